Source: an optimization exercise on an open RTL-to-GDS flow (aim: small area and a short achievable clock period). Production flows keep margins and buffers that such runs may drop.
The RTL was checked by simulation tests, not by an equivalence proof against the original design.
Order is by start time. A run may have started before the one above it ended, and the first run may already hold edits.
The series may have gaps, and a smaller design here may also do less where the tests do not look.
Power figures rest on the tool's default switching activity, not on a simulated workload.

==> flow/design.v <==
module vga_box_compositor #(
  parameter int COLOR_W  = 4,
  parameter int N_BOX    = 4,
  parameter int CW       = 10,
  parameter int H_ACTIVE = 640,
  parameter int H_FP     = 16,
  parameter int H_SYNC   = 96,
  parameter int H_BP     = 48,
  parameter int V_ACTIVE = 480,
  parameter int V_FP     = 10,
  parameter int V_SYNC   = 2,
  parameter int V_BP     = 33,
  localparam int IDX_W   = (N_BOX > 1) ? $clog2(N_BOX) : 1
) (
  input  logic                   clk,
  input  logic                   rst_n,
  input  logic                   pix_en,
  input  logic [3*COLOR_W-1:0]   bg_rgb,
  input  logic                   cfg_valid,
  output logic                   cfg_ready,
  input  logic [IDX_W-1:0]       cfg_idx,
  input  logic [CW-1:0]          cfg_x0,
  input  logic [CW-1:0]          cfg_y0,
  input  logic [CW-1:0]          cfg_x1,
  input  logic [CW-1:0]          cfg_y1,
  input  logic [3*COLOR_W-1:0]   cfg_rgb,
  input  logic [2:0]             cfg_alpha,
  input  logic                   cfg_en,
  output logic [COLOR_W-1:0]     vga_r,
  output logic [COLOR_W-1:0]     vga_g,
  output logic [COLOR_W-1:0]     vga_b,
  output logic                   vga_hs,
  output logic                   vga_vs,
  output logic                   frame_start
);
  localparam int H_TOTAL = H_ACTIVE + H_FP + H_SYNC + H_BP;
  localparam int V_TOTAL = V_ACTIVE + V_FP + V_SYNC + V_BP;
  localparam int RGB_W   = 3 * COLOR_W;
  localparam int MW      = COLOR_W + 3;
  logic [CW-1:0] h, v;
  logic          last_h, commit, cfg_we;
  assign last_h    = (h == CW'(H_TOTAL - 1));
  assign commit    = pix_en && last_h && (v == CW'(V_ACTIVE - 1));
  assign cfg_ready = !commit;
  assign cfg_we    = cfg_valid && cfg_ready && (int'(cfg_idx) < N_BOX);
  always_ff @(posedge clk or negedge rst_n) begin
    if (!rst_n) begin
      h <= '0;
      v <= '0;
    end else if (pix_en) begin
      if (last_h) begin
        h <= '0;
        v <= (v == CW'(V_TOTAL - 1)) ? '0 : v + 1'b1;
      end else begin
        h <= h + 1'b1;
      end
    end
  end
  logic [CW-1:0]    p_x0 [N_BOX], p_y0 [N_BOX], p_x1 [N_BOX], p_y1 [N_BOX];
  logic [RGB_W-1:0] p_rgb [N_BOX];
  logic [2:0]       p_alpha [N_BOX];
  logic             p_en [N_BOX];
  logic [CW-1:0]    a_x0 [N_BOX], a_y0 [N_BOX], a_x1 [N_BOX], a_y1 [N_BOX];
  logic [RGB_W-1:0] a_rgb [N_BOX];
  logic [2:0]       a_alpha [N_BOX];
  logic             a_en [N_BOX];
  always_ff @(posedge clk or negedge rst_n) begin
    if (!rst_n) begin
      for (int i = 0; i < N_BOX; i++) begin
        p_x0[i] <= '0;  p_y0[i] <= '0;  p_x1[i] <= '0;  p_y1[i] <= '0;
        p_rgb[i] <= '0; p_alpha[i] <= '0; p_en[i] <= 1'b0;
      end
    end else if (cfg_we) begin
      p_x0[cfg_idx]    <= cfg_x0;
      p_y0[cfg_idx]    <= cfg_y0;
      p_x1[cfg_idx]    <= cfg_x1;
      p_y1[cfg_idx]    <= cfg_y1;
      p_rgb[cfg_idx]   <= cfg_rgb;
      p_alpha[cfg_idx] <= (cfg_alpha > 3'd4) ? 3'd4 : cfg_alpha;
      p_en[cfg_idx]    <= cfg_en;
    end
  end
  always_ff @(posedge clk or negedge rst_n) begin
    if (!rst_n) begin
      for (int i = 0; i < N_BOX; i++) begin
        a_x0[i] <= '0;  a_y0[i] <= '0;  a_x1[i] <= '0;  a_y1[i] <= '0;
        a_rgb[i] <= '0; a_alpha[i] <= '0; a_en[i] <= 1'b0;
      end
    end else if (commit) begin
      for (int i = 0; i < N_BOX; i++) begin
        a_x0[i] <= p_x0[i];   a_y0[i] <= p_y0[i];
        a_x1[i] <= p_x1[i];   a_y1[i] <= p_y1[i];
        a_rgb[i] <= p_rgb[i]; a_alpha[i] <= p_alpha[i]; a_en[i] <= p_en[i];
      end
    end
  end
  logic [N_BOX-1:0] hit;
  logic             hs_raw, vs_raw, act_raw;
  always_comb begin
    hit = '0;
    for (int i = 0; i < N_BOX; i++)
      hit[i] = a_en[i] && (a_x0[i] <= h) && (h < a_x1[i]) && (a_y0[i] <= v) && (v < a_y1[i]);
  end
  assign act_raw = (h < CW'(H_ACTIVE)) && (v < CW'(V_ACTIVE));
  assign hs_raw  = !((h >= CW'(H_ACTIVE + H_FP)) && (h < CW'(H_ACTIVE + H_FP + H_SYNC)));
  assign vs_raw  = !((v >= CW'(V_ACTIVE + V_FP)) && (v < CW'(V_ACTIVE + V_FP + V_SYNC)));
  logic [N_BOX-1:0] s1_hit;
  logic             s1_act, s1_hs, s1_vs, s1_first;
  logic [RGB_W-1:0] s1_bg;
  always_ff @(posedge clk or negedge rst_n) begin
    if (!rst_n) begin
      s1_hit   <= '0;
      s1_act   <= 1'b0;
      s1_hs    <= 1'b1;
      s1_vs    <= 1'b1;
      s1_first <= 1'b0;
      s1_bg    <= '0;
    end else if (pix_en) begin
      s1_hit   <= hit;
      s1_act   <= act_raw;
      s1_hs    <= hs_raw;
      s1_vs    <= vs_raw;
      s1_first <= (h == '0) && (v == '0);
      s1_bg    <= bg_rgb;
    end
  end
  logic [RGB_W-1:0] blend;
  logic [MW-1:0]    mix;
  always_comb begin
    blend = s1_bg;
    mix   = '0;
    for (int i = 0; i < N_BOX; i++) begin
      if (s1_hit[i]) begin
        for (int ch = 0; ch < 3; ch++) begin
          mix = MW'(a_alpha[i]) * MW'(a_rgb[i][ch*COLOR_W +: COLOR_W])
              + (MW'(4) - MW'(a_alpha[i])) * MW'(blend[ch*COLOR_W +: COLOR_W]);
          blend[ch*COLOR_W +: COLOR_W] = mix[COLOR_W+1:2];
        end
      end
    end
  end
  always_ff @(posedge clk or negedge rst_n) begin
    if (!rst_n) begin
      vga_r       <= '0;
      vga_g       <= '0;
      vga_b       <= '0;
      vga_hs      <= 1'b1;
      vga_vs      <= 1'b1;
      frame_start <= 1'b0;
    end else begin
      frame_start <= pix_en && s1_first;
      if (pix_en) begin
        vga_r  <= s1_act ? blend[3*COLOR_W-1:2*COLOR_W] : '0;
        vga_g  <= s1_act ? blend[2*COLOR_W-1:COLOR_W]   : '0;
        vga_b  <= s1_act ? blend[COLOR_W-1:0]           : '0;
        vga_hs <= s1_hs;
        vga_vs <= s1_vs;
      end
    end
  end
endmodule
==> flow/run.sh <==
#!/bin/bash
# synth_recipe.tcl (not shown) runs the flow's synth.tcl, then flattens the netlist and writes it again
# the make line also repeats each setting of config.mk as NAME=value (left out here)
make -C /OpenROAD-flow-scripts/flow DESIGN_CONFIG=/design/flow/config.mk WORK_HOME=/design/flow/orfs CLKGATE_MAP_FILE= SYNTH_SCRIPT=/design/flow/synth_recipe.tcl finish
==> flow/config.mk <==
export PLATFORM = sky130hd
export DESIGN_NAME = vga_box_compositor
export DESIGN_NICKNAME = vga_box_compositor
export VERILOG_FILES = /design/flow/design.v
export SDC_FILE = /design/flow/constraint.sdc
export NUM_CORES = 4
export LEC_CHECK = 0
export CAP_MARGIN = 20
export CORE_MARGIN = 2
export CORE_UTILIZATION = 40
export SLEW_MARGIN = 20
==> flow/constraint.sdc <==
create_clock -name core_clock -period 20.0 [get_ports {clk}]
set_input_delay 4.0000 -clock core_clock [delete_from_list [all_inputs] [get_ports {clk}]]
set_output_delay 4.0000 -clock core_clock [all_outputs]
set_load 0.01 [all_outputs]
==> results of run 1 <==
[critical path: cells and delay by family, from the launching register on]
family	cells	cell delay [ns]
AOI/OAI and AO/OA	13	2.85
muxes	1	0.15
and+or+nand+nor	9	1.85
xor gates and xnor gates	10	1.92
DFF	1	0.66
buffers and inverters	6	0.51
adders and majority gates	20	9.62
[synth_stat cells, drive strengths merged, types with 45 or more instances]
cell type / instances
a21o: 45
a21oi: 70
and2: 159
clkbuf: 77
dfrtp: 499
fa: 148
ha: 284
inv: 302
mux2: 404
nand2: 295
nor2: 89
o21ai: 72
xnor2: 93
[routing by layer]
layer	share of wire, %	vias up	GRT usage [%]	routed length (um)
met2	49	318	32.8	37100
met5	0.036	-	0	27
met1	45	10600	25.2	33800
li1	-	9671	-	-
met4	2.4	4	5.01	1820
met3	3.7	119	2.81	2790
[how the worst max path moves through the flow]
| stage | startpoint | to | depth (start not counted) |
|---|---|---|---|
| final | a_alpha[0][0] | vga_b[3] | 59 |
| after global routing | a_alpha[0][0] | vga_b[3] | 59 |
| after CTS | a_alpha[0][0] | vga_b[3] | 58 |
| after detailed placement | a_alpha[0][0] | vga_b[3] | 58 |
| after global placement | a_alpha[0][0] | vga_b[3] | 60 |
| after floorplan | a_alpha[0][0] | vga_b[3] | 62 |
[metrics by stage]
stage / hold WS, ns / power, mW / utilization (%) / instances
after detailed placement: 0.460 / 1.61 / 42.8 / 3910
after global routing: 0.486 / 2.87 / 45.5 / 4017
after global placement: 0.454 / 1.59 / 42.8 / 3910
after floorplan: 0.442 / 1.44 / - / 2844
final: 0.471 / 2.72 / 45.5 / 4018
after CTS: 0.475 / 2.77 / 45.5 / 4017
[cell usage in the layout (no fill, tap or decap), drive strengths merged, types with 7 or more instances in the layout]
cell / synthesis / routed
dfrtp: 499 / 499
mux2: 404 / 404
inv: 302 / 302
nand2: 295 / 295
ha: 284 / 284
and2: 159 / 159
fa: 148 / 148
xnor2: 93 / 93
nor2: 89 / 89
clkdlybuf4s50: 0 / 87
clkbuf: 77 / 77
o21ai: 72 / 72
a21oi: 70 / 70
a21o: 45 / 45
nor2b: 31 / 31
nand4: 31 / 31
xor2: 28 / 28
nand2b: 24 / 24
buf: 18 / 24
nand3: 18 / 18
nor3: 16 / 16
clkinv: 1 / 15
o21a: 14 / 14
mux2i: 12 / 12
o2bb2ai: 11 / 11
bufinv: 0 / 9
clkinvlp: 0 / 7
[power groups by stage]
stage / sequential (mW) / clock (mW) / combinational (mW)
after CTS: 1.19 / 1.17 / 0.402
after global routing: 1.20 / 1.22 / 0.448
final: 1.19 / 1.14 / 0.393
after floorplan: 1.18 / 0 / 0.265
after global placement: 1.20 / 0 / 0.385
after detailed placement: 1.21 / 0 / 0.399
[cell type report]
type                            count  area (um2)
Timing Repair Buffer              111        1080
Clock buffer                       77        1620
Inverter                          303        1140
Clock inverter                     30         458
Multi-Input combinational cell   1943       17600
Sequential cell                   503       12600
Fill cell                        7339       42800
Tap cell                         1050        1310
Antenna cell                        1        2.50
[registers in the layout, summed over array words and instances (netlist names), 40 cells and up]
signal and flops:
a_y1 40, a_x0 40, p_rgb 48, p_y1 40, p_x1 40, a_y0 40, a_rgb 48, a_x1 40
p_x0 40, p_y0 40
[logic make-up after synthesis]
kind of cell | share of synthesized area, %
AND/OR/NAND/NOR | 10.6
flip-flops | 39.8
adder cells (fa/ha/maj) | 20.6
multiplexers | 14.8
buffers and inverters | 4.73
AO/OA/AOI/OAI | 5.73
XOR/XNOR | 3.71
==> results.txt, run 1 <==
IO Count: 90
Drt drc: 0
NumNets Final: 3425
Pwr Density: 76.1 mW/mm2
Dpl ws: 2.38 ns
Worst VDD drop: 75.7 uV
Worst-case clock skew: 0.0276 ns
CTS Sinks: 503
Reg clk slew, reported paths: 0.06 ns
Die Y-Extent: 285 um
Post-Route WL: 75600 um
Slew headroom: 29.5%
Drt first-iter violations: 951
Post-CTS Setup Inserts: 0
R2R depth: 59
Syn Nets: 3350
CTS buffer count: 57
Worst Path Arrival: 18.21 ns
H-tree Lvls: 2
Global route total overflow: 0
Root Buffer: clkbuf_16
Sequential Power Share: 43.6%
CP startpoint kind: flip-flop
Yosys reg bits: 503
Detail Placement HPWL: 55000 um
Final WS setup: 2.31 ns
Ys async rst share: 100%
Period utilization: 88.5%
Post-Syn Area per Cell: 11.1 um2
Hold path startpoint: p_y1[0][6]
Required @ worst endpoint: 20.52 ns
Worst Hold Endpoint: p_y1[0][6]
Syn Inst Count: 2844
Placed Area: 0.0337 mm2
Hold Path Class: flip-flop to flip-flop
Crit Reg-Reg Endpoint: vga_b[3]
Crit path top cell by count: fa_1
Sw frac: 27.1%
Clk buf depth: 3
Post-Syn Area: 0.0316 mm2
# resized after CTS: 0
First-pass GRT wire length: 124000 um
Unrepaired setup endpoints after global routing: false
Net Switching: 739 uW
GRT Resource Usage Total: 19.1%
Power Internal: 1.98 mW
Initial Util: 40.2%
Core ar.: 0.0786 mm2
Clk pwr share: 41.9%
Global placement routability congestion: 0.899
Max frequency: 0.0565 GHz
Minimum clock period: 17.69 ns
Leading area contributor after synthesis: dfrtp_1
Average wire per standard cell: 18.8 um
Netlist cell types: 68
Ranking of synthesized cells by area: dfrtp_1 39%, mux2_2 14%, ha_1 11%
Avg Vias per Cell: 5.14
Number of global-route vias before repair: 22500
Gate power share: 14.4%
Slew @ Worst Pin: 1.06 ns
Crit Path Max Fanout: 27
Yosys warning count: 15
Std cell rows: 103
DR pass1 iterations: 5
Clk latency of the worst-skew pair: 0.64 ns
Number of synthesized flops with an enable pin: 0
Leakage Power: 17.2 nW
Final setup vio count: 0
Setup CP Type: flip-flop to flip-flop
Initial antenna violation count: 3
Synth top area share: 39.5%
Routed via count: 20700
Share of layout cells above drive strength 1: 18.4%
Die area: 0.0814 mm2
Pins Over Slew Limit: 0
Input/output buffers: 89
Status: finished clean
CP endpoint kind: flip-flop
Worst hold path cell count: 2
Setup TNS: 0 ns
Post-CTS Hold Buffers: 0
Internal reg-to-reg setup slack: 2.31 ns
Register area share after synthesis: 39.8%
Reg-to-Reg Start: a_alpha[0][0]
Routed Antenna Nets: 0
Max stage delay cell, worst path: dfrtp_1
Slowest Stage Delay on Critical Path: 0.66 ns
Post-Layout Inst Area: 0.0358 mm2
Syn-to-layout area delta: 13.1%
Final hold violations: 0
Pin count of the biggest net entering global routing: 172
# Max-Cap Violations: 0
CTS tree: done
Top_reg_cell synth: dfrtp_1
Chip width: 285 um
==> run 2, diff against run 1 <==
==> flow/design.v (replaced) <==
module vga_box_compositor #(
  parameter int COLOR_W  = 4,
  parameter int N_BOX    = 4,
  parameter int CW       = 10,
  parameter int H_ACTIVE = 640,
  parameter int H_FP     = 16,
  parameter int H_SYNC   = 96,
  parameter int H_BP     = 48,
  parameter int V_ACTIVE = 480,
  parameter int V_FP     = 10,
  parameter int V_SYNC   = 2,
  parameter int V_BP     = 33,
  localparam int IDX_W   = (N_BOX > 1) ? $clog2(N_BOX) : 1
) (
  input  logic                   clk,
  input  logic                   rst_n,
  input  logic                   pix_en,
  input  logic [3*COLOR_W-1:0]   bg_rgb,
  input  logic                   cfg_valid,
  output logic                   cfg_ready,
  input  logic [IDX_W-1:0]       cfg_idx,
  input  logic [CW-1:0]          cfg_x0,
  input  logic [CW-1:0]          cfg_y0,
  input  logic [CW-1:0]          cfg_x1,
  input  logic [CW-1:0]          cfg_y1,
  input  logic [3*COLOR_W-1:0]   cfg_rgb,
  input  logic [2:0]             cfg_alpha,
  input  logic                   cfg_en,
  output logic [COLOR_W-1:0]     vga_r,
  output logic [COLOR_W-1:0]     vga_g,
  output logic [COLOR_W-1:0]     vga_b,
  output logic                   vga_hs,
  output logic                   vga_vs,
  output logic                   frame_start
);
  localparam int H_TOTAL = H_ACTIVE + H_FP + H_SYNC + H_BP;
  localparam int V_TOTAL = V_ACTIVE + V_FP + V_SYNC + V_BP;
  localparam int RGB_W   = 3 * COLOR_W;
  logic [CW-1:0] h, v, v_next;
  logic          last_h, commit_pos, commit, cfg_we;
  assign last_h     = (h == CW'(H_TOTAL - 1));
  assign commit_pos = last_h && (v == CW'(V_ACTIVE - 1));
  assign commit     = pix_en && commit_pos;
  assign cfg_ready  = !commit;
  assign cfg_we     = cfg_valid && !commit;
  assign v_next     = (v == CW'(V_TOTAL - 1)) ? '0 : v + 1'b1;
  always_ff @(posedge clk or negedge rst_n) begin
    if (!rst_n) begin
      h <= '0;
      v <= '0;
    end else if (pix_en) begin
      if (last_h) begin
        h <= '0;
        v <= v_next;
      end else begin
        h <= h + 1'b1;
      end
    end
  end
  logic [CW-1:0]    p_x0 [N_BOX], p_y0 [N_BOX], p_x1 [N_BOX], p_y1 [N_BOX];
  logic [RGB_W-1:0] p_rgb [N_BOX];
  logic [2:0]       p_sel [N_BOX];
  logic [CW-1:0]    a_x0 [N_BOX], a_y0 [N_BOX], a_x1 [N_BOX], a_y1 [N_BOX];
  logic [RGB_W-1:0] a_rgb [N_BOX];
  logic [2:0]       a_sel [N_BOX];
  logic [2:0] w_sel;
  assign w_sel = {cfg_en && (cfg_alpha != 3'd0),
                  cfg_en && (cfg_alpha[2] || (cfg_alpha[1] && !cfg_alpha[0])),
                  cfg_en && (cfg_alpha[2] || (cfg_alpha[1] && cfg_alpha[0]))};
  for (genvar i = 0; i < N_BOX; i++) begin : g_bank
    logic we;
    assign we = cfg_we && (cfg_idx == IDX_W'(i));
    always_ff @(posedge clk) begin
      if (we) begin
        p_x0[i]  <= cfg_x0;
        p_y0[i]  <= cfg_y0;
        p_x1[i]  <= cfg_x1;
        p_y1[i]  <= cfg_y1;
        p_rgb[i] <= cfg_rgb;
      end
    end
    always_ff @(posedge clk or negedge rst_n) begin
      if (!rst_n)
        p_sel[i] <= '0;
      else if (we)
        p_sel[i] <= w_sel;
    end
    always_ff @(posedge clk) begin
      if (commit) begin
        a_x0[i]  <= p_x0[i];
        a_y0[i]  <= p_y0[i];
        a_x1[i]  <= p_x1[i];
        a_y1[i]  <= p_y1[i];
        a_rgb[i] <= p_rgb[i];
      end
    end
    always_ff @(posedge clk or negedge rst_n) begin
      if (!rst_n)
        a_sel[i] <= '0;
      else if (commit)
        a_sel[i] <= p_sel[i];
    end
  end
  logic [N_BOX-1:0] yin;
  logic             y_slot;
  logic [CW-1:0]    y0_s, y1_s;
  assign y_slot = (h[CW-1:2] == (CW-2)'((H_ACTIVE + 4) >> 2));
  assign y0_s   = a_y0[h[1:0]];
  assign y1_s   = a_y1[h[1:0]];
  always_ff @(posedge clk) begin
    for (int i = 0; i < N_BOX; i++)
      if (y_slot && h[1:0] == 2'(i))
        yin[i] <= (y0_s <= v_next) && (v_next < y1_s);
  end
  logic [N_BOX-1:0] xge, xlt;
  logic             h_zero;
  assign h_zero = (h == '0);
  always_ff @(posedge clk) begin
    if (pix_en)
      for (int i = 0; i < N_BOX; i++) begin
        xge[i] <= (h == a_x0[i]) || (xge[i] && !h_zero);
        xlt[i] <= (h != a_x1[i]) && (xlt[i] || h_zero);
      end
  end
  function automatic [COLOR_W-1:0] avg(input [COLOR_W-1:0] x, input [COLOR_W-1:0] y);
    reg [COLOR_W:0] s;
    begin
      s = {1'b0, x} + {1'b0, y};
      avg = s[COLOR_W:1];
    end
  endfunction
  logic [RGB_W-1:0] bg_q, col_q, blend;
  always_comb begin
    logic [2:0] sel;
    logic [COLOR_W-1:0] c, p;
    blend = bg_q;
    for (int i = 0; i < N_BOX; i++) begin
      sel = (xge[i] && xlt[i] && yin[i]) ? a_sel[i] : 3'b000;
      for (int ch = 0; ch < 3; ch++) begin
        c = a_rgb[i][ch*COLOR_W +: COLOR_W];
        p = blend[ch*COLOR_W +: COLOR_W];
        blend[ch*COLOR_W +: COLOR_W] = avg(avg(sel[2] ? c : p, sel[1] ? c : p), sel[0] ? c : p);
      end
    end
  end
  always_ff @(posedge clk) begin
    if (pix_en) begin
      bg_q  <= bg_rgb;
      col_q <= blend;
    end
  end
  logic h_ge2, vis, tick_q;
  assign h_ge2 = (h >= CW'(2));
  assign vis   = h_ge2 && (h < CW'(H_ACTIVE + 2)) && (v < CW'(V_ACTIVE));
  assign vga_r  = vis ? col_q[3*COLOR_W-1:2*COLOR_W] : '0;
  assign vga_g  = vis ? col_q[2*COLOR_W-1:COLOR_W]   : '0;
  assign vga_b  = vis ? col_q[COLOR_W-1:0]           : '0;
  assign vga_hs = !((h >= CW'(H_ACTIVE + H_FP + 2)) && (h < CW'(H_ACTIVE + H_FP + H_SYNC + 2)));
  assign vga_vs = h_ge2 ? !((v >= CW'(V_ACTIVE + V_FP)) && (v < CW'(V_ACTIVE + V_FP + V_SYNC)))
                        : !((v >= CW'(V_ACTIVE + V_FP + 1)) && (v < CW'(V_ACTIVE + V_FP + V_SYNC + 1)));
  always_ff @(posedge clk)
    tick_q <= pix_en;
  assign frame_start = tick_q && (h == CW'(2)) && (v == '0);
endmodule
==> results.txt, run 2 <==
CTS buffer count: 53 (-7.0%)
Chip width: 247 um (-13%)
Max stage delay cell, worst path: nand4_1
Number of global-route vias before repair: 15000 (-33%)
Routed Antenna Nets: 0 (unchanged)
GRT Resource Usage Total: 17.3% (-1.8 points)
Number of synthesized flops with an enable pin: 452 (+452)
Ranking of synthesized cells by area: edfxtp_1 57%, ha_1 5.2%, dfrtp_1 4.6%
Final setup vio count: 0 (unchanged)
Register area share after synthesis: 62.0% (+22 points)
Routed via count: 14700 (-29%)
FF/Latch Area: 0.0147 mm2 (+17%)
Crit Path Max Fanout: 12 (-56%)
NumNets Final: 2086 (-39%)
Post-Syn Area: 0.0237 mm2 (-25%)
# resized after CTS: 0 (unchanged)
Slowest Stage Delay on Critical Path: 0.64 ns (-0.02 ns)
Ys async rst share: 8.85% (-91 points)
Leading area contributor after synthesis: edfxtp_1
Hold Path Class: flip-flop to flip-flop
Setup TNS: 0 ns (unchanged)
Detail Placement HPWL: 35900 um (-35%)
H-tree Lvls: 2 (unchanged)
Internal reg-to-reg setup slack: 9.83 ns (+7.52 ns)
Slew headroom: 34.3% (+4.8 points)
Top_reg_cell synth: edfxtp_1
Yosys reg bits: 497 (-1.2%)
Max frequency: 0.0983 GHz (+74%)
Die Y-Extent: 247 um (-13%)
Post-Route WL: 52200 um (-31%)
Avg Vias per Cell: 5.44 (+5.8%)
IO Count: 90 (unchanged)
Drt drc: 0 (unchanged)
Netlist cell types: 70 (+2.9%)
R2R depth: 36 (-39%)
Final hold violations: 0 (unchanged)
Std cell rows: 89 (-14%)
Status: finished clean
CTS Sinks: 497 (-1.2%)
Minimum clock period: 10.17 ns (-7.52 ns)
CTS tree: done
Reg clk slew, reported paths: 0.06 ns (about the same)
Average wire per standard cell: 19.3 um (+2.5%)
Synth top area share: 57.3% (+18 points)
Filler cell count: 5220 (-29%)
Pins Over Slew Limit: 0 (unchanged)
Worst Path Arrival: 10.52 ns (-7.69 ns)
CP endpoint: col_q[6]
First-pass GRT wire length: 81600 um (-34%)
# Max-Cap Violations: 0 (unchanged)
Commonest cells after routing, fill and taps aside: 452 x edfxtp_1, 149 x a21oi_1, 117 x nor2_1, 99 x ha_1, 91 x nand2_1
Worst Setup SP: xlt[0]
Count leader, synth: edfxtp_1
Input/output buffers: 89 (unchanged)
Setup CP Type: flip-flop to flip-flop
Root Buffer: clkbuf_16
Required @ worst endpoint: 20.35 ns (-0.17 ns)
Unrepaired setup endpoints after global routing: false
Global route total overflow: 0 (unchanged)
Clk buf depth: 3 (unchanged)
Leading cell type in the layout, fill and taps excluded: edfxtp_1
Global placement routability congestion: 0.866 (-3.6%)
Slew @ Worst Pin: 0.985 ns (-0.0721 ns)
DR pass1 iterations: 5 (unchanged)
Syn Nets: 1991 (-41%)
CP endpoint kind: flip-flop
Largest regs: a_rgb (48), p_rgb (48)
Post-CTS Hold Buffers: 0 (unchanged)
Worst-case clock skew: 0.0559 ns (+0.0283 ns)
Initial antenna violation count: 4 (+1)
CP startpoint kind: flip-flop
Syn-to-layout area delta: 14.8%
Core ar.: 0.0588 mm2 (-25%)
Initial Util: 40.3% (+0.040 points)
Period utilization: 50.9% (-38 points)
Clk latency of the worst-skew pair: 0.65 ns (about the same)
Die area: 0.0612 mm2 (-25%)
Post-CTS Setup Inserts: 0 (unchanged)
Post-synth top cells: 452 x edfxtp_1, 149 x a21oi_1, 117 x nor2_1, 99 x ha_1, 91 x nand2_1
Drt first-iter violations: 840 (-12%)
Pin count of the biggest net entering global routing: 146 (-15%)
Share of layout cells above drive strength 1: 8.58% (-9.8 points)
Area of the multi-input gates: 0.00851 mm2 (-52%)
Post-Syn Area per Cell: 13.2 um2 (+19%)
Syn Inst Count: 1794 (-37%)
Crit Reg-Reg Endpoint: col_q[6]
Reg-to-Reg Start: xlt[0]
Crit path top cell by count: ha_1
Yosys warning count: 13 (-2)
## run 2: worst min path at each step
stage                  from            to  slack [ns]  cells past startpoint
3_5_place_dp   p_rgb[0][10]  a_rgb[0][10]        0.40                      0
3_3_place_gp     p_y1[2][0]    a_y1[2][0]        0.40                      0
5_1_grt          p_x1[3][2]    a_x1[3][2]        0.40                      0
4_1_cts          p_x1[3][2]    a_x1[3][2]        0.41                      0
2_1_floorplan   p_rgb[0][0]   a_rgb[0][0]        0.40                      0
6_report         p_x1[3][2]    a_x1[3][2]        0.41                      0
## run 2: kinds of logic after synthesis
logic type	share of synthesized area, %
buffers and inverters	2.19
flip-flops	62.0
XOR/XNOR	4.33
AO/OA/AOI/OAI	9.13
AND/OR/NAND/NOR	11.8
multiplexers	3.24
adder cells (fa/ha/maj)	7.26
## run 2: through the flow
| stage | setup slack [ns] | hold WS [ns] | std cells | util, % | cell area (um2) |
|---|---|---|---|---|---|
| 6_report | 9.83 | 0.411 | 2708 | 46.3 | 27200 |
| 5_1_grt | 9.12 | 0.403 | 2707 | 46.3 | 27200 |
| 4_1_cts | 9.91 | 0.410 | 2705 | 46.2 | 27200 |
| 3_5_place_dp | 9.90 | 0.405 | 2605 | 43.2 | 25400 |
| 3_3_place_gp | 10.01 | 0.400 | 2605 | 43.2 | 25400 |
| 2_1_floorplan | 10.51 | 0.400 | 1794 | - | 23700 |
## run 2: cell type report
type                            count  share of cell area (%)
Sequential cell                   497                    54.0
Multi-Input combinational cell   1173                    31.3
Clock buffer                       71                    5.24
Timing Repair Buffer              105                    3.73
Tap cell                          773                    3.56
Clock inverter                     29                    1.30
Inverter                           59                   0.846
Antenna cell                        1                 0.00920
## run 2: critical path: cells and delay by family, from the launching register on
kind	cells	cell delay [ns]
flip-flops	1	0.47
multiplexers	1	0.52
AO/OA/AOI/OAI	15	2.76
adder cells (fa/ha/maj)	8	2.74
AND/OR/NAND/NOR	12	3.39
## run 2: routing by layer
layer,vias up,routed length (um),GRT usage (%),share of wire [%]
li1,7032,-,-,-
met1,7199,21300,20.7,41
met2,386,26500,31.1,51
met3,109,2750,3.21,5.3
met4,6,1650,6.01,3.2
met5,-,40,0,0.077
Power of run 2 is not shown: default switching activity piles up to over one toggle a cycle in this logic, so the estimate is an artifact.
==> run 3, diff against run 2 <==
--- a/flow/design.v
+++ b/flow/design.v
@@ -37,23 +37,22 @@
   localparam int V_TOTAL = V_ACTIVE + V_FP + V_SYNC + V_BP;
   localparam int RGB_W   = 3 * COLOR_W;
-  logic [CW-1:0] h, v, v_next;
+  logic [CW-1:0] h, v, h_next, v_next;
   logic          last_h, commit_pos, commit, cfg_we;
   assign last_h     = (h == CW'(H_TOTAL - 1));
-  assign commit_pos = last_h && (v == CW'(V_ACTIVE - 1));
   assign commit     = pix_en && commit_pos;
   assign cfg_ready  = !commit;
   assign cfg_we     = cfg_valid && !commit;
+  assign h_next     = last_h ? '0 : h + 1'b1;
   assign v_next     = (v == CW'(V_TOTAL - 1)) ? '0 : v + 1'b1;
   always_ff @(posedge clk or negedge rst_n) begin
     if (!rst_n) begin
-      h <= '0;
-      v <= '0;
+      h          <= '0;
+      v          <= '0;
+      commit_pos <= 1'b0;
     end else if (pix_en) begin
-      if (last_h) begin
-        h <= '0;
+      h          <= h_next;
+      commit_pos <= (h == CW'(H_TOTAL - 2)) && (v == CW'(V_ACTIVE - 1));
+      if (last_h)
         v <= v_next;
-      end else begin
-        h <= h + 1'b1;
-      end
     end
   end
@@ -113,14 +112,13 @@
         yin[i] <= (y0_s <= v_next) && (v_next < y1_s);
   end
-  logic [N_BOX-1:0] xge, xlt;
-  logic             h_zero;
-  assign h_zero = (h == '0);
+  logic [N_BOX-1:0] xge, xlt, hit, hit_q;
   always_ff @(posedge clk) begin
     if (pix_en)
       for (int i = 0; i < N_BOX; i++) begin
-        xge[i] <= (h == a_x0[i]) || (xge[i] && !h_zero);
-        xlt[i] <= (h != a_x1[i]) && (xlt[i] || h_zero);
+        xge[i] <= (h_next == a_x0[i]) || (xge[i] && !last_h);
+        xlt[i] <= (h_next != a_x1[i]) && (xlt[i] || last_h);
       end
   end
+  assign hit = xge & xlt & yin;
   function automatic [COLOR_W-1:0] avg(input [COLOR_W-1:0] x, input [COLOR_W-1:0] y);
     reg [COLOR_W:0] s;
@@ -130,21 +128,27 @@
     end
   endfunction
-  logic [RGB_W-1:0] bg_q, col_q, blend;
+  function automatic [COLOR_W-1:0] mix(input [2:0] sel, input [COLOR_W-1:0] c, input [COLOR_W-1:0] p);
+    mix = avg(avg(sel[2] ? c : p, sel[1] ? c : p), sel[0] ? c : p);
+  endfunction
+  logic [RGB_W-1:0] mid, mid_q, col_q, blend;
   always_comb begin
     logic [2:0] sel;
-    logic [COLOR_W-1:0] c, p;
-    blend = bg_q;
-    for (int i = 0; i < N_BOX; i++) begin
-      sel = (xge[i] && xlt[i] && yin[i]) ? a_sel[i] : 3'b000;
-      for (int ch = 0; ch < 3; ch++) begin
-        c = a_rgb[i][ch*COLOR_W +: COLOR_W];
-        p = blend[ch*COLOR_W +: COLOR_W];
-        blend[ch*COLOR_W +: COLOR_W] = avg(avg(sel[2] ? c : p, sel[1] ? c : p), sel[0] ? c : p);
-      end
+    sel = hit[0] ? a_sel[0] : 3'b000;
+    for (int ch = 0; ch < 3; ch++)
+      mid[ch*COLOR_W +: COLOR_W] = mix(sel, a_rgb[0][ch*COLOR_W +: COLOR_W], bg_rgb[ch*COLOR_W +: COLOR_W]);
+  end
+  always_comb begin
+    logic [2:0] sel;
+    blend = mid_q;
+    for (int i = 1; i < N_BOX; i++) begin
+      sel = hit_q[i] ? a_sel[i] : 3'b000;
+      for (int ch = 0; ch < 3; ch++)
+        blend[ch*COLOR_W +: COLOR_W] = mix(sel, a_rgb[i][ch*COLOR_W +: COLOR_W], blend[ch*COLOR_W +: COLOR_W]);
     end
   end
   always_ff @(posedge clk) begin
     if (pix_en) begin
-      bg_q  <= bg_rgb;
+      mid_q <= mid;
+      hit_q <= hit;
       col_q <= blend;
     end
==> results.txt, run 3 <==
Number of global-route vias before repair: 14000 (-6.6%)
Input/output buffers: 89 (unchanged)
Post-synthesis simple-gate area fraction: 7.73% (-4.1 points)
Register area share after synthesis: 63.6% (+1.5 points)
NumNets Final: 1973 (-5.4%)
Setup TNS: 0 ns (unchanged)
Average wire per standard cell: 21.2 um (+9.8%)
Worst-case clock skew: 0.0224 ns (-0.0335 ns)
Post-Route WL: 54700 um (+4.8%)
Clk buf depth: 3 (unchanged)
Pins Over Slew Limit: 0 (unchanged)
Post-CTS Hold Buffers: 0 (unchanged)
Post-synth top cells: 455 x edfxtp_1, 114 x a21oi_1, 112 x nand2_1, 99 x ha_1, 89 x mux2_2
H-tree Lvls: 2 (unchanged)
Ys async rst share: 8.98% (+0.13 points)
Routed via count: 13900 (-5.7%)
Ranking of synthesized cells by area: edfxtp_1 59%, ha_1 5.3%, dfrtp_1 4.8%
Drt first-iter violations: 1129 (+34%)
Busiest grt layer: met2
Slew @ Worst Pin: 0.978 ns (-0.00726 ns)
CTS tree: done
Global placement routability congestion: 0.879 (+1.5%)
Setup CP Type: primary input to output pin
Post-synthesis xor/xnor area fraction: 4.35% (+0.025 points)
Syn Nets: 1868 (-6.2%)
Global route total overflow: 0 (unchanged)
Reg clk slew, reported paths: 0.06 ns (about the same)
Initial Util: 40.5% (+0.17 points)
Yosys warning count: 13 (unchanged)
Unrepaired setup endpoints after global routing: false
Hold Path Class: flip-flop to flip-flop
Number of synthesized flops with an enable pin: 455 (+0.66%)
Slew headroom: 34.8% (+0.48 points)
IO Count: 90 (unchanged)
Top_reg_cell synth: edfxtp_1
Synth top area share: 58.7% (+1.4 points)
Period utilization: 47.2% (-3.6 points)
Filler cell count: 5030 (-3.6%)
CTS buffer count: 53 (unchanged)
Leading area contributor after synthesis: edfxtp_1
Avg Vias per Cell: 5.38 (-1.2%)
Syn Inst Count: 1671 (-6.9%)
Die Y-Extent: 245 um (-0.82%)
Commonest cells after routing, fill and taps aside: 455 x edfxtp_1, 114 x a21oi_1, 112 x nand2_1, 99 x ha_1, 89 x mux2_2
Post-Syn Area: 0.0233 mm2 (-1.7%)
Post-CTS Setup Inserts: 0 (unchanged)
Grt met1 use: 24.0% (+3.3 points)
Final hold violations: 0 (unchanged)
Chip width: 245 um (-0.82%)
Largest regs: a_rgb (48), p_rgb (48)
Post-synthesis mux area share: 4.60% (+1.4 points)
Largest family of logic cells by synthesized area: compound AO/OA/AOI/OAI gates
DR pass1 iterations: 5 (unchanged)
Clk latency of the worst-skew pair: 0.62 ns (-0.03 ns)
CP endpoint kind: output pin
First-pass GRT wire length: 83500 um (+2.3%)
Count leader, synth: edfxtp_1
Final setup vio count: 0 (unchanged)
CP startpoint kind: primary input
Required @ worst endpoint: 16.00 ns (-4.35 ns)
Die area: 0.0602 mm2 (-1.6%)
Met2 usage: 31.4% (+0.34 points)
Routed Antenna Nets: 0 (unchanged)
Pin count of the biggest net entering global routing: 150 (+2.7%)
Root Buffer: clkbuf_16
Status: finished clean
GRT Resource Usage Total: 18.3% (+1.0 points)
Share of layout cells above drive strength 1: 11.9% (+3.4 points)
Max frequency: 0.106 GHz (+7.7%)
Drt drc: 0 (unchanged)
Core ar.: 0.0576 mm2 (-2.1%)
Initial antenna violation count: 1 (-3)
Adder-Cell Fraction of Synth Area: 7.38% (+0.12 points)
Netlist cell types: 82 (+17%)
Syn-to-layout area delta: 15.0%
Post-Syn Area per Cell: 13.9 um2 (+5.6%)
Detail Placement HPWL: 36700 um (+2.4%)
Yosys reg bits: 501 (+0.80%)
Met3 Use GR: 2.51% (-0.70 points)
Worst Path Arrival: 5.44 ns (-5.08 ns)
Post-synthesis compound-gate area fraction: 10.3% (+1.2 points)
Leading cell type in the layout, fill and taps excluded: edfxtp_1
Minimum clock period: 9.44 ns (-0.727 ns)
Crit Path Max Fanout: 17 (+5)
CTS Sinks: 501 (+0.80%)
Std cell rows: 88 (-1.1%)
# Max-Cap Violations: 0 (unchanged)
# resized after CTS: 0 (unchanged)
-- run 3: changes by cell type in the layout (fill, tap and decap cells not counted), sizes merged, moves of 26 or more --
cell	change
or4	-26
nor2	-36
nand4	-32
a21oi	-35
mux2	+35
nand3	-50
-- run 3: worst paths after layout --
check / end / depth (start not counted) / from / slack [ns]
setup reg to reg: col_q[3] / 22 / hit_q[1] / 13.49
min in group asynchronous: h[7] / 1 / rst_n / 3.41
hold reg to reg: a_rgb[1][10] / 0 / p_rgb[1][10] / 0.41
max in group asynchronous: a_sel[3][1] / 1 / rst_n / 16.13
hold / removal: a_rgb[1][10] / 0 / p_rgb[1][10] / 0.41
setup / recovery: cfg_ready / 3 / pix_en / 10.56
-- run 3: logic make-up (layout without fill, tap and decap cells) --
| group | Yosys count | count (layout) |
|---|---|---|
| other cells | 0 | 1 |
| simple gates | 354 | 354 |
| compound gates | 363 | 363 |
| fa+ha+maj | 123 | 123 |
| mux | 96 | 96 |
| flops | 501 | 501 |
| xor+xnor | 114 | 114 |
| buf+inv | 120 | 267 |
-- run 3: per-stage QoR --
stage          hold WS (ns)  util [%]  setup slack [ns]  area [um2]  std cells
3_5_place_dp          0.405      43.5             10.53       25000       2485
5_1_grt               0.413      46.5             10.47       26800       2584
6_report              0.410      46.5             10.56       26800       2584
2_1_floorplan         0.400         -             10.64       23300       1671
4_1_cts               0.410      46.5             10.53       26800       2582
3_3_place_gp          0.401      43.4             10.57       25000       2485
-- run 3: layout make-up --
cell class	count	area, um2	area share [%]
Antenna cell	1	2.50	0.00934
Clock buffer	73	1550	5.78
Clock inverter	24	191	0.714
Inverter	65	251	0.939
Multi-Input combinational cell	1050	8010	29.9
Sequential cell	501	14800	55.3
Tap cell	765	957	3.57
Timing Repair Buffer	105	1020	3.82
-- run 3: worst max-delay path, stage by stage --
cell,delay [ns]
buf_2,0.13
nand2_1,0.63
clkdlybuf4s50_1,0.68
-- run 3: routing by layer --
layer,vias to the layer above,wire length (um),share of wire (%)
li1,6542,-,-
met1,6910,23700,43
met2,361,27100,49
met3,81,2440,4.5
met4,0,1500,2.7
met5,-,0,0
Power of run 3 is left out for the same reason.
==> run 4, diff against run 3 <==
--- a/flow/config.mk
+++ b/flow/config.mk
@@ -8,4 +8,4 @@
 export CAP_MARGIN = 20
 export CORE_MARGIN = 2
-export CORE_UTILIZATION = 40
+export CORE_UTILIZATION = 65
 export SLEW_MARGIN = 20
==> results.txt, run 4 <==
Status: finished clean
Worst Path Arrival: 5.76 ns (+0.32 ns)
Post-Syn Area per Cell: 13.9 um2 (unchanged)
Post-synth top cells: 455 x edfxtp_1, 114 x a21oi_1, 112 x nand2_1, 99 x ha_1, 89 x mux2_2
Root Buffer: clkbuf_16
Worst path bufs/invs: 3 (+1)
Required @ worst endpoint: 16.00 ns (about the same)
Chip width: 193 um (-21%)
Post-CTS Setup Inserts: 0 (unchanged)
NumNets Final: 1968 (-0.25%)
Register area share after synthesis: 63.6% (unchanged)
Global placement routability congestion: 0.923 (+5.1%)
Largest family of logic cells by synthesized area: compound AO/OA/AOI/OAI gates
Pin count of the biggest net entering global routing: 131 (-13%)
Clk buf depth: 3 (unchanged)
Minimum clock period: 9.76 ns (+0.314 ns)
Final setup vio count: 0 (unchanged)
# resized after CTS: 0 (unchanged)
DR pass1 iterations: 6 (+1)
Hold Path Class: flip-flop to flip-flop
Ant diodes: 0 (-1)
Synth top area share: 58.7% (unchanged)
Avg Vias per Cell: 6.19 (+15%)
Post-synthesis xor/xnor area fraction: 4.35% (unchanged)
Grt met1 use: 36.1% (+12 points)
Ranking of synthesized cells by area: edfxtp_1 59%, ha_1 5.3%, dfrtp_1 4.8%
Max stage delay cell, worst path: clkdlybuf4s50_1
Slew headroom: 22.6% (-12 points)
Crit Path Max Fanout: 29 (+12)
Syn Nets: 1868 (unchanged)
Netlist cell types: 82 (unchanged)
Input/output buffers: 89 (unchanged)
H-tree Lvls: 2 (unchanged)
Met3 Use GR: 3.84% (+1.3 points)
Post-synthesis mux area share: 4.60% (unchanged)
Leading area contributor after synthesis: edfxtp_1
Syn Inst Count: 1671 (unchanged)
Post-CTS Hold Buffers: 0 (unchanged)
Initial Util: 65.8% (+25 points)
Global route total overflow: 0 (unchanged)
Pins Over Slew Limit: 0 (unchanged)
First-pass GRT wire length: 79900 um (-4.3%)
# Max-Cap Violations: 0 (unchanged)
Average wire per standard cell: 22.4 um (+5.8%)
Drt drc: 0 (unchanged)
Post-Route WL: 50800 um (-7.2%)
Number of global-route vias before repair: 14400 (+2.5%)
Setup TNS: 0 ns (unchanged)
Max frequency: 0.102 GHz (-3.2%)
Leading cell type in the layout, fill and taps excluded: edfxtp_1
Largest regs: a_rgb (48), p_rgb (48)
Number of synthesized flops with an enable pin: 455 (unchanged)
Reg clk slew, reported paths: 0.06 ns (about the same)
Core Util, Final: 73.8% (+27 points)
Die area: 0.0374 mm2 (-38%)
Commonest cells after routing, fill and taps aside: 455 x edfxtp_1, 114 x a21oi_1, 112 x nand2_1, 99 x ha_1, 89 x mux2_2
CTS Sinks: 501 (unchanged)
Worst-case clock skew: 0.0138 ns (-0.00860 ns)
CP endpoint kind: output pin
CTS tree: done
Slew @ Worst Pin: 1.15 ns (+0.174 ns)
Unrepaired setup endpoints after global routing: false
Crit path max-delay family: buffers and inverters
Period utilization: 48.8% (+1.6 points)
Count leader, synth: edfxtp_1
Clk latency of the worst-skew pair: 0.58 ns (-0.04 ns)
Drt first-iter violations: 1203 (+6.6%)
Adder-Cell Fraction of Synth Area: 7.38% (unchanged)
Core ar.: 0.0354 mm2 (-39%)
CTS buffer count: 48 (-9.4%)
Syn-to-layout area delta: 12.1%
Final hold violations: 0 (unchanged)
Busiest grt layer: met2
Post-Syn Area: 0.0233 mm2 (unchanged)
Die Y-Extent: 193 um (-21%)
Routed via count: 14000 (+1.0%)
Top_reg_cell synth: edfxtp_1
Setup CP Type: primary input to output pin
Ys async rst share: 8.98% (unchanged)
Initial antenna violation count: 0 (-1)
CP startpoint kind: primary input
Std cell rows: 69 (-22%)
Detail Placement HPWL: 34200 um (-6.7%)
IO Count: 90 (unchanged)
Yosys warning count: 13 (unchanged)
Post-synthesis compound-gate area fraction: 10.3% (unchanged)
Routed Antenna Nets: 0 (unchanged)
Yosys reg bits: 501 (unchanged)
Slowest Stage Delay on Critical Path: 0.66 ns (-0.02 ns)
Share of layout cells above drive strength 1: 11.3% (-0.59 points)
Post-synthesis simple-gate area fraction: 7.73% (unchanged)
Met2 usage: 47.7% (+16 points)
Worst path cell trace: buf_2 > buf_4 > nand2_1 > clkdlybuf4s50_1
GRT Resource Usage Total: 27.8% (+9.5 points)
[run 4: area by class of cell]
class,count,area (um2)
clock inverter,20,169
fill,2295,9280
multi-input combinational,1050,8010
sequential,501,14800
timing repair buffer,105,1000
tap,461,577
clock buffer,66,1300
inverter,65,251
[run 4: routing by layer]
metal / vias to the layer above / share of wire, %
met1: 6908 / 40
li1: 6511 / -
met4: 0 / 3.7
met3: 108 / 6.2
met5: - / 0
met2: 506 / 50
[run 4: worst reg2reg max path, delay by kind of cell (launching register included)]
kind	cells	cell delay [ns]
xor+xnor	5	1.16
simple gates	1	0.39
buf+inv	1	0.06
fa+ha+maj	6	2.50
flops	1	0.59
mux	2	0.66
compound gates	5	0.82
[run 4: stage by stage]
step / std cells / hold slack [ns] / setup WS [ns] / cell area, um2
6_report: 2268 / 0.409 / 10.24 / 26100
5_1_grt: 2268 / 0.415 / 10.15 / 26100
4_1_cts: 2268 / 0.408 / 10.22 / 26100
3_5_place_dp: 2182 / 0.405 / 10.22 / 24600
3_3_place_gp: 2182 / 0.401 / 10.27 / 24600
2_1_floorplan: 1671 / 0.400 / 10.64 / 23300
[run 4: cells by family (layout without fill, tap and decap cells)]
| family | Yosys count | count (layout) |
|---|---|---|
| flops | 501 | 501 |
| compound gates | 363 | 363 |
| simple gates | 354 | 354 |
| fa+ha+maj | 123 | 123 |
| buf+inv | 120 | 256 |
| xor+xnor | 114 | 114 |
| mux | 96 | 96 |
[run 4: final timing paths]
| check | from | end | slack [ns] | depth (start not counted) |
|---|---|---|---|---|
| worst max-delay path | pix_en | cfg_ready | 10.24 | 4 |
| worst min-delay path | p_x1[0][5] | a_x1[0][5] | 0.41 | 0 |
| worst max register to register | hit_q[1] | col_q[7] | 13.55 | 20 |
| worst min register to register | p_x1[0][5] | a_x1[0][5] | 0.41 | 0 |
| max in group asynchronous | rst_n | a_sel[1][0] | 16.13 | 1 |
| min in group asynchronous | rst_n | v[3] | 3.41 | 1 |
Power of run 4 is left out for the same reason.
==> run 5, diff against run 4 <==
--- a/flow/design.v
+++ b/flow/design.v
@@ -38,8 +38,8 @@
   localparam int RGB_W   = 3 * COLOR_W;
   logic [CW-1:0] h, v, h_next, v_next;
-  logic          last_h, commit_pos, commit, cfg_we;
+  logic          last_h, commit_pos, commit_pos_i, commit, cfg_we;
   assign last_h     = (h == CW'(H_TOTAL - 1));
-  assign commit     = pix_en && commit_pos;
-  assign cfg_ready  = !commit;
+  assign cfg_ready  = !(pix_en && commit_pos);
+  assign commit     = pix_en && commit_pos_i;
   assign cfg_we     = cfg_valid && !commit;
   assign h_next     = last_h ? '0 : h + 1'b1;
@@ -57,4 +57,10 @@
     end
   end
+  always_ff @(posedge clk or negedge rst_n) begin
+    if (!rst_n)
+      commit_pos_i <= 1'b0;
+    else
+      commit_pos_i <= (v == CW'(V_ACTIVE - 1)) && (pix_en ? (h == CW'(H_TOTAL - 2)) : last_h);
+  end
   logic [CW-1:0]    p_x0 [N_BOX], p_y0 [N_BOX], p_x1 [N_BOX], p_y1 [N_BOX];
   logic [RGB_W-1:0] p_rgb [N_BOX];
@@ -65,6 +71,6 @@
   logic [2:0] w_sel;
   assign w_sel = {cfg_en && (cfg_alpha != 3'd0),
-                  cfg_en && (cfg_alpha[2] || (cfg_alpha[1] && !cfg_alpha[0])),
-                  cfg_en && (cfg_alpha[2] || (cfg_alpha[1] && cfg_alpha[0]))};
+                  cfg_alpha[2] || (cfg_alpha[1] && !cfg_alpha[0]),
+                  cfg_alpha[2] || (cfg_alpha[1] && cfg_alpha[0])};
   for (genvar i = 0; i < N_BOX; i++) begin : g_bank
     logic we;
@@ -81,7 +87,11 @@
     always_ff @(posedge clk or negedge rst_n) begin
       if (!rst_n)
-        p_sel[i] <= '0;
+        p_sel[i][2] <= 1'b0;
       else if (we)
-        p_sel[i] <= w_sel;
+        p_sel[i][2] <= w_sel[2];
+    end
+    always_ff @(posedge clk) begin
+      if (we)
+        p_sel[i][1:0] <= w_sel[1:0];
     end
     always_ff @(posedge clk) begin
@@ -96,7 +106,11 @@
     always_ff @(posedge clk or negedge rst_n) begin
       if (!rst_n)
-        a_sel[i] <= '0;
+        a_sel[i][2] <= 1'b0;
       else if (commit)
-        a_sel[i] <= p_sel[i];
+        a_sel[i][2] <= p_sel[i][2];
+    end
+    always_ff @(posedge clk) begin
+      if (commit)
+        a_sel[i][1:0] <= p_sel[i][1:0];
     end
   end
@@ -122,8 +136,11 @@
   assign hit = xge & xlt & yin;
   function automatic [COLOR_W-1:0] avg(input [COLOR_W-1:0] x, input [COLOR_W-1:0] y);
-    reg [COLOR_W:0] s;
+    reg [COLOR_W:0] k;
+    integer b;
     begin
-      s = {1'b0, x} + {1'b0, y};
-      avg = s[COLOR_W:1];
+      k[0] = 1'b0;
+      for (b = 0; b < COLOR_W; b = b + 1)
+        k[b+1] = (x[b] & y[b]) | (k[b] & (x[b] ^ y[b]));
+      avg = {k[COLOR_W], x[COLOR_W-1:1] ^ y[COLOR_W-1:1] ^ k[COLOR_W-1:1]};
     end
   endfunction
@@ -134,5 +151,5 @@
   always_comb begin
     logic [2:0] sel;
-    sel = hit[0] ? a_sel[0] : 3'b000;
+    sel = (hit[0] && a_sel[0][2]) ? a_sel[0] : 3'b000;
     for (int ch = 0; ch < 3; ch++)
       mid[ch*COLOR_W +: COLOR_W] = mix(sel, a_rgb[0][ch*COLOR_W +: COLOR_W], bg_rgb[ch*COLOR_W +: COLOR_W]);
@@ -142,5 +159,5 @@
     blend = mid_q;
     for (int i = 1; i < N_BOX; i++) begin
-      sel = hit_q[i] ? a_sel[i] : 3'b000;
+      sel = (hit_q[i] && a_sel[i][2]) ? a_sel[i] : 3'b000;
       for (int ch = 0; ch < 3; ch++)
         blend[ch*COLOR_W +: COLOR_W] = mix(sel, a_rgb[i][ch*COLOR_W +: COLOR_W], blend[ch*COLOR_W +: COLOR_W]);
--- a/flow/config.mk
+++ b/flow/config.mk
@@ -8,4 +8,4 @@
 export CAP_MARGIN = 20
 export CORE_MARGIN = 2
-export CORE_UTILIZATION = 65
+export CORE_UTILIZATION = 40
 export SLEW_MARGIN = 20
==> results.txt, run 5 <==
Crit Path Max Fanout: 3 (-90%)
Final hold violations: 0 (unchanged)
Slowest Stage Delay on Critical Path: 0.55 ns (-0.11 ns)
Post-Route WL: 43900 um (-14%)
Post-Syn Area per Cell: 15.3 um2 (+9.7%)
Routed Antenna Nets: 0 (unchanged)
Largest regs: a_rgb (48), p_rgb (48)
Ranking of synthesized cells by area: edfxtp_1 65%, fa_1 6.6%, dfrtp_1 3.5%
Busiest grt layer: met2
Minimum clock period: 8.81 ns (-0.944 ns)
DR pass1 iterations: 5 (-1)
Avg Vias per Cell: 5.24 (-15%)
CTS Sinks: 502 (+0.20%)
Met2 usage: 26.9% (-21 points)
Worst Path Arrival: 4.81 ns (-0.95 ns)
Global route total overflow: 0 (unchanged)
Crit path max-delay family: buffers and inverters
Unrepaired setup endpoints after global routing: false
Number of global-route vias before repair: 11800 (-18%)
# resized after CTS: 0 (unchanged)
Initial antenna violation count: 0 (unchanged)
# Max-Cap Violations: 0 (unchanged)
CP startpoint kind: primary input
Drt drc: 0 (unchanged)
Commonest cells after routing, fill and taps aside: 471 x edfxtp_1, 118 x nand2_1, 88 x clkdlybuf4s50_1, 80 x nor2_1, 72 x fa_1
Root Buffer: clkbuf_16
Input/output buffers: 89 (unchanged)
Std cell rows: 85 (+23%)
Setup TNS: 0 ns (unchanged)
H-tree Lvls: 2 (unchanged)
Core ar.: 0.0538 mm2 (+52%)
Max stage delay cell, worst path: clkdlybuf4s50_1
Ys async rst share: 5.98% (-3.0 points)
Leading area contributor after synthesis: edfxtp_1
Slew @ Worst Pin: 1.03 ns (-0.120 ns)
Reg clk slew, reported paths: 0.06 ns (about the same)
Syn Inst Count: 1423 (-15%)
Syn-to-layout area delta: 15.4%
IO Count: 90 (unchanged)
First-pass GRT wire length: 67300 um (-16%)
Die Y-Extent: 237 um (+23%)
Netlist cell types: 71 (-13%)
NumNets Final: 1697 (-14%)
Clk buf depth: 3 (unchanged)
Chip width: 237 um (+23%)
Synth top area share: 65.0% (+6.3 points)
Syn Nets: 1596 (-15%)
Top_reg_cell synth: edfxtp_1
Clk latency of the worst-skew pair: 0.59 ns (about the same)
Yosys reg bits: 502 (+0.20%)
Required @ worst endpoint: 16.00 ns (about the same)
Max frequency: 0.113 GHz (+11%)
Hold Path Class: flip-flop to flip-flop
Detail Placement HPWL: 28000 um (-18%)
Status: finished clean
Period utilization: 44.1% (-4.7 points)
Number of synthesized flops with an enable pin: 471 (+3.5%)
Routed via count: 11800 (-16%)
Worst path bufs/invs: 2 (-1)
Die area: 0.0563 mm2 (+51%)
Pins Over Slew Limit: 0 (unchanged)
CTS buffer count: 52 (+8.3%)
Yosys warning count: 13 (unchanged)
CP endpoint kind: output pin
Global placement routability congestion: 0.794 (-14%)
Met3 Use GR: 2.46% (-1.4 points)
Final setup vio count: 0 (unchanged)
Share of layout cells above drive strength 1: 9.72% (-1.6 points)
Ant diodes: 0 (unchanged)
Pin count of the biggest net entering global routing: 134 (+2.3%)
Post-synth top cells: 471 x edfxtp_1, 118 x nand2_1, 80 x nor2_1, 72 x fa_1, 59 x inv_1
CTS tree: done
Drt first-iter violations: 958 (-20%)
Post-CTS Setup Inserts: 0 (unchanged)
GRT Resource Usage Total: 15.7% (-12 points)
Setup CP Type: primary input to output pin
Register area share after synthesis: 68.5% (+5.0 points)
Average wire per standard cell: 19.4 um (-13%)
Post-Syn Area: 0.0218 mm2 (-6.6%)
Post-CTS Hold Buffers: 0 (unchanged)
Slew headroom: 31.2% (+8.6 points)
Worst-case clock skew: 0.0187 ns (+0.00486 ns)
Leading cell type in the layout, fill and taps excluded: edfxtp_1
Grt met1 use: 20.4% (-16 points)
Worst path cell trace: buf_2 > nand2_1 > clkdlybuf4s50_1
Initial Util: 40.4% (-25 points)
Count leader, synth: edfxtp_1
[run 5: cell count changes in the layout (fill, tap and decap cells not counted), sizes merged, moves of 12 or more]
| cell | delta |
|---|---|
| a21o | -33 |
| fa | +48 |
| dfrtp | -15 |
| xnor2 | -39 |
| a21oi | -56 |
| mux2i | +42 |
| mux2 | -58 |
| nand2b | -12 |
| o21ai | -20 |
| ha | -72 |
| o22ai | +19 |
| edfxtp | +16 |
| nor2b | -14 |
[run 5: stage by stage]
stage               util [%]  instances  hold slack [ns]  setup slack (ns)  cell area (um2)
detailed placement      43.5       2165            0.405             11.17            23400
floorplan                  -       1423            0.400             10.72            21800
finish                  46.7       2259            0.406             11.19            25100
global placement        43.5       2165            0.401             11.16            23400
global route            46.7       2259            0.412             11.16            25100
CTS                     46.6       2258            0.408             11.17            25100
[run 5: metal layers]
metal / wire length, um / vias up
li1: - / 5541
met5: 0 / -
met1: 18900 / 5947
met2: 21800 / 282
met3: 2000 / 75
met4: 1170 / 0
[run 5: final timing paths]
path,slack (ns),startpoint,end,depth (start not counted)
max,11.19,pix_en,cfg_ready,3
min,0.41,p_sel[2][1],a_sel[2][1],0
max reg2reg,12.11,hit_q[1],col_q[10],22
min reg2reg,0.41,p_sel[2][1],a_sel[2][1],0
max in group asynchronous,15.85,rst_n,p_sel[1][2],2
min in group asynchronous,3.83,rst_n,commit_pos_i,2
[run 5: final cells by class]
type	count	area, um2
clock buffer	61	1360
clock inverter	32	337
fill	4670	28700
inverter	59	229
multi-input combinational	804	6380
sequential	502	14900
tap	696	871
timing repair buffer	105	1030
[run 5: cell families after synthesis]
group / share of synthesized area [%]
xor gates and xnor gates: 2.69
and+or+nand+nor: 7.20
muxes: 3.86
adders and majority gates: 8.18
AOI/OAI and AO/OA: 7.34
DFF: 68.5
buffers and inverters: 2.19
Power of run 5 is not shown: the default activity estimate is doubtful for this run.
==> run 6, diff against run 5 <==
==> flow/flow/run.sh (new file) <==
#!/bin/bash
export BUFFER_PORTS_ARGS="-buffer_cell sky130_fd_sc_hd__buf_2"
bash standard.sh > standard.log 2>&1
==> flow/standard.sh (new file) <==
#!/bin/bash
# synth_recipe.tcl (not shown) runs the flow's synth.tcl, then flattens the netlist and writes it again
# the make line also repeats each setting of config.mk as NAME=value (left out here)
make -C /OpenROAD-flow-scripts/flow DESIGN_CONFIG=/design/flow/config.mk WORK_HOME=/design/flow/orfs CLKGATE_MAP_FILE= SYNTH_SCRIPT=/design/flow/synth_recipe.tcl "${@:-finish}"
--- a/flow/config.mk
+++ b/flow/config.mk
@@ -9,3 +9,4 @@
 export CORE_MARGIN = 2
 export CORE_UTILIZATION = 40
+export CTS_BUF_LIST = sky130_fd_sc_hd__clkbuf_4 sky130_fd_sc_hd__clkbuf_8
 export SLEW_MARGIN = 20
removed: flow/run.sh
==> results.txt, run 6 <==
Status: finished clean
Worst Path Arrival: 4.58 ns (-0.23 ns)
Post-Route WL: 44400 um (+1.2%)
Minimum clock period: 8.58 ns (-0.236 ns)
Netlist cell types: 71 (unchanged)
Syn Inst Count: 1423 (unchanged)
Crit Path Max Fanout: 6 (+3)
H-tree Lvls: 3 (+1)
Die area: 0.0563 mm2 (unchanged)
CP startpoint kind: primary input
Root Buffer: clkbuf_8
Share of layout cells above drive strength 1: 17.2% (+7.5 points)
Core ar.: 0.0538 mm2 (unchanged)
Final hold violations: 0 (unchanged)
Top_reg_cell synth: edfxtp_1
Post-Syn Area per Cell: 15.3 um2 (unchanged)
Final setup vio count: 0 (unchanged)
Dpl ws: 11.39 ns (+0.216 ns)
Average wire per standard cell: 19.2 um (-1.0%)
Syn Nets: 1596 (unchanged)
Die Y-Extent: 237 um (unchanged)
Detail Placement HPWL: 28200 um (+0.71%)
Slew headroom: 30.4% (-0.83 points)
Ranking of synthesized cells by area: edfxtp_1 65%, fa_1 6.6%, dfrtp_1 3.5%
Unrepaired setup endpoints after global routing: false
Setup CP Type: primary input to output pin
Drt drc: 0 (unchanged)
First-pass GRT wire length: 68400 um (+1.6%)
Met1 Routed Length: 18800 um (-0.35%)
Std cell rows: 85 (unchanged)
Max frequency: 0.117 GHz (+2.8%)
Period utilization: 42.9% (-1.2 points)
Post-synth top cells: 471 x edfxtp_1, 118 x nand2_1, 80 x nor2_1, 72 x fa_1, 59 x inv_1
NumNets Final: 1726 (+1.7%)
CTS Sinks: 502 (unchanged)
Count leader, synth: edfxtp_1
Initial Util: 40.4% (unchanged)
Required @ worst endpoint: 16.00 ns (about the same)
IO Count: 90 (unchanged)
Syn-to-layout area delta: 12.3%
CP endpoint kind: output pin
Input/output buffers: 89 (unchanged)
Global route total overflow: 0 (unchanged)
Slew @ Worst Pin: 1.04 ns (+0.0125 ns)
Commonest cells after routing, fill and taps aside: 471 x edfxtp_1, 118 x nand2_1, 89 x buf_2, 85 x clkbuf_8, 80 x nor2_1
Routed via count: 12100 (+2.3%)
Final WS setup: 11.42 ns (+0.236 ns)
Yosys warning count: 13 (unchanged)
Routed Antenna Nets: 0 (unchanged)
Worst-case clock skew: 0.0339 ns (+0.0153 ns)
Initial antenna violation count: 5 (+5)
GRT Resource Usage Total: 15.9% (+0.20 points)
Filler cell count: 4767 (+2.1%)
Chip width: 237 um (unchanged)
Post-Layout Inst Area: 0.0244 mm2 (-2.7%)
Clk buf depth: 3 (unchanged)
CTS buffer count: 84 (+62%)
Clk latency of the worst-skew pair: 0.65 ns (+0.06 ns)
Post-Syn Area: 0.0218 mm2 (unchanged)
Largest regs: a_rgb (48), p_rgb (48)
Register area share after synthesis: 68.5% (unchanged)
Leading area contributor after synthesis: edfxtp_1
Placed Area: 0.0229 mm2 (-1.9%)
Post-CTS Setup Inserts: 0 (unchanged)
Pins Over Slew Limit: 0 (unchanged)
Hold Path Class: flip-flop to flip-flop
Setup TNS: 0 ns (unchanged)
Avg Vias per Cell: 5.25 (+0.11%)
Post-CTS Hold Buffers: 0 (unchanged)
Number of synthesized flops with an enable pin: 471 (unchanged)
Synth top area share: 65.0% (unchanged)
Number of global-route vias before repair: 12200 (+4.0%)
Drt first-iter violations: 822 (-14%)
Top routing layer in use: met5
# Max-Cap Violations: 0 (unchanged)
Reg clk slew, reported paths: 0.06 ns (about the same)
Global placement routability congestion: 0.801 (+0.91%)
Ys async rst share: 5.98% (unchanged)
Met2 WL: 22000 um (+0.54%)
Yosys reg bits: 502 (unchanged)
DR pass1 iterations: 5 (unchanged)
Pin count of the biggest net entering global routing: 138 (+3.0%)
# resized after CTS: 0 (unchanged)
Leading cell type in the layout, fill and taps excluded: edfxtp_1
Met3 wire len: 2540 um (+27%)
CTS tree: done
## run 6: cell counts after synthesis
Identical to the previous run, type by type.
## run 6: worst paths after layout
kind,slack (ns),end,depth (start not counted),from
worst min register to register,0.41,a_y0[3][3],0,p_y0[3][3]
max in group asynchronous,16.10,v[1],1,rst_n
worst min-delay path,0.41,a_y0[3][3],0,p_y0[3][3]
worst max register to register,12.10,col_q[2],22,a_sel[1][2]
min in group asynchronous,3.41,h[9],1,rst_n
worst max-delay path,11.42,cfg_ready,3,pix_en
## run 6: cell type report
class | count | area (um2) | share of cell area, %
antenna | 4 | 10.0 | 0.0410
clock buffer | 100 | 1280 | 5.25
clock inverter | 42 | 193 | 0.789
inverter | 59 | 229 | 0.937
multi-input combinational | 804 | 6380 | 26.1
sequential | 502 | 14900 | 61.1
tap | 696 | 871 | 3.57
timing repair buffer | 102 | 543 | 2.22
## run 6: worst max-delay path, stage by stage
cell,delay (ns)
buf_2,0.26
nand2_1,0.14
buf_2,0.17
## run 6: metrics by stage
stage / utilization, % / hold slack (ns) / std cells
after CTS: 45.4 / 0.405 / 2305
final: 45.4 / 0.406 / 2309
after floorplan: - / 0.400 / 1423
after detailed placement: 42.6 / 0.405 / 2163
after global routing: 45.4 / 0.411 / 2307
after global placement: 42.6 / 0.401 / 2163
## run 6: routing by layer
layer  up-vias  global-route usage [%]
li1       5602                       -
met1      6084                    20.3
met2       341                    26.7
met3        90                    3.24
met4         4                    6.40
met5         -                       0
## run 6: kinds of logic after synthesis
family,count (synthesis),synth area share [%]
buffers and inverters,117,2.19
adder cells (fa/ha/maj),99,8.18
XOR/XNOR,66,2.69
multiplexers,80,3.86
AO/OA/AOI/OAI,234,7.34
AND/OR/NAND/NOR,325,7.20
flip-flops,502,68.5
Power of run 6 is not shown: the default activity estimate is doubtful for this run.
==> run 7, diff against run 6 <==
==> flow/flow/run.sh (replaced) <==
#!/bin/bash
export BUFFER_PORTS_ARGS="-buffer_cell sky130_fd_sc_hd__buf_1"
export SETUP_SLACK_MARGIN=11.7
bash standard.sh > standard.log 2>&1
==> results.txt, run 7 <==
R2R depth: 22 (unchanged)
Syn Inst Count: 1423 (unchanged)
Max frequency: 0.121 GHz (+3.4%)
Worst-case clock skew: 0.0307 ns (-0.00322 ns)
Netlist cell types: 71 (unchanged)
Pins Over Slew Limit: 0 (unchanged)
Post-synth top cells: 471 x edfxtp_1, 118 x nand2_1, 80 x nor2_1, 72 x fa_1, 59 x inv_1
Post-Syn Area per Cell: 15.3 um2 (unchanged)
Syn-to-layout area delta: 13.0%
Hold path startpoint: p_x0[0][7]
Slew headroom: 23.8% (-6.6 points)
Global route total overflow: 0 (unchanged)
Placed Cells: 2163 (unchanged)
Commonest cells after routing, fill and taps aside: 471 x edfxtp_1, 116 x nand2_1, 94 x clkbuf_8, 86 x buf_1, 80 x nor2_1
Final hold violations: 0 (unchanged)
Routed Antenna Nets: 0 (unchanged)
Initial Util: 40.4% (unchanged)
CTS buffer count: 83 (-1.2%)
DR pass1 iterations: 6 (+1)
Clk latency of the worst-skew pair: 0.65 ns (about the same)
Status: finished clean
Minimum clock period: 8.30 ns (-0.281 ns)
Worst Path Arrival: 4.30 ns (-0.28 ns)
Syn Nets: 1596 (unchanged)
H-tree Lvls: 3 (unchanged)
Yosys reg bits: 502 (unchanged)
WHS: 0.403 ns (-0.00230 ns)
Chip width: 237 um (unchanged)
Hold Path Class: flip-flop to flip-flop
Leading cell type in the layout, fill and taps excluded: edfxtp_1
# Max-Cap Violations: 0 (unchanged)
Yosys warning count: 13 (unchanged)
Crit Reg-Reg Endpoint: col_q[2]
Count leader, synth: edfxtp_1
Number of synthesized flops with an enable pin: 471 (unchanged)
Worst Hold Endpoint: a_x0[0][7]
Setup TNS: 0 ns (unchanged)
IO Count: 90 (unchanged)
Root Buffer: clkbuf_8
Reg-to-Reg Start: a_sel[1][2]
GRT Resource Usage Total: 16.2% (+0.28 points)
Post-Route WL: 44800 um (+0.90%)
Routed via count: 12100 (-0.55%)
Largest regs: a_rgb (48), p_rgb (48)
CTS tree: done
Die Y-Extent: 237 um (unchanged)
First-pass GRT wire length: 69200 um (+1.3%)
Drt drc: 0 (unchanged)
Internal reg-to-reg setup slack: 12.17 ns (+0.07 ns)
Global placement routability congestion: 0.802 (+0.15%)
Leading area contributor after synthesis: edfxtp_1
CP startpoint kind: primary input
Clk buf depth: 3 (unchanged)
Die area: 0.0563 mm2 (unchanged)
CP endpoint kind: output pin
Top_reg_cell synth: edfxtp_1
Post-Syn Area: 0.0218 mm2 (unchanged)
Register area share after synthesis: 68.5% (unchanged)
Slew @ Worst Pin: 1.13 ns (+0.0884 ns)
Initial antenna violation count: 1 (-4)
Crit Path Max Fanout: 2 (-4)
Final Non-Filler Cells: 2312 (+0.13%)
Share of layout cells above drive strength 1: 13.3% (-4.0 points)
NumNets Final: 1726 (unchanged)
Worst hold path cell count: 0 (unchanged)
Ranking of synthesized cells by area: edfxtp_1 65%, fa_1 6.6%, dfrtp_1 3.5%
Avg Vias per Cell: 5.21 (-0.68%)
Post-CTS Hold Buffers: 0 (unchanged)
Input/output buffers: 89 (unchanged)
CTS Sinks: 502 (unchanged)
Core ar.: 0.0538 mm2 (unchanged)
Final setup vio count: 0 (unchanged)
Drt first-iter violations: 848 (+3.2%)
Required @ worst endpoint: 16.00 ns (about the same)
Ys async rst share: 5.98% (unchanged)
Period utilization: 41.5% (-1.4 points)
Reg clk slew, reported paths: 0.05 ns (about the same)
Synth top area share: 65.0% (unchanged)
Std cell rows: 85 (unchanged)
Number of global-route vias before repair: 12300 (+0.79%)
Detail Placement HPWL: 28300 um (+0.42%)
Setup CP Type: primary input to output pin
Unrepaired setup endpoints after global routing: true
Average wire per standard cell: 19.4 um (+0.77%)
Pin count of the biggest net entering global routing: 137 (-0.72%)
[run 7: cell types whose count changed in the layout (fill, tap and decap cells not counted), sizes merged]
| cell | change |
|---|---|
| clkbuf | +33 |
| clkinv | -26 |
| diode | -3 |
| bufinv | +2 |
| clkinvlp | -2 |
| buf | -1 |
[run 7: worst max-delay path by stage]
stage	depth (start not counted)	to	slack, ns	start
floorplan	5	p_sel[1][2]	10.78	pix_en
global placement	3	cfg_ready	11.58	pix_en
detailed placement	3	cfg_ready	11.58	pix_en
CTS	3	cfg_ready	11.70	pix_en
global route	3	cfg_ready	11.70	pix_en
finish	3	cfg_ready	11.70	pix_en
[run 7: layout make-up]
| cell class | instances | area, um2 |
|---|---|---|
| antenna | 1 | 2.50 |
| clock buffer | 131 | 1570 |
| clock inverter | 16 | 125 |
| fill | 4726 | 29200 |
| inverter | 59 | 229 |
| multi-input combinational | 804 | 6400 |
| sequential | 502 | 14900 |
| tap | 696 | 871 |
| timing repair buffer | 103 | 469 |
[run 7: cell families after synthesis]
logic type	after synthesis	synth area share [%]
buf+inv	117	2.19
simple gates	325	7.20
mux	80	3.86
fa+ha+maj	99	8.18
compound gates	234	7.34
flops	502	68.5
xor+xnor	66	2.69
[run 7: critical path, stage by stage]
cell       delay (ns)
clkbuf_16        0.13
nand2_4          0.06
buf_6            0.10
[run 7: per-layer routing]
layer / GRT usage (%) / vias to the layer above / routed length, um
met3: 3.65 / 61 / 2610
li1: - / 5612 / -
met5: 0 / - / 0
met1: 20.5 / 6061 / 18900
met2: 27.2 / 320 / 22300
met4: 6.14 / 0 / 962
[run 7: timing repair]
item,CTS,global route
setup buffers,1,0
setup endpoints to repair,1,3
resized for setup,5,1
[run 7: stage by stage]
stage	area (um2)	setup WS (ns)	util (%)
after global placement	22800	11.58	42.4
after global routing	24600	11.70	45.7
final	24600	11.70	45.7
after detailed placement	22800	11.58	42.4
after floorplan	21800	10.78	-
after CTS	24600	11.70	45.7
Power of run 7 is not shown: the default activity estimate is doubtful for this run.
==> run 8, diff against run 7 <==
--- a/flow/config.mk
+++ b/flow/config.mk
@@ -6,4 +6,5 @@
 export NUM_CORES = 4
 export LEC_CHECK = 0
+export ABC_AREA = 1
 export CAP_MARGIN = 20
 export CORE_MARGIN = 2
==> results.txt, run 8 <==
Status: finished clean
Max frequency: 0.119 GHz (-1.3%)
CTS Sinks: 502 (unchanged)
Clk latency of the worst-skew pair: 0.64 ns (about the same)
Reg clk slew, reported paths: 0.06 ns (about the same)
Worst Path Arrival: 4.41 ns (+0.11 ns)
Slowest Stage Delay on Critical Path: 0.13 ns (about the same)
First-pass GRT wire length: 69100 um (-0.19%)
Initial antenna violation count: 2 (+1)
Share of layout cells above drive strength 1: 10.1% (-3.2 points)
Reg-to-Reg Start: a_sel[1][2]
Setup CP Type: primary input to output pin
Slew headroom: 30.6% (+6.8 points)
Worst-case clock skew: 0.0186 ns (-0.0121 ns)
Crit Path Max Fanout: 2 (unchanged)
Yosys reg bits: 502 (unchanged)
Yosys warning count: 13 (unchanged)
Avg Vias per Cell: 4.94 (-5.3%)
Global route total overflow: 0 (unchanged)
Hold Path Class: flip-flop to flip-flop
Period utilization: 42.0% (+0.55 points)
Minimum clock period: 8.41 ns (+0.110 ns)
Pin count of the biggest net entering global routing: 77 (-44%)
Die Y-Extent: 238 um (+0.12%)
Worst Setup SP: pix_en
Largest regs: a_rgb (48), p_rgb (48)
# Max-Cap Violations: 0 (unchanged)
Chip width: 238 um (+0.12%)
Clk buf depth: 3 (unchanged)
Ys async rst share: 5.98% (unchanged)
Drt drc: 0 (unchanged)
Netlist cell types: 41 (-42%)
Synth top area share: 64.8% (-0.16 points)
Ranking of synthesized cells by area: edfxtp_1 65%, fa_1 6.6%, nand2_1 6.0%
Final setup vio count: 0 (unchanged)
Routed Antenna Nets: 0 (unchanged)
DR pass1 iterations: 5 (-1)
Unrepaired setup endpoints after global routing: true
Die area: 0.0564 mm2 (+0.24%)
Post-Syn Area per Cell: 12.7 um2 (-17%)
CP endpoint kind: output pin
Post-Route WL: 44500 um (-0.76%)
Syn Nets: 1885 (+18%)
Worst path bufs/invs: 3 (+1)
IO Count: 90 (unchanged)
Input/output buffers: 89 (unchanged)
Leading area contributor after synthesis: edfxtp_1
Core ar.: 0.0539 mm2 (+0.20%)
Slew @ Worst Pin: 1.03 ns (-0.103 ns)
Drt first-iter violations: 863 (+1.8%)
Number of synthesized flops with an enable pin: 471 (unchanged)
Average wire per standard cell: 16.9 um (-13%)
Commonest cells after routing, fill and taps aside: 471 x edfxtp_1, 348 x nand2_1, 213 x inv_1, 123 x o21ai_0, 105 x nor2_1
Std cell rows: 85 (unchanged)
Register area share after synthesis: 68.4% (-0.17 points)
Global placement routability congestion: 0.827 (+3.1%)
Number of global-route vias before repair: 13200 (+7.0%)
NumNets Final: 2036 (+18%)
Syn-to-layout area delta: 14.2%
Syn Inst Count: 1712 (+20%)
Worst path cell trace: clkbuf_16 > buf_12 > nand2_8 > buf_6
Routed via count: 13000 (+7.7%)
Crit path max-delay family: buffers and inverters
Leading cell type in the layout, fill and taps excluded: edfxtp_1
GRT Resource Usage Total: 16.0% (-0.22 points)
Top_reg_cell synth: edfxtp_1
Hold path startpoint: p_x0[1][1]
Setup TNS: 0 ns (unchanged)
Initial Util: 40.5% (about the same)
Count leader, synth: edfxtp_1
Detail Placement HPWL: 28400 um (+0.26%)
Post-synth top cells: 471 x edfxtp_1, 351 x nand2_1, 215 x inv_1, 123 x o21ai_0, 105 x nor2_1
Pins Over Slew Limit: 0 (unchanged)
Root Buffer: clkbuf_8
Max stage delay cell, worst path: buf_12
CTS tree: done
Final hold violations: 0 (unchanged)
CP startpoint kind: primary input
CTS buffer count: 85 (+2.4%)
Required @ worst endpoint: 16.00 ns (about the same)
Post-CTS Hold Buffers: 0 (unchanged)
H-tree Lvls: 3 (unchanged)
Post-Syn Area: 0.0218 mm2 (+0.25%)
[run 8: cell types whose count changed in the layout (fill, tap and decap cells not counted), moves of 16 or more]
cell / change
a222oi_1: -20
and2_1: -18
clkbuf_4: -16
inv_1: +155
mux2_2: -31
mux2i_1: -49
nand2_1: +232
nand3_1: +31
nor2_1: +25
o21ai_0: +70
xnor2_1: -30
[run 8: path summary, 6_finish.rpt]
path                               end  slack [ns]  depth (start not counted)
max in group asynchronous  a_sel[1][2]       15.99                          1
setup reg to reg              col_q[2]       12.05                         26
min in group asynchronous         h[6]        3.45                          1
setup / recovery             cfg_ready       11.59                          4
hold / removal              a_x0[1][1]        0.40                          0
hold reg to reg             a_x0[1][1]        0.40                          0
[run 8: layer usage]
layer	wire length (um)	part of all wire [%]	vias to the layer above	track usage, %
met1	18600	42	6395	19.6
met3	2400	5.4	76	2.97
met5	0	0	-	0
met2	22400	50	308	27.8
li1	-	-	6205	-
met4	1110	2.5	0	6.56
[run 8: layout make-up]
type,instances,area [um2]
tap,696,871
inverter,216,816
fill,4806,29000
timing repair buffer,108,569
multi-input combinational,950,5950
clock inverter,40,338
antenna,2,5.00
clock buffer,115,1450
sequential,502,14900
[run 8: cells by family (layout without fill, tap and decap cells)]
group / Yosys count / in the layout / synth area share, %
compound gates: 226 / 226 / 5.75
xor+xnor: 31 / 31 / 1.43
fa+ha+maj: 99 / 99 / 8.16
buf+inv: 261 / 479 / 4.63
flops: 502 / 502 / 68.4
other cells: 0 / 2 / 0
simple gates: 593 / 594 / 11.7
[run 8: worst reg2reg max path, stage by stage, from the launching register on]
cell     delay, ns
dfrtp_2       0.46
nand2_4       0.16
inv_1         0.10
nand2_4       0.18
o21ai_0       0.15
fa_1          0.42
fa_1          0.49
inv_1         0.05
fa_1          0.43
fa_1          0.50
inv_1         0.07
nand2_1       0.07
o21ai_0       0.16
fa_1          0.48
fa_1          0.49
inv_1         0.05
fa_1          0.43
fa_1          0.49
inv_1         0.06
nand2_1       0.07
o21ai_0       0.14
fa_1          0.45
inv_1         0.08
fa_1          0.44
fa_1          0.45
fa_1          0.39
fa_1          0.44
[run 8: timing repair]
item | 4_1_cts | 5_1_grt
cloned | 2 | 1
setup endpoints to repair | 7 | 7
gates resized for setup | 13 | 4
setup buffers | 3 | 1
pin swaps | 0 | 1
[run 8: through the flow]
step	area (um2)	setup slack (ns)	util (%)	std cells	hold WS [ns]
4_1_cts	24900	11.59	46.1	2625	0.389
5_1_grt	24900	11.59	46.2	2628	0.411
2_1_floorplan	21800	11.37	-	1712	0.400
3_5_place_dp	22900	10.98	42.6	2465	0.405
3_3_place_gp	22900	10.98	42.6	2465	0.400
6_report	24900	11.59	46.2	2629	0.405
Power of run 8 is not shown: the default activity estimate is doubtful for this run.
==> run 9, diff against run 8 <==
--- a/flow/config.mk
+++ b/flow/config.mk
@@ -6,8 +6,9 @@
 export NUM_CORES = 4
 export LEC_CHECK = 0
-export ABC_AREA = 1
 export CAP_MARGIN = 20
 export CORE_MARGIN = 2
 export CORE_UTILIZATION = 40
-export CTS_BUF_LIST = sky130_fd_sc_hd__clkbuf_4 sky130_fd_sc_hd__clkbuf_8
+export CTS_BUF_LIST = sky130_fd_sc_hd__clkbuf_16
+export CTS_CLUSTER_DIAMETER = 60
+export CTS_CLUSTER_SIZE = 30
 export SLEW_MARGIN = 20
==> results.txt, run 9 <==
Status: finished clean
Pin count of the biggest net entering global routing: 137 (+78%)
Final hold violations: 0 (unchanged)
Syn-to-layout area delta: 11.2%
Post-CTS Hold Buffers: 0 (unchanged)
CTS tree: done
Hold Path Class: flip-flop to flip-flop
Avg Vias per Cell: 5.27 (+6.6%)
Initial Util: 40.4% (about the same)
Reg clk slew, reported paths: 0.09 ns (+0.03 ns)
Initial antenna violation count: 0 (-2)
IO Count: 90 (unchanged)
Input/output buffers: 89 (unchanged)
Clk latency of the worst-skew pair: 0.57 ns (-0.07 ns)
Worst Setup SP: pix_en
GRT Resource Usage Total: 15.8% (-0.22 points)
CTS Sinks: 502 (unchanged)
Leading area contributor after synthesis: edfxtp_1
Slowest Stage Delay on Critical Path: 0.14 ns (about the same)
Detail Placement HPWL: 28300 um (-0.26%)
H-tree Lvls: 2 (-1)
Slew @ Worst Pin: 1.10 ns (+0.0732 ns)
Die area: 0.0563 mm2 (-0.24%)
Syn Inst Count: 1423 (-17%)
Number of synthesized flops with an enable pin: 471 (unchanged)
CP endpoint kind: output pin
# Max-Cap Violations: 0 (unchanged)
Setup TNS: 0 ns (unchanged)
Pins Over Slew Limit: 0 (unchanged)
Worst-case clock skew: 0.0256 ns (+0.00695 ns)
Top_reg_cell synth: edfxtp_1
Clk buf depth: 3 (unchanged)
First-pass GRT wire length: 67500 um (-2.3%)
Required @ worst endpoint: 16.00 ns (about the same)
Post-Syn Area per Cell: 15.3 um2 (+20%)
CP startpoint kind: primary input
Die Y-Extent: 237 um (-0.12%)
Syn Nets: 1596 (-15%)
Largest regs: a_rgb (48), p_rgb (48)
Root Buffer: clkbuf_16
Crit Reg-Reg Endpoint: col_q[6]
Drt first-iter violations: 1064 (+23%)
Setup CP Type: primary input to output pin
Max stage delay cell, worst path: clkbuf_16
Filler cell count: 4691 (-2.4%)
Share of layout cells above drive strength 1: 8.81% (-1.3 points)
Period utilization: 41.5% (-0.54 points)
Final setup vio count: 0 (unchanged)
Global placement routability congestion: 0.802 (-3.0%)
Post-Syn Area: 0.0218 mm2 (-0.25%)
DR pass1 iterations: 6 (+1)
Routed Antenna Nets: 0 (unchanged)
Drt drc: 0 (unchanged)
Internal reg-to-reg setup slack: 12.11 ns (+0.06 ns)
Global route total overflow: 0 (unchanged)
Ranking of synthesized cells by area: edfxtp_1 65%, fa_1 6.6%, dfrtp_1 3.5%
Worst Path Arrival: 4.30 ns (-0.11 ns)
Commonest cells after routing, fill and taps aside: 471 x edfxtp_1, 116 x nand2_1, 86 x buf_1, 80 x nor2_1, 72 x fa_1
Leading cell type in the layout, fill and taps excluded: edfxtp_1
Netlist cell types: 71 (+73%)
Worst path cell trace: clkbuf_16 > nand2_4 > buf_6
Max frequency: 0.120 GHz (+1.3%)
Minimum clock period: 8.30 ns (-0.107 ns)
Count leader, synth: edfxtp_1
Register area share after synthesis: 68.5% (+0.17 points)
Core ar.: 0.0538 mm2 (-0.20%)
Yosys warning count: 13 (unchanged)
Reg-to-Reg Start: a_sel[1][2]
Post-synth top cells: 471 x edfxtp_1, 118 x nand2_1, 80 x nor2_1, 72 x fa_1, 59 x inv_1
Slew headroom: 25.8% (-4.8 points)
R2R depth: 22 (-15%)
Yosys reg bits: 502 (unchanged)
Synth top area share: 65.0% (+0.16 points)
CP endpoint: cfg_ready
CTS buffer count: 37 (-56%)
Std cell rows: 85 (unchanged)
NumNets Final: 1680 (-17%)
Ant diodes: 0 (-2)
Number of global-route vias before repair: 11800 (-11%)
Routed via count: 11700 (-9.6%)
Chip width: 237 um (-0.12%)
Average wire per standard cell: 19.7 um (+17%)
Ys async rst share: 5.98% (unchanged)
Crit Path Max Fanout: 2 (unchanged)
Post-Route WL: 44000 um (-1.1%)
Unrepaired setup endpoints after global routing: true
## run 9: how the worst min path moves through the flow
| stage | to | depth (start not counted) | from | slack (ns) |
|---|---|---|---|---|
| 3_5_place_dp | a_rgb[0][4] | 0 | p_rgb[0][4] | 0.40 |
| 6_report | a_x1[2][0] | 0 | p_x1[2][0] | 0.41 |
| 3_3_place_gp | a_y1[3][3] | 0 | p_y1[3][3] | 0.40 |
| 5_1_grt | a_x0[3][0] | 0 | p_x0[3][0] | 0.41 |
| 4_1_cts | a_rgb[1][2] | 0 | p_rgb[1][2] | 0.41 |
| 2_1_floorplan | a_rgb[0][0] | 0 | p_rgb[0][0] | 0.40 |
## run 9: cell type report
type / instances / area (um2) / share of cell area (%)
clock inverters: 28 / 390 / 1.61
inverters: 59 / 229 / 0.946
well taps: 696 / 871 / 3.60
flip-flops and latches: 502 / 14900 / 61.6
repair buffers: 103 / 469 / 1.94
clock buffers: 37 / 926 / 3.83
multi-input cells: 804 / 6400 / 26.5
## run 9: what timing repair did
action / in CTS / in global routing
setup buffers: 1 / 0
pin swaps: 0 / 0
setup endpoints to repair: 1 / 2
gates cloned: 0 / 0
resized for setup: 5 / 1
## run 9: cell families after synthesis
| group | count (synthesis) | share of synthesized area, % |
|---|---|---|
| AOI/OAI and AO/OA | 234 | 7.34 |
| xor gates and xnor gates | 66 | 2.69 |
| adders and majority gates | 99 | 8.18 |
| buffers and inverters | 117 | 2.19 |
| DFF | 502 | 68.5 |
| muxes | 80 | 3.86 |
| and+or+nand+nor | 325 | 7.20 |
## run 9: metrics by stage
| step | std cells | util [%] | hold WS [ns] | worst slack, ns | area [um2] |
|---|---|---|---|---|---|
| 2_1_floorplan | 1423 | - | 0.400 | 10.78 | 21800 |
| 3_3_place_gp | 2163 | 42.4 | 0.400 | 11.58 | 22800 |
| 3_5_place_dp | 2163 | 42.4 | 0.405 | 11.58 | 22800 |
| 4_1_cts | 2229 | 45.0 | 0.410 | 11.70 | 24200 |
| 5_1_grt | 2229 | 45.0 | 0.412 | 11.70 | 24200 |
| 6_report | 2229 | 45.0 | 0.409 | 11.70 | 24200 |
## run 9: metal layers
layer  global-route usage [%]  vias to the layer above  wire length [um]
met3                     2.85                       55              2470
met2                     26.6                      302             21700
met1                     20.8                     5887             18800
li1                         -                     5495                 -
met5                        0                        -                 0
met4                     4.92                        0              1030
## run 9: worst max-delay path: cells and delay by family
family	cells	cell delay, ns
simple gates	1	0.06
buf+inv	2	0.24
Power of run 9 is not shown: the default activity estimate is doubtful for this run.
==> run 10, diff against run 9 <==
--- a/flow/design.v
+++ b/flow/design.v
@@ -37,4 +37,5 @@
   localparam int V_TOTAL = V_ACTIVE + V_FP + V_SYNC + V_BP;
   localparam int RGB_W   = 3 * COLOR_W;
+  localparam int YW      = $clog2(V_ACTIVE + 1);    
   logic [CW-1:0] h, v, h_next, v_next;
   logic          last_h, commit_pos, commit_pos_i, commit, cfg_we;
@@ -63,8 +64,10 @@
       commit_pos_i <= (v == CW'(V_ACTIVE - 1)) && (pix_en ? (h == CW'(H_TOTAL - 2)) : last_h);
   end
-  logic [CW-1:0]    p_x0 [N_BOX], p_y0 [N_BOX], p_x1 [N_BOX], p_y1 [N_BOX];
+  logic [CW-1:0]    p_x0 [N_BOX], p_x1 [N_BOX];
+  logic [YW-1:0]    p_y0 [N_BOX], p_y1 [N_BOX];
   logic [RGB_W-1:0] p_rgb [N_BOX];
   logic [2:0]       p_sel [N_BOX];
-  logic [CW-1:0]    a_x0 [N_BOX], a_y0 [N_BOX], a_x1 [N_BOX], a_y1 [N_BOX];
+  logic [CW-1:0]    a_x0 [N_BOX], a_x1 [N_BOX];
+  logic [YW-1:0]    a_y0 [N_BOX], a_y1 [N_BOX];
   logic [RGB_W-1:0] a_rgb [N_BOX];
   logic [2:0]       a_sel [N_BOX];
@@ -73,4 +76,7 @@
                   cfg_alpha[2] || (cfg_alpha[1] && !cfg_alpha[0]),
                   cfg_alpha[2] || (cfg_alpha[1] && cfg_alpha[0])};
+  logic [YW-1:0] w_y0, w_y1;
+  assign w_y0 = (cfg_y0 >= CW'(V_ACTIVE)) ? YW'(V_ACTIVE) : cfg_y0[YW-1:0];
+  assign w_y1 = (cfg_y1 >= CW'(V_ACTIVE)) ? YW'(V_ACTIVE) : cfg_y1[YW-1:0];
   for (genvar i = 0; i < N_BOX; i++) begin : g_bank
     logic we;
@@ -79,7 +85,7 @@
       if (we) begin
         p_x0[i]  <= cfg_x0;
-        p_y0[i]  <= cfg_y0;
+        p_y0[i]  <= w_y0;
         p_x1[i]  <= cfg_x1;
-        p_y1[i]  <= cfg_y1;
+        p_y1[i]  <= w_y1;
         p_rgb[i] <= cfg_rgb;
       end
@@ -117,5 +123,5 @@
   logic [N_BOX-1:0] yin;
   logic             y_slot;
-  logic [CW-1:0]    y0_s, y1_s;
+  logic [YW-1:0]    y0_s, y1_s;
   assign y_slot = (h[CW-1:2] == (CW-2)'((H_ACTIVE + 4) >> 2));
   assign y0_s   = a_y0[h[1:0]];
@@ -124,13 +130,18 @@
     for (int i = 0; i < N_BOX; i++)
       if (y_slot && h[1:0] == 2'(i))
-        yin[i] <= (y0_s <= v_next) && (v_next < y1_s);
+        yin[i] <= (CW'(y0_s) <= v_next) && (v_next < CW'(y1_s));
   end
-  logic [N_BOX-1:0] xge, xlt, hit, hit_q;
+  logic [N_BOX-1:0] xge, xlt, hit;
+  logic             h_zero;
+  assign h_zero = (h == '0);
   always_ff @(posedge clk) begin
-    if (pix_en)
-      for (int i = 0; i < N_BOX; i++) begin
-        xge[i] <= (h_next == a_x0[i]) || (xge[i] && !last_h);
-        xlt[i] <= (h_next != a_x1[i]) && (xlt[i] || last_h);
+    if (pix_en) begin
+      xge[0] <= (h_next == a_x0[0]) || (xge[0] && !last_h);
+      xlt[0] <= (h_next != a_x1[0]) && (xlt[0] || last_h);
+      for (int i = 1; i < N_BOX; i++) begin
+        xge[i] <= (h == a_x0[i]) || (xge[i] && !h_zero);
+        xlt[i] <= (h != a_x1[i]) && (xlt[i] || h_zero);
       end
+    end
   end
   assign hit = xge & xlt & yin;
@@ -159,5 +170,5 @@
     blend = mid_q;
     for (int i = 1; i < N_BOX; i++) begin
-      sel = (hit_q[i] && a_sel[i][2]) ? a_sel[i] : 3'b000;
+      sel = (hit[i] && a_sel[i][2]) ? a_sel[i] : 3'b000;
       for (int ch = 0; ch < 3; ch++)
         blend[ch*COLOR_W +: COLOR_W] = mix(sel, a_rgb[i][ch*COLOR_W +: COLOR_W], blend[ch*COLOR_W +: COLOR_W]);
@@ -167,5 +178,4 @@
     if (pix_en) begin
       mid_q <= mid;
-      hit_q <= hit;
       col_q <= blend;
     end
--- a/flow/config.mk
+++ b/flow/config.mk
@@ -10,5 +10,5 @@
 export CORE_UTILIZATION = 40
 export CTS_BUF_LIST = sky130_fd_sc_hd__clkbuf_16
-export CTS_CLUSTER_DIAMETER = 60
-export CTS_CLUSTER_SIZE = 30
+export CTS_CLUSTER_DIAMETER = 70
+export CTS_CLUSTER_SIZE = 45
 export SLEW_MARGIN = 20
==> results.txt, run 10 <==
Slew headroom: 30.1% (+4.3 points)
Syn Inst Count: 1355 (-4.8%)
CP endpoint: cfg_ready
CP endpoint kind: output pin
Average wire per standard cell: 19.2 um (-2.7%)
Hold path startpoint: p_rgb[1][5]
Worst-case clock skew: 0.0327 ns (+0.00709 ns)
Reg clk slew, reported paths: 0.10 ns (about the same)
Yosys reg bits: 483 (-3.8%)
Max stage delay cell, worst path: clkbuf_16
Global placement routability congestion: 0.802 (about the same)
Syn Nets: 1526 (-4.4%)
Pin count of the biggest net entering global routing: 129 (-5.8%)
Minimum clock period: 8.30 ns (+0.00160 ns)
Post-Route WL: 41300 um (-6.2%)
NumNets Final: 1613 (-4.0%)
Register area share after synthesis: 69.0% (+0.42 points)
Worst Path Arrival: 4.30 ns (about the same)
Placed Cells: 2085 (-3.6%)
Post-Syn Area: 0.0208 mm2 (-4.4%)
Core Util, Final: 45.4% (+0.40 points)
Met3 Use GR: 2.50% (-0.34 points)
Clk latency of the worst-skew pair: 0.63 ns (+0.06 ns)
Post-CTS Hold Buffers: 0 (unchanged)
Largest regs: a_rgb (48), p_rgb (48)
Root Buffer: clkbuf_16
Initial antenna violation count: 2 (+2)
Core ar.: 0.0514 mm2 (-4.5%)
Leading area contributor after synthesis: edfxtp_1
Clk buf depth: 3 (unchanged)
Crit Reg-Reg Endpoint: col_q[6]
Routed via count: 10900 (-7.3%)
Status: finished clean
Hold Path Class: flip-flop to flip-flop
Chip width: 232 um (-2.2%)
Input/output buffers: 89 (unchanged)
# Max-Cap Violations: 0 (unchanged)
Global route total overflow: 0 (unchanged)
Initial Util: 40.5% (about the same)
CTS tree: done
Crit Path Max Fanout: 3 (+1)
Grt met1 use: 21.0% (+0.24 points)
Drt drc: 0 (unchanged)
R2R depth: 24 (+9.1%)
IO Count: 90 (unchanged)
Worst Setup SP: pix_en
Leading cell type in the layout, fill and taps excluded: edfxtp_1
Slew @ Worst Pin: 1.05 ns (-0.0544 ns)
Count leader, synth: edfxtp_1
H-tree Lvls: 1 (-1)
Die area: 0.0538 mm2 (-4.3%)
Drt first-iter violations: 849 (-20%)
Commonest cells after routing, fill and taps aside: 452 x edfxtp_1, 136 x nand2_1, 86 x buf_1, 72 x fa_1, 64 x nor2_1
Ant diodes: 0 (unchanged)
Std cell rows: 83 (-2.4%)
DR pass1 iterations: 5 (-1)
Final WS setup: 11.70 ns (-0.00160 ns)
Routed Antenna Nets: 0 (unchanged)
Syn-to-layout area delta: 12.1%
Final Non-Filler Cells: 2147 (-3.7%)
Number of synthesized flops with an enable pin: 452 (-4.0%)
Slowest Stage Delay on Critical Path: 0.14 ns (about the same)
Ys async rst share: 6.21% (+0.24 points)
Post-Syn Area per Cell: 15.3 um2 (+0.38%)
CTS Sinks: 483 (-3.8%)
Busiest grt layer: met2
Post-synth top cells: 452 x edfxtp_1, 138 x nand2_1, 72 x fa_1, 64 x nor2_1, 57 x inv_1
GRT Resource Usage Total: 15.4% (-0.36 points)
Required @ worst endpoint: 16.00 ns (about the same)
Worst path cell trace: clkbuf_16 > nand2_8 > buf_6
Pins Over Slew Limit: 0 (unchanged)
Met2 usage: 25.7% (-0.85 points)
Internal reg-to-reg setup slack: 12.07 ns (-0.04 ns)
Unrepaired setup endpoints after global routing: true
Share of layout cells above drive strength 1: 8.86% (+0.055 points)
CP startpoint kind: primary input
First-pass GRT wire length: 63400 um (-6.1%)
Synth top area share: 65.3% (+0.26 points)
Ranking of synthesized cells by area: edfxtp_1 65%, fa_1 6.9%, dfrtp_1 3.6%
Die Y-Extent: 232 um (-2.2%)
Yosys warning count: 13 (unchanged)
CTS buffer count: 31 (-16%)
Reg-to-Reg Start: xge[1]
Top_reg_cell synth: edfxtp_1
Final hold violations: 0 (unchanged)
Avg Vias per Cell: 5.07 (-3.8%)
Max frequency: 0.120 GHz (about the same)
Period utilization: 41.5% (about the same)
Detail Placement HPWL: 27000 um (-4.7%)
Dpl ws: 11.59 ns (+0.00480 ns)
Netlist cell types: 62 (-13%)
Setup CP Type: primary input to output pin
Final setup vio count: 0 (unchanged)
Setup TNS: 0 ns (unchanged)
Number of global-route vias before repair: 11000 (-6.5%)
-- run 10: changes by cell type after synthesis, moves of 11 or more --
cell | before | now
o22ai_1 | 24 | 9
nand3_1 | 29 | 18
xnor2_1 | 34 | 49
edfxtp_1 | 471 | 452
nand2_1 | 118 | 138
nor2_1 | 80 | 64
and2_1 | 18 | 32
o21ai_0 | 53 | 41
-- run 10: cell families after synthesis --
| group | share of synthesized area (%) |
|---|---|
| xor+xnor | 3.79 |
| buf+inv | 2.05 |
| compound gates | 5.29 |
| mux | 3.65 |
| flops | 69.0 |
| fa+ha+maj | 8.43 |
| simple gates | 7.82 |
-- run 10: critical path: cells and delay by family --
kind	cells	cell delay (ns)
buf+inv	2	0.24
simple gates	1	0.06
-- run 10: repair_timing --
item | 4_1_cts | 5_1_grt
gates cloned | 0 | 0
endpoints found under the setup margin | 1 | 2
setup buffers | 0 | 4
pin swaps | 0 | 1
gates resized for setup | 6 | 2
-- run 10: metrics by stage --
step                hold slack [ns]  cell area [um2]
floorplan                     0.400            20800
finish                        0.412            23300
CTS                           0.417            23300
global placement              0.400            21900
detailed placement            0.405            21900
global route                  0.426            23300
-- run 10: cell type report --
class                   instances  area, um2
repair buffers                104        477
inverters                      58        225
multi-input cells             764       6080
well taps                     680        851
clock inverters                27        569
flip-flops and latches        483      14300
fillers                      4489      28100
clock buffers                  31        776
-- run 10: worst min-delay path by stage --
stage	endpoint	slack, ns	depth (start not counted)
finish	a_rgb[1][5]	0.41	0
global placement	a_x0[3][3]	0.40	0
detailed placement	a_rgb[1][5]	0.40	0
global route	a_rgb[1][5]	0.43	0
floorplan	a_rgb[0][0]	0.40	0
CTS	a_rgb[1][5]	0.42	0
-- run 10: routing by layer --
| metal | wire (um) | vias up |
|---|---|---|
| met4 | 948 | 4 |
| met2 | 20100 | 210 |
| li1 | - | 5150 |
| met1 | 18300 | 5451 |
| met5 | 27 | - |
| met3 | 1820 | 62 |
Power of run 10 is left out: the tool's default activity adds up to more than one toggle a clock period on the data nets, which glitch-free logic cannot reach.
==> run 11, diff against run 10 <==
--- a/flow/config.mk
+++ b/flow/config.mk
@@ -9,6 +9,4 @@
 export CORE_MARGIN = 2
 export CORE_UTILIZATION = 40
-export CTS_BUF_LIST = sky130_fd_sc_hd__clkbuf_16
-export CTS_CLUSTER_DIAMETER = 70
-export CTS_CLUSTER_SIZE = 45
+export CTS_BUF_LIST = sky130_fd_sc_hd__clkbuf_4 sky130_fd_sc_hd__clkbuf_8
 export SLEW_MARGIN = 20
==> results.txt, run 11 <==
Status: finished clean
Post-synth top cells: 452 x edfxtp_1, 138 x nand2_1, 72 x fa_1, 64 x nor2_1, 57 x inv_1
Worst Path Arrival: 4.30 ns (about the same)
Crit Path Max Fanout: 3 (unchanged)
Worst path cell trace: clkbuf_16 > nand2_8 > buf_6
Post-Syn Area per Cell: 15.3 um2 (unchanged)
Synth top area share: 65.3% (unchanged)
Core Util, Final: 45.7% (+0.35 points)
Syn Inst Count: 1355 (unchanged)
IO Count: 90 (unchanged)
Die area: 0.0538 mm2 (unchanged)
Top_reg_cell synth: edfxtp_1
Hold Path Class: flip-flop to flip-flop
Netlist cell types: 62 (unchanged)
H-tree Lvls: 3 (+2)
Clk latency of the worst-skew pair: 0.64 ns (about the same)
Global placement routability congestion: 0.802 (unchanged)
# Max-Cap Violations: 0 (unchanged)
Yosys warning count: 13 (unchanged)
Pins Over Slew Limit: 0 (unchanged)
First-pass GRT wire length: 65100 um (+2.7%)
Yosys reg bits: 483 (unchanged)
Input/output buffers: 89 (unchanged)
Period utilization: 41.5% (about the same)
Drt first-iter violations: 763 (-10%)
CP startpoint kind: primary input
Post-Route WL: 42200 um (+2.2%)
Max stage delay cell, worst path: clkbuf_16
Number of global-route vias before repair: 11600 (+5.4%)
Syn-to-layout area delta: 13.0%
Post-CTS Setup Inserts: 0 (unchanged)
Final hold violations: 0 (unchanged)
Largest regs: a_rgb (48), p_rgb (48)
Ys async rst share: 6.21% (unchanged)
Count leader, synth: edfxtp_1
Worst path bufs/invs: 2 (unchanged)
DR pass1 iterations: 5 (unchanged)
Clk buf depth: 3 (unchanged)
Setup TNS: 0 ns (unchanged)
Number of synthesized flops with an enable pin: 452 (unchanged)
Routed via count: 11100 (+2.4%)
Syn Nets: 1526 (unchanged)
CP endpoint kind: output pin
Leading area contributor after synthesis: edfxtp_1
NumNets Final: 1659 (+2.9%)
Unrepaired setup endpoints after global routing: true
Root Buffer: clkbuf_8
Crit path max-delay family: buffers and inverters
Share of layout cells above drive strength 1: 12.3% (+3.5 points)
Die Y-Extent: 232 um (unchanged)
CTS buffer count: 81 (+160%)
Slowest Stage Delay on Critical Path: 0.14 ns (about the same)
GRT Resource Usage Total: 16.0% (+0.62 points)
Global route total overflow: 0 (unchanged)
Detail Placement HPWL: 27000 um (unchanged)
Max frequency: 0.120 GHz (about the same)
Required @ worst endpoint: 16.00 ns (about the same)
Reg clk slew, reported paths: 0.06 ns (-0.04 ns)
CTS tree: done
Std cell rows: 83 (unchanged)
Average wire per standard cell: 19.0 um (-1.3%)
Initial Util: 40.5% (unchanged)
CTS Sinks: 483 (unchanged)
Commonest cells after routing, fill and taps aside: 452 x edfxtp_1, 137 x nand2_1, 89 x clkbuf_8, 86 x buf_1, 72 x fa_1
Register area share after synthesis: 69.0% (unchanged)
Slew @ Worst Pin: 1.05 ns (+0.00245 ns)
Final setup vio count: 0 (unchanged)
Chip width: 232 um (unchanged)
Final WS setup: 11.70 ns (-0.000100 ns)
Slew headroom: 29.9% (-0.16 points)
Worst-case clock skew: 0.0355 ns (+0.00285 ns)
Initial antenna violation count: 3 (+1)
Ranking of synthesized cells by area: edfxtp_1 65%, fa_1 6.9%, dfrtp_1 3.6%
Leading cell type in the layout, fill and taps excluded: edfxtp_1
Filler cell count: 4482 (-0.16%)
Dpl ws: 11.59 ns (unchanged)
Drt drc: 0 (unchanged)
Routed Antenna Nets: 0 (unchanged)
Core ar.: 0.0514 mm2 (unchanged)
Minimum clock period: 8.30 ns (+0.000100 ns)
Avg Vias per Cell: 5.01 (-1.1%)
Post-Syn Area: 0.0208 mm2 (unchanged)
Pin count of the biggest net entering global routing: 129 (unchanged)
Setup CP Type: primary input to output pin
==> run 11: what timing repair did <==
action / 4_1_cts / 5_1_grt
setup endpoints to repair: 1 / 2
pin swaps: 0 / 1
hold buffers: 0 / 0
resized for setup: 6 / 1
hold endpoints to repair: 0 / 0
==> run 11: final timing paths <==
| path | start | endpoint | slack, ns | cells past startpoint |
|---|---|---|---|---|
| hold reg to reg | p_rgb[1][7] | a_rgb[1][7] | 0.40 | 0 |
| max in group asynchronous | rst_n | h[0] | 15.98 | 1 |
| min in group asynchronous | rst_n | v[7] | 3.47 | 1 |
| setup reg to reg | xge[1] | col_q[6] | 12.09 | 23 |
| setup / recovery | pix_en | cfg_ready | 11.70 | 3 |
| hold / removal | p_rgb[1][7] | a_rgb[1][7] | 0.40 | 0 |
==> run 11: cell families (layout without fill, tap and decap cells) <==
family / Yosys count / count (layout) / synth area share [%]
and+or+nand+nor: 337 / 337 / 7.82
adders and majority gates: 97 / 97 / 8.43
DFF: 483 / 483 / 69.0
AOI/OAI and AO/OA: 168 / 168 / 5.29
other: 0 / 1 / 0
muxes: 72 / 72 / 3.65
xor gates and xnor gates: 90 / 90 / 3.79
buffers and inverters: 108 / 295 / 2.05
==> run 11: area by class of cell <==
cell class / count / area, um2 / share of cell area [%]
Tap cell: 680 / 851 / 3.62
Clock buffer: 111 / 1390 / 5.91
Multi-Input combinational cell: 764 / 6080 / 25.9
Antenna cell: 1 / 2.50 / 0.0106
Inverter: 58 / 225 / 0.958
Timing Repair Buffer: 100 / 447 / 1.90
Sequential cell: 483 / 14300 / 61.0
Clock inverter: 26 / 166 / 0.708
==> run 11: worst register-to-register path: cells and delay by family, from the launching register on <==
kind                     cells  cell delay, ns
buffers and inverters        5            0.34
multiplexers                 1            0.10
flip-flops                   1            0.40
adder cells (fa/ha/maj)     13            5.43
AO/OA/AOI/OAI                2            0.65
AND/OR/NAND/NOR              2            0.73
==> run 11: per-stage QoR <==
stage | cell area (um2) | hold slack [ns] | instances
after global placement | 21900 | 0.400 | 2085
after global routing | 23500 | 0.409 | 2223
after detailed placement | 21900 | 0.405 | 2085
after CTS | 23500 | 0.391 | 2222
final | 23500 | 0.397 | 2223
after floorplan | 20800 | 0.400 | 1355
==> run 11: per-layer routing <==
layer | part of all wire, % | GRT usage, % | vias to the layer above
li1 | - | - | 5273
met2 | 49 | 26.2 | 243
met5 | 0.064 | 0 | -
met3 | 4.7 | 3.38 | 68
met4 | 2.5 | 6.67 | 4
met1 | 44 | 20.8 | 5555
Power of run 11 is left out for the same reason.
==> run 12, diff against run 11 <==
==> flow/flow/run.sh (replaced) <==
#!/bin/bash
export BUFFER_PORTS_ARGS="-buffer_cell sky130_fd_sc_hd__buf_1"
export SETUP_SLACK_MARGIN=11.78
bash standard.sh > standard.log 2>&1
--- a/flow/config.mk
+++ b/flow/config.mk
@@ -8,5 +8,7 @@
 export CAP_MARGIN = 20
 export CORE_MARGIN = 2
-export CORE_UTILIZATION = 40
-export CTS_BUF_LIST = sky130_fd_sc_hd__clkbuf_4 sky130_fd_sc_hd__clkbuf_8
+export CORE_UTILIZATION = 60
+export CTS_BUF_LIST = sky130_fd_sc_hd__clkbuf_16
+export CTS_CLUSTER_DIAMETER = 65
+export CTS_CLUSTER_SIZE = 35
 export SLEW_MARGIN = 20
==> results.txt, run 12 <==
First-pass GRT wire length: 59200 um (-9.1%)
CTS buffer count: 30 (-63%)
Global route total overflow: 0 (unchanged)
Die area: 0.0362 mm2 (-33%)
Netlist cell types: 62 (unchanged)
Top routing layer in use: met4
Post-Syn Area: 0.0208 mm2 (unchanged)
Crit Path Max Fanout: 2 (-1)
Leading area contributor after synthesis: edfxtp_1
Final Non-Filler Cells: 1922 (-14%)
Drt drc: 0 (unchanged)
Yosys warning count: 13 (unchanged)
Worst Path Arrival: 4.31 ns (about the same)
H-tree Lvls: 1 (-2)
Post-Syn Area per Cell: 15.3 um2 (unchanged)
Slew @ Worst Pin: 0.991 ns (-0.0606 ns)
IO Count: 90 (unchanged)
Unrepaired setup endpoints after global routing: true
Hold Path Class: flip-flop to flip-flop
DR pass1 iterations: 5 (unchanged)
Worst-case clock skew: 0.0289 ns (-0.00662 ns)
Yosys reg bits: 483 (unchanged)
Syn Nets: 1526 (unchanged)
Largest regs: a_rgb (48), p_rgb (48)
Die Y-Extent: 190 um (-18%)
Final setup vio count: 0 (unchanged)
Syn-to-layout area delta: 10.5%
Post-Route WL: 38400 um (-8.9%)
Synth top area share: 65.3% (unchanged)
Initial antenna violation count: 0 (-3)
Post-synth top cells: 452 x edfxtp_1, 138 x nand2_1, 72 x fa_1, 64 x nor2_1, 57 x inv_1
Routed via count: 10900 (-1.8%)
Clk buf depth: 3 (unchanged)
Pin count of the biggest net entering global routing: 136 (+5.4%)
FF/Latch Area: 0.0143 mm2 (unchanged)
Syn Inst Count: 1355 (unchanged)
Area of the multi-input gates: 0.00607 mm2 (-0.19%)
Root Buffer: clkbuf_16
Post-CTS Hold Buffers: 0 (unchanged)
CTS Sinks: 483 (unchanged)
Setup CP Type: primary input to output pin
Setup TNS: 0 ns (unchanged)
# Max-Cap Violations: 0 (unchanged)
Status: finished clean
Commonest cells after routing, fill and taps aside: 452 x edfxtp_1, 136 x nand2_1, 86 x buf_1, 72 x fa_1, 64 x nor2_1
Core Util, Final: 66.9% (+21 points)
CP startpoint kind: primary input
CP endpoint kind: output pin
Number of global-route vias before repair: 10800 (-7.2%)
Leading cell type in the layout, fill and taps excluded: edfxtp_1
Required @ worst endpoint: 16.00 ns (about the same)
Initial Util: 60.5% (+20 points)
Register area share after synthesis: 69.0% (unchanged)
Routed Antenna Nets: 0 (unchanged)
Clk latency of the worst-skew pair: 0.61 ns (-0.03 ns)
CTS tree: done
GRT Resource Usage Total: 21.6% (+5.6 points)
Filler cell count: 2430 (-46%)
Detail Placement HPWL: 25000 um (-7.2%)
Chip width: 190 um (-18%)
Core ar.: 0.0344 mm2 (-33%)
Minimum clock period: 8.31 ns (+0.00790 ns)
Top_reg_cell synth: edfxtp_1
Met3 wire len: 2100 um (+5.3%)
Max frequency: 0.120 GHz (about the same)
Drt first-iter violations: 665 (-13%)
Slew headroom: 34.0% (+4.0 points)
NumNets Final: 1614 (-2.7%)
Number of synthesized flops with an enable pin: 452 (unchanged)
Ant diodes: 0 (-1)
Period utilization: 41.5% (about the same)
Global placement routability congestion: 0.860 (+7.3%)
Pins Over Slew Limit: 0 (unchanged)
Met2 WL: 19200 um (-6.8%)
Placed Cells: 1860 (-11%)
Ys async rst share: 6.21% (unchanged)
Average wire per standard cell: 20.0 um (+5.4%)
Share of layout cells above drive strength 1: 8.79% (-3.5 points)
Input/output buffers: 89 (unchanged)
Avg Vias per Cell: 5.70 (+14%)
Count leader, synth: edfxtp_1
Std cell rows: 68 (-18%)
Ranking of synthesized cells by area: edfxtp_1 65%, fa_1 6.9%, dfrtp_1 3.6%
Reg clk slew, reported paths: 0.11 ns (+0.05 ns)
Final hold violations: 0 (unchanged)
Met1 Routed Length: 16300 um (-12%)
-- run 12: cell counts after synthesis --
No cell type changed its count.
-- run 12: repair_timing --
action                                  in CTS  in global routing
endpoints found under the setup margin       1                  7
setup buffers                                0                  6
pin swaps                                    0                  1
gates cloned                                 0                  0
resized for setup                            6                  3
-- run 12: cell type report --
class,instances,area share (%)
clock buffer,30,3.27
sequential,483,62.4
inverter,58,0.980
tap,455,2.48
multi-input combinational,764,26.4
timing repair buffer,106,2.14
clock inverter,26,2.37
-- run 12: cell families (layout without fill, tap and decap cells) --
group | count (synthesis) | count (layout) | synth area share (%)
fa+ha+maj | 97 | 97 | 8.43
compound gates | 168 | 168 | 5.29
simple gates | 337 | 337 | 7.82
flops | 483 | 483 | 69.0
buf+inv | 108 | 220 | 2.05
mux | 72 | 72 | 3.65
xor+xnor | 90 | 90 | 3.79
-- run 12: routing by layer --
metal / global-route usage (%) / up-vias
met4: 5.43 / 0
li1: - / 5156
met3: 2.62 / 53
met5: 0 / -
met1: 30.0 / 5462
met2: 36.9 / 276
-- run 12: worst paths after layout --
kind | slack [ns] | start | cells after the start | endpoint
worst max-delay path | 11.69 | pix_en | 3 | cfg_ready
worst min-delay path | 0.39 | p_x0[2][9] | 0 | a_x0[2][9]
worst max register to register | 12.14 | xge[1] | 24 | col_q[10]
worst min register to register | 0.39 | p_x0[2][9] | 0 | a_x0[2][9]
max in group asynchronous | 15.99 | rst_n | 1 | a_sel[2][2]
min in group asynchronous | 3.47 | rst_n | 1 | h[2]
-- run 12: worst max-delay path: stages --
cell and delay (ns):
clkbuf_16 0.14, nand2_8 0.06, buf_6 0.10
-- run 12: metrics by stage --
step	instance area, um2	hold slack, ns	setup slack, ns
global placement	21600	0.400	11.58
CTS	22900	0.397	11.69
floorplan	20800	0.400	10.94
detailed placement	21600	0.405	11.57
finish	23000	0.394	11.69
global route	23000	0.395	11.69
Power of run 12 is not shown: the default activity estimate is doubtful for this run.
==> run 13, diff against run 12 <==
==> flow/flow/run.sh (replaced) <==
#!/bin/bash
export BUFFER_PORTS_ARGS="-buffer_cell sky130_fd_sc_hd__buf_1"
export SETUP_SLACK_MARGIN=11.7
export CTS_ARGS="-sink_clustering_enable -repair_clock_nets -dont_use_dummy_load -buf_list sky130_fd_sc_hd__clkbuf_16 -sink_clustering_size 30 -sink_clustering_max_diameter 60"
bash standard.sh > standard.log 2>&1
--- a/flow/config.mk
+++ b/flow/config.mk
@@ -8,7 +8,7 @@
 export CAP_MARGIN = 20
 export CORE_MARGIN = 2
-export CORE_UTILIZATION = 60
+export CORE_UTILIZATION = 40
 export CTS_BUF_LIST = sky130_fd_sc_hd__clkbuf_16
-export CTS_CLUSTER_DIAMETER = 65
-export CTS_CLUSTER_SIZE = 35
+export CTS_CLUSTER_DIAMETER = 60
+export CTS_CLUSTER_SIZE = 30
 export SLEW_MARGIN = 20
==> results.txt, run 13 <==
DR pass1 iterations: 6 (+1)
IO Count: 90 (unchanged)
Largest regs: a_rgb (48), p_rgb (48)
Count leader, synth: edfxtp_1
Crit Path Max Fanout: 3 (+1)
Hold Path Class: flip-flop to flip-flop
Period utilization: 41.5% (-0.053 points)
Detail Placement HPWL: 27000 um (+7.8%)
CTS buffer count: 37 (+23%)
Register area share after synthesis: 69.0% (unchanged)
Initial antenna violation count: 2 (+2)
Number of synthesized flops with an enable pin: 452 (unchanged)
Final hold violations: 0 (unchanged)
Commonest cells after routing, fill and taps aside: 452 x edfxtp_1, 136 x nand2_1, 86 x buf_1, 72 x fa_1, 64 x nor2_1
Number of global-route vias before repair: 11000 (+2.5%)
GRT Resource Usage Total: 15.6% (-6.0 points)
Std cell rows: 83 (+22%)
Routed Antenna Nets: 0 (unchanged)
Ys async rst share: 6.21% (unchanged)
H-tree Lvls: 2 (+1)
Share of layout cells above drive strength 1: 7.47% (-1.3 points)
Yosys warning count: 13 (unchanged)
Reg clk slew, reported paths: 0.10 ns (about the same)
Clk latency of the worst-skew pair: 0.57 ns (-0.04 ns)
CTS Sinks: 483 (unchanged)
CP endpoint kind: output pin
Worst-case clock skew: 0.0570 ns (+0.0281 ns)
Global route total overflow: 0 (unchanged)
Post-Route WL: 41500 um (+8.1%)
CTS tree: done
Max frequency: 0.120 GHz (+0.13%)
Routed via count: 10900 (-0.31%)
Setup CP Type: primary input to output pin
Drt first-iter violations: 831 (+25%)
Post-CTS Hold Buffers: 0 (unchanged)
Syn-to-layout area delta: 10.1%
Required @ worst endpoint: 16.00 ns (about the same)
Leading cell type in the layout, fill and taps excluded: edfxtp_1
Pins Over Slew Limit: 0 (unchanged)
Slew headroom: 30.9% (-3.0 points)
Post-Syn Area per Cell: 15.3 um2 (unchanged)
Synth top area share: 65.3% (unchanged)
Filler cell count: 4524 (+86%)
Netlist cell types: 62 (unchanged)
Ranking of synthesized cells by area: edfxtp_1 65%, fa_1 6.9%, dfrtp_1 3.6%
Root Buffer: clkbuf_16
NumNets Final: 1618 (+0.25%)
Initial Util: 40.5% (-20 points)
Ant diodes: 0 (unchanged)
Die Y-Extent: 232 um (+22%)
Leading area contributor after synthesis: edfxtp_1
Status: finished clean
Setup TNS: 0 ns (unchanged)
Chip width: 232 um (+22%)
Syn Nets: 1526 (unchanged)
Core ar.: 0.0514 mm2 (+50%)
Input/output buffers: 89 (unchanged)
Clk buf depth: 3 (unchanged)
Average wire per standard cell: 19.5 um (-2.2%)
Post-Syn Area: 0.0208 mm2 (unchanged)
Drt drc: 0 (unchanged)
Top_reg_cell synth: edfxtp_1
Final setup vio count: 0 (unchanged)
# Max-Cap Violations: 0 (unchanged)
First-pass GRT wire length: 63500 um (+7.3%)
Worst Path Arrival: 4.30 ns (about the same)
Syn Inst Count: 1355 (unchanged)
Yosys reg bits: 483 (unchanged)
CP startpoint kind: primary input
Die area: 0.0538 mm2 (+49%)
Avg Vias per Cell: 5.14 (-9.8%)
Pin count of the biggest net entering global routing: 129 (-5.1%)
Global placement routability congestion: 0.802 (-6.8%)
Slew @ Worst Pin: 1.04 ns (+0.0452 ns)
Minimum clock period: 8.30 ns (-0.0105 ns)
Unrepaired setup endpoints after global routing: true
Post-synth top cells: 452 x edfxtp_1, 138 x nand2_1, 72 x fa_1, 64 x nor2_1, 57 x inv_1
==> run 13: cell type report <==
type | instances | area, um2 | area share [%]
sequential | 483 | 14300 | 62.7
tap | 680 | 851 | 3.72
inverter | 58 | 225 | 0.984
multi-input combinational | 764 | 6080 | 26.6
timing repair buffer | 103 | 469 | 2.05
clock buffer | 37 | 926 | 4.04
==> run 13: layer usage <==
metal,global-route usage (%),share of wire [%],up-vias
met2,25.8,49,220
met3,2.86,4.4,55
met5,0,0.065,-
li1,-,-,5136
met1,20.8,44,5498
met4,5.17,2.3,4
==> run 13: critical path: stages <==
cell and delay [ns]:
clkbuf_16 0.14, nand2_8 0.06, buf_6 0.10
==> run 13: path summary, 6_finish.rpt <==
kind / startpoint / end / slack [ns] / cells past startpoint
worst max-delay path: pix_en / cfg_ready / 11.70 / 3
worst min-delay path: p_x0[1][4] / a_x0[1][4] / 0.35 / 0
worst max register to register: xge[1] / col_q[6] / 12.08 / 24
worst min register to register: p_x0[1][4] / a_x0[1][4] / 0.35 / 0
max in group asynchronous: rst_n / p_sel[1][2] / 15.91 / 1
min in group asynchronous: rst_n / v[7] / 3.53 / 1
==> run 13: cells by family (layout without fill, tap and decap cells) <==
logic type	Yosys count	in the layout	share of synthesized area [%]
DFF	483	483	69.0
and+or+nand+nor	337	337	7.82
AOI/OAI and AO/OA	168	168	5.29
buffers and inverters	108	198	2.05
adders and majority gates	97	97	8.43
xor gates and xnor gates	90	90	3.79
muxes	72	72	3.65
==> run 13: through the flow <==
stage / hold WS [ns] / cell area (um2) / setup WS [ns] / instances / utilization (%)
6_report: 0.353 / 22900 / 11.70 / 2125 / 44.5
5_1_grt: 0.362 / 22900 / 11.69 / 2125 / 44.5
3_5_place_dp: 0.405 / 21900 / 11.59 / 2085 / 42.6
3_3_place_gp: 0.400 / 21900 / 11.58 / 2085 / 42.6
2_1_floorplan: 0.400 / 20800 / 10.94 / 1355 / -
4_1_cts: 0.354 / 22900 / 11.69 / 2122 / 44.5
==> run 13: timing repair <==
action                                  in CTS  in global routing
gates resized for setup                      6                  2
setup buffers                                0                  3
pin swaps                                    0                  1
hold endpoints to repair                     0                  0
endpoints found under the setup margin       1                  2
gates cloned                                 0                  0
Power of run 13 is not shown: default switching activity piles up to over one toggle a cycle in this logic, so the estimate is an artifact.
==> run 14, diff against run 13 <==
==> flow/flow/run.sh (replaced) <==
#!/bin/bash
export BUFFER_PORTS_ARGS="-buffer_cell sky130_fd_sc_hd__buf_1"
export SETUP_SLACK_MARGIN=11.7
export CTS_ARGS="-sink_clustering_enable -repair_clock_nets -dont_use_dummy_load -buf_list sky130_fd_sc_hd__clkbuf_8 -sink_clustering_size 20 -sink_clustering_max_diameter 50"
bash standard.sh > standard.log 2>&1
--- a/flow/config.mk
+++ b/flow/config.mk
@@ -9,6 +9,6 @@
 export CORE_MARGIN = 2
 export CORE_UTILIZATION = 40
-export CTS_BUF_LIST = sky130_fd_sc_hd__clkbuf_16
-export CTS_CLUSTER_DIAMETER = 60
-export CTS_CLUSTER_SIZE = 30
+export CTS_BUF_LIST = sky130_fd_sc_hd__clkbuf_8
+export CTS_CLUSTER_DIAMETER = 50
+export CTS_CLUSTER_SIZE = 20
 export SLEW_MARGIN = 20
==> results.txt, run 14 <==
Worst Setup SP: pix_en
Slew @ Worst Pin: 1.04 ns (+0.00640 ns)
Syn Inst Count: 1355 (unchanged)
Post-synth top cells: 452 x edfxtp_1, 138 x nand2_1, 72 x fa_1, 64 x nor2_1, 57 x inv_1
H-tree Lvls: 2 (unchanged)
Std cell rows: 83 (unchanged)
Routed Antenna Nets: 0 (unchanged)
Post-synthesis mux area share: 3.65% (unchanged)
Final Non-Filler Cells: 2135 (+0.47%)
Average wire per standard cell: 19.4 um (-0.55%)
Post-Syn Area: 0.0208 mm2 (unchanged)
Global route total overflow: 0 (unchanged)
Clk latency of the worst-skew pair: 0.66 ns (+0.09 ns)
Post-synthesis xor/xnor area fraction: 3.79% (unchanged)
IO Count: 90 (unchanged)
Hold Path Class: flip-flop to flip-flop
Netlist cell types: 62 (unchanged)
CP startpoint kind: primary input
NumNets Final: 1627 (+0.56%)
Placed Cells: 2085 (unchanged)
Leading cell type in the layout, fill and taps excluded: edfxtp_1
Post-Route WL: 41500 um (about the same)
Unrepaired setup endpoints after global routing: true
Final hold violations: 0 (unchanged)
Number of global-route vias before repair: 11100 (+0.62%)
CTS tree: done
CP endpoint kind: output pin
GRT Resource Usage Total: 15.7% (+0.10 points)
Crit Reg-Reg Endpoint: col_q[6]
DR pass1 iterations: 7 (+1)
Number of synthesized flops with an enable pin: 452 (unchanged)
Die area: 0.0538 mm2 (unchanged)
Share of layout cells above drive strength 1: 8.05% (+0.57 points)
Reg clk slew, reported paths: 0.09 ns (about the same)
Final setup vio count: 0 (unchanged)
CTS buffer count: 46 (+24%)
Worst-case clock skew: 0.0758 ns (+0.0187 ns)
First-pass GRT wire length: 63800 um (+0.54%)
Yosys reg bits: 483 (unchanged)
Drt first-iter violations: 778 (-6.4%)
Global placement routability congestion: 0.802 (unchanged)
Input/output buffers: 89 (unchanged)
Commonest cells after routing, fill and taps aside: 452 x edfxtp_1, 136 x nand2_1, 86 x buf_1, 72 x fa_1, 64 x nor2_1
Post-Syn Area per Cell: 15.3 um2 (unchanged)
Largest family of logic cells by synthesized area: adder cells
CP endpoint: cfg_ready
Reg-to-Reg Start: xge[1]
Slew headroom: 30.5% (-0.43 points)
Status: finished clean
Initial antenna violation count: 3 (+1)
Crit Path Max Fanout: 3 (unchanged)
Post-CTS Hold Buffers: 0 (unchanged)
Yosys warning count: 13 (unchanged)
Pin count of the biggest net entering global routing: 129 (unchanged)
Count leader, synth: edfxtp_1
Register area share after synthesis: 69.0% (unchanged)
R2R depth: 24 (unchanged)
Setup TNS: 0 ns (unchanged)
Filler cell count: 4564 (+0.88%)
Minimum clock period: 8.30 ns (+0.00330 ns)
Pins Over Slew Limit: 0 (unchanged)
Ranking of synthesized cells by area: edfxtp_1 65%, fa_1 6.9%, dfrtp_1 3.6%
Core ar.: 0.0514 mm2 (unchanged)
Worst Path Arrival: 4.30 ns (about the same)
Initial Util: 40.5% (unchanged)
Internal reg-to-reg setup slack: 12.05 ns (-0.03 ns)
Post-synthesis simple-gate area fraction: 7.82% (unchanged)
Clk buf depth: 3 (unchanged)
Syn Nets: 1526 (unchanged)
CTS Sinks: 483 (unchanged)
Die Y-Extent: 232 um (unchanged)
Top_reg_cell synth: edfxtp_1
# Max-Cap Violations: 0 (unchanged)
Root Buffer: clkbuf_8
Routed via count: 10900 (-0.16%)
Post-synthesis compound-gate area fraction: 5.29% (unchanged)
Avg Vias per Cell: 5.10 (-0.63%)
Setup CP Type: primary input to output pin
Detail Placement HPWL: 27000 um (unchanged)
Leading area contributor after synthesis: edfxtp_1
Adder-Cell Fraction of Synth Area: 8.43% (unchanged)
Largest regs: a_rgb (48), p_rgb (48)
Drt drc: 0 (unchanged)
Ys async rst share: 6.21% (unchanged)
Synth top area share: 65.3% (unchanged)
Max frequency: 0.120 GHz (about the same)
Syn-to-layout area delta: 8.68%
Chip width: 232 um (unchanged)
Period utilization: 41.5% (about the same)
Required @ worst endpoint: 16.00 ns (about the same)
[run 14: cell counts after synthesis]
Identical to the previous run, type by type.
[run 14: per-stage QoR]
stage                     cell area [um2]  setup WS (ns)  hold WS [ns]  util (%)
after CTS                           22600          11.69         0.364      43.9
after global routing                22600          11.69         0.379      44.0
after floorplan                     20800          10.94         0.400         -
final                               22600          11.70         0.365      44.0
after global placement              21900          11.58         0.400      42.6
after detailed placement            21900          11.59         0.405      42.6
[run 14: critical path: stages]
cell	delay [ns]
clkbuf_16	0.14
nand2_8	0.06
buf_6	0.10
[run 14: logic make-up after synthesis]
family                   after synthesis
flip-flops                           483
AND/OR/NAND/NOR                      337
AO/OA/AOI/OAI                        168
buffers and inverters                108
adder cells (fa/ha/maj)               97
XOR/XNOR                              90
multiplexers                          72
[run 14: worst min-delay path by stage]
stage | from | to | slack (ns) | cells past startpoint
detailed placement | p_rgb[1][5] | a_rgb[1][5] | 0.40 | 0
global route | p_x0[2][2] | a_x0[2][2] | 0.38 | 0
global placement | p_x0[3][3] | a_x0[3][3] | 0.40 | 0
finish | p_x0[2][2] | a_x0[2][2] | 0.37 | 0
floorplan | p_rgb[0][0] | a_rgb[0][0] | 0.40 | 0
CTS | p_x0[2][2] | a_x0[2][2] | 0.36 | 0
[run 14: final cells by class]
class / instances / area, um2 / area share, %
sequential: 483 / 14300 / 63.5
multi-input combinational: 764 / 6080 / 26.9
tap: 680 / 851 / 3.76
clock buffer: 46 / 633 / 2.80
timing repair buffer: 103 / 469 / 2.08
inverter: 58 / 225 / 0.996
antenna: 1 / 2.50 / 0.0111
[run 14: metal layers]
metal	up-vias	share of wire, %	track usage, %	wire length (um)
li1	5139	-	-	-
met1	5465	44	20.7	18300
met2	223	49	25.7	20200
met3	64	5.1	3.68	2110
met4	4	2.2	4.81	917
met5	-	0.065	0	27
[run 14: timing repair]
action | in CTS | in global routing
setup buffers | 0 | 3
pin swaps | 0 | 1
resized for setup | 6 | 2
setup endpoints to repair | 1 | 4
Power of run 14 is left out for the same reason.
==> run 15, diff against run 14 <==
--- a/flow/design.v
+++ b/flow/design.v
@@ -40,10 +40,10 @@
   logic [CW-1:0] h, v, h_next, v_next;
   logic          last_h, commit_pos, commit_pos_i, commit, cfg_we;
-  assign last_h     = (h == CW'(H_TOTAL - 1));
+  assign last_h     = ((h & CW'(H_TOTAL - 1)) == CW'(H_TOTAL - 1));
   assign cfg_ready  = !(pix_en && commit_pos);
   assign commit     = pix_en && commit_pos_i;
   assign cfg_we     = cfg_valid && !commit;
   assign h_next     = last_h ? '0 : h + 1'b1;
-  assign v_next     = (v == CW'(V_TOTAL - 1)) ? '0 : v + 1'b1;
+  assign v_next     = ((v & CW'(V_TOTAL - 1)) == CW'(V_TOTAL - 1)) ? '0 : v + 1'b1;
   always_ff @(posedge clk or negedge rst_n) begin
     if (!rst_n) begin
@@ -157,5 +157,5 @@
   endfunction
   function automatic [COLOR_W-1:0] mix(input [2:0] sel, input [COLOR_W-1:0] c, input [COLOR_W-1:0] p);
-    mix = avg(avg(sel[2] ? c : p, sel[1] ? c : p), sel[0] ? c : p);
+    mix = avg(sel[1] ? c : (sel[2] ? avg(c, p) : p), sel[0] ? c : p);
   endfunction
   logic [RGB_W-1:0] mid, mid_q, col_q, blend;
==> flow/flow/run.sh (replaced) <==
#!/bin/bash
export BUFFER_PORTS_ARGS="-buffer_cell sky130_fd_sc_hd__buf_1"
export SETUP_SLACK_MARGIN=11.7
export CTS_ARGS="-sink_clustering_enable -repair_clock_nets -dont_use_dummy_load -buf_list sky130_fd_sc_hd__clkbuf_8 -sink_clustering_size 18 -sink_clustering_max_diameter 45"
bash standard.sh > standard.log 2>&1
--- a/flow/config.mk
+++ b/flow/config.mk
@@ -10,5 +10,5 @@
 export CORE_UTILIZATION = 40
 export CTS_BUF_LIST = sky130_fd_sc_hd__clkbuf_8
-export CTS_CLUSTER_DIAMETER = 50
-export CTS_CLUSTER_SIZE = 20
+export CTS_CLUSTER_DIAMETER = 45
+export CTS_CLUSTER_SIZE = 18
 export SLEW_MARGIN = 20
==> results.txt, run 15 <==
Routed Antenna Nets: 0 (unchanged)
Crit path max-delay family: buffers and inverters
Clk buf depth: 3 (unchanged)
Crit Reg-Reg Endpoint: col_q[2]
Ant diodes: 0 (-1)
Top_reg_cell synth: edfxtp_1
CP endpoint kind: output pin
Share of layout cells above drive strength 1: 6.46% (-1.6 points)
Initial antenna violation count: 2 (-1)
Largest regs: a_rgb (48), p_rgb (48)
Global placement routability congestion: 0.810 (+1.0%)
Input/output buffers: 89 (unchanged)
# Max-Cap Violations: 0 (unchanged)
Std cell rows: 83 (unchanged)
GRT Resource Usage Total: 15.6% (-0.12 points)
Crit Path Max Fanout: 2 (-1)
Die Y-Extent: 232 um (+0.16%)
Hold Path Class: flip-flop to flip-flop
Internal reg-to-reg setup slack: 12.47 ns (+0.42 ns)
Worst path bufs/invs: 2 (unchanged)
Period utilization: 41.3% (-0.21 points)
Dpl ws: 11.61 ns (+0.0186 ns)
Pwr Density: 102 mW/mm2
Post-synth top cells: 452 x edfxtp_1, 112 x nand2_1, 86 x nor2_1, 80 x inv_1, 79 x o21ai_0
CTS buffer count: 46 (unchanged)
Final setup vio count: 0 (unchanged)
Leakage Power: 7.79 nW
Slew headroom: 30.2% (-0.29 points)
Core ar.: 0.0514 mm2 (unchanged)
Detail Placement HPWL: 27000 um (+0.11%)
Unrepaired setup endpoints after global routing: false
First-pass GRT wire length: 63500 um (-0.43%)
Worst path cell trace: buf_8 > nand2_4 > buf_6
Syn Nets: 1580 (+3.5%)
Register area share after synthesis: 68.7% (-0.23 points)
NumNets Final: 1675 (+3.0%)
Global route total overflow: 0 (unchanged)
Syn-to-layout area delta: 8.50%
IO Count: 90 (unchanged)
Avg Vias per Cell: 5.17 (+1.4%)
Pin count of the biggest net entering global routing: 130 (+0.78%)
Syn Inst Count: 1409 (+4.0%)
Pins Over Slew Limit: 0 (unchanged)
Netlist cell types: 64 (+3.2%)
Yosys warning count: 13 (unchanged)
Root Buffer: clkbuf_8
Setup CP Type: primary input to output pin
Post-CTS Hold Buffers: 0 (unchanged)
CP endpoint: cfg_ready
Synth top area share: 65.0% (-0.22 points)
CTS Sinks: 483 (unchanged)
Final WS setup: 11.74 ns (+0.0413 ns)
Commonest cells after routing, fill and taps aside: 452 x edfxtp_1, 111 x nand2_1, 86 x nor2_1, 86 x buf_1
Number of synthesized flops with an enable pin: 452 (unchanged)
Slowest Stage Delay on Critical Path: 0.11 ns (-0.03 ns)
Max stage delay cell, worst path: buf_8
Drt drc: 0 (unchanged)
Initial Util: 40.6% (+0.13 points)
Post-Syn Area: 0.0209 mm2 (+0.33%)
Worst VDD drop: 41.2 uV
Filler cell count: 4582 (+0.39%)
H-tree Lvls: 2 (unchanged)
Post-CTS Setup Inserts: 0 (unchanged)
Number of global-route vias before repair: 11200 (+0.77%)
Reg-to-Reg Start: xge[1]
Chip width: 232 um (+0.16%)
Ranking of synthesized cells by area: edfxtp_1 65%, fa_1 6.9%, dfrtp_1 3.6%
Worst Setup SP: pix_en
DR pass1 iterations: 6 (-1)
Total power: 2.30 mW
Post-Route WL: 41300 um (-0.41%)
Slew @ Worst Pin: 1.04 ns (+0.00119 ns)
Count leader, synth: edfxtp_1
Crit. path cell count: 3 (unchanged)
Ys async rst share: 6.21% (unchanged)
Drt first-iter violations: 825 (+6.0%)
Max frequency: 0.121 GHz (+0.50%)
Worst Path Arrival: 4.26 ns (-0.04 ns)
Yosys reg bits: 483 (unchanged)
Leading area contributor after synthesis: edfxtp_1
Status: finished clean
Die area: 0.0540 mm2 (+0.33%)
Final hold violations: 0 (unchanged)
Worst-case clock skew: 0.0671 ns (-0.00861 ns)
Minimum clock period: 8.26 ns (-0.0413 ns)
Leading cell type in the layout, fill and taps excluded: edfxtp_1
Clk latency of the worst-skew pair: 0.64 ns (-0.02 ns)
Routed via count: 11300 (+3.6%)
Reg clk slew, reported paths: 0.10 ns (about the same)
Average wire per standard cell: 18.9 um (-2.6%)
R2R depth: 22 (-8.3%)
Required @ worst endpoint: 16.00 ns (about the same)
Post-Syn Area per Cell: 14.8 um2 (-3.5%)
CTS tree: done
CP startpoint kind: primary input
Setup TNS: 0 ns (unchanged)
[run 15: cell families after synthesis]
| family | Yosys count | share of synthesized area, % |
|---|---|---|
| DFF | 483 | 68.7 |
| muxes | 47 | 2.33 |
| AOI/OAI and AO/OA | 210 | 6.07 |
| xor gates and xnor gates | 84 | 3.59 |
| buffers and inverters | 141 | 2.66 |
| adders and majority gates | 97 | 8.41 |
| and+or+nand+nor | 347 | 8.21 |
[run 15: layout make-up]
class / count / area [um2] / share of cell area [%]
Clock buffer: 46 / 633 / 2.80
Inverter: 81 / 312 / 1.38
Multi-Input combinational cell: 785 / 5990 / 26.5
Sequential cell: 483 / 14300 / 63.4
Tap cell: 680 / 851 / 3.76
Timing Repair Buffer: 107 / 509 / 2.25
[run 15: what timing repair did]
| action | in CTS | in global routing |
|---|---|---|
| pin swaps | 0 | 0 |
| gates resized for setup | 4 | 1 |
| endpoints found under the setup margin | 1 | 1 |
[run 15: worst min-delay path by stage]
| stage | from | to | slack (ns) | cells after the start |
|---|---|---|---|---|
| final | p_x0[0][1] | a_x0[0][1] | 0.37 | 0 |
| after global routing | p_x0[1][4] | a_x0[1][4] | 0.36 | 0 |
| after CTS | p_x0[0][1] | a_x0[0][1] | 0.36 | 0 |
| after detailed placement | p_rgb[1][7] | a_rgb[1][7] | 0.40 | 0 |
| after global placement | p_rgb[0][6] | a_rgb[0][6] | 0.40 | 0 |
| after floorplan | p_rgb[0][0] | a_rgb[0][0] | 0.40 | 0 |
[run 15: stage by stage]
stage / area [um2] / util (%) / hold WS [ns] / cells
after floorplan: 20900 / - / 0.400 / 1409
after global placement: 22000 / 42.7 / 0.400 / 2135
after detailed placement: 22000 / 42.7 / 0.405 / 2135
after CTS: 22600 / 44.0 / 0.357 / 2181
after global routing: 22600 / 44.0 / 0.358 / 2182
final: 22600 / 44.0 / 0.365 / 2182
[run 15: report_power, final]
| part | switching, mW | internal (mW) |
|---|---|---|
| sequential | 0.0272 | 1.18 |
| clock | 0.299 | 0.204 |
| combinational | 0.348 | 0.241 |
[run 15: layer usage]
layer	track usage, %	share of wire (%)
met5	0	0
met4	4.95	2.5
met3	2.66	4.4
met2	26.9	50
met1	20.0	43
==> run 16, diff against run 15 <==
==> flow/flow/run.sh (replaced) <==
#!/bin/bash
export BUFFER_PORTS_ARGS="-buffer_cell sky130_fd_sc_hd__buf_1"
export SETUP_SLACK_MARGIN=11.7
export CTS_ARGS='-sink_clustering_enable -repair_clock_nets -dont_use_dummy_load -buf_list {sky130_fd_sc_hd__clkbuf_4 sky130_fd_sc_hd__clkbuf_8} -sink_clustering_size 12 -sink_clustering_max_diameter 40'
bash standard.sh > standard.log 2>&1
--- a/flow/config.mk
+++ b/flow/config.mk
@@ -9,6 +9,6 @@
 export CORE_MARGIN = 2
 export CORE_UTILIZATION = 40
-export CTS_BUF_LIST = sky130_fd_sc_hd__clkbuf_8
-export CTS_CLUSTER_DIAMETER = 45
-export CTS_CLUSTER_SIZE = 18
+export CTS_BUF_LIST = sky130_fd_sc_hd__clkbuf_4 sky130_fd_sc_hd__clkbuf_8
+export CTS_CLUSTER_DIAMETER = 40
+export CTS_CLUSTER_SIZE = 12
 export SLEW_MARGIN = 20
==> results.txt, run 16 <==
Syn-to-layout area delta: 9.90%
Setup CP Type: primary input to output pin
Post-CTS Setup Inserts: 0 (unchanged)
Period utilization: 41.3% (about the same)
Post-synth top cells: 452 x edfxtp_1, 112 x nand2_1, 86 x nor2_1, 80 x inv_1, 79 x o21ai_0
Reg clk slew, reported paths: 0.07 ns (-0.03 ns)
Pins Over Slew Limit: 0 (unchanged)
Routed via count: 11400 (+0.81%)
Core Util, Final: 44.6% (+0.57 points)
Std cell rows: 83 (unchanged)
Netlist cell types: 64 (unchanged)
# Max-Cap Violations: 0 (unchanged)
Initial antenna violation count: 3 (+1)
Die Y-Extent: 232 um (unchanged)
Initial Util: 40.6% (unchanged)
Slew @ Worst Pin: 1.08 ns (+0.0352 ns)
Yosys warning count: 13 (unchanged)
GRT Resource Usage Total: 15.7% (+0.15 points)
First-pass GRT wire length: 63700 um (+0.21%)
Setup TNS: 0 ns (unchanged)
Post-Syn Area per Cell: 14.8 um2 (unchanged)
IO Count: 90 (unchanged)
CTS tree: done
Global placement routability congestion: 0.810 (unchanged)
Leading area contributor after synthesis: edfxtp_1
Number of global-route vias before repair: 11300 (+1.1%)
Slew headroom: 27.9% (-2.4 points)
Clk latency of the worst-skew pair: 0.63 ns (about the same)
Drt drc: 0 (unchanged)
Synth top area share: 65.0% (unchanged)
CP endpoint kind: output pin
Die area: 0.0540 mm2 (unchanged)
Syn Inst Count: 1409 (unchanged)
Pwr Density: 105 mW/mm2 (+3.5%)
Detail Placement HPWL: 27000 um (unchanged)
Yosys reg bits: 483 (unchanged)
Slowest Stage Delay on Critical Path: 0.11 ns (about the same)
Global route total overflow: 0 (unchanged)
Final Non-Filler Cells: 2204 (+1.0%)
Unrepaired setup endpoints after global routing: false
Hold Path Class: flip-flop to flip-flop
Drt first-iter violations: 703 (-15%)
Root Buffer: clkbuf_8
Placed Cells: 2135 (unchanged)
Count leader, synth: edfxtp_1
Required @ worst endpoint: 16.00 ns (about the same)
Average wire per standard cell: 18.9 um (-0.27%)
Chip width: 232 um (unchanged)
Worst Path Arrival: 4.26 ns (about the same)
Worst-case clock skew: 0.0485 ns (-0.0187 ns)
CP startpoint kind: primary input
Register area share after synthesis: 68.7% (unchanged)
Worst path cell trace: buf_8 > nand2_4 > buf_6
Number of synthesized flops with an enable pin: 452 (unchanged)
Minimum clock period: 8.26 ns (+0.00260 ns)
Max frequency: 0.121 GHz (about the same)
Syn Nets: 1580 (unchanged)
Worst VDD drop: 44.0 uV (+6.9%)
Ranking of synthesized cells by area: edfxtp_1 65%, fa_1 6.9%, dfrtp_1 3.6%
Input/output buffers: 89 (unchanged)
Max stage delay cell, worst path: buf_8
Leading cell type in the layout, fill and taps excluded: edfxtp_1
Crit Path Max Fanout: 2 (unchanged)
Pin count of the biggest net entering global routing: 130 (unchanged)
Core ar.: 0.0514 mm2 (unchanged)
CTS buffer count: 67 (+46%)
Avg Vias per Cell: 5.16 (-0.20%)
NumNets Final: 1696 (+1.3%)
Largest regs: a_rgb (48), p_rgb (48)
Post-Syn Area: 0.0209 mm2 (unchanged)
Ys async rst share: 6.21% (unchanged)
DR pass1 iterations: 6 (unchanged)
Clk buf depth: 3 (unchanged)
Leakage Power: 7.94 nW (+1.9%)
Top_reg_cell synth: edfxtp_1
Commonest cells after routing, fill and taps aside: 452 x edfxtp_1, 111 x nand2_1, 86 x nor2_1, 86 x buf_1
Post-Route WL: 41600 um (+0.74%)
H-tree Lvls: 3 (+1)
Status: finished clean
Routed Antenna Nets: 0 (unchanged)
Final setup vio count: 0 (unchanged)
Final hold violations: 0 (unchanged)
Share of layout cells above drive strength 1: 7.75% (+1.3 points)
CTS Sinks: 483 (unchanged)
==> run 16: timing repair <==
action / in CTS / in global routing
setup endpoints to repair: 1 / 1
hold buffers: 0 / 0
resized for setup: 4 / 1
pin swaps: 0 / 0
==> run 16: stage by stage <==
stage	hold slack (ns)	power [mW]	instance area (um2)	setup WS, ns
floorplan	0.400	1.63	20900	11.09
global placement	0.400	1.81	22000	11.60
detailed placement	0.405	1.83	22000	11.61
CTS	0.377	2.45	22900	11.70
global route	0.381	2.56	22900	11.73
finish	0.383	2.41	22900	11.74
==> run 16: cell families after synthesis <==
group           share of synthesized area, %
flops                                   68.7
compound gates                          6.07
simple gates                            8.21
mux                                     2.33
fa+ha+maj                               8.41
xor+xnor                                3.59
buf+inv                                 2.66
==> run 16: per-layer routing <==
layer  global-route usage, %  wire, um  up-vias
met1                    19.9     17800     5708
met3                    2.72      1930       71
met2                    26.5     20700      269
met4                    6.95      1210        0
li1                        -         -     5333
met5                       0         0        -
==> run 16: layout make-up <==
type | count | area [um2]
Tap cell | 680 | 851
Antenna cell | 1 | 2.50
Fill cell | 4562 | 28500
Timing Repair Buffer | 107 | 509
Multi-Input combinational cell | 785 | 5990
Inverter | 81 | 312
Sequential cell | 483 | 14300
Clock buffer | 67 | 922
==> run 16: power breakdown <==
part           total, mW  switching [mW]  internal, mW
Clock              0.613           0.317         0.296
Sequential          1.21          0.0273          1.18
Combinational      0.589           0.348         0.241
==> run 16: path summary, 6_finish.rpt <==
kind / startpoint / to / slack (ns) / cells past startpoint
max in group asynchronous: rst_n / p_sel[2][2] / 15.89 / 1
max reg2reg: xlt[1] / col_q[2] / 12.50 / 22
min reg2reg: p_rgb[1][7] / a_rgb[1][7] / 0.38 / 0
min in group asynchronous: rst_n / commit_pos / 3.50 / 1
max: pix_en / cfg_ready / 11.74 / 3
min: p_rgb[1][7] / a_rgb[1][7] / 0.38 / 0
==> run 16: worst max-delay path, delay by kind of cell <==
kind,cells,cell delay [ns]
buffers and inverters,2,0.20
and+or+nand+nor,1,0.05
==> run 17, diff against run 16 <==
==> flow/flow/run.sh (replaced) <==
#!/bin/bash
export BUFFER_PORTS_ARGS="-buffer_cell sky130_fd_sc_hd__buf_1"
export SETUP_SLACK_MARGIN=11.7
export CTS_ARGS="-sink_clustering_enable -repair_clock_nets -dont_use_dummy_load -buf_list sky130_fd_sc_hd__clkbuf_8 -sink_clustering_size 18 -sink_clustering_max_diameter 45"
bash standard.sh > standard.log 2>&1
--- a/flow/config.mk
+++ b/flow/config.mk
@@ -8,7 +8,7 @@
 export CAP_MARGIN = 20
 export CORE_MARGIN = 2
-export CORE_UTILIZATION = 40
-export CTS_BUF_LIST = sky130_fd_sc_hd__clkbuf_4 sky130_fd_sc_hd__clkbuf_8
-export CTS_CLUSTER_DIAMETER = 40
-export CTS_CLUSTER_SIZE = 12
+export CORE_UTILIZATION = 55
+export CTS_BUF_LIST = sky130_fd_sc_hd__clkbuf_8
+export CTS_CLUSTER_DIAMETER = 45
+export CTS_CLUSTER_SIZE = 18
 export SLEW_MARGIN = 20
==> results.txt, run 17 <==
IO Count: 90 (unchanged)
Syn Inst Count: 1409 (unchanged)
Pin count of the biggest net entering global routing: 137 (+5.4%)
GRT Resource Usage Total: 21.3% (+5.6 points)
Period utilization: 41.3% (about the same)
Leakage Power: 7.80 nW (-1.7%)
Reg clk slew, reported paths: 0.08 ns (about the same)
Std cell rows: 71 (-14%)
Ys async rst share: 6.21% (unchanged)
Clk buf depth: 3 (unchanged)
Pins Over Slew Limit: 0 (unchanged)
Count leader, synth: edfxtp_1
Total power: 2.30 mW (-4.7%)
NumNets Final: 1677 (-1.1%)
Syn Nets: 1580 (unchanged)
Max stage delay cell, worst path: buf_8
Synth top area share: 65.0% (unchanged)
Netlist cell types: 64 (unchanged)
CP endpoint kind: output pin
Global route total overflow: 0 (unchanged)
Worst-case clock skew: 0.0813 ns (+0.0328 ns)
Root Buffer: clkbuf_8
Ant diodes: 0 (-1)
Pwr Density: 102 mW/mm2 (-2.7%)
Die Y-Extent: 199 um (-14%)
Chip width: 199 um (-14%)
Global placement routability congestion: 0.819 (+1.1%)
Die area: 0.0395 mm2 (-27%)
Crit Path Max Fanout: 3 (+1)
Average wire per standard cell: 20.2 um (+6.8%)
DR pass1 iterations: 7 (+1)
Ranking of synthesized cells by area: edfxtp_1 65%, fa_1 6.9%, dfrtp_1 3.6%
Slew headroom: 30.9% (+3.1 points)
Worst path bufs/invs: 2 (unchanged)
Initial antenna violation count: 1 (-2)
Top_reg_cell synth: edfxtp_1
Hold Path Class: flip-flop to flip-flop
Final Non-Filler Cells: 2015 (-8.6%)
Leading cell type in the layout, fill and taps excluded: edfxtp_1
Setup TNS: 0 ns (unchanged)
Leading area contributor after synthesis: edfxtp_1
Routed Antenna Nets: 0 (unchanged)
Placed Area: 0.0217 mm2 (-1.1%)
Max frequency: 0.121 GHz (about the same)
Placed Cells: 1963 (-8.1%)
First-pass GRT wire length: 62200 um (-2.3%)
Crit path max-delay family: buffers and inverters
Commonest cells after routing, fill and taps aside: 452 x edfxtp_1, 111 x nand2_1, 86 x nor2_1, 86 x buf_1
CP startpoint kind: primary input
Detail Placement HPWL: 25600 um (-5.2%)
Yosys warning count: 13 (unchanged)
Avg Vias per Cell: 5.59 (+8.2%)
Final hold violations: 0 (unchanged)
Register area share after synthesis: 68.7% (unchanged)
Post-CTS Hold Buffers: 0 (unchanged)
Status: finished clean
Post-Layout Inst Area: 0.0225 mm2 (-2.1%)
Setup CP Type: primary input to output pin
Unrepaired setup endpoints after global routing: false
Yosys reg bits: 483 (unchanged)
Final setup vio count: 0 (unchanged)
Post-Route WL: 40600 um (-2.4%)
Required @ worst endpoint: 16.00 ns (about the same)
Drt first-iter violations: 656 (-6.7%)
Largest regs: a_rgb (48), p_rgb (48)
Clk latency of the worst-skew pair: 0.65 ns (+0.02 ns)
Worst VDD drop: 60.5 uV (+37%)
CTS tree: done
Core ar.: 0.0375 mm2 (-27%)
Slew @ Worst Pin: 1.04 ns (-0.0427 ns)
Share of layout cells above drive strength 1: 6.65% (-1.1 points)
Drt drc: 0 (unchanged)
Post-synth top cells: 452 x edfxtp_1, 112 x nand2_1, 86 x nor2_1, 80 x inv_1, 79 x o21ai_0
Internal reg-to-reg setup slack: 12.57 ns (+0.07 ns)
# Max-Cap Violations: 0 (unchanged)
Worst Path Arrival: 4.27 ns (about the same)
Number of synthesized flops with an enable pin: 452 (unchanged)
H-tree Lvls: 2 (-1)
Slowest Stage Delay on Critical Path: 0.11 ns (about the same)
Initial Util: 55.7% (+15 points)
Post-Syn Area: 0.0209 mm2 (unchanged)
Syn-to-layout area delta: 7.64%
Worst path cell trace: buf_8 > nand2_4 > buf_6
CTS Sinks: 483 (unchanged)
Routed via count: 11300 (-1.1%)
CTS buffer count: 51 (-24%)
Minimum clock period: 8.27 ns (+0.00520 ns)
Number of global-route vias before repair: 11000 (-2.7%)
Input/output buffers: 89 (unchanged)
Post-Syn Area per Cell: 14.8 um2 (unchanged)
[run 17: power breakdown]
part | switching, mW | internal [mW]
combinational | 0.335 | 0.229
clock | 0.302 | 0.226
sequential | 0.0240 | 1.18
[run 17: cell families after synthesis]
family | synth area share (%)
flip-flops | 68.7
AND/OR/NAND/NOR | 8.21
AO/OA/AOI/OAI | 6.07
buffers and inverters | 2.66
adder cells (fa/ha/maj) | 8.41
XOR/XNOR | 3.59
multiplexers | 2.33
[run 17: per-layer routing]
metal | GRT usage, % | share of wire (%) | up-vias
met3 | 4.09 | 5.2 | 63
met1 | 30.4 | 46 | 5635
met4 | 5.75 | 1.9 | 0
li1 | - | - | 5302
met2 | 33.8 | 47 | 260
met5 | 0 | 0 | -
[run 17: what timing repair did]
action / CTS / global route
gates resized for setup: 4 / 1
setup buffers: 0 / 0
endpoints found under the setup margin: 1 / 1
[run 17: path summary, 6_finish.rpt]
path / startpoint / endpoint / depth (start not counted)
max: pix_en / cfg_ready / 3
min: p_x0[0][6] / a_x0[0][6] / 0
max reg2reg: xlt[1] / col_q[10] / 22
min reg2reg: p_x0[0][6] / a_x0[0][6] / 0
max in group asynchronous: rst_n / v[1] / 1
min in group asynchronous: rst_n / v[7] / 1
[run 17: cell type report]
cell class | instances | area, um2
Inverter | 81 | 312
Timing Repair Buffer | 104 | 470
Tap cell | 511 | 639
Sequential cell | 483 | 14300
Clock buffer | 51 | 702
Multi-Input combinational cell | 785 | 6000
Fill cell | 2951 | 15000
[run 17: through the flow]
stage / setup WS (ns) / hold WS, ns / util, %
floorplan: 11.09 / 0.400 / -
global placement: 11.60 / 0.400 / 58.0
detailed placement: 11.60 / 0.405 / 58.0
CTS: 11.70 / 0.361 / 59.9
global route: 11.73 / 0.370 / 59.9
finish: 11.73 / 0.372 / 59.9
==> run 18, diff against run 17 <==
--- a/flow/config.mk
+++ b/flow/config.mk
@@ -8,7 +8,8 @@
 export CAP_MARGIN = 20
 export CORE_MARGIN = 2
-export CORE_UTILIZATION = 55
+export CORE_UTILIZATION = 40
 export CTS_BUF_LIST = sky130_fd_sc_hd__clkbuf_8
 export CTS_CLUSTER_DIAMETER = 45
 export CTS_CLUSTER_SIZE = 18
+export PLACE_DENSITY = 0.85
 export SLEW_MARGIN = 20
==> results.txt, run 18 <==
Filler cell count: 4364 (+48%)
Commonest cells after routing, fill and taps aside: 452 x edfxtp_1, 111 x nand2_1, 86 x nor2_1, 86 x buf_1
Post-Syn Area per Cell: 14.8 um2 (unchanged)
Reg-to-Reg Start: xlt[1]
Total power: 2.28 mW (-0.76%)
Post-Layout Inst Area: 0.0226 mm2 (+0.66%)
Reg clk slew, reported paths: 0.09 ns (about the same)
Met1 Routed Length: 15900 um (-14%)
Std cell rows: 83 (+17%)
Sw frac: 29.6% (+0.79 points)
Clk pwr share: 20.4% (-2.6 points)
Worst path bufs/invs: 3 (+1)
Power Internal: 1.61 mW (-1.9%)
Routed via count: 11600 (+2.7%)
Area of the multi-input gates: 0.00599 mm2 (about the same)
Yosys warning count: 13 (unchanged)
Worst Path Arrival: 4.41 ns (+0.14 ns)
Clk buf depth: 3 (unchanged)
Leading cell type in the layout, fill and taps excluded: edfxtp_1
Routed Antenna Nets: 0 (unchanged)
Unrepaired setup endpoints after global routing: true
Top_reg_cell synth: edfxtp_1
Number of synthesized flops with an enable pin: 452 (unchanged)
Pins Over Slew Limit: 0 (unchanged)
CP startpoint kind: primary input
Top routing layer in use: met5
Final setup vio count: 0 (unchanged)
Pwr Density: 101 mW/mm2 (-1.4%)
Post-Route WL: 41600 um (+2.4%)
Average wire per standard cell: 19.1 um (-5.2%)
Initial Util: 40.6% (-15 points)
Worst-case clock skew: 0.0647 ns (-0.0165 ns)
Crit Path Max Fanout: 2 (-1)
Input/output buffers: 89 (unchanged)
Die Y-Extent: 232 um (+17%)
FF/Latch Area: 0.0143 mm2 (unchanged)
Worst VDD drop: 54.8 uV (-9.3%)
Setup CP Type: primary input to output pin
Max stage delay cell, worst path: clkbuf_16
Crit path max-delay family: buffers and inverters
Slowest Stage Delay on Critical Path: 0.12 ns (about the same)
Yosys reg bits: 483 (unchanged)
CTS buffer count: 40 (-22%)
Avg Vias per Cell: 5.32 (-4.9%)
Ranking of synthesized cells by area: edfxtp_1 65%, fa_1 6.9%, dfrtp_1 3.6%
Post-CTS Hold Buffers: 0 (unchanged)
Share of layout cells above drive strength 1: 6.02% (-0.63 points)
Slew @ Worst Pin: 1.07 ns (+0.0339 ns)
Worst path cell trace: clkbuf_16 > buf_12 > nand2_4 > buf_6
GRT Resource Usage Total: 15.4% (-5.9 points)
Required @ worst endpoint: 16.00 ns (about the same)
Detail Placement HPWL: 27600 um (+7.9%)
Number of global-route vias before repair: 11600 (+5.5%)
Worst hold path cell count: 0 (unchanged)
Syn Inst Count: 1409 (unchanged)
Root Buffer: clkbuf_8
Status: finished clean
Global route total overflow: 0 (unchanged)
CTS tree: done
Sequential Power Share: 53.2% (+0.7 points)
Worst Hold Endpoint: a_x1[0][9]
Drt drc: 0 (unchanged)
Count leader, synth: edfxtp_1
Drt first-iter violations: 1156 (+76%)
Crit Reg-Reg Endpoint: col_q[6]
Hold Path Class: flip-flop to flip-flop
Final hold violations: 0 (unchanged)
DR pass1 iterations: 8 (+1)
Max frequency: 0.119 GHz (-1.7%)
Pin count of the biggest net entering global routing: 126 (-8.0%)
IO Count: 90 (unchanged)
Met3 wire len: 3040 um (+45%)
Largest regs: a_rgb (48), p_rgb (48)
Clk latency of the worst-skew pair: 0.63 ns (-0.02 ns)
Internal reg-to-reg setup slack: 12.39 ns (-0.18 ns)
Synth top area share: 65.0% (unchanged)
NumNets Final: 1668 (-0.54%)
Met2 WL: 20900 um (+8.7%)
Chip width: 232 um (+17%)
Setup TNS: 0 ns (unchanged)
R2R depth: 22 (unchanged)
CTS Sinks: 483 (unchanged)
Syn Nets: 1580 (unchanged)
H-tree Lvls: 2 (unchanged)
Minimum clock period: 8.41 ns (+0.141 ns)
Global placement routability congestion: 0.872 (+6.5%)
Worst Setup SP: pix_en
CP endpoint kind: output pin
Hold path startpoint: p_x1[0][9]
Core Util, Final: 44.0% (-16 points)
Post-synth top cells: 452 x edfxtp_1, 112 x nand2_1, 86 x nor2_1, 80 x inv_1, 79 x o21ai_0
Post-Syn Area: 0.0209 mm2 (unchanged)
Register area share after synthesis: 68.7% (unchanged)
First-pass GRT wire length: 63400 um (+2.0%)
Die area: 0.0540 mm2 (+37%)
Syn-to-layout area delta: 8.35%
Placed Area: 0.0219 mm2 (+0.86%)
Slew headroom: 28.7% (-2.3 points)
Netlist cell types: 64 (unchanged)
Core ar.: 0.0514 mm2 (+37%)
Net Switching: 675 uW (+2.0%)
# Max-Cap Violations: 0 (unchanged)
Leakage Power: 7.77 nW (-0.38%)
Leading area contributor after synthesis: edfxtp_1
Ys async rst share: 6.21% (unchanged)
Initial antenna violation count: 2 (+1)
Gate power share: 26.4% (+1.8 points)
Period utilization: 42.0% (+0.71 points)
run 18: timing repair:
action	4_1_cts	5_1_grt
gates cloned	2	0
setup endpoints to repair	1	1
setup buffers	2	1
resized for setup	8	0
run 18: final cells by class:
class | instances | share of cell area [%]
antenna | 1 | 0.0111
multi-input combinational | 785 | 26.5
clock buffer | 40 | 2.43
sequential | 483 | 63.4
inverter | 81 | 1.38
timing repair buffer | 106 | 2.47
tap | 680 | 3.76
run 18: cells by family (layout without fill, tap and decap cells):
group | Yosys count | in the layout | share of synthesized area [%]
compound gates | 210 | 210 | 6.07
xor+xnor | 84 | 84 | 3.59
fa+ha+maj | 97 | 97 | 8.41
buf+inv | 141 | 227 | 2.66
flops | 483 | 483 | 68.7
mux | 47 | 47 | 2.33
other cells | 0 | 1 | 0
simple gates | 347 | 347 | 8.21
run 18: metrics by stage:
step,std cells,setup slack [ns],hold WS (ns)
after CTS,2173,11.59,0.377
after global placement,2129,11.06,0.400
after floorplan,1409,11.09,0.400
after global routing,2176,11.59,0.398
final,2176,11.59,0.375
after detailed placement,2129,11.08,0.405
run 18: power by group through the flow:
stage               clock network, mW  registers [mW]  logic, mW
floorplan                           0            1.22      0.419
global placement                    0            1.23      0.558
detailed placement                  0            1.23      0.598
CTS                             0.479            1.21      0.604
global route                    0.508            1.22      0.683
finish                          0.466            1.21      0.602
run 18: how the worst max path moves through the flow:
stage	endpoint	slack (ns)	depth (start not counted)
global route	cfg_ready	11.59	4
finish	cfg_ready	11.59	4
global placement	cfg_ready	11.06	4
detailed placement	cfg_ready	11.08	4
CTS	cfg_ready	11.59	4
floorplan	p_sel[1][2]	11.09	4
run 18: layer usage:
| metal | global-route usage [%] | vias up |
|---|---|---|
| li1 | - | 5274 |
| met1 | 18.4 | 5720 |
| met2 | 26.8 | 456 |
| met3 | 2.81 | 114 |
| met4 | 7.15 | 2 |
| met5 | 0 | - |
==> run 19, diff against run 18 <==
==> flow/flow/run.sh (replaced) <==
#!/bin/bash
export BUFFER_PORTS_ARGS="-buffer_cell sky130_fd_sc_hd__buf_1"
export SETUP_SLACK_MARGIN=11.76
export CTS_ARGS="-sink_clustering_enable -repair_clock_nets -dont_use_dummy_load -buf_list sky130_fd_sc_hd__clkbuf_8 -sink_clustering_size 18 -sink_clustering_max_diameter 45"
bash standard.sh > standard.log 2>&1
--- a/flow/config.mk
+++ b/flow/config.mk
@@ -12,4 +12,3 @@
 export CTS_CLUSTER_DIAMETER = 45
 export CTS_CLUSTER_SIZE = 18
-export PLACE_DENSITY = 0.85
 export SLEW_MARGIN = 20
==> results.txt, run 19 <==
Final WS setup: 11.71 ns (+0.123 ns)
H-tree Lvls: 2 (unchanged)
Drt first-iter violations: 780 (-33%)
Post-Syn Area per Cell: 14.8 um2 (unchanged)
Die Y-Extent: 232 um (unchanged)
Crit path max-delay family: buffers and inverters
Syn Nets: 1580 (unchanged)
Global placement routability congestion: 0.810 (-7.1%)
Initial Util: 40.6% (unchanged)
Post-synth top cells: 452 x edfxtp_1, 112 x nand2_1, 86 x nor2_1, 80 x inv_1, 79 x o21ai_0
Average wire per standard cell: 18.9 um (-1.0%)
Avg Vias per Cell: 5.19 (-2.4%)
Drt drc: 0 (unchanged)
Hold Path Class: flip-flop to flip-flop
Die area: 0.0540 mm2 (unchanged)
Worst path bufs/invs: 2 (-1)
Filler cell count: 4580 (+4.9%)
Ys async rst share: 6.21% (unchanged)
Period utilization: 41.4% (-0.61 points)
Netlist cell types: 64 (unchanged)
Syn-to-layout area delta: 8.55%
Initial antenna violation count: 2 (unchanged)
Worst path cell trace: clkbuf_16 > nand2_4 > buf_6
Yosys reg bits: 483 (unchanged)
Worst VDD drop: 41.1 uV (-25%)
Chip width: 232 um (unchanged)
CTS Sinks: 483 (unchanged)
Max stage delay cell, worst path: clkbuf_16
Slew headroom: 30.3% (+1.6 points)
Ant diodes: 0 (-1)
Minimum clock period: 8.29 ns (-0.123 ns)
Input/output buffers: 89 (unchanged)
NumNets Final: 1675 (+0.42%)
CTS buffer count: 46 (+15%)
WHS: 0.365 ns (-0.00954 ns)
Post-synthesis xor/xnor area fraction: 3.59% (unchanged)
Slew @ Worst Pin: 1.04 ns (-0.0269 ns)
CP startpoint kind: primary input
Routed Antenna Nets: 0 (unchanged)
Post-Syn Area: 0.0209 mm2 (unchanged)
Final hold violations: 0 (unchanged)
Std cell rows: 83 (unchanged)
Unrepaired setup endpoints after global routing: true
Post-synthesis mux area share: 2.33% (unchanged)
Final setup vio count: 0 (unchanged)
Post-synthesis simple-gate area fraction: 8.21% (unchanged)
Global route total overflow: 0 (unchanged)
Top_reg_cell synth: edfxtp_1
Pins Over Slew Limit: 0 (unchanged)
Commonest cells after routing, fill and taps aside: 452 x edfxtp_1, 111 x nand2_1, 86 x nor2_1, 86 x buf_1
Post-CTS Hold Buffers: 0 (unchanged)
Pwr Density: 102 mW/mm2 (+0.64%)
Clk latency of the worst-skew pair: 0.64 ns (about the same)
Max frequency: 0.121 GHz (+1.5%)
Worst Path Arrival: 4.29 ns (-0.12 ns)
CP endpoint kind: output pin
Leakage Power: 7.79 nW (+0.28%)
First-pass GRT wire length: 63500 um (+0.16%)
Largest family of logic cells by synthesized area: adder cells
Required @ worst endpoint: 16.00 ns (about the same)
Adder-Cell Fraction of Synth Area: 8.41% (unchanged)
Routed via count: 11300 (-2.1%)
GRT Resource Usage Total: 15.6% (+0.21 points)
Worst Setup SP: pix_en
Synth top area share: 65.0% (unchanged)
# Max-Cap Violations: 0 (unchanged)
Leading area contributor after synthesis: edfxtp_1
Crit Path Max Fanout: 2 (unchanged)
Setup TNS: 0 ns (unchanged)
Post-Route WL: 41300 um (-0.77%)
Worst-case clock skew: 0.0665 ns (+0.00172 ns)
Slowest Stage Delay on Critical Path: 0.13 ns (about the same)
Number of global-route vias before repair: 11200 (-3.7%)
Yosys warning count: 13 (unchanged)
DR pass1 iterations: 6 (-2)
Core ar.: 0.0514 mm2 (unchanged)
CTS tree: done
Status: finished clean
Syn Inst Count: 1409 (unchanged)
Dpl ws: 11.61 ns (+0.525 ns)
Detail Placement HPWL: 27000 um (-2.2%)
Hold path startpoint: p_x0[0][1]
Leading cell type in the layout, fill and taps excluded: edfxtp_1
Pin count of the biggest net entering global routing: 130 (+3.2%)
Post-synthesis compound-gate area fraction: 6.07% (unchanged)
Root Buffer: clkbuf_8
Setup CP Type: primary input to output pin
IO Count: 90 (unchanged)
Reg-to-Reg Start: xge[1]
Clk buf depth: 3 (unchanged)
Largest regs: a_rgb (48), p_rgb (48)
Reg clk slew, reported paths: 0.10 ns (about the same)
Register area share after synthesis: 68.7% (unchanged)
Total power: 2.30 mW (+0.82%)
Ranking of synthesized cells by area: edfxtp_1 65%, fa_1 6.9%, dfrtp_1 3.6%
Count leader, synth: edfxtp_1
Number of synthesized flops with an enable pin: 452 (unchanged)
Share of layout cells above drive strength 1: 6.46% (+0.44 points)
run 19: cell count changes in the layout (fill, tap and decap cells not counted):
| cell | change |
|---|---|
| buf_12 | -1 |
| buf_16 | +1 |
| buf_4 | +4 |
| buf_6 | -1 |
| bufbuf_16 | -2 |
| clkbuf_8 | +6 |
| diode_2 | -1 |
run 19: path summary, 6_finish.rpt:
check	cells after the start	slack, ns	to
max in group asynchronous	1	15.92	a_sel[0][2]
min reg2reg	0	0.37	a_x0[0][1]
max	3	11.71	cfg_ready
min in group asynchronous	1	3.47	v[2]
min	0	0.37	a_x0[0][1]
max reg2reg	22	12.48	col_q[2]
run 19: kinds of logic (layout without fill, tap and decap cells):
| family | after synthesis | after routing |
|---|---|---|
| muxes | 47 | 47 |
| and+or+nand+nor | 347 | 347 |
| DFF | 483 | 483 |
| adders and majority gates | 97 | 97 |
| buffers and inverters | 141 | 234 |
| AOI/OAI and AO/OA | 210 | 210 |
| xor gates and xnor gates | 84 | 84 |
run 19: metal layers:
layer	routed length [um]	share of wire, %	global-route usage (%)	vias to the layer above
met5	0	0	0	-
met4	1040	2.5	4.95	0
met3	1850	4.5	2.66	70
met2	20800	50	26.9	265
met1	17600	43	20.0	5690
li1	-	-	-	5294
run 19: area by class of cell:
cell class / count / area [um2] / share of cell area [%]
Tap cell: 680 / 851 / 3.76
Sequential cell: 483 / 14300 / 63.3
Clock buffer: 46 / 633 / 2.79
Timing Repair Buffer: 107 / 519 / 2.29
Inverter: 81 / 312 / 1.38
Multi-Input combinational cell: 785 / 5990 / 26.5
run 19: worst register-to-register path, stage by stage (launching register included):
cell	delay (ns)
edfxtp_1	0.40
and4_1	0.42
and2_1	0.60
o21ai_0	0.23
fa_1	0.44
fa_1	0.52
fa_1	0.42
inv_1	0.08
fa_1	0.40
nor2_1	0.11
a21oi_1	0.05
o21ai_0	0.29
fa_1	0.24
inv_1	0.05
fa_1	0.51
inv_1	0.08
fa_1	0.42
fa_1	0.43
mux2i_1	0.13
a21oi_1	0.11
fa_1	0.46
fa_1	0.39
fa_1	0.44
run 19: power by group:
part | switching (mW) | internal [mW] | total, mW
Sequential | 0.0272 | 1.18 | 1.21
Clock | 0.298 | 0.204 | 0.502
Combinational | 0.347 | 0.241 | 0.589
Total | 0.672 | 1.63 | 2.30
run 19: stage by stage:
step                area, um2  utilization (%)  cells
global placement        22000             42.7   2135
detailed placement      22000             42.7   2135
global route            22700             44.1   2182
CTS                     22600             44.0   2181
floorplan               20900                -   1409
finish                  22700             44.1   2182
run 19: repair_timing:
action                     4_1_cts  5_1_grt
setup endpoints to repair        1        1
setup buffers                    0        0
resized for setup                5        0
==> run 20, diff against run 19 <==
==> flow/run.sh (new file) <==
#!/bin/bash
# synth_recipe.tcl (not shown) runs the flow's synth.tcl, then flattens the netlist and writes it again
# the make line also repeats each setting of config.mk as NAME=value (left out here)
make -C /OpenROAD-flow-scripts/flow DESIGN_CONFIG=/design/flow/config.mk WORK_HOME=/design/flow/orfs CLKGATE_MAP_FILE= SYNTH_SCRIPT=/design/flow/synth_recipe.tcl finish
removed: flow/flow/run.sh
removed: flow/standard.sh
==> results.txt, run 20 <==
Period utilization: 43.8% (+2.3 points)
Top_reg_cell synth: edfxtp_1
Post-synth top cells: 452 x edfxtp_1, 112 x nand2_1, 86 x nor2_1, 80 x inv_1, 79 x o21ai_0
Slowest Stage Delay on Critical Path: 0.54 ns (+0.41 ns)
Netlist cell types: 64 (unchanged)
Global placement routability congestion: 0.820 (+1.2%)
Commonest cells after routing, fill and taps aside: 452 x edfxtp_1, 112 x nand2_1, 88 x clkdlybuf4s50_1, 86 x nor2_1, 81 x inv_1
Slew headroom: 30.4% (+0.14 points)
Number of global-route vias before repair: 11600 (+3.4%)
Worst Setup SP: pix_en
Leakage Power: 8.29 nW (+6.4%)
Worst path bufs/invs: 2 (unchanged)
Ys async rst share: 6.21% (unchanged)
Pins Over Slew Limit: 0 (unchanged)
# resized after CTS: 0 (-5)
Syn Nets: 1580 (unchanged)
Leading area contributor after synthesis: edfxtp_1
Worst-case clock skew: 0.0530 ns (-0.0135 ns)
Leading cell type in the layout, fill and taps excluded: edfxtp_1
CP endpoint kind: output pin
NumNets Final: 1681 (+0.36%)
Pin count of the biggest net entering global routing: 124 (-4.6%)
Ranking of synthesized cells by area: edfxtp_1 65%, fa_1 6.9%, dfrtp_1 3.6%
Routed Antenna Nets: 0 (unchanged)
Core ar.: 0.0514 mm2 (unchanged)
Share of layout cells above drive strength 1: 9.14% (+2.7 points)
Worst Path Arrival: 4.76 ns (+0.47 ns)
Final setup vio count: 0 (unchanged)
IO Count: 90 (unchanged)
Hold Path Class: flip-flop to flip-flop
First-pass GRT wire length: 65600 um (+3.2%)
Setup TNS: 0 ns (unchanged)
H-tree Lvls: 2 (unchanged)
Initial Util: 40.6% (unchanged)
Required @ worst endpoint: 16.00 ns (about the same)
Crit Path Max Fanout: 2 (unchanged)
Yosys warning count: 13 (unchanged)
Detail Placement HPWL: 27300 um (+1.2%)
Avg Vias per Cell: 5.13 (-1.0%)
Top routing layer in use: met4
Count leader, synth: edfxtp_1
Reg clk slew, reported paths: 0.11 ns (about the same)
Register area share after synthesis: 68.7% (unchanged)
Global route total overflow: 0 (unchanged)
DR pass1 iterations: 7 (+1)
Crit. path cell count: 3 (unchanged)
Crit Reg-Reg Endpoint: col_q[10]
Syn Inst Count: 1409 (unchanged)
Average wire per standard cell: 19.2 um (+1.3%)
Met1 Routed Length: 18900 um (+7.5%)
Clk buf depth: 3 (unchanged)
Synth top area share: 65.0% (unchanged)
Yosys reg bits: 483 (unchanged)
Minimum clock period: 8.76 ns (+0.468 ns)
Unrepaired setup endpoints after global routing: false
# Max-Cap Violations: 0 (unchanged)
Post-Syn Area per Cell: 14.8 um2 (unchanged)
Root Buffer: clkbuf_8
Max frequency: 0.114 GHz (-5.3%)
Die Y-Extent: 232 um (unchanged)
Crit path max-delay family: buffers and inverters
CTS tree: done
GRT Resource Usage Total: 16.0% (+0.47 points)
Clk latency of the worst-skew pair: 0.68 ns (+0.04 ns)
Status: finished clean
CP startpoint kind: primary input
CTS buffer count: 53 (+15%)
Largest regs: a_rgb (48), p_rgb (48)
Max stage delay cell, worst path: clkdlybuf4s50_1
Number of synthesized flops with an enable pin: 452 (unchanged)
Worst path cell trace: buf_2 > nand2_1 > clkdlybuf4s50_1
CTS Sinks: 483 (unchanged)
Routed via count: 11500 (+1.4%)
Post-Layout Inst Area: 0.0238 mm2 (+4.9%)
Post-Route WL: 42900 um (+3.8%)
Drt drc: 0 (unchanged)
Internal reg-to-reg setup slack: 12.54 ns (+0.06 ns)
Reg-to-Reg Start: mid_q[9]
CP endpoint: cfg_ready
Slew @ Worst Pin: 1.04 ns (+0.00105 ns)
Post-CTS Setup Inserts: 0 (unchanged)
Std cell rows: 83 (unchanged)
Placed Area: 0.0225 mm2 (+2.4%)
Die area: 0.0540 mm2 (unchanged)
Met3 wire len: 1780 um (-3.4%)
Pwr Density: 108 mW/mm2 (+6.7%)
Met2 WL: 20900 um (+0.39%)
Final hold violations: 0 (unchanged)
Syn-to-layout area delta: 13.9%
Input/output buffers: 89 (unchanged)
Chip width: 232 um (unchanged)
Post-CTS Hold Buffers: 0 (unchanged)
Setup CP Type: primary input to output pin
R2R depth: 25 (+14%)
Initial antenna violation count: 1 (-1)
Drt first-iter violations: 944 (+21%)
Post-Syn Area: 0.0209 mm2 (unchanged)
Worst VDD drop: 53.1 uV (+29%)
-- run 20: cell types whose count changed in the layout (fill, tap and decap cells not counted), sizes merged --
cell / change
inv: +21
buf: -87
clkinv: +13
clkbuf: +5
bufinv: +5
clkdlybuf4s50: +88
clkinvlp: +7
diode: +1
-- run 20: worst min-delay path by stage --
stage	startpoint	end	slack, ns	cells after the start
global route	p_x0[2][3]	a_x0[2][3]	0.40	0
CTS	p_x0[2][3]	a_x0[2][3]	0.40	0
global placement	p_y0[0][1]	a_y0[0][1]	0.40	0
floorplan	p_rgb[0][0]	a_rgb[0][0]	0.40	0
detailed placement	p_rgb[0][2]	a_rgb[0][2]	0.40	0
finish	p_x0[2][3]	a_x0[2][3]	0.40	0
-- run 20: logic make-up (layout without fill, tap and decap cells) --
kind of cell	Yosys count	in the layout	share of synthesized area, %
flops	483	483	68.7
simple gates	347	347	8.21
compound gates	210	210	6.07
buf+inv	141	286	2.66
fa+ha+maj	97	97	8.41
xor+xnor	84	84	3.59
mux	47	47	2.33
other cells	0	1	0
-- run 20: area by class of cell --
type / count / area (um2)
antenna: 1 / 2.50
clock buffer: 53 / 729
clock inverter: 46 / 519
fill: 4484 / 27600
inverter: 81 / 312
multi-input combinational: 785 / 5990
sequential: 483 / 14300
tap: 680 / 851
timing repair buffer: 106 / 1020
-- run 20: power by group --
part / internal, mW / total [mW] / switching, mW
registers: 1.18 / 1.21 / 0.0266
logic: 0.267 / 0.616 / 0.348
clock network: 0.343 / 0.749 / 0.406
total: 1.79 / 2.57 / 0.781
-- run 20: stage by stage --
stage	std cells	setup slack (ns)	hold slack [ns]	total power, mW	util, %
after detailed placement	2134	11.24	0.405	1.85	43.8
final	2235	11.24	0.400	2.57	46.2
after CTS	2233	11.23	0.403	2.61	46.2
after global routing	2235	11.21	0.397	2.72	46.2
after floorplan	1409	11.09	0.400	1.63	-
after global placement	2134	11.23	0.401	1.83	43.8
-- run 20: routing by layer --
layer  global-route usage (%)  vias up
li1                         -     5359
met1                     21.2     5778
met2                     26.8      257
met3                     2.32       79
met4                     6.29        0
met5                        0        -

port drivers added, routing unchanged:
How much do the figures lean on ideal ports? The routed layouts below were timed once more, with nothing changed but the port constraints.
Step 1: set_driving_cell puts a clkbuf_16 on clk and a buf_2 on each other input, an assumption about the parent block.
Step 2, shift: input delay + t, output delay - t, t = (earliest + latest rising clock arrival at the registers) / 2. This alone moves slack from input paths to output paths.
Three values: ideal, step 1, step 2; two values: the first two.
run	shift t [ns]	setup slack, ns	hold slack, ns	worst setup path after step 2	clock arrival spread, ns
run 1	0.687	2.305 / 2.305 / 2.305	0.471 / 0.471 / 0.471	register to register	0.028 / 0.028
run 2	0.678	9.829 / 9.829 / 9.829	0.411 / 0.411 / 0.411	register to register	0.056 / 0.056
run 3	0.665	10.556 / 10.526 / 10.526	0.410 / 0.410 / 0.410	input to output	0.027 / 0.027
run 4	0.630	10.242 / 10.220 / 10.220	0.409 / 0.409 / 0.409	input to output	0.018 / 0.018
run 5	0.632	11.186 / 11.160 / 11.160	0.406 / 0.406 / 0.406	input to output	0.020 / 0.020
run 6	0.682	11.423 / 11.397 / 11.397	0.406 / 0.406 / 0.406	input to output	0.035 / 0.036
run 7	0.686	11.703 / 11.650 / 11.650	0.403 / 0.403 / 0.403	input to output	0.032 / 0.032
run 8	0.678	11.593 / 11.549 / 11.549	0.405 / 0.405 / 0.405	input to output	0.026 / 0.026
run 9	0.614	11.700 / 11.646 / 11.646	0.409 / 0.409 / 0.409	input to output	0.027 / 0.026
run 10	0.659	11.699 / 11.638 / 11.638	0.412 / 0.412 / 0.412	input to output	0.033 / 0.033
run 11	0.672	11.699 / 11.638 / 11.638	0.397 / 0.397 / 0.397	input to output	0.036 / 0.036
run 12	0.652	11.691 / 11.635 / 11.635	0.394 / 0.394 / 0.394	input to output	0.030 / 0.030
run 13	0.585	11.701 / 11.641 / 11.641	0.353 / 0.353 / 0.353	input to output	0.077 / 0.077
run 14	0.656	11.698 / 11.638 / 11.638	0.365 / 0.365 / 0.365	input to output	0.109 / 0.108
run 15	0.659	11.739 / 11.692 / 11.692	0.365 / 0.365 / 0.365	input to output	0.074 / 0.075
run 16	0.655	11.737 / 11.688 / 11.688	0.383 / 0.383 / 0.383	input to output	0.064 / 0.064
run 17	0.664	11.731 / 11.682 / 11.682	0.372 / 0.372 / 0.372	input to output	0.087 / 0.086
run 18	0.654	11.590 / 11.543 / 11.543	0.375 / 0.375 / 0.375	input to output	0.069 / 0.069
run 19	0.658	11.713 / 11.664 / 11.664	0.365 / 0.365 / 0.365	input to output	0.074 / 0.075
run 20	0.707	11.245 / 11.222 / 11.222	0.400 / 0.400 / 0.400	input to output	0.053 / 0.053
After both steps every run listed still meets setup and hold.
